What follows belongs to an exercise in optimizing a design on an open flow for small area; a production flow would make more cautious choices. RTL that was checked went through simulation tests only; none was proved equivalent to the original. The runs stand in the order in which they began. Some may have run side by side, so a run need not build on the results above it, and the first need not be the original design. Some runs may be left out. An edit can pass the tests and still lose a function that they never use. Only the layout flow was run in runs 1 and 14; the RTL was not checked for function there. No driver is modelled on the clock port, so clocking that relies on it looks cheaper here than on a real chip. Power and IR drop assume default switching activity.

<file path="design/flow/design.v">
package read_guard_pkg;
  localparam int unsigned NumSlots     = 4;
  localparam int unsigned SlotIdxWidth = $clog2(NumSlots);
  localparam int unsigned IdWidth      = 4;
  localparam int unsigned AddrWidth    = 32;
  localparam int unsigned LenWidth     = 8;
  localparam int unsigned CntWidth     = 16;
  typedef logic [SlotIdxWidth-1:0] slot_idx_t;
  typedef logic [IdWidth-1:0]      id_t;
  typedef logic [AddrWidth-1:0]    addr_t;
  typedef logic [LenWidth-1:0]     len_t;
  typedef logic [CntWidth-1:0]     cnt_t;
  typedef enum logic [1:0] {
    PHASE_IDLE,
    PHASE_ADDR,
    PHASE_DATA
  } txn_phase_e;
  typedef enum logic [2:0] {
    FAULT_NONE,
    FAULT_AR_WAIT,
    FAULT_FIRST_DATA,
    FAULT_R_STALL,
    FAULT_BURST,
    FAULT_UNWANTED
  } fault_e;
endpackage
`timescale 1ns/10ps
module id_order_queue (
  input  logic                  clk_i,
  input  logic                  rst_ni,
  input  logic                  ar_valid_i,
  input  logic                  ar_ready_i,
  input  read_guard_pkg::id_t   ar_id_i,
  input  read_guard_pkg::addr_t ar_addr_i,
  input  read_guard_pkg::len_t  ar_len_i,
  input  logic                  r_valid_i,
  input  logic                  r_ready_i,
  input  read_guard_pkg::id_t   r_id_i,
  input  logic                  r_last_i,
  input  logic                  tracking_off_i,
  output logic                  full_o,
  output logic                  unwanted_o,
  output logic                      slot_alloc_o,
  output read_guard_pkg::slot_idx_t slot_alloc_slot_o,
  output read_guard_pkg::id_t       slot_alloc_id_o,
  output read_guard_pkg::addr_t     slot_alloc_addr_o,
  output read_guard_pkg::len_t      slot_alloc_len_o,
  output logic                      slot_beat_o,
  output logic                      slot_beat_hit_o,
  output read_guard_pkg::slot_idx_t slot_beat_slot_o,
  output logic                      slot_retire_o,
  output read_guard_pkg::slot_idx_t slot_retire_slot_o
);
  logic [read_guard_pkg::NumSlots-1:0]                            slot_free_q, slot_free_d;
  read_guard_pkg::slot_idx_t [read_guard_pkg::NumSlots-1:0]       next_q, next_d;
  logic [read_guard_pkg::NumSlots-1:0]                            ht_vld_q, ht_vld_d;
  read_guard_pkg::id_t [read_guard_pkg::NumSlots-1:0]             ht_id_q, ht_id_d;
  read_guard_pkg::slot_idx_t [read_guard_pkg::NumSlots-1:0]       ht_head_q, ht_head_d;
  read_guard_pkg::slot_idx_t [read_guard_pkg::NumSlots-1:0]       ht_tail_q, ht_tail_d;
  logic                                accept, retire, rsp_empties;
  logic                                rsp_hit, in_hit;
  read_guard_pkg::slot_idx_t           rsp_idx, in_idx, rsp_head;
  logic [read_guard_pkg::NumSlots-1:0] slot_free_now, ht_free_now;
  read_guard_pkg::slot_idx_t           new_slot, new_ht;
  assign full_o = (slot_free_q == '0);
  assign accept = ar_valid_i && ar_ready_i && !full_o && !tracking_off_i;
  always_comb begin
    rsp_hit = 1'b0;
    rsp_idx = '0;
    in_hit  = 1'b0;
    in_idx  = '0;
    for (int i = 0; i < read_guard_pkg::NumSlots; i++) begin
      if (ht_vld_q[i] && (ht_id_q[i] == r_id_i)) begin
        rsp_hit = 1'b1;
        rsp_idx = read_guard_pkg::slot_idx_t'(i);
      end
      if (ht_vld_q[i] && (ht_id_q[i] == ar_id_i)) begin
        in_hit = 1'b1;
        in_idx = read_guard_pkg::slot_idx_t'(i);
      end
    end
  end
  assign rsp_head    = ht_head_q[rsp_idx];
  assign retire      = r_valid_i && r_ready_i && r_last_i && rsp_hit;
  assign rsp_empties = retire && (rsp_head == ht_tail_q[rsp_idx]);
  assign unwanted_o  = r_valid_i && !rsp_hit;
  always_comb begin
    slot_free_now = slot_free_q;
    ht_free_now   = ~ht_vld_q;
    if (retire) begin
      slot_free_now[rsp_head] = 1'b1;
    end
    if (rsp_empties) begin
      ht_free_now[rsp_idx] = 1'b1;
    end
    new_slot = '0;
    new_ht   = '0;
    for (int i = read_guard_pkg::NumSlots - 1; i >= 0; i--) begin
      if (slot_free_now[i]) begin
        new_slot = read_guard_pkg::slot_idx_t'(i);
      end
      if (ht_free_now[i]) begin
        new_ht = read_guard_pkg::slot_idx_t'(i);
      end
    end
  end
  always_comb begin
    slot_free_d = slot_free_q;
    next_d      = next_q;
    ht_vld_d    = ht_vld_q;
    ht_id_d     = ht_id_q;
    ht_head_d   = ht_head_q;
    ht_tail_d   = ht_tail_q;
    if (retire) begin
      slot_free_d[rsp_head] = 1'b1;
      if (rsp_empties) begin
        ht_vld_d[rsp_idx] = 1'b0;
      end else begin
        ht_head_d[rsp_idx] = next_q[rsp_head];
      end
    end
    if (accept) begin
      slot_free_d[new_slot] = 1'b0;
      if (in_hit && !(rsp_empties && (rsp_idx == in_idx))) begin
        next_d[ht_tail_q[in_idx]] = new_slot;
        ht_tail_d[in_idx]         = new_slot;
      end else begin
        ht_vld_d[new_ht]  = 1'b1;
        ht_id_d[new_ht]   = ar_id_i;
        ht_head_d[new_ht] = new_slot;
        ht_tail_d[new_ht] = new_slot;
      end
    end
    if (tracking_off_i) begin
      slot_free_d = '1;
      ht_vld_d    = '0;
    end
  end
  always_ff @(posedge clk_i or negedge rst_ni) begin
    if (!rst_ni) begin
      slot_free_q <= '1;
      ht_vld_q    <= '0;
    end else begin
      slot_free_q <= slot_free_d;
      ht_vld_q    <= ht_vld_d;
    end
  end
  always_ff @(posedge clk_i) begin
    next_q    <= next_d;
    ht_id_q   <= ht_id_d;
    ht_head_q <= ht_head_d;
    ht_tail_q <= ht_tail_d;
  end
  assign slot_alloc_o       = accept;
  assign slot_alloc_slot_o  = new_slot;
  assign slot_alloc_id_o    = ar_id_i;
  assign slot_alloc_addr_o  = ar_addr_i;
  assign slot_alloc_len_o   = ar_len_i;
  assign slot_beat_o        = r_valid_i;
  assign slot_beat_hit_o    = r_valid_i && rsp_hit;
  assign slot_beat_slot_o   = rsp_head;
  assign slot_retire_o      = retire;
  assign slot_retire_slot_o = rsp_head;
endmodule
`timescale 1ns/10ps
module txn_timer (
  input  logic                   clk_i,
  input  logic                   rst_ni,
  input  logic                   ar_valid_i,
  input  logic                   ar_ready_i,
  input  logic                   r_ready_i,
  input  read_guard_pkg::cnt_t   budget_ar_i,
  input  read_guard_pkg::cnt_t   budget_first_i,
  input  read_guard_pkg::cnt_t   budget_stall_i,
  input  read_guard_pkg::cnt_t   budget_beat_i,
  input  logic                   tracking_off_i,
  output logic                   fault_o,
  output read_guard_pkg::fault_e fault_cause_o,
  output read_guard_pkg::id_t    fault_id_o,
  output read_guard_pkg::addr_t  fault_addr_o,
  output logic                   first_lat_vld_o,
  output read_guard_pkg::cnt_t   first_lat_o,
  output logic                   burst_lat_vld_o,
  output read_guard_pkg::cnt_t   burst_lat_o,
  input  logic                      slot_alloc_i,
  input  read_guard_pkg::slot_idx_t slot_alloc_slot_i,
  input  read_guard_pkg::id_t       slot_alloc_id_i,
  input  read_guard_pkg::addr_t     slot_alloc_addr_i,
  input  read_guard_pkg::len_t      slot_alloc_len_i,
  input  logic                      slot_beat_i,
  input  logic                      slot_beat_hit_i,
  input  read_guard_pkg::slot_idx_t slot_beat_slot_i,
  input  logic                      slot_retire_i,
  input  read_guard_pkg::slot_idx_t slot_retire_slot_i
);
  read_guard_pkg::txn_phase_e phase_q     [read_guard_pkg::NumSlots];
  read_guard_pkg::id_t        id_q        [read_guard_pkg::NumSlots];
  read_guard_pkg::addr_t      addr_q      [read_guard_pkg::NumSlots];
  read_guard_pkg::len_t       len_q       [read_guard_pkg::NumSlots];
  read_guard_pkg::cnt_t       first_cnt_q [read_guard_pkg::NumSlots];
  read_guard_pkg::cnt_t       stall_cnt_q [read_guard_pkg::NumSlots];
  read_guard_pkg::cnt_t       burst_cnt_q [read_guard_pkg::NumSlots];
  read_guard_pkg::cnt_t       ar_cnt_q;
  logic [read_guard_pkg::NumSlots-1:0]                        hit;
  logic [read_guard_pkg::CntWidth+read_guard_pkg::LenWidth:0] burst_budget;
  read_guard_pkg::fault_e                                     slot_cause;
  always_comb begin
    for (int i = 0; i < read_guard_pkg::NumSlots; i++) begin
      hit[i] = slot_beat_i && slot_beat_hit_i && (slot_beat_slot_i == i);
    end
  end
  always_ff @(posedge clk_i or negedge rst_ni) begin
    if (!rst_ni) begin
      for (int i = 0; i < read_guard_pkg::NumSlots; i++) begin
        phase_q[i] <= read_guard_pkg::PHASE_IDLE;
      end
      ar_cnt_q        <= '0;
      first_lat_vld_o <= 1'b0;
      burst_lat_vld_o <= 1'b0;
    end else begin
      first_lat_vld_o <= 1'b0;
      burst_lat_vld_o <= 1'b0;
      for (int i = 0; i < read_guard_pkg::NumSlots; i++) begin
        if (!tracking_off_i && hit[i] && (phase_q[i] == read_guard_pkg::PHASE_ADDR)) begin
          first_lat_vld_o <= 1'b1;
        end
        if (!tracking_off_i && slot_retire_i && (slot_retire_slot_i == i)) begin
          burst_lat_vld_o <= 1'b1;
        end
        if (tracking_off_i) begin
          phase_q[i] <= read_guard_pkg::PHASE_IDLE;
        end else if (slot_alloc_i && (slot_alloc_slot_i == i)) begin
          phase_q[i] <= read_guard_pkg::PHASE_ADDR;
        end else if (slot_retire_i && (slot_retire_slot_i == i)) begin
          phase_q[i] <= read_guard_pkg::PHASE_IDLE;
        end else if (hit[i] && (phase_q[i] == read_guard_pkg::PHASE_ADDR)) begin
          phase_q[i] <= read_guard_pkg::PHASE_DATA;
        end
      end
      if (tracking_off_i || (ar_valid_i && ar_ready_i)) begin
        ar_cnt_q <= '0;
      end else if (ar_valid_i) begin
        ar_cnt_q <= ar_cnt_q + 1'b1;
      end
    end
  end
  always_ff @(posedge clk_i) begin
    for (int i = 0; i < read_guard_pkg::NumSlots; i++) begin
      if (slot_alloc_i && (slot_alloc_slot_i == i)) begin
        id_q[i]        <= slot_alloc_id_i;
        addr_q[i]      <= slot_alloc_addr_i;
        len_q[i]       <= slot_alloc_len_i;
        first_cnt_q[i] <= '0;
        stall_cnt_q[i] <= '0;
        burst_cnt_q[i] <= '0;
      end else begin
        if (phase_q[i] == read_guard_pkg::PHASE_ADDR) begin
          first_cnt_q[i] <= first_cnt_q[i] + 1'b1;
        end
        if (phase_q[i] == read_guard_pkg::PHASE_DATA) begin
          burst_cnt_q[i] <= burst_cnt_q[i] + 1'b1;
        end
        if (hit[i] && !r_ready_i) begin
          stall_cnt_q[i] <= stall_cnt_q[i] + 1'b1;
        end
      end
      if (hit[i] && (phase_q[i] == read_guard_pkg::PHASE_ADDR)) begin
        first_lat_o <= first_cnt_q[i];
      end
      if (slot_retire_i && (slot_retire_slot_i == i)) begin
        burst_lat_o <= burst_cnt_q[i];
      end
    end
  end
  always_comb begin
    fault_o       = (ar_cnt_q > budget_ar_i);
    fault_cause_o = fault_o ? read_guard_pkg::FAULT_AR_WAIT : read_guard_pkg::FAULT_NONE;
    fault_id_o    = '0;
    fault_addr_o  = '0;
    burst_budget  = '0;
    slot_cause    = read_guard_pkg::FAULT_NONE;
    for (int i = read_guard_pkg::NumSlots - 1; i >= 0; i--) begin
      burst_budget = {{(read_guard_pkg::LenWidth + 1){1'b0}}, budget_beat_i} *
                     ({{(read_guard_pkg::CntWidth + 1){1'b0}}, len_q[i]} + 1'b1);
      slot_cause   = read_guard_pkg::FAULT_NONE;
      if ((phase_q[i] == read_guard_pkg::PHASE_DATA) &&
          ({{(read_guard_pkg::LenWidth + 1){1'b0}}, burst_cnt_q[i]} > burst_budget)) begin
        slot_cause = read_guard_pkg::FAULT_BURST;
      end
      if ((phase_q[i] != read_guard_pkg::PHASE_IDLE) && (stall_cnt_q[i] > budget_stall_i)) begin
        slot_cause = read_guard_pkg::FAULT_R_STALL;
      end
      if ((phase_q[i] == read_guard_pkg::PHASE_ADDR) && (first_cnt_q[i] > budget_first_i)) begin
        slot_cause = read_guard_pkg::FAULT_FIRST_DATA;
      end
      if (slot_cause != read_guard_pkg::FAULT_NONE) begin
        fault_o       = 1'b1;
        fault_cause_o = slot_cause;
        fault_id_o    = id_q[i];
        fault_addr_o  = addr_q[i];
      end
    end
  end
endmodule
`timescale 1ns/10ps
module fault_reporter (
  input  logic                   clk_i,
  input  logic                   rst_ni,
  input  logic                   tmr_fault_i,
  input  read_guard_pkg::fault_e tmr_cause_i,
  input  read_guard_pkg::id_t    tmr_id_i,
  input  read_guard_pkg::addr_t  tmr_addr_i,
  input  logic                   unwanted_i,
  input  read_guard_pkg::id_t    r_id_i,
  input  logic                   reset_clear_i,
  input  logic                   first_lat_vld_i,
  input  read_guard_pkg::cnt_t   first_lat_i,
  input  logic                   burst_lat_vld_i,
  input  read_guard_pkg::cnt_t   burst_lat_i,
  output logic                   reset_req_o,
  output logic                   irq_o,
  output read_guard_pkg::fault_e fault_cause_o,
  output read_guard_pkg::id_t    fault_id_o,
  output read_guard_pkg::addr_t  fault_addr_o,
  output read_guard_pkg::cnt_t   lat_first_o,
  output read_guard_pkg::cnt_t   lat_burst_o
);
  logic new_fault;
  assign new_fault = (tmr_fault_i || unwanted_i) && !reset_req_o;
  always_ff @(posedge clk_i or negedge rst_ni) begin
    if (!rst_ni) begin
      reset_req_o   <= 1'b0;
      irq_o         <= 1'b0;
      fault_cause_o <= read_guard_pkg::FAULT_NONE;
      lat_first_o   <= '0;
      lat_burst_o   <= '0;
    end else begin
      irq_o <= new_fault;
      if (new_fault) begin
        reset_req_o   <= 1'b1;
        fault_cause_o <= tmr_fault_i ? tmr_cause_i : read_guard_pkg::FAULT_UNWANTED;
      end else if (reset_clear_i) begin
        reset_req_o <= 1'b0;
      end
      if (first_lat_vld_i) begin
        lat_first_o <= first_lat_i;
      end
      if (burst_lat_vld_i) begin
        lat_burst_o <= burst_lat_i;
      end
    end
  end
  always_ff @(posedge clk_i) begin
    if (new_fault) begin
      fault_id_o   <= tmr_fault_i ? tmr_id_i : r_id_i;
      fault_addr_o <= tmr_fault_i ? tmr_addr_i : '0;
    end
  end
endmodule
`timescale 1ns/10ps
module read_guard (
  input  logic                   clk_i,
  input  logic                   rst_ni,
  input  logic                   ar_valid_i,
  input  logic                   ar_ready_i,
  input  read_guard_pkg::id_t    ar_id_i,
  input  read_guard_pkg::addr_t  ar_addr_i,
  input  read_guard_pkg::len_t   ar_len_i,
  input  logic                   r_valid_i,
  input  logic                   r_ready_i,
  input  read_guard_pkg::id_t    r_id_i,
  input  logic                   r_last_i,
  input  read_guard_pkg::cnt_t   budget_ar_i,
  input  read_guard_pkg::cnt_t   budget_first_i,
  input  read_guard_pkg::cnt_t   budget_stall_i,
  input  read_guard_pkg::cnt_t   budget_beat_i,
  input  logic                   reset_clear_i,
  output logic                   full_o,
  output logic                   reset_req_o,
  output logic                   irq_o,
  output read_guard_pkg::fault_e fault_cause_o,
  output read_guard_pkg::id_t    fault_id_o,
  output read_guard_pkg::addr_t  fault_addr_o,
  output read_guard_pkg::cnt_t   lat_first_o,
  output read_guard_pkg::cnt_t   lat_burst_o
);
  logic                   unwanted;
  logic                   tmr_fault;
  read_guard_pkg::fault_e tmr_cause;
  read_guard_pkg::id_t    tmr_id;
  read_guard_pkg::addr_t  tmr_addr;
  logic                   first_lat_vld, burst_lat_vld;
  read_guard_pkg::cnt_t   first_lat, burst_lat;
  logic                      slot_alloc;
  read_guard_pkg::slot_idx_t slot_alloc_slot;
  read_guard_pkg::id_t       slot_alloc_id;
  read_guard_pkg::addr_t     slot_alloc_addr;
  read_guard_pkg::len_t      slot_alloc_len;
  logic                      slot_beat;
  logic                      slot_beat_hit;
  read_guard_pkg::slot_idx_t slot_beat_slot;
  logic                      slot_retire;
  read_guard_pkg::slot_idx_t slot_retire_slot;
  id_order_queue i_queue (
    .clk_i          (clk_i),
    .rst_ni         (rst_ni),
    .ar_valid_i     (ar_valid_i),
    .ar_ready_i     (ar_ready_i),
    .ar_id_i        (ar_id_i),
    .ar_addr_i      (ar_addr_i),
    .ar_len_i       (ar_len_i),
    .r_valid_i      (r_valid_i),
    .r_ready_i      (r_ready_i),
    .r_id_i         (r_id_i),
    .r_last_i       (r_last_i),
    .tracking_off_i (reset_req_o),
    .full_o         (full_o),
    .unwanted_o     (unwanted),
    .slot_alloc_o       (slot_alloc),
    .slot_alloc_slot_o  (slot_alloc_slot),
    .slot_alloc_id_o    (slot_alloc_id),
    .slot_alloc_addr_o  (slot_alloc_addr),
    .slot_alloc_len_o   (slot_alloc_len),
    .slot_beat_o        (slot_beat),
    .slot_beat_hit_o    (slot_beat_hit),
    .slot_beat_slot_o   (slot_beat_slot),
    .slot_retire_o      (slot_retire),
    .slot_retire_slot_o (slot_retire_slot)
  );
  txn_timer i_timer (
    .clk_i           (clk_i),
    .rst_ni          (rst_ni),
    .ar_valid_i      (ar_valid_i),
    .ar_ready_i      (ar_ready_i),
    .r_ready_i       (r_ready_i),
    .budget_ar_i     (budget_ar_i),
    .budget_first_i  (budget_first_i),
    .budget_stall_i  (budget_stall_i),
    .budget_beat_i   (budget_beat_i),
    .tracking_off_i  (reset_req_o),
    .fault_o         (tmr_fault),
    .fault_cause_o   (tmr_cause),
    .fault_id_o      (tmr_id),
    .fault_addr_o    (tmr_addr),
    .first_lat_vld_o (first_lat_vld),
    .first_lat_o     (first_lat),
    .burst_lat_vld_o (burst_lat_vld),
    .burst_lat_o     (burst_lat),
    .slot_alloc_i       (slot_alloc),
    .slot_alloc_slot_i  (slot_alloc_slot),
    .slot_alloc_id_i    (slot_alloc_id),
    .slot_alloc_addr_i  (slot_alloc_addr),
    .slot_alloc_len_i   (slot_alloc_len),
    .slot_beat_i        (slot_beat),
    .slot_beat_hit_i    (slot_beat_hit),
    .slot_beat_slot_i   (slot_beat_slot),
    .slot_retire_i      (slot_retire),
    .slot_retire_slot_i (slot_retire_slot)
  );
  fault_reporter i_reporter (
    .clk_i           (clk_i),
    .rst_ni          (rst_ni),
    .tmr_fault_i     (tmr_fault),
    .tmr_cause_i     (tmr_cause),
    .tmr_id_i        (tmr_id),
    .tmr_addr_i      (tmr_addr),
    .unwanted_i      (unwanted),
    .r_id_i          (r_id_i),
    .reset_clear_i   (reset_clear_i),
    .first_lat_vld_i (first_lat_vld),
    .first_lat_i     (first_lat),
    .burst_lat_vld_i (burst_lat_vld),
    .burst_lat_i     (burst_lat),
    .reset_req_o     (reset_req_o),
    .irq_o           (irq_o),
    .fault_cause_o   (fault_cause_o),
    .fault_id_o      (fault_id_o),
    .fault_addr_o    (fault_addr_o),
    .lat_first_o     (lat_first_o),
    .lat_burst_o     (lat_burst_o)
  );
endmodule
</file>
<file path="design/flow/run.sh">
#!/bin/bash
# synth_recipe.tcl (not shown) runs the flow's synth.tcl, then flattens the netlist and writes it again
# the make line also repeats each setting of config.mk as NAME=value (left out here)
make -C /OpenROAD-flow-scripts/flow DESIGN_CONFIG=/design/flow/config.mk WORK_HOME=/design/flow/orfs CLKGATE_MAP_FILE= SYNTH_SCRIPT=/design/flow/synth_recipe.tcl finish
</file>
<file path="design/flow/config.mk">
export PLATFORM = sky130hd
export DESIGN_NAME = read_guard
export DESIGN_NICKNAME = read_guard
export VERILOG_FILES = /design/flow/design.v
export SDC_FILE = /design/flow/constraint.sdc
export NUM_CORES = 4
export LEC_CHECK = 0
export CAP_MARGIN = 20
export CORE_MARGIN = 2
export CORE_UTILIZATION = 40
export SLEW_MARGIN = 20
</file>
<file path="design/flow/constraint.sdc">
create_clock -name core_clock -period 10.0 [get_ports {clk_i}]
set_input_delay 2.0000 -clock core_clock [delete_from_list [all_inputs] [get_ports {clk_i}]]
set_output_delay 2.0000 -clock core_clock [all_outputs]
set_load 0.01 [all_outputs]
</file>
==> results of run 1 <==
==> cells in the final DEF (no fill, tap or decap), types with 191 or more instances in the layout <==
| cell | n |
|---|---|
| dfxtp_1 | 200 |
| nand2_1 | 442 |
| inv_1 | 646 |
| ha_1 | 424 |
| clkdlybuf4s50_1 | 192 |
| nor2_1 | 364 |
| edfxtp_1 | 276 |
| a21oi_1 | 200 |
| fa_1 | 396 |
| nor2b_1 | 191 |
==> area by class of cell <==
cell class                      count  area, µm²  area share (%)
Tap cell                         1536       1920            3.57
Clock buffer                       84       1800            3.34
Inverter                          649       2440            4.53
Multi-Input combinational cell   3645      30300            56.3
Clock inverter                     35        442           0.820
Sequential cell                   547      14100            26.1
Timing Repair Buffer              289       2830            5.25
==> sequential cells by signal (all words and copies together) (netlist names), 16 cells and up, named ones only <==
name and flops:
i_timer.ar_cnt_q 16, i_timer.addr_q 128, i_timer.len_q 32, i_reporter.fault_addr_o 32
i_timer.burst_cnt_q 64, i_timer.stall_cnt_q 64, i_timer.first_lat_o 16, i_reporter.lat_first_o 16
i_timer.id_q 16, i_queue.ht_id_q 16, i_timer.burst_lat_o 16, i_reporter.lat_burst_o 16
i_timer.first_cnt_q 64
==> stage by stage <==
stage	hold slack, ns	utilization [%]
4_1_cts	0.476	45.6
3_3_place_gp	0.456	43.7
6_report	0.472	45.6
2_1_floorplan	0.454	-
5_1_grt	0.491	45.6
3_5_place_dp	0.463	43.7
==> path summary, 6_finish.rpt <==
kind | from | to | slack, ns | cells after the start
worst max-delay path | budget_beat_i[0] | i_reporter.fault_cause_o[2]$_DFFE_PN0P_ | 0.90 | 29
worst min-delay path | i_timer.first_lat_o[11]$_DFFE_PP_ | i_reporter.lat_first_o[11]$_DFFE_PN0P_ | 0.47 | 1
worst max register to register | i_timer.len_q[1][0]$_DFFE_PP_ | i_reporter.fault_id_o[0]$_DFFE_PP_ | 1.06 | 34
worst min register to register | i_timer.first_lat_o[11]$_DFFE_PP_ | i_reporter.lat_first_o[11]$_DFFE_PN0P_ | 0.47 | 1
max in group asynchronous | rst_ni | i_reporter.lat_burst_o[10]$_DFFE_PN0P_ | 7.64 | 2
min in group asynchronous | rst_ni | i_reporter.lat_first_o[12]$_DFFE_PN0P_ | 1.22 | 1
==> Yosys cell counts (all sizes together), types with 7 or more instances <==
cell type	instances	area share [%]
and3	44	0.58
a21oi	205	2.2
o21a	31	0.49
dfxtp	200	8.4
nor3	55	0.75
buf	39	0.52
o31ai	12	0.20
and4	21	0.39
mux2i	61	1.3
edfxtp	276	17
o211ai	23	0.36
xnor2	119	2.2
a21o	52	0.82
a31oi	8	0.11
nand2	443	3.5
inv	649	5.1
fa	396	17
xor2	182	3.4
ha	424	11
nor2b	191	2.5
nand3b	7	0.11
o22ai	27	0.36
and2	167	2.2
a22o	18	0.33
nand2b	106	1.4
a211oi	26	0.41
nor4b	11	0.23
dfrtp	67	3.5
nor2	371	3.0
or2	15	0.20
a221oi	40	0.74
nand4	91	1.2
o21ai	184	1.9
o221ai	8	0.15
nor4	30	0.47
clkbuf	154	1.2
o21bai	44	0.69
nand3	107	1.1
or3	19	0.25
mux2	33	0.78
==> kinds of logic (layout without fill, tap and decap cells) <==
family | after synthesis | in the layout | synth area share [%]
AND/OR/NAND/NOR | 1695 | 1695 | 18.2
buffers and inverters | 842 | 1057 | 6.87
adder cells (fa/ha/maj) | 820 | 820 | 27.8
AO/OA/AOI/OAI | 735 | 735 | 9.93
flip-flops | 547 | 547 | 29.6
XOR/XNOR | 301 | 301 | 5.56
multiplexers | 94 | 94 | 2.06
==> power by group through the flow <==
stage / registers [mW] / clock network (mW) / logic [mW]
global placement: 2.74 / 0 / 3.89
detailed placement: 2.74 / 0 / 3.93
global route: 2.72 / 2.64 / 4.50
finish: 2.70 / 2.50 / 3.94
CTS: 2.69 / 2.55 / 3.96
floorplan: 2.69 / 0 / 2.86
==> routing by layer <==
| metal | up-vias | GRT usage (%) |
|---|---|---|
| li1 | 17162 | - |
| met1 | 17942 | 28.4 |
| met2 | 846 | 34.8 |
| met3 | 175 | 2.96 |
| met4 | 14 | 5.23 |
| met5 | - | 0 |
==> critical path: cells and delay by family <==
family | cells | cell delay, ns
fa+ha+maj | 6 | 2.72
compound gates | 11 | 2.06
buf+inv | 6 | 1.48
simple gates | 5 | 1.12
xor+xnor | 1 | 0.20
==> impl_metrics.json, run 1 <==
{
  "area_delta_synth_final_pct": 13.2,
  "ys_seq_elements": 547,
  "critPathCaptureType": "flop",
  "setup_viol": 0,
  "fmax_ghz": 0.110,
  "clk_pin_slew_ns": 0.05,
  "status": "complete, no violations",
  "seqPwrFrac_pct": 29.5,
  "finalWeightedCongestion": 0.898,
  "pwr-share-clk_pct": 27.4,
  "p_sw_share_pct": 38.3,
  "power_mw": 9.14,
  "p_leak_nw": 23.4,
  "p_per_area_nw_per_um2": 170,
  "cap_violations": 0,
  "routedWlPerCell_um": 18.6,
  "io_pins": 194,
  "wirelength_um": 126000,
  "power.switching_mw": 3.50,
  "grt_first_pass_wirelength_um": 203000,
  "cts_resized": 0,
  "drt-met1-wl_um": 57500,
  "yosys_warnings": 10,
  "met3_length_um": 6320,
  "place_ws_ns": 0.298,
  "grt_max_degree": 96,
  "ant_nets": 0,
  "portBuffers": 193,
  "cts_root_buf": "clkbuf_16",
  "critical_path.slowest_cell": "fa_1",
  "fillers": 11268,
  "htreeDepth": 3,
  "viasPerCell": 5.33,
  "dp_cells": 6666,
  "cts_setup_buffers": 0,
  "grt_pass1_vias": 36738,
  "clock-sinks": 547,
  "crit_arrival_ns": 9.61,
  "synth_area_um2": 47600,
  "tightest_slew_ns": 1.12,
  "gr-total-overflow": 0,
  "drtIter0Drc": 2251,
  "setup_tns_ns": 0,
  "synth_edf_count": 276,
  "holdBufCountCts": 0,
  "wl_met2_um": 59200,
  "critPathLaunchType": "primary input",
  "antenna_found_initial": 9,
  "clock_skew_ns": 0.0263,
  "grtUsageTotal_pct": 20.9,
  "cts_buffers": 66,
  "yosysUniqueCellTypes": 97,
  "cts_tree": "built",
  "critPathRequiredTime_ns": 10.51,
  "rows": 126,
  "final-hold-violation-count": 0,
  "clk_path_buf_depth": 3,
  "yosysSeqAreaShare_pct": 29.6,
  "dr.pass1.iters": 7,
  "syn_avg_cell_area_um2": 9.45,
  "die_w_um": 349,
  "drive_gt1_share_pct": 5.73,
  "clk_latency_ns": 0.63,
  "max_slew_margin_pct": 25.4,
  "cp_slowest_stage_delay_ns": 0.55,
  "comb_power_share_pct": 43.1,
  "fin_crit_ns": 9.10,
  "async_reset_ff_share_pct": 13.0,
  "diodes": 0,
  "vdd_drop_max_uv": 148,
  "synthFlopType": "edfxtp_1",
  "instances_no_fill": 6785,
  "core_um2": 118000,
  "vias": 36139,
  "top_layer": "met5",
  "layout.nets": 6138,
  "path_max_fanout": 34,
  "final_cell_area_um2": 53800,
  "rsz0062_at_grt": "no",
  "die-area_um2": 122000,
  "drc": 0,
  "dpl_cell_area_um2": 51600,
  "dieHeight_um": 349,
  "initial_core_util_pct": 40.3,
  "slew_viol_final": 0,
  "dpl.hpwl_um": 96500,
  "power.internal_mw": 5.64,
  "timing_worst_setup_path_type": "in2reg",
  "syn_inst": 5034,
  "hold_class": "reg2reg",
  "finalCritPeriodShare_pct": 91.0,
  "setup_ws_ns": 0.900,
  "syn_nets": 5974
}
==> inputs of run 2 (changes only) <==
==> design/flow/design.v (replaced) <==
package read_guard_pkg;
  localparam int unsigned NumSlots     = 4;
  localparam int unsigned SlotIdxWidth = $clog2(NumSlots);
  localparam int unsigned IdWidth      = 4;
  localparam int unsigned AddrWidth    = 32;
  localparam int unsigned LenWidth     = 8;
  localparam int unsigned CntWidth     = 16;
  typedef logic [SlotIdxWidth-1:0] slot_idx_t;
  typedef logic [IdWidth-1:0]      id_t;
  typedef logic [AddrWidth-1:0]    addr_t;
  typedef logic [LenWidth-1:0]     len_t;
  typedef logic [CntWidth-1:0]     cnt_t;
  typedef enum logic [1:0] {
    PHASE_IDLE,
    PHASE_ADDR,
    PHASE_DATA
  } txn_phase_e;
  typedef enum logic [2:0] {
    FAULT_NONE,
    FAULT_AR_WAIT,
    FAULT_FIRST_DATA,
    FAULT_R_STALL,
    FAULT_BURST,
    FAULT_UNWANTED
  } fault_e;
endpackage
`timescale 1ns/10ps
module read_guard (
  input  logic                   clk_i,
  input  logic                   rst_ni,
  input  logic                   ar_valid_i,
  input  logic                   ar_ready_i,
  input  read_guard_pkg::id_t    ar_id_i,
  input  read_guard_pkg::addr_t  ar_addr_i,
  input  read_guard_pkg::len_t   ar_len_i,
  input  logic                   r_valid_i,
  input  logic                   r_ready_i,
  input  read_guard_pkg::id_t    r_id_i,
  input  logic                   r_last_i,
  input  read_guard_pkg::cnt_t   budget_ar_i,
  input  read_guard_pkg::cnt_t   budget_first_i,
  input  read_guard_pkg::cnt_t   budget_stall_i,
  input  read_guard_pkg::cnt_t   budget_beat_i,
  input  logic                   reset_clear_i,
  output logic                   full_o,
  output logic                   reset_req_o,
  output logic                   irq_o,
  output read_guard_pkg::fault_e fault_cause_o,
  output read_guard_pkg::id_t    fault_id_o,
  output read_guard_pkg::addr_t  fault_addr_o,
  output read_guard_pkg::cnt_t   lat_first_o,
  output read_guard_pkg::cnt_t   lat_burst_o
);
  localparam int N = 4;
  logic [N-1:0] act_q, dat_q, nf_q;
  logic [16:0]  tmr_q [N];
  logic [16:0]  stl_q [N];
  logic [3:0]   id_q  [N];
  logic [31:0]  addr_q[N];
  logic [7:0]   len_q [N];
  logic [5:0]   old_q;
  logic [15:0]  ar_cnt_q;
  logic         vf_q, vb_q;
  logic [15:0]  lat_q;
  logic [N-1:0] match, sel, free, alloc, ev, stall_hit;
  logic         rsp_hit, accept, retire, unwanted;
  logic [N-1:0][N-1:0] older;   
  always_comb begin
    older = '0;
    older[0][1] =  old_q[0]; older[1][0] = !old_q[0];
    older[0][2] =  old_q[1]; older[2][0] = !old_q[1];
    older[0][3] =  old_q[2]; older[3][0] = !old_q[2];
    older[1][2] =  old_q[3]; older[2][1] = !old_q[3];
    older[1][3] =  old_q[4]; older[3][1] = !old_q[4];
    older[2][3] =  old_q[5]; older[3][2] = !old_q[5];
  end
  always_comb begin
    for (int i = 0; i < N; i++) begin
      match[i] = act_q[i] && (id_q[i] == r_id_i);
    end
    for (int i = 0; i < N; i++) begin
      sel[i] = match[i];
      for (int j = 0; j < N; j++) begin
        if (j != i && match[j] && older[j][i]) sel[i] = 1'b0;
      end
    end
  end
  assign rsp_hit  = |match;
  assign unwanted = r_valid_i && !rsp_hit;
  assign retire   = r_valid_i && r_ready_i && r_last_i && rsp_hit;
  assign full_o   = &act_q;
  assign accept   = ar_valid_i && ar_ready_i && !full_o && !reset_req_o;
  always_comb begin
    for (int i = 0; i < N; i++) begin
      free[i]      = !act_q[i] || (retire && sel[i]);
      ev[i]        = r_valid_i && sel[i] && !dat_q[i];
      stall_hit[i] = r_valid_i && sel[i] && !r_ready_i;
    end
    alloc[0] = accept && free[0];
    alloc[1] = accept && !free[0] && free[1];
    alloc[2] = accept && !free[0] && !free[1] && free[2];
    alloc[3] = accept && !free[0] && !free[1] && !free[2] && free[3];
  end
  logic [15:0] s_tmr;
  logic [16:0] s_stl;
  logic [7:0]  s_len;
  logic        s_addr_ph;
  always_comb begin
    s_tmr = '0; s_stl = '0; s_len = '0; s_addr_ph = 1'b0;
    for (int i = 0; i < N; i++) begin
      if (sel[i]) begin
        s_tmr     = s_tmr | tmr_q[i][15:0];
        s_stl     = s_stl | stl_q[i];
        s_len     = s_len | len_q[i];
        s_addr_ph = s_addr_ph | !dat_q[i];
      end
    end
  end
  logic [24:0] prod;
  logic        prod_nf;
  logic [16:0] stl_dec;
  logic [15:0] lat_d;
  assign prod    = {9'd0, budget_beat_i} * {16'd0, {1'b0, s_len} + 9'd1};
  assign prod_nf = (|prod[24:16]) || (&prod[15:0]);
  assign stl_dec = s_stl - 17'd1;
  assign lat_d   = (s_addr_ph ? budget_first_i : prod[15:0]) - s_tmr;
  always_ff @(posedge clk_i or negedge rst_ni) begin
    if (!rst_ni) begin
      act_q <= '0;
    end else begin
      for (int i = 0; i < N; i++) begin
        if (reset_req_o)                act_q[i] <= 1'b0;
        else if (alloc[i])              act_q[i] <= 1'b1;
        else if (retire && sel[i])      act_q[i] <= 1'b0;
      end
    end
  end
  always_ff @(posedge clk_i) begin
    for (int i = 0; i < N; i++) begin
      if (alloc[i]) begin
        dat_q[i]  <= 1'b0;
        tmr_q[i]  <= {1'b0, budget_first_i};
        stl_q[i]  <= {1'b0, budget_stall_i};
        id_q[i]   <= ar_id_i;
        addr_q[i] <= ar_addr_i;
        len_q[i]  <= ar_len_i;
      end else begin
        if (ev[i]) begin
          dat_q[i] <= 1'b1;
          tmr_q[i] <= {1'b0, prod[15:0]};
          nf_q[i]  <= prod_nf;
        end else begin
          tmr_q[i] <= tmr_q[i] - 17'd1;
        end
        if (stall_hit[i]) stl_q[i] <= stl_dec;
      end
    end
    if (alloc[0]) old_q[2:0] <= 3'b000;
    if (alloc[1]) begin old_q[0] <= 1'b1; old_q[4:3] <= 2'b00; end
    if (alloc[2]) begin old_q[1] <= 1'b1; old_q[3] <= 1'b1; old_q[5] <= 1'b0; end
    if (alloc[3]) begin old_q[2] <= 1'b1; old_q[4] <= 1'b1; old_q[5] <= 1'b1; end
    lat_q <= lat_d;
  end
  always_ff @(posedge clk_i or negedge rst_ni) begin
    if (!rst_ni) begin
      ar_cnt_q <= '0;
    end else if (reset_req_o || (ar_valid_i && ar_ready_i)) begin
      ar_cnt_q <= '0;
    end else if (ar_valid_i) begin
      ar_cnt_q <= ar_cnt_q + 1'b1;
    end
  end
  logic bf_max, bs_max;
  assign bf_max = &budget_first_i;
  assign bs_max = &budget_stall_i;
  logic                   tmr_fault;
  read_guard_pkg::fault_e tmr_cause;
  logic [3:0]             tmr_id;
  logic [31:0]            tmr_addr;
  always_comb begin
    tmr_fault = (ar_cnt_q > budget_ar_i);
    tmr_cause = tmr_fault ? read_guard_pkg::FAULT_AR_WAIT : read_guard_pkg::FAULT_NONE;
    tmr_id    = '0;
    tmr_addr  = '0;
    for (int i = N - 1; i >= 0; i--) begin
      if (act_q[i] && ((tmr_q[i][16] && (dat_q[i] ? !nf_q[i] : !bf_max)) ||
                       (stl_q[i][16] && !bs_max))) begin
        tmr_fault = 1'b1;
        tmr_id    = id_q[i];
        tmr_addr  = addr_q[i];
        if (!dat_q[i] && tmr_q[i][16] && !bf_max)
          tmr_cause = read_guard_pkg::FAULT_FIRST_DATA;
        else if (stl_q[i][16] && !bs_max)
          tmr_cause = read_guard_pkg::FAULT_R_STALL;
        else
          tmr_cause = read_guard_pkg::FAULT_BURST;
      end
    end
  end
  logic new_fault;
  assign new_fault = (tmr_fault || unwanted) && !reset_req_o;
  always_ff @(posedge clk_i or negedge rst_ni) begin
    if (!rst_ni) begin
      reset_req_o   <= 1'b0;
      irq_o         <= 1'b0;
      fault_cause_o <= read_guard_pkg::FAULT_NONE;
      lat_first_o   <= '0;
      lat_burst_o   <= '0;
      vf_q          <= 1'b0;
      vb_q          <= 1'b0;
    end else begin
      irq_o <= new_fault;
      if (new_fault) begin
        reset_req_o   <= 1'b1;
        fault_cause_o <= tmr_fault ? tmr_cause : read_guard_pkg::FAULT_UNWANTED;
      end else if (reset_clear_i) begin
        reset_req_o <= 1'b0;
      end
      vf_q <= !reset_req_o && |ev;
      vb_q <= !reset_req_o && retire;
      if (vf_q) lat_first_o <= lat_q;
      if (vb_q) lat_burst_o <= vf_q ? 16'd0 : lat_q;
    end
  end
  always_ff @(posedge clk_i) begin
    if (new_fault) begin
      fault_id_o   <= tmr_fault ? tmr_id : r_id_i;
      fault_addr_o <= tmr_fault ? tmr_addr : '0;
    end
  end
endmodule
==> run 2 against run 1 <==
Routed wire length shrank 43%; highest routed layer unchanged; synthesized cell count shrank 52%; count of clock-buffer cells in the layout shrank 12; largest cell class unchanged; sequential power shrank 8.1%.
==> impl_metrics.json, run 2 <==
{
  "status": "complete, no violations",
  "die-area_um2": 64900,
  "power_mw": 5.62,
  "vias": 19127,
  "yosysTopAreaCellShare_pct": 33.4,
  "crit_arrival_ns": 10.05,
  "timing_worst_setup_path_type": "in2reg",
  "grt_max_degree": 76,
  "wirelength_um": 71800,
  "rows": 91,
  "fmax_ghz": 0.104,
  "grt_pass1_vias": 19354,
  "seq_area_um2": 11800,
  "final_common_cell": "nand2_1",
  "die_w_um": 255,
  "reg_top3": "addr_q: 128 flops, stl_q: 68 flops, tmr_q: 68 flops",
  "r2r_slack_ns": 2.00,
  "r2r_start": "id_q[0][1]$_DFFE_PP_",
  "syn_avg_cell_area_um2": 10.4,
  "antenna_found_initial": 6,
  "fillers": 5717,
  "final_cell_mix": "315 x nand2_1, 280 x edfxtp_1, 198 x o21ai_0",
  "hold_depth": 2,
  "tightest_slew_ns": 1.06,
  "finalCritPeriodShare_pct": 95.8,
  "yosys_warnings": 6,
  "critPathLaunchType": "primary input",
  "critPathBufInv": 5,
  "synth_most_common_cell": "nand2_1",
  "synth_common_cells": "316 x nand2_1, 280 x edfxtp_1, 199 x o21ai_0",
  "finalWeightedCongestion": 0.890,
  "timing.hold.ws_ns": 0.469,
  "crit_family": "adder cells",
  "setup_viol": 0,
  "cts_root_buf": "clkbuf_16",
  "yosysSeqAreaShare_pct": 47.1,
  "drc": 0,
  "cts_setup_buffers": 0,
  "ys_seq_elements": 437,
  "gr-total-overflow": 0,
  "instances_no_fill": 3489,
  "max_slew_margin_pct": 29.4,
  "slew_viol_final": 0,
  "final-hold-violation-count": 0,
  "critPathRequiredTime_ns": 10.46,
  "place_ws_ns": -0.0995,
  "cts_tree": "built",
  "fin_crit_ns": 9.58,
  "clk_latency_ns": 0.59,
  "io_pins": 194,
  "critPathCaptureType": "flop",
  "crit_path_end": "lat_q[14]$_DFF_P_",
  "worstHoldStart": "old_q[5]$_SDFFE_PP1P_",
  "htreeDepth": 2,
  "dieHeight_um": 255,
  "clk_pin_slew_ns": 0.06,
  "area_delta_synth_final_pct": 18.8,
  "initial_core_util_pct": 40.6,
  "synth_edf_count": 280,
  "portBuffers": 193,
  "startpoint": "r_id_i[1]",
  "syn_nets": 2717,
  "dpl.hpwl_um": 50300,
  "ant_nets": 0,
  "yosysUniqueCellTypes": 84,
  "setup_tns_ns": 0,
  "grtUsageTotal_pct": 22.2,
  "grt_first_pass_wirelength_um": 111000,
  "reg2reg_depth": 31,
  "viasPerCell": 5.48,
  "ys_top_cells_by_area": "edfxtp_1 33%, fa_1 8.0%, dfxtp_1 7.8%, dfrtp_1 5.9%, nand2_1 4.7%",
  "drtIter0Drc": 1306,
  "r2r-end": "lat_q[14]$_DFF_P_",
  "p_per_area_nw_per_um2": 188,
  "regMostFlops": "addr_q",
  "setup_ws_ns": 0.415,
  "rsz0062_at_grt": "no",
  "multi_input_area_um2": 12200,
  "drive_gt1_share_pct": 9.93,
  "largest_reg_flops": 128,
  "core_um2": 61900,
  "yosys.area.top_type": "edfxtp_1",
  "path_depth": 32,
  "layout.nets": 2914,
  "clock_skew_ns": 0.0238,
  "holdBufCountCts": 0,
  "clk_path_buf_depth": 3,
  "p_leak_nw": 11.7,
  "cts_buffers": 46,
  "clock-sinks": 437,
  "critical_path.slowest_cell": "clkdlybuf4s50_1",
  "synth_area_um2": 25200,
  "synthFlopType": "edfxtp_1",
  "cts_resized": 0,
  "routedWlPerCell_um": 20.6,
  "cp_slowest_stage_delay_ns": 0.54,
  "dr.pass1.iters": 7,
  "path_max_fanout": 7,
  "vdd_drop_max_uv": 140,
  "hold_class": "reg2reg",
  "async_reset_ff_share_pct": 13.5,
  "dp_cells": 3400,
  "syn_inst": 2414,
  "cap_violations": 0
}
==> run 2: cell types whose count changed after synthesis, moves of 126 or more <==
cell     previous run  this run
inv_1             646       185
ha_1              424        83
fa_1              396       100
nor2_1            366       130
nor2b_1           191        12
xor2_1            182        42
a21oi_1           202        76
nand2_1           442       316
==> run 2: kinds of logic after synthesis <==
| group | synth area share [%] |
|---|---|
| fa+ha+maj | 12.1 |
| simple gates | 15.9 |
| buf+inv | 4.83 |
| mux | 3.54 |
| flops | 47.1 |
| xor+xnor | 4.31 |
| compound gates | 12.2 |
==> run 2: where the power goes <==
part	switching, mW	total (mW)	internal [mW]
clock network	0.727	1.81	1.09
registers	0.245	2.48	2.23
logic	0.696	1.32	0.628
total	1.67	5.62	3.95
==> run 2: how the worst min path moves through the flow <==
stage | end | slack [ns]
floorplan | old_q[5]$_SDFFE_PP1P_ | 0.44
global placement | old_q[5]$_SDFFE_PP1P_ | 0.45
detailed placement | old_q[5]$_SDFFE_PP1P_ | 0.46
CTS | old_q[5]$_SDFFE_PP1P_ | 0.47
global route | old_q[5]$_SDFFE_PP1P_ | 0.50
finish | old_q[5]$_SDFFE_PP1P_ | 0.47
==> run 2: metal layers <==
metal | track usage (%) | vias up | routed length (µm)
li1 | - | 8920 | -
met3 | 3.09 | 111 | 4660
met1 | 29.8 | 9490 | 30900
met4 | 6.28 | 6 | 1590
met5 | 0 | - | 42
met2 | 37.5 | 600 | 34600
==> run 2: worst register-to-register path: cells and delay by family, from the launching register on <==
| family | cells | cell delay, ns |
|---|---|---|
| AOI/OAI and AO/OA | 7 | 1.96 |
| and+or+nand+nor | 8 | 1.26 |
| xor gates and xnor gates | 4 | 0.82 |
| DFF | 1 | 0.43 |
| adders and majority gates | 7 | 2.79 |
| muxes | 1 | 0.29 |
| buffers and inverters | 4 | 0.32 |
==> run 2: cell type report <==
cell class	count	share of cell area, %
multi-input combinational	1673	40.8
inverter	187	2.36
clock inverter	14	0.732
clock buffer	72	4.63
antenna	3	0.0251
tap	837	3.50
sequential	437	39.6
timing repair buffer	266	8.36
==> run 2: stage by stage <==
stage / instance area (µm²) / util, %
floorplan: 25200 / -
global placement: 28300 / 45.6
detailed placement: 28300 / 45.6
CTS: 29900 / 48.2
global route: 29900 / 48.3
finish: 29900 / 48.3
==> inputs of run 3 (changes only) <==
==> design/flow/flow/run.sh (new file) <==
#!/bin/bash
# Standard layout, with the port buffers made from the smallest buffer cell.
set -euo pipefail
export BUFFER_PORTS_ARGS="-buffer_cell sky130_fd_sc_hd__buf_1"
bash standard.sh synth > synth.log 2>&1
bash standard.sh floorplan > floorplan.log 2>&1
bash standard.sh place > place.log 2>&1
bash standard.sh cts > cts.log 2>&1
bash standard.sh route > route.log 2>&1
bash standard.sh finish > finish.log 2>&1
==> design/flow/standard.sh (new file) <==
#!/bin/bash
# synth_recipe.tcl (not shown) runs the flow's synth.tcl, then flattens the netlist and writes it again
# the make line also repeats each setting of config.mk as NAME=value (left out here)
make -C /OpenROAD-flow-scripts/flow DESIGN_CONFIG=/design/flow/config.mk WORK_HOME=/design/flow/orfs CLKGATE_MAP_FILE= SYNTH_SCRIPT=/design/flow/synth_recipe.tcl "${@:-finish}"
--- a/design/flow/config.mk
+++ b/design/flow/config.mk
@@ -7,5 +7,7 @@
 export LEC_CHECK = 0
 export CAP_MARGIN = 20
 export CORE_MARGIN = 2
-export CORE_UTILIZATION = 40
+export CORE_UTILIZATION = 65
+export CTS_BUF_LIST = sky130_fd_sc_hd__clkbuf_4 sky130_fd_sc_hd__clkbuf_8
+export CTS_CLUSTER_SIZE = 30
 export SLEW_MARGIN = 20
removed: design/flow/run.sh
==> run 3 against run 2 <==
Count of clock-buffer cells in the layout increased by 39; via count increased by 0.50%; clock power down 9%; sequential power about the same.
==> impl_metrics.json, run 3 <==
{
  "gr-total-overflow": 0,
  "status": "complete, no violations",
  "rows": 72,
  "clock-sinks": 437,
  "final_common_cell": "nand2_1",
  "r2r_slack_ns": 1.96,
  "io_pins": 194,
  "portBuffers": 193,
  "yosys.area.top_type": "edfxtp_1",
  "cts_tree": "built",
  "async_reset_ff_share_pct": 13.5,
  "r2r-end": "lat_q[15]$_DFF_P_",
  "yosysUniqueCellTypes": 84,
  "clk_path_buf_depth": 3,
  "max_slew_margin_pct": 29.2,
  "crit_arrival_ns": 9.83,
  "syn_avg_cell_area_um2": 10.4,
  "r2r_start": "id_q[0][1]$_DFFE_PP_",
  "power_mw": 5.29,
  "hold_class": "reg2reg",
  "vias": 19222,
  "dieHeight_um": 201,
  "ant_nets": 0,
  "final-hold-violation-count": 0,
  "yosysSeqAreaShare_pct": 47.1,
  "final_cell_mix": "314 x nand2_1, 280 x edfxtp_1, 198 x o21ai_0",
  "critPathBufInv": 4,
  "initial_core_util_pct": 65.4,
  "htreeDepth": 3,
  "synth_common_cells": "316 x nand2_1, 280 x edfxtp_1, 199 x o21ai_0",
  "clock_skew_ns": 0.0276,
  "cts_setup_buffers": 0,
  "grt_max_degree": 75,
  "path_depth": 28,
  "synth_area_um2": 25200,
  "layout.nets": 2914,
  "die-area_um2": 40300,
  "rsz0062_at_grt": "no",
  "path_max_fanout": 31,
  "wirelength_um": 64700,
  "grt_first_pass_wirelength_um": 103000,
  "setup_viol": 0,
  "antenna_found_initial": 4,
  "core_um2": 38500,
  "critical_path.slowest_cell": "a311oi_2",
  "critPathRequiredTime_ns": 10.48,
  "crit_top_cell": "fa_1",
  "cts_buffers": 72,
  "die_w_um": 201,
  "timing.hold.ws_ns": 0.484,
  "timing_worst_setup_path_type": "in2reg",
  "reg_top3": "addr_q: 128 flops, stl_q: 68 flops, tmr_q: 68 flops",
  "clk_latency_ns": 0.62,
  "cap_violations": 0,
  "finalWeightedCongestion": 0.909,
  "reg2reg_depth": 27,
  "area_delta_synth_final_pct": 11.3,
  "startpoint": "r_id_i[0]",
  "fmax_ghz": 0.107,
  "yosys_warnings": 6,
  "critPathCaptureType": "flop",
  "synthFlopType": "edfxtp_1",
  "dpl_cell_area_um2": 26500,
  "p_leak_nw": 11.1,
  "drc": 0,
  "tightest_slew_ns": 1.06,
  "final_cell_area_um2": 28000,
  "drtIter0Drc": 1623,
  "routedWlPerCell_um": 20.3,
  "viasPerCell": 6.02,
  "yosysTopAreaCellShare_pct": 33.4,
  "slew_viol_final": 0,
  "ys_seq_elements": 437,
  "cts_resized": 0,
  "syn_inst": 2414,
  "setup_tns_ns": 0,
  "regMostFlops": "addr_q",
  "crit_path_end": "lat_q[15]$_DFF_P_",
  "synth_edf_count": 280,
  "critPathLaunchType": "primary input",
  "synth_most_common_cell": "nand2_1",
  "holdBufCountCts": 0,
  "clk_pin_slew_ns": 0.06,
  "fin_crit_ns": 9.35,
  "p_per_area_nw_per_um2": 189,
  "vdd_drop_max_uv": 178,
  "cts_root_buf": "clkbuf_8",
  "crit_family": "adder cells",
  "grt_pass1_vias": 18960,
  "cp_slowest_stage_delay_ns": 0.53,
  "ys_top_cells_by_area": "edfxtp_1 33%, fa_1 8.0%, dfxtp_1 7.8%, dfrtp_1 5.9%, nand2_1 4.7%",
  "largest_reg_flops": 128,
  "grtUsageTotal_pct": 32.5,
  "dr.pass1.iters": 6,
  "drive_gt1_share_pct": 10.8,
  "syn_nets": 2717,
  "finalCritPeriodShare_pct": 93.5,
  "dpl.hpwl_um": 45000
}
[run 3: cell counts after synthesis]
Identical to the previous run, type by type.
[run 3: how the worst min path moves through the flow]
stage | start | endpoint | slack (ns) | cells after the start
2_1_floorplan | old_q[5]$_SDFFE_PP1P_ | old_q[5]$_SDFFE_PP1P_ | 0.44 | 2
3_3_place_gp | old_q[5]$_SDFFE_PP1P_ | old_q[5]$_SDFFE_PP1P_ | 0.46 | 2
3_5_place_dp | old_q[0]$_SDFFE_PP1P_ | old_q[0]$_SDFFE_PP1P_ | 0.46 | 2
4_1_cts | old_q[0]$_SDFFE_PP1P_ | old_q[0]$_SDFFE_PP1P_ | 0.47 | 2
5_1_grt | old_q[0]$_SDFFE_PP1P_ | old_q[0]$_SDFFE_PP1P_ | 0.49 | 2
6_report | lat_q[1]$_DFF_P_ | lat_burst_o[1]$_DFFE_PN0P_ | 0.48 | 2
[run 3: cell type report]
| type | count | area [µm²] |
|---|---|---|
| fill | 2852 | 10500 |
| multi-input combinational | 1673 | 12200 |
| antenna | 4 | 10.0 |
| clock buffer | 111 | 1350 |
| timing repair buffer | 240 | 1090 |
| sequential | 437 | 11800 |
| tap | 518 | 648 |
| inverter | 187 | 704 |
| clock inverter | 21 | 181 |
[run 3: tightest hold or removal path, cell delays in order, from the launching register on]
cell,delay (ns)
dfxtp_1,0.31
nand3b_1,0.07
o21ai_0,0.07
[run 3: power by group]
part	switching [mW]	internal [mW]
clock network	0.711	0.937
registers	0.236	2.23
logic	0.672	0.494
total	1.62	3.67
[run 3: logic make-up after synthesis]
family                     after synthesis  share of synthesized area, %
AOI/OAI and AO/OA                      480                          12.2
xor gates and xnor gates               123                          4.31
adders and majority gates              183                          12.1
and+or+nand+nor                        807                          15.9
DFF                                    437                          47.1
muxes                                   80                          3.54
buffers and inverters                  304                          4.83
[run 3: routing by layer]
metal	global-route usage, %	routed length [µm]	up-vias
met5	0	0	-
met4	10.0	1460	0
met3	4.94	5140	119
met2	52.9	30700	853
met1	45.6	27300	9315
li1	-	-	8935
[run 3: per-stage QoR]
stage | utilization, % | setup WS [ns] | cells
2_1_floorplan | - | 0.603 | 2414
3_3_place_gp | 68.8 | 0.443 | 3055
3_5_place_dp | 68.8 | 0.202 | 3055
4_1_cts | 72.7 | 0.818 | 3187
5_1_grt | 72.8 | 0.124 | 3191
6_report | 72.8 | 0.651 | 3191
==> inputs of run 4 (changes only) <==
==> design/flow/run.sh (new file) <==
#!/bin/bash
# synth_recipe.tcl (not shown) runs the flow's synth.tcl, then flattens the netlist and writes it again
# the make line also repeats each setting of config.mk as NAME=value (left out here)
make -C /OpenROAD-flow-scripts/flow DESIGN_CONFIG=/design/flow/config.mk WORK_HOME=/design/flow/orfs CLKGATE_MAP_FILE= SYNTH_SCRIPT=/design/flow/synth_recipe.tcl finish
removed: design/flow/flow/run.sh
removed: design/flow/standard.sh
==> run 4 against run 3 <==
Still clean; clock power decreased by 5%; sequential power barely moved; combinational power increased by 12%; worst setup slack lost 0.30 ns; register-to-register slack about the same; final area grew 4.0%; core utilization grew 2.9 points; flip-flop and latch count did not move; synthesized cell count stayed put; die area did not move; non-clock buffer count up 4; critical path type unchanged; critical endpoint is now lat_q[14]$_DFF_P_.
==> impl_metrics.json, run 4 <==
{
  "status": "complete, no violations",
  "async_reset_ff_share_pct": 13.5,
  "vias": 19318,
  "io_pins": 194,
  "holdBufCountCts": 0,
  "r2r_slack_ns": 1.95,
  "clock_skew_ns": 0.0287,
  "cp_slowest_stage_delay_ns": 0.63,
  "grt_first_pass_wirelength_um": 105000,
  "fmax_ghz": 0.104,
  "clk_pin_slew_ns": 0.06,
  "synth_common_cells": "316 x nand2_1, 280 x edfxtp_1, 199 x o21ai_0",
  "holdPathEnd": "old_q[0]$_SDFFE_PP1P_",
  "critPathRequiredTime_ns": 10.49,
  "clk_latency_ns": 0.62,
  "drc": 0,
  "instances_no_fill": 3186,
  "syn_nets": 2717,
  "antenna_found_initial": 0,
  "p_per_area_nw_per_um2": 184,
  "ys_top_cells_by_area": "edfxtp_1 33%, fa_1 8.0%, dfxtp_1 7.8%, dfrtp_1 5.9%, nand2_1 4.7%",
  "synth_area_um2": 25200,
  "clk_path_buf_depth": 3,
  "cts_root_buf": "clkbuf_8",
  "vdd_drop_max_uv": 150,
  "ant_nets": 0,
  "p_leak_nw": 11.6,
  "cts_resized": 0,
  "dpl_cell_area_um2": 27700,
  "layout.nets": 2916,
  "initial_core_util_pct": 65.4,
  "worstHoldStart": "old_q[0]$_SDFFE_PP1P_",
  "grt_pass1_vias": 19471,
  "setup_viol": 0,
  "synth_most_common_cell": "nand2_1",
  "critPathLaunchType": "primary input",
  "drive_gt1_share_pct": 10.7,
  "setup_ws_ns": 0.349,
  "core_um2": 38500,
  "yosys_warnings": 6,
  "synthFlopType": "edfxtp_1",
  "final_common_cell": "nand2_1",
  "regMostFlops": "addr_q",
  "grtUsageTotal_pct": 33.2,
  "clock-sinks": 437,
  "r2r_start": "id_q[3][1]$_DFFE_PP_",
  "dpl.hpwl_um": 46000,
  "htreeDepth": 3,
  "area_delta_synth_final_pct": 15.8,
  "ys_seq_elements": 437,
  "cts_buffers": 70,
  "cap_violations": 0,
  "syn_avg_cell_area_um2": 10.4,
  "slew_viol_final": 0,
  "hold_depth": 2,
  "place_ws_ns": -0.0325,
  "crit_arrival_ns": 10.14,
  "reg_top3": "addr_q: 128 flops, stl_q: 68 flops, tmr_q: 68 flops",
  "wirelength_um": 66200,
  "rows": 72,
  "die_w_um": 201,
  "die-area_um2": 40300,
  "grt_max_degree": 76,
  "tightest_slew_ns": 1.04,
  "rsz0062_at_grt": "no",
  "dieHeight_um": 201,
  "timing_worst_setup_path_type": "in2reg",
  "syn_inst": 2414,
  "fin_crit_ns": 9.65,
  "critPathCaptureType": "flop",
  "path_max_fanout": 18,
  "finalWeightedCongestion": 0.940,
  "routedWlPerCell_um": 20.8,
  "final-hold-violation-count": 0,
  "diodes": 0,
  "largest_reg_flops": 128,
  "yosysUniqueCellTypes": 84,
  "dr.pass1.iters": 7,
  "finalCritPeriodShare_pct": 96.5,
  "final_cell_area_um2": 29100,
  "gr-total-overflow": 0,
  "cts_setup_buffers": 0,
  "reg2reg_depth": 30,
  "critical_path.slowest_cell": "clkdlybuf4s50_1",
  "synth_edf_count": 280,
  "dp_cells": 3058,
  "fin_util_pct": 75.7,
  "yosys.area.top_type": "edfxtp_1",
  "max_slew_margin_pct": 30.8,
  "yosysSeqAreaShare_pct": 47.1,
  "r2r-end": "lat_q[14]$_DFF_P_",
  "viasPerCell": 6.06,
  "drtIter0Drc": 1859,
  "portBuffers": 193,
  "cts_tree": "built",
  "final_cell_mix": "315 x nand2_1, 280 x edfxtp_1, 198 x o21ai_0",
  "power_mw": 5.35,
  "hold_class": "reg2reg",
  "yosysTopAreaCellShare_pct": 33.4
}
-- run 4: cell counts after synthesis --
Identical to the previous run, type by type.
-- run 4: area by class of cell --
class | instances | area (µm²)
clock buffer | 108 | 1310
clock inverter | 19 | 140
fill | 2684 | 9340
inverter | 187 | 702
multi-input combinational | 1673 | 12200
sequential | 437 | 11800
tap | 518 | 648
timing repair buffer | 244 | 2320
-- run 4: worst max path at each step --
stage / cells past startpoint / slack, ns / start / to
finish: 32 / 0.35 / r_id_i[3] / lat_q[14]$_DFF_P_
floorplan: 33 / 0.60 / r_id_i[1] / lat_q[14]$_DFF_P_
detailed placement: 28 / -0.03 / r_id_i[0] / nf_q[2]$_DFFE_PP_
global route: 27 / 0.09 / r_id_i[3] / nf_q[3]$_DFFE_PP_
CTS: 31 / 0.54 / r_id_i[0] / lat_q[14]$_DFF_P_
global placement: 31 / 0.18 / r_id_i[0] / lat_q[14]$_DFF_P_
-- run 4: layer usage --
metal / vias up / part of all wire [%] / track usage (%)
li1: 8918 / - / -
met1: 9341 / 41 / 44.5
met2: 907 / 47 / 54.4
met3: 152 / 8.2 / 5.60
met4: 0 / 3.4 / 13.3
met5: - / 0 / 0
-- run 4: cells by family (layout without fill, tap and decap cells) --
group           Yosys count  after routing  synth area share [%]
fa+ha+maj               183            183                  12.1
flops                   437            437                  47.1
buf+inv                 304            558                  4.83
mux                      80             80                  3.54
compound gates          480            480                  12.2
simple gates            807            807                  15.9
xor+xnor                123            123                  4.31
-- run 4: through the flow --
stage | TNS (ns) | hold WS (ns)
floorplan | 0 | 0.435
global placement | 0 | 0.456
detailed placement | -0.150 | 0.458
CTS | 0 | 0.468
global route | 0 | 0.492
finish | 0 | 0.474
-- run 4: critical path: cells and delay by family --
kind | cells | cell delay, ns
AND/OR/NAND/NOR | 9 | 1.44
XOR/XNOR | 4 | 0.79
AO/OA/AOI/OAI | 7 | 1.83
multiplexers | 1 | 0.30
adder cells (fa/ha/maj) | 6 | 2.50
buffers and inverters | 5 | 1.24
-- run 4: power by group --
group | total (mW) | leakage, nW | internal [mW] | switching [mW]
registers | 2.47 | 4.15 | 2.23 | 0.237
logic | 1.31 | 6.69 | 0.617 | 0.688
clock network | 1.57 | 0.774 | 0.883 | 0.688
total | 5.35 | 11.6 | 3.73 | 1.61
==> inputs of run 5 (changes only) <==
--- a/design/flow/design.v
+++ b/design/flow/design.v
@@ -116,12 +116,20 @@
       end
     end
   end
-  logic [24:0] prod;
-  logic        prod_nf;
+  logic [8:0]  mplr;
+  logic [16:0] prod;
+  logic        prod_big, prod_nf;
   logic [16:0] stl_dec;
   logic [15:0] lat_d;
-  assign prod    = {9'd0, budget_beat_i} * {16'd0, {1'b0, s_len} + 9'd1};
-  assign prod_nf = (|prod[24:16]) || (&prod[15:0]);
+  assign mplr = {1'b0, s_len} + 9'd1;
+  assign prod = {1'b0, budget_beat_i} * {8'd0, mplr};
+  always_comb begin
+    prod_big = 1'b0;
+    for (int j = 2; j <= 9; j++) begin
+      if ((|(mplr >> (j - 1))) && (|(budget_beat_i >> (17 - j)))) prod_big = 1'b1;
+    end
+  end
+  assign prod_nf = prod_big || prod[16] || (&prod[15:0]);
   assign stl_dec = s_stl - 17'd1;
   assign lat_d   = (s_addr_ph ? budget_first_i : prod[15:0]) - s_tmr;
   always_ff @(posedge clk_i or negedge rst_ni) begin
==> design/flow/flow/run.sh (new file) <==
#!/bin/bash
# Standard ORFS layout with three changes: port buffers use the smallest
# buffer cell, and clock tree synthesis uses larger sink clusters and no
# dummy loads. Each step's full output goes to its own log here.
set -euo pipefail
export BUFFER_PORTS_ARGS="-buffer_cell sky130_fd_sc_hd__buf_1"
export CTS_ARGS="-sink_clustering_enable -repair_clock_nets -dont_use_dummy_load -sink_clustering_size 25 -sink_clustering_max_diameter 80 -buf_list {sky130_fd_sc_hd__clkbuf_8 sky130_fd_sc_hd__clkbuf_16}"
for step in synth floorplan place cts route finish; do
  bash standard.sh $step > $step.log 2>&1
done
==> design/flow/standard.sh (new file) <==
#!/bin/bash
# synth_recipe.tcl (not shown) runs the flow's synth.tcl, then flattens the netlist and writes it again
# the make line also repeats each setting of config.mk as NAME=value (left out here)
make -C /OpenROAD-flow-scripts/flow DESIGN_CONFIG=/design/flow/config.mk WORK_HOME=/design/flow/orfs CLKGATE_MAP_FILE= SYNTH_SCRIPT=/design/flow/synth_recipe.tcl "${@:-finish}"
==> design/flow/config.mk (replaced) <==
export PLATFORM = sky130hd
export DESIGN_NAME = read_guard
export DESIGN_NICKNAME = read_guard
export VERILOG_FILES = /design/flow/design.v
export SDC_FILE = /design/flow/constraint.sdc
export NUM_CORES = 4
export LEC_CHECK = 0
export CAP_MARGIN = 5
export CORE_MARGIN = 2
export CORE_UTILIZATION = 65
export GPL_TIMING_DRIVEN = 0
export SLEW_MARGIN = 5
removed: design/flow/run.sh
==> run 5 against run 4 <==
Critical path type unchanged; area after synthesis is 6.5% lower; first-iteration DRC count is 9.8% lower; worst setup slack better by 0.039 ns; critical path depth unchanged; die area down 6.4%; register-to-register slack got worse by 0.44 ns; global-route usage increased by 0.45 points; largest power group unchanged.
==> impl_metrics.json, run 5 <==
{
  "drive_gt1_share_pct": 5.54,
  "clk_path_buf_depth": 3,
  "hold_class": "reg2reg",
  "yosysSeqAreaShare_pct": 50.4,
  "critPathCaptureType": "flop",
  "grt_first_pass_wirelength_um": 99600,
  "clk_pin_slew_ns": 0.07,
  "critical_path.slowest_cell": "fa_1",
  "vdd_drop_max_uv": 171,
  "cts_setup_buffers": 0,
  "async_reset_ff_share_pct": 13.5,
  "cts_tree": "built",
  "multi_input_area_um2": 10700,
  "fillers": 2655,
  "htreeDepth": 1,
  "reg_top3": "addr_q: 128 flops, stl_q: 68 flops, tmr_q: 68 flops",
  "wirelength_um": 63800,
  "yosysUniqueCellTypes": 79,
  "area_delta_synth_final_pct": 9.75,
  "grtUsageTotal_pct": 33.7,
  "synth_area_um2": 23500,
  "p_per_area_nw_per_um2": 177,
  "ant_nets": 0,
  "max_slew_margin_pct": 11.1,
  "antenna_found_initial": 1,
  "die_w_um": 194,
  "dpl.hpwl_um": 45900,
  "synthFlopType": "edfxtp_1",
  "largest_reg_flops": 128,
  "tightest_slew_ns": 1.32,
  "finalCritPeriodShare_pct": 96.1,
  "fmax_ghz": 0.104,
  "instances_no_fill": 2934,
  "finalWeightedCongestion": 0.956,
  "p_leak_nw": 9.78,
  "yosysTopAreaCellShare_pct": 35.7,
  "regMostFlops": "addr_q",
  "yosys_warnings": 6,
  "power_mw": 4.57,
  "clk_latency_ns": 0.60,
  "gr-total-overflow": 0,
  "final_cell_area_um2": 25800,
  "slew_viol_final": 0,
  "timing_worst_setup_path_type": "in2reg",
  "synth_most_common_cell": "edfxtp_1",
  "critPathLaunchType": "primary input",
  "final_cell_mix": "280 x edfxtp_1, 266 x nand2_1, 193 x buf_1",
  "seq_area_um2": 11800,
  "critPathRequiredTime_ns": 10.39,
  "clock-sinks": 437,
  "status": "complete, no violations",
  "dieHeight_um": 194,
  "layout.nets": 2731,
  "crit_arrival_ns": 10.01,
  "cp_slowest_stage_delay_ns": 0.51,
  "setup_tns_ns": 0,
  "fin_util_pct": 72.6,
  "routedWlPerCell_um": 21.8,
  "dp_cells": 2909,
  "grt_pass1_vias": 18134,
  "drtIter0Drc": 1677,
  "yosys.area.top_type": "edfxtp_1",
  "cts_root_buf": "clkbuf_16",
  "timing.hold.ws_ns": 0.484,
  "final-hold-violation-count": 0,
  "place_ws_ns": -1.02,
  "ys_top_cells_by_area": "edfxtp_1 36%, dfxtp_1 8.3%, fa_1 6.4%, dfrtp_1 6.3%, nand2_1 4.2%",
  "rows": 69,
  "syn_nets": 2511,
  "portBuffers": 185,
  "final_common_cell": "edfxtp_1",
  "viasPerCell": 6.29,
  "vias": 18467,
  "synth_edf_count": 280,
  "dpl_cell_area_um2": 25000,
  "fin_crit_ns": 9.61,
  "core_um2": 35600,
  "io_pins": 194,
  "ys_seq_elements": 437,
  "synth_common_cells": "280 x edfxtp_1, 266 x nand2_1, 183 x o21ai_0",
  "grt_max_degree": 48,
  "cts_buffers": 24,
  "syn_avg_cell_area_um2": 10.4,
  "setup_viol": 0,
  "syn_inst": 2253,
  "initial_core_util_pct": 66.1,
  "drc": 0,
  "dr.pass1.iters": 6,
  "path_max_fanout": 10,
  "setup_ws_ns": 0.388,
  "cap_violations": 0,
  "clock_skew_ns": 0.0875,
  "die-area_um2": 37700
}
run 5: changes by cell type in the layout (fill, tap and decap cells not counted), sizes merged, moves of 18 or more:
| cell | delta |
|---|---|
| a21oi | +32 |
| a222oi | +32 |
| a22oi | -38 |
| and2 | -28 |
| buf | +167 |
| clkdlybuf4s50 | -192 |
| fa | -25 |
| ha | -20 |
| mux2 | -43 |
| nand2 | -50 |
| nor2 | +42 |
| nor3 | -18 |
run 5: per-layer routing:
layer	global-route usage (%)	part of all wire [%]
met4	9.23	2.6
met2	55.0	47
met5	0	0
met1	45.9	39
met3	7.38	11
run 5: area by class of cell:
type,count,area share [%]
flip-flops and latches,437,45.9
multi-input cells,1525,41.6
repair buffers,195,3.44
inverters,184,2.68
clock buffers,24,2.33
well taps,461,2.23
plain buffers,106,1.81
diodes,2,0.0194
run 5: cell families after synthesis:
family | after synthesis | share of synthesized area [%]
flops | 437 | 50.4
simple gates | 737 | 15.0
buf+inv | 291 | 4.82
xor+xnor | 126 | 4.97
compound gates | 489 | 13.5
fa+ha+maj | 138 | 9.73
mux | 35 | 1.64
run 5: path summary, 6_finish.rpt:
check / startpoint / to / slack, ns / cells past startpoint
worst min register to register: lat_q[15]$_DFF_P_ / lat_burst_o[15]$_DFFE_PN0P_ / 0.48 / 2
worst max-delay path: r_id_i[2] / lat_q[15]$_DFF_P_ / 0.39 / 32
min in group asynchronous: rst_ni / lat_first_o[11]$_DFFE_PN0P_ / 1.45 / 1
worst max register to register: id_q[0][3]$_DFFE_PP_ / lat_q[15]$_DFF_P_ / 1.51 / 31
max in group asynchronous: rst_ni / ar_cnt_q[6]$_DFFE_PN0P_ / 7.90 / 2
worst min-delay path: lat_q[15]$_DFF_P_ / lat_burst_o[15]$_DFFE_PN0P_ / 0.48 / 2
run 5: report_power, final:
part           internal [mW]  switching (mW)
clock                  0.427           0.549
sequential              2.23           0.219
combinational          0.460           0.686
total                   3.12            1.45
run 5: critical path, delay by kind of cell:
kind                     cells  cell delay [ns]
AO/OA/AOI/OAI                9             1.90
multiplexers                 1             0.28
XOR/XNOR                     4             1.12
AND/OR/NAND/NOR              4             1.07
adder cells (fa/ha/maj)      7             2.87
buffers and inverters        7             0.73
run 5: repair_timing:
action / in CTS / in global routing
resized for setup: 14 / 29
hold buffers: 0 / 0
pin swaps: 0 / 2
setup endpoints to repair: 7 / 8
==> inputs of run 6 (changes only) <==
==> design/flow/flow/run.sh (replaced) <==
#!/bin/bash
# Standard ORFS layout with three changes: port buffers use the smallest
# buffer cell, and clock tree synthesis uses larger sink clusters and no
# dummy loads. Each step's full output goes to its own log here.
set -euo pipefail
export BUFFER_PORTS_ARGS="-buffer_cell sky130_fd_sc_hd__buf_1"
export CTS_ARGS="-sink_clustering_enable -repair_clock_nets -dont_use_dummy_load -sink_clustering_size 32 -sink_clustering_max_diameter 60 -buf_list {sky130_fd_sc_hd__clkbuf_8 sky130_fd_sc_hd__clkbuf_16}"
for step in synth floorplan place cts route finish; do
  bash standard.sh $step > $step.log 2>&1
done
==> run 6 against run 5 <==
Routed wire length shrank 0.34%; first-iteration DRC count grew 9.2%; critical path depth shrank 1; largest power group unchanged.
==> impl_metrics.json, run 6 <==
{
  "routedWlPerCell_um": 21.6,
  "die_w_um": 194,
  "rows": 69,
  "gr-total-overflow": 0,
  "largest_reg_flops": 128,
  "hold_class": "reg2reg",
  "cts_root_buf": "clkbuf_16",
  "vdd_drop_max_uv": 180,
  "yosys.area.top_type": "edfxtp_1",
  "p_per_area_nw_per_um2": 181,
  "ys_seq_elements": 437,
  "viasPerCell": 6.29,
  "clk_path_buf_depth": 3,
  "area_delta_synth_final_pct": 10.4,
  "fillers": 2637,
  "setup_ws_ns": 0.358,
  "yosysSeqAreaShare_pct": 50.4,
  "yosys_warnings": 6,
  "max_slew_margin_pct": 9.24,
  "vias": 18507,
  "portBuffers": 185,
  "critPathCaptureType": "flop",
  "syn_inst": 2253,
  "htreeDepth": 1,
  "multi_input_area_um2": 10700,
  "synth_most_common_cell": "edfxtp_1",
  "dp_cells": 2909,
  "ys_top_cells_by_area": "edfxtp_1 36%, dfxtp_1 8.3%, fa_1 6.4%, dfrtp_1 6.3%, nand2_1 4.2%",
  "drive_gt1_share_pct": 5.60,
  "synth_common_cells": "280 x edfxtp_1, 266 x nand2_1, 183 x o21ai_0",
  "wirelength_um": 63600,
  "timing_worst_setup_path_type": "in2reg",
  "clock-sinks": 437,
  "antenna_found_initial": 1,
  "critPathRequiredTime_ns": 10.22,
  "cts_tree": "built",
  "status": "complete, no violations",
  "async_reset_ff_share_pct": 13.5,
  "syn_avg_cell_area_um2": 10.4,
  "grt_first_pass_wirelength_um": 99200,
  "core_um2": 35600,
  "initial_core_util_pct": 66.1,
  "p_leak_nw": 9.84,
  "instances_no_fill": 2944,
  "die-area_um2": 37700,
  "critPathLaunchType": "primary input",
  "final-hold-violation-count": 0,
  "path_max_fanout": 10,
  "cts_buffers": 31,
  "drc": 0,
  "clk_pin_slew_ns": 0.07,
  "grtUsageTotal_pct": 33.5,
  "layout.nets": 2741,
  "grt_max_degree": 48,
  "final_common_cell": "edfxtp_1",
  "regMostFlops": "addr_q",
  "dr.pass1.iters": 6,
  "synth_area_um2": 23500,
  "r2r_slack_ns": 1.47,
  "grt_pass1_vias": 18248,
  "critical_path.slowest_cell": "fa_1",
  "clock_skew_ns": 0.0570,
  "cap_violations": 0,
  "synth_edf_count": 280,
  "finalCritPeriodShare_pct": 96.4,
  "crit_arrival_ns": 9.86,
  "ant_nets": 0,
  "syn_nets": 2511,
  "yosysTopAreaCellShare_pct": 35.7,
  "synthFlopType": "edfxtp_1",
  "seq_area_um2": 11800,
  "clk_latency_ns": 0.62,
  "yosysUniqueCellTypes": 79,
  "holdBufCountCts": 0,
  "drtIter0Drc": 1832,
  "reg_top3": "addr_q: 128 flops, stl_q: 68 flops, tmr_q: 68 flops",
  "io_pins": 194,
  "slew_viol_final": 0,
  "dpl.hpwl_um": 45900,
  "place_ws_ns": -1.02,
  "fmax_ghz": 0.104,
  "fin_crit_ns": 9.64,
  "finalWeightedCongestion": 0.956,
  "dieHeight_um": 194,
  "cp_slowest_stage_delay_ns": 0.51,
  "setup_tns_ns": 0,
  "tightest_slew_ns": 1.35,
  "setup_viol": 0,
  "final_cell_mix": "280 x edfxtp_1, 266 x nand2_1, 193 x buf_1"
}
-- run 6: cell counts after synthesis --
Identical to the previous run, type by type.
-- run 6: final timing paths --
kind | cells past startpoint | startpoint | end
max | 31 | r_id_i[1] | nf_q[0]$_DFFE_PP_
min | 2 | old_q[3]$_SDFFE_PP1P_ | old_q[3]$_SDFFE_PP1P_
max reg2reg | 29 | id_q[1][3]$_DFFE_PP_ | nf_q[0]$_DFFE_PP_
min reg2reg | 2 | old_q[3]$_SDFFE_PP1P_ | old_q[3]$_SDFFE_PP1P_
max in group asynchronous | 2 | rst_ni | ar_cnt_q[1]$_DFFE_PN0P_
min in group asynchronous | 1 | rst_ni | lat_first_o[11]$_DFFE_PN0P_
-- run 6: final cells by class --
type / instances / area share [%]
antenna: 2 / 0.0193
buffer: 107 / 1.79
clock buffer: 31 / 2.99
inverter: 184 / 2.66
multi-input combinational: 1525 / 41.2
sequential: 437 / 45.6
tap: 461 / 2.22
timing repair buffer: 197 / 3.47
-- run 6: through the flow --
step | utilization, % | cell area, µm² | hold slack (ns) | total power [mW]
6_report | 73.0 | 26000 | 0.483 | 4.70
5_1_grt | 73.0 | 26000 | 0.508 | 4.92
4_1_cts | 72.7 | 25900 | 0.475 | 4.68
3_5_place_dp | 70.4 | 25000 | 0.459 | 3.59
3_3_place_gp | 69.7 | 24800 | 0.456 | 3.54
2_1_floorplan | - | 23500 | 0.426 | 3.20
-- run 6: critical path: cells and delay by family --
kind            cells  cell delay (ns)
compound gates      9             1.93
fa+ha+maj           6             2.58
xor+xnor            4             1.10
simple gates        5             1.40
buf+inv             7             0.82
-- run 6: power breakdown --
part / internal [mW] / total (mW) / switching [mW]
logic: 0.461 / 1.15 / 0.684
registers: 2.23 / 2.45 / 0.219
clock network: 0.542 / 1.11 / 0.567
-- run 6: routing by layer --
layer / routed length (µm) / share of wire, % / global-route usage [%]
met1: 25300 / 40 / 45.7
met4: 1600 / 2.5 / 9.37
met3: 6790 / 11 / 7.03
met2: 29900 / 47 / 54.8
met5: 0 / 0 / 0
-- run 6: logic make-up after synthesis --
family	Yosys count	synth area share, %
simple gates	737	15.0
compound gates	489	13.5
flops	437	50.4
buf+inv	291	4.82
fa+ha+maj	138	9.73
xor+xnor	126	4.97
mux	35	1.64
-- run 6: what timing repair did --
item,4_1_cts,5_1_grt
gates resized for setup,8,23
setup endpoints to repair,7,10
setup buffers,0,2
pin swaps,0,1
hold endpoints to repair,0,0
==> inputs of run 7 (changes only) <==
==> design/flow/flow/run.sh (replaced) <==
#!/bin/bash
# Standard ORFS layout with three changes: port buffers use the smallest
# buffer cell, and clock tree synthesis uses larger sink clusters and no
# dummy loads. Each step's full output goes to its own log here.
set -euo pipefail
export BUFFER_PORTS_ARGS="-buffer_cell sky130_fd_sc_hd__buf_1"
export CTS_ARGS="-sink_clustering_enable -repair_clock_nets -dont_use_dummy_load -sink_clustering_size 25 -sink_clustering_max_diameter 80 -buf_list {sky130_fd_sc_hd__clkbuf_8 sky130_fd_sc_hd__clkbuf_16}"
for step in synth floorplan place cts route finish; do
  bash standard.sh $step > $step.log 2>&1
done
--- a/design/flow/config.mk
+++ b/design/flow/config.mk
@@ -8,5 +8,4 @@
 export CAP_MARGIN = 5
 export CORE_MARGIN = 2
 export CORE_UTILIZATION = 65
-export GPL_TIMING_DRIVEN = 0
 export SLEW_MARGIN = 5
==> run 7 against run 6 <==
Worst setup slack improved by 0.098 ns; global-route usage shrank 1.7 points; register-to-register slack improved by 0.25 ns; largest cell class unchanged.
==> impl_metrics.json, run 7 <==
{
  "rows": 69,
  "rsz0062_at_grt": "no",
  "syn_inst": 2253,
  "yosysUniqueCellTypes": 79,
  "largest_reg_flops": 128,
  "finalCritPeriodShare_pct": 95.4,
  "tightest_slew_ns": 1.10,
  "cts_root_buf": "clkbuf_16",
  "yosysSeqAreaShare_pct": 50.4,
  "hold_class": "reg2reg",
  "synthFlopType": "edfxtp_1",
  "synth_common_cells": "280 x edfxtp_1, 266 x nand2_1, 183 x o21ai_0",
  "drtIter0Drc": 1976,
  "max_slew_margin_pct": 26.5,
  "core_um2": 35600,
  "viasPerCell": 6.21,
  "die_w_um": 194,
  "setup_ws_ns": 0.457,
  "drt-met1-wl_um": 24800,
  "top_layer": "met5",
  "finalWeightedCongestion": 0.904,
  "cts_buffers": 25,
  "cp_slowest_stage_delay_ns": 0.71,
  "io_pins": 194,
  "initial_core_util_pct": 66.1,
  "layout.nets": 2675,
  "grt_first_pass_wirelength_um": 95400,
  "die-area_um2": 37700,
  "clk_pin_slew_ns": 0.08,
  "regMostFlops": "addr_q",
  "drc": 0,
  "routedWlPerCell_um": 20.9,
  "cts_setup_buffers": 0,
  "yosysTopAreaCellShare_pct": 35.7,
  "synth_area_um2": 23500,
  "timing_worst_setup_path_type": "in2reg",
  "reg_top3": "addr_q: 128 flops, stl_q: 68 flops, tmr_q: 68 flops",
  "ant_nets": 0,
  "clock-sinks": 437,
  "clk_path_buf_depth": 3,
  "dieHeight_um": 194,
  "synth_edf_count": 280,
  "path_max_fanout": 11,
  "htreeDepth": 1,
  "cts_tree": "built",
  "async_reset_ff_share_pct": 13.5,
  "critical_path.slowest_cell": "nor2b_1",
  "dpl_cell_area_um2": 24800,
  "power_mw": 4.56,
  "grtUsageTotal_pct": 31.8,
  "grt_max_degree": 77,
  "critPathRequiredTime_ns": 10.24,
  "final_common_cell": "edfxtp_1",
  "final_cell_mix": "280 x edfxtp_1, 265 x nand2_1, 192 x buf_1",
  "place_ws_ns": 0.0144,
  "fmax_ghz": 0.105,
  "portBuffers": 193,
  "drive_gt1_share_pct": 5.67,
  "clk_latency_ns": 0.59,
  "gr-total-overflow": 0,
  "final_cell_area_um2": 25500,
  "fin_crit_ns": 9.54,
  "clock_skew_ns": 0.101,
  "area_delta_synth_final_pct": 8.22,
  "critPathCaptureType": "flop",
  "antenna_found_initial": 1,
  "syn_avg_cell_area_um2": 10.4,
  "dpl.hpwl_um": 42200,
  "ys_seq_elements": 437,
  "met3_length_um": 5420,
  "cap_violations": 0,
  "syn_nets": 2511,
  "synth_most_common_cell": "edfxtp_1",
  "ys_top_cells_by_area": "edfxtp_1 36%, dfxtp_1 8.3%, fa_1 6.4%, dfrtp_1 6.3%, nand2_1 4.2%",
  "p_per_area_nw_per_um2": 179,
  "yosys_warnings": 6,
  "status": "complete, no violations",
  "vdd_drop_max_uv": 203,
  "instances_no_fill": 2877,
  "grt_pass1_vias": 17435,
  "setup_tns_ns": 0,
  "p_leak_nw": 9.68,
  "crit_arrival_ns": 9.78,
  "yosys.area.top_type": "edfxtp_1",
  "wl_met2_um": 28500,
  "holdBufCountCts": 0,
  "critPathLaunchType": "primary input",
  "dp_cells": 2851,
  "setup_viol": 0,
  "wirelength_um": 60200,
  "slew_viol_final": 0,
  "dr.pass1.iters": 6,
  "final-hold-violation-count": 0,
  "vias": 17871
}
run 7: critical path, delay by kind of cell:
kind	cells	cell delay [ns]
AOI/OAI and AO/OA	7	1.40
xor gates and xnor gates	3	0.78
adders and majority gates	5	2.30
buffers and inverters	6	0.77
and+or+nand+nor	8	2.53
run 7: report_power, final:
group	internal [mW]	switching (mW)	total [mW]	leakage (nW)
clock network	0.443	0.546	0.990	0.308
registers	2.23	0.217	2.44	4.16
logic	0.456	0.672	1.13	5.21
run 7: timing repair:
action	in CTS	in global routing
endpoints found under the hold margin	0	0
gates resized for setup	0	1
endpoints found under the setup margin	0	4
run 7: final cells by class:
cell class                      count  area [µm²]
Inverter                          184         696
Sequential cell                   437       11800
Multi-Input combinational cell   1525       10600
Clock buffer                       25         626
Timing Repair Buffer              244        1110
Fill cell                        2698       10100
Antenna cell                        1        2.50
Tap cell                          461         577
run 7: per-stage QoR:
stage / hold WS, ns / util [%]
after global routing: 0.497 / 71.6
final: 0.484 / 71.6
after floorplan: 0.426 / -
after CTS: 0.472 / 71.5
after global placement: 0.457 / 69.8
after detailed placement: 0.463 / 69.8
run 7: path summary, 6_finish.rpt:
| check | from | cells past startpoint | slack (ns) | endpoint |
|---|---|---|---|---|
| worst min register to register | old_q[0]$_SDFFE_PP1P_ | 2 | 0.48 | old_q[0]$_SDFFE_PP1P_ |
| worst max-delay path | r_id_i[3] | 29 | 0.46 | nf_q[0]$_DFFE_PP_ |
| max in group asynchronous | rst_ni | 2 | 7.92 | fault_cause_o[2]$_DFFE_PN0P_ |
| worst max register to register | id_q[0][3]$_DFFE_PP_ | 28 | 1.72 | nf_q[0]$_DFFE_PP_ |
| min in group asynchronous | rst_ni | 2 | 1.56 | lat_first_o[8]$_DFFE_PN0P_ |
| worst min-delay path | old_q[0]$_SDFFE_PP1P_ | 2 | 0.48 | old_q[0]$_SDFFE_PP1P_ |
run 7: cells by family (layout without fill, tap and decap cells):
kind of cell / after synthesis / count (layout) / share of synthesized area, %
buffers and inverters: 291 / 453 / 4.82
adder cells (fa/ha/maj): 138 / 138 / 9.73
flip-flops: 437 / 437 / 50.4
AO/OA/AOI/OAI: 489 / 489 / 13.5
AND/OR/NAND/NOR: 737 / 737 / 15.0
XOR/XNOR: 126 / 126 / 4.97
other: 0 / 1 / 0
multiplexers: 35 / 35 / 1.64
run 7: metal layers:
layer  track usage, %  up-vias
met5                0        -
met4             8.11        2
met3             5.01      103
met2             51.9      832
met1             44.9     8647
li1                 -     8287
==> inputs of run 8 (changes only) <==
--- a/design/flow/config.mk
+++ b/design/flow/config.mk
@@ -7,5 +7,5 @@
 export LEC_CHECK = 0
 export CAP_MARGIN = 5
 export CORE_MARGIN = 2
-export CORE_UTILIZATION = 65
+export CORE_UTILIZATION = 75
 export SLEW_MARGIN = 5
==> run 8 against run 7 <==
Critical endpoint is now lat_q[14]$_DFF_P_; still clean; routed wire length is 1.2% higher; non-clock buffer count is 3 lower; count of clock-buffer cells in the layout is 2 lower; final cell count is 2.5% lower; clock skew is 0.019 ns lower; critical path depth is 2 higher; global-route usage is 5.6 points higher; register-to-register slack better by 0.08 ns; largest cell class unchanged; highest routed layer is now met4; worst setup slack better by 0.073 ns.
==> impl_metrics.json, run 8 <==
{
  "status": "complete, no violations",
  "dieHeight_um": 181,
  "syn_nets": 2511,
  "reg_top3": "addr_q: 128 flops, stl_q: 68 flops, tmr_q: 68 flops",
  "clk_pin_slew_ns": 0.09,
  "diodes": 0,
  "core_um2": 30700,
  "htreeDepth": 1,
  "dpl_cell_area_um2": 24700,
  "finalWeightedCongestion": 0.936,
  "hold_class": "reg2reg",
  "crit_arrival_ns": 9.89,
  "cap_violations": 0,
  "portBuffers": 193,
  "cp_slowest_stage_delay_ns": 0.66,
  "use_met2_pct": 62.1,
  "yosysSeqAreaShare_pct": 50.4,
  "clk_latency_ns": 0.58,
  "final_cell_mix": "280 x edfxtp_1, 265 x nand2_1, 192 x buf_1",
  "ys_seq_elements": 437,
  "synth_most_common_cell": "edfxtp_1",
  "yosys_warnings": 6,
  "grt_pass1_vias": 18113,
  "drtIter0Drc": 2185,
  "cts_root_buf": "clkbuf_16",
  "critPathRequiredTime_ns": 10.42,
  "grt-busiest-layer": "met2",
  "grtUsageTotal_pct": 37.3,
  "timing_worst_setup_path_type": "in2reg",
  "final-hold-violation-count": 0,
  "grt_use_met3_pct": 5.34,
  "grt_use_met1_pct": 51.1,
  "tightest_slew_ns": 1.18,
  "clock_skew_ns": 0.0812,
  "synth_area_um2": 23500,
  "yosys.area.top_type": "edfxtp_1",
  "drc": 0,
  "fin_crit_ns": 9.47,
  "critPathBufInv": 4,
  "final_cell_area_um2": 25300,
  "area_delta_synth_final_pct": 7.53,
  "power_mw": 4.55,
  "rsz0062_at_grt": "no",
  "cts_tree": "built",
  "initial_core_util_pct": 76.5,
  "slew_viol_final": 0,
  "synthFlopType": "edfxtp_1",
  "setup_viol": 0,
  "dpl.hpwl_um": 42000,
  "vdd_drop_max_uv": 168,
  "layout.nets": 2670,
  "synth_common_cells": "280 x edfxtp_1, 266 x nand2_1, 183 x o21ai_0",
  "routedWlPerCell_um": 21.7,
  "crit_family": "adder cells",
  "syn_avg_cell_area_um2": 10.4,
  "fin_util_pct": 82.3,
  "critPathLaunchType": "primary input",
  "fmax_ghz": 0.106,
  "io_pins": 194,
  "final_common_cell": "edfxtp_1",
  "finalCritPeriodShare_pct": 94.7,
  "drive_gt1_share_pct": 5.48,
  "ant_nets": 0,
  "rows": 64,
  "largest_reg_flops": 128,
  "clock-sinks": 437,
  "ys_top_cells_by_area": "edfxtp_1 36%, dfxtp_1 8.3%, fa_1 6.4%, dfrtp_1 6.3%, nand2_1 4.2%",
  "synth_edf_count": 280,
  "grt_max_degree": 77,
  "holdBufCountCts": 0,
  "wirelength_um": 60900,
  "yosysTopAreaCellShare_pct": 35.7,
  "p_per_area_nw_per_um2": 180,
  "die_w_um": 181,
  "p_leak_nw": 9.64,
  "grt_first_pass_wirelength_um": 97000,
  "r2r_slack_ns": 1.80,
  "regMostFlops": "addr_q",
  "antenna_found_initial": 0,
  "yosysUniqueCellTypes": 79,
  "path_max_fanout": 14,
  "max_slew_margin_pct": 21.1,
  "cts_buffers": 23,
  "viasPerCell": 6.56,
  "clk_path_buf_depth": 3,
  "async_reset_ff_share_pct": 13.5,
  "gr-total-overflow": 0,
  "critical_path.slowest_cell": "a311oi_2",
  "dr.pass1.iters": 7,
  "die-area_um2": 32800,
  "critPathCaptureType": "flop",
  "vias": 18420,
  "syn_inst": 2253,
  "setup_tns_ns": 0,
  "crit_top_cell": "fa_1"
}
[run 8: worst register-to-register path, delay by kind of cell (launching register included)]
family | cells | cell delay (ns)
xor+xnor | 3 | 0.49
fa+ha+maj | 7 | 2.91
buf+inv | 3 | 0.30
flops | 1 | 0.44
mux | 1 | 0.29
simple gates | 6 | 1.24
compound gates | 10 | 2.37
[run 8: per-stage QoR]
step	cells	hold slack, ns	worst slack, ns
finish	2806	0.468	0.530
global route	2806	0.489	0.0659
CTS	2806	0.471	0.509
detailed placement	2783	0.462	0.00838
global placement	2783	0.457	0.420
floorplan	2253	0.426	0.953
[run 8: path summary, 6_finish.rpt]
path / from / endpoint / depth (start not counted)
setup / recovery: r_id_i[3] / lat_q[14]$_DFF_P_ / 31
hold / removal: lat_q[14]$_DFF_P_ / lat_burst_o[14]$_DFFE_PN0P_ / 2
setup reg to reg: id_q[2][3]$_DFFE_PP_ / lat_q[14]$_DFF_P_ / 30
hold reg to reg: lat_q[14]$_DFF_P_ / lat_burst_o[14]$_DFFE_PN0P_ / 2
max in group asynchronous: rst_ni / act_q[0]$_DFFE_PN0P_ / 2
min in group asynchronous: rst_ni / lat_first_o[11]$_DFFE_PN0P_ / 2
[run 8: metal layers]
metal / routed length (µm) / vias up / share of wire (%)
met3: 6550 / 187 / 11
met4: 2140 / 0 / 3.5
li1: - / 8274 / -
met1: 22900 / 8765 / 38
met2: 29300 / 1194 / 48
met5: 0 / - / 0
[run 8: final cells by class]
cell class,instances,area [µm²]
flip-flops and latches,437,11800
multi-input cells,1525,10600
fillers,1898,5450
repair buffers,241,1090
inverters,184,694
clock buffers,23,576
well taps,396,495
[run 8: cell families after synthesis]
logic type / synth area share, %
flip-flops: 50.4
XOR/XNOR: 4.97
adder cells (fa/ha/maj): 9.73
AO/OA/AOI/OAI: 13.5
multiplexers: 1.64
AND/OR/NAND/NOR: 15.0
buffers and inverters: 4.82
[run 8: repair_timing]
action,CTS,global route
gates resized for setup,0,1
endpoints found under the setup margin,0,1
setup buffers,0,0
[run 8: report_power, final]
| group | internal, mW | switching (mW) |
|---|---|---|
| Clock | 0.410 | 0.536 |
| Sequential | 2.23 | 0.223 |
| Combinational | 0.456 | 0.693 |
| Total | 3.09 | 1.45 |
==> inputs of run 9 (changes only) <==
--- a/design/flow/config.mk
+++ b/design/flow/config.mk
@@ -5,7 +5,7 @@
 export SDC_FILE = /design/flow/constraint.sdc
 export NUM_CORES = 4
 export LEC_CHECK = 0
-export CAP_MARGIN = 5
+export CAP_MARGIN = 0
 export CORE_MARGIN = 2
 export CORE_UTILIZATION = 75
-export SLEW_MARGIN = 5
+export SLEW_MARGIN = 0
==> run 9 against run 8 <==
Sequential share of layout area did not move; non-clock buffer count is the same; critical path type unchanged; largest cell class unchanged; synthesized cell count is the same; maximum frequency unchanged; critical endpoint unchanged.
==> impl_metrics.json, run 9 <==
{
  "crit_arrival_ns": 9.89,
  "setup_viol": 0,
  "cp_slowest_stage_delay_ns": 0.66,
  "synth_area_um2": 23500,
  "p_per_area_nw_per_um2": 180,
  "cap_violations": 0,
  "async_reset_ff_share_pct": 13.5,
  "rsz0062_at_grt": "no",
  "grt_first_pass_wirelength_um": 97000,
  "cts_tree": "built",
  "synth_most_common_cell": "edfxtp_1",
  "final-hold-violation-count": 0,
  "antenna_found_initial": 0,
  "yosysTopAreaCellShare_pct": 35.7,
  "clk_pin_slew_ns": 0.09,
  "diodes": 0,
  "clock-sinks": 437,
  "die-area_um2": 32800,
  "path_max_fanout": 14,
  "syn_inst": 2253,
  "ant_nets": 0,
  "crit_family": "adder cells",
  "initial_core_util_pct": 76.5,
  "clk_latency_ns": 0.58,
  "cts_buffers": 23,
  "syn_avg_cell_area_um2": 10.4,
  "final_cell_mix": "280 x edfxtp_1, 265 x nand2_1, 192 x buf_1",
  "synthFlopType": "edfxtp_1",
  "yosys.area.top_type": "edfxtp_1",
  "vias": 18420,
  "portBuffers": 193,
  "largest_reg_flops": 128,
  "tightest_slew_ns": 1.18,
  "status": "complete, no violations",
  "core_um2": 30700,
  "fin_util_pct": 82.3,
  "setup_tns_ns": 0,
  "hold_class": "reg2reg",
  "crit_top_cell": "fa_1",
  "fin_crit_ns": 9.47,
  "ys_seq_elements": 437,
  "cts_setup_buffers": 0,
  "htreeDepth": 1,
  "drtIter0Drc": 2185,
  "yosys_warnings": 6,
  "dieHeight_um": 181,
  "grtUsageTotal_pct": 37.3,
  "gr-total-overflow": 0,
  "io_pins": 194,
  "yosysSeqAreaShare_pct": 50.4,
  "ys_top_cells_by_area": "edfxtp_1 36%, dfxtp_1 8.3%, fa_1 6.4%, dfrtp_1 6.3%, nand2_1 4.2%",
  "dpl.hpwl_um": 42000,
  "rows": 64,
  "viasPerCell": 6.56,
  "power_mw": 4.55,
  "vdd_drop_max_uv": 168,
  "clock_skew_ns": 0.0812,
  "synth_edf_count": 280,
  "grt_pass1_vias": 18113,
  "regMostFlops": "addr_q",
  "clk_path_buf_depth": 3,
  "cts_root_buf": "clkbuf_16",
  "critical_path.slowest_cell": "a311oi_2",
  "slew_viol_final": 0,
  "syn_nets": 2511,
  "critPathBufInv": 4,
  "max_slew_margin_pct": 21.1,
  "critPathLaunchType": "primary input",
  "layout.nets": 2670,
  "dr.pass1.iters": 7,
  "routedWlPerCell_um": 21.7,
  "p_leak_nw": 9.64,
  "wirelength_um": 60900,
  "drive_gt1_share_pct": 5.48,
  "area_delta_synth_final_pct": 7.53,
  "finalWeightedCongestion": 0.936,
  "critPathCaptureType": "flop",
  "die_w_um": 181,
  "final_common_cell": "edfxtp_1",
  "grt_max_degree": 77,
  "critPathRequiredTime_ns": 10.42,
  "timing_worst_setup_path_type": "in2reg",
  "finalCritPeriodShare_pct": 94.7,
  "reg_top3": "addr_q: 128 flops, stl_q: 68 flops, tmr_q: 68 flops",
  "holdBufCountCts": 0,
  "drc": 0,
  "synth_common_cells": "280 x edfxtp_1, 266 x nand2_1, 183 x o21ai_0",
  "fmax_ghz": 0.106,
  "yosysUniqueCellTypes": 79
}
-- run 9: cell counts in the layout (fill, tap and decap cells not counted) --
Identical to the previous run, type by type.
-- run 9: cell families (layout without fill, tap and decap cells) --
logic type	count (synthesis)	count (layout)	synth area share (%)
buffers and inverters	291	448	4.82
DFF	437	437	50.4
and+or+nand+nor	737	737	15.0
adders and majority gates	138	138	9.73
xor gates and xnor gates	126	126	4.97
muxes	35	35	1.64
AOI/OAI and AO/OA	489	489	13.5
-- run 9: per-layer routing --
metal / vias up / wire [µm] / global-route usage (%)
li1: 8274 / - / -
met1: 8765 / 22900 / 51.1
met2: 1194 / 29300 / 62.1
met3: 187 / 6550 / 5.34
met4: 0 / 2140 / 12.7
met5: - / 0 / 0
-- run 9: metrics by stage --
stage	hold slack, ns	area, µm²	cells	setup slack [ns]
after floorplan	0.426	23500	2253	0.953
after global placement	0.457	24700	2783	0.420
after detailed placement	0.462	24700	2783	0.00838
after CTS	0.471	25300	2806	0.509
after global routing	0.489	25300	2806	0.0659
final	0.468	25300	2806	0.530
-- run 9: layout make-up --
cell class / count / area, µm²
Fill cell: 1898 / 5450
Inverter: 184 / 694
Multi-Input combinational cell: 1525 / 10600
Sequential cell: 437 / 11800
Timing Repair Buffer: 241 / 1090
Tap cell: 396 / 495
Clock buffer: 23 / 576
-- run 9: worst min-delay path, stage by stage (launching register included) --
cell and delay (ns):
dfxtp_1 0.34, nand3b_1 0.09, o21ai_0 0.08
-- run 9: final timing paths --
kind | slack (ns) | depth (start not counted) | from | end
setup reg to reg | 1.80 | 30 | id_q[2][3]$_DFFE_PP_ | lat_q[14]$_DFF_P_
min in group asynchronous | 1.56 | 2 | rst_ni | lat_first_o[11]$_DFFE_PN0P_
max in group asynchronous | 7.85 | 2 | rst_ni | act_q[0]$_DFFE_PN0P_
hold reg to reg | 0.47 | 2 | lat_q[14]$_DFF_P_ | lat_burst_o[14]$_DFFE_PN0P_
setup / recovery | 0.53 | 31 | r_id_i[3] | lat_q[14]$_DFF_P_
hold / removal | 0.47 | 2 | lat_q[14]$_DFF_P_ | lat_burst_o[14]$_DFFE_PN0P_
-- run 9: timing repair --
item / 4_1_cts / 5_1_grt
endpoints found under the setup margin: 0 / 1
gates resized for setup: 0 / 1
endpoints found under the hold margin: 0 / 0
-- run 9: report_power, final --
part	total, mW	internal (mW)	switching, mW
Clock	0.946	0.410	0.536
Combinational	1.15	0.456	0.693
Sequential	2.45	2.23	0.223
==> inputs of run 10 (changes only) <==
==> design/flow/flow/run.sh (replaced) <==
#!/bin/bash
# Standard ORFS layout with three changes: port buffers use the smallest
# buffer cell, and clock tree synthesis uses larger sink clusters and no
# dummy loads. Each step's full output goes to its own log here.
set -euo pipefail
export BUFFER_PORTS_ARGS="-buffer_cell sky130_fd_sc_hd__buf_2"
export CTS_ARGS="-sink_clustering_enable -repair_clock_nets -dont_use_dummy_load -sink_clustering_size 25 -sink_clustering_max_diameter 80 -buf_list {sky130_fd_sc_hd__clkbuf_8 sky130_fd_sc_hd__clkbuf_16}"
for step in synth floorplan place cts route finish; do
  bash standard.sh $step > $step.log 2>&1
done
--- a/design/flow/config.mk
+++ b/design/flow/config.mk
@@ -5,7 +5,7 @@
 export SDC_FILE = /design/flow/constraint.sdc
 export NUM_CORES = 4
 export LEC_CHECK = 0
-export CAP_MARGIN = 0
+export CAP_MARGIN = 5
 export CORE_MARGIN = 2
 export CORE_UTILIZATION = 75
-export SLEW_MARGIN = 0
+export SLEW_MARGIN = 5
==> run 10 against run 9 <==
Still clean on timing, DRC and antenna; non-clock buffer count rose by 2; total power rose by 1.0%; flip-flop and latch count did not move; hold slack improved by 0.031 ns; largest cell class unchanged; largest power group unchanged; highest routed layer is now met5.
==> impl_metrics.json, run 10 <==
{
  "status": "complete, no violations",
  "crit_top_cell": "ha_1",
  "instances_no_fill": 2811,
  "fin_util_pct": 83.1,
  "fmax_ghz": 0.108,
  "cts_buffers": 23,
  "clk_pin_slew_ns": 0.10,
  "yosysSeqAreaShare_pct": 50.4,
  "vdd_drop_max_uv": 223,
  "r2r_start": "id_q[2][0]$_DFFE_PP_",
  "crit_family": "adder cells",
  "yosysTopAreaCellShare_pct": 35.7,
  "vias": 18624,
  "ys_top_cells_by_area": "edfxtp_1 36%, dfxtp_1 8.3%, fa_1 6.4%, dfrtp_1 6.3%, nand2_1 4.2%",
  "layout.nets": 2672,
  "area_delta_synth_final_pct": 8.64,
  "power_mw": 4.59,
  "p_per_area_nw_per_um2": 180,
  "wl_met2_um": 29400,
  "top_layer": "met5",
  "met3_length_um": 7360,
  "holdPathEnd": "lat_burst_o[6]$_DFFE_PN0P_",
  "setup_ws_ns": 0.715,
  "grt_max_degree": 77,
  "dr.pass1.iters": 7,
  "regMostFlops": "addr_q",
  "clk_latency_ns": 0.58,
  "clock_skew_ns": 0.103,
  "ant_nets": 0,
  "critPathLaunchType": "primary input",
  "htreeDepth": 1,
  "reg2reg_depth": 29,
  "r2r-end": "nf_q[2]$_DFFE_PP_",
  "grtUsageTotal_pct": 38.0,
  "critPathRequiredTime_ns": 10.22,
  "yosys_warnings": 6,
  "cts_setup_buffers": 0,
  "gr-total-overflow": 0,
  "syn_nets": 2511,
  "final-hold-violation-count": 0,
  "viasPerCell": 6.63,
  "final_common_cell": "edfxtp_1",
  "cap_violations": 0,
  "holdBufCountCts": 0,
  "core_um2": 30700,
  "cp_slowest_stage_delay_ns": 0.76,
  "critPathCaptureType": "flop",
  "cts_resized": 0,
  "routedWlPerCell_um": 22.1,
  "largest_reg_flops": 128,
  "critPathBufInv": 5,
  "io_pins": 194,
  "drt-met1-wl_um": 22400,
  "r2r_slack_ns": 1.86,
  "async_reset_ff_share_pct": 13.5,
  "synth_most_common_cell": "edfxtp_1",
  "dpl.hpwl_um": 42300,
  "grt_pass1_vias": 18510,
  "wirelength_um": 62000,
  "place_ws_ns": 0.254,
  "die_w_um": 181,
  "die-area_um2": 32800,
  "ys_seq_elements": 437,
  "drtIter0Drc": 2243,
  "portBuffers": 193,
  "tightest_slew_ns": 1.15,
  "finalCritPeriodShare_pct": 92.8,
  "worstHoldStart": "lat_q[6]$_DFF_P_",
  "reg_top3": "addr_q: 128 flops, stl_q: 68 flops, tmr_q: 68 flops",
  "fin_crit_ns": 9.28,
  "syn_inst": 2253,
  "yosysUniqueCellTypes": 79,
  "grt_first_pass_wirelength_um": 98300,
  "timing_worst_setup_path_type": "in2reg",
  "crit_arrival_ns": 9.50,
  "cts_tree": "built",
  "p_leak_nw": 10.2,
  "yosys.area.top_type": "edfxtp_1",
  "initial_core_util_pct": 76.5,
  "antenna_found_initial": 4,
  "clock-sinks": 437,
  "hold_depth": 2,
  "drive_gt1_share_pct": 13.5,
  "hold_class": "reg2reg",
  "critical_path.slowest_cell": "xnor2_1",
  "rsz0062_at_grt": "no",
  "slew_viol_final": 0,
  "cts_root_buf": "clkbuf_16",
  "syn_avg_cell_area_um2": 10.4,
  "dieHeight_um": 181,
  "rows": 64,
  "max_slew_margin_pct": 23.6,
  "finalWeightedCongestion": 0.973,
  "drc": 0,
  "dp_cells": 2785,
  "synth_area_um2": 23500,
  "fillers": 1832,
  "final_cell_mix": "280 x edfxtp_1, 265 x nand2_1, 193 x buf_2",
  "clk_path_buf_depth": 3,
  "path_max_fanout": 11,
  "synthFlopType": "edfxtp_1",
  "synth_common_cells": "280 x edfxtp_1, 266 x nand2_1, 183 x o21ai_0",
  "synth_edf_count": 280,
  "setup_viol": 0,
  "setup_tns_ns": 0
}
run 10: cell types whose count changed in the layout (fill, tap and decap cells not counted), sizes merged:
cell,before,now
diode,0,3
buf,241,243
run 10: area by class of cell:
type	count	area, µm²	area share, %
Inverter	184	694	2.72
Timing Repair Buffer	243	1340	5.25
Tap cell	396	495	1.94
Multi-Input combinational cell	1525	10600	41.5
Sequential cell	437	11800	46.4
Antenna cell	3	7.51	0.0294
Clock buffer	23	576	2.25
run 10: metrics by stage:
step	area [µm²]	hold slack (ns)
final	25600	0.499
after global routing	25600	0.516
after CTS	25500	0.492
after detailed placement	25000	0.475
after global placement	25000	0.461
after floorplan	23500	0.426
run 10: logic make-up after synthesis:
family	Yosys count	synth area share (%)
and+or+nand+nor	737	15.0
AOI/OAI and AO/OA	489	13.5
DFF	437	50.4
buffers and inverters	291	4.82
adders and majority gates	138	9.73
xor gates and xnor gates	126	4.97
muxes	35	1.64
run 10: where the power goes:
part / internal, mW / total (mW) / switching [mW]
Sequential: 2.23 / 2.46 / 0.227
Combinational: 0.482 / 1.18 / 0.703
Clock: 0.410 / 0.954 / 0.543
Total: 3.12 / 4.59 / 1.47
run 10: worst reg2reg max path, delay by kind of cell, from the launching register on:
kind	cells	cell delay, ns
fa+ha+maj	7	2.48
simple gates	4	0.95
flops	1	0.44
xor+xnor	4	1.58
compound gates	10	2.15
buf+inv	4	0.19
run 10: worst max path at each step:
stage / startpoint / to / slack, ns / cells after the start
after global routing: r_id_i[1] / lat_q[14]$_DFF_P_ / 0.14 / 31
after detailed placement: r_id_i[0] / lat_q[14]$_DFF_P_ / 0.25 / 32
after floorplan: r_id_i[1] / lat_q[14]$_DFF_P_ / 0.95 / 33
after CTS: r_id_i[0] / lat_q[14]$_DFF_P_ / 0.77 / 32
after global placement: r_id_i[3] / lat_q[14]$_DFF_P_ / 0.51 / 32
final: r_id_i[1] / nf_q[2]$_DFFE_PP_ / 0.72 / 30
run 10: routing by layer:
layer,global-route usage [%],up-vias
met3,7.38,214
li1,-,8276
met2,62.5,1267
met5,0,-
met1,49.8,8865
met4,16.7,2
==> inputs of run 11 (changes only) <==
==> design/flow/flow/run.sh (replaced) <==
#!/bin/bash
# Standard ORFS layout with these changes: ABC maps the logic with an
# area-oriented script, port buffers use the smallest buffer cell, and clock
# tree synthesis uses larger sink clusters and no dummy loads. Each step's
# full output goes to its own log here.
set -euo pipefail
here=$(pwd)
export MY_ABC_SCRIPT=$here/flow/area.abc
export FLOW_SYNTH_TCL=$here/synth_recipe.tcl
export BUFFER_PORTS_ARGS="-buffer_cell sky130_fd_sc_hd__buf_1"
export CTS_ARGS="-sink_clustering_enable -repair_clock_nets -dont_use_dummy_load -sink_clustering_size 25 -sink_clustering_max_diameter 80 -buf_list {sky130_fd_sc_hd__clkbuf_8 sky130_fd_sc_hd__clkbuf_16}"
sed -e "s#SYNTH_SCRIPT=[^ ]*#SYNTH_SCRIPT=$here/flow/my_synth.tcl#" standard.sh > my_standard.sh
grep -q "SYNTH_SCRIPT=$here/flow/my_synth.tcl" my_standard.sh
for step in synth floorplan place cts route finish; do
  bash my_standard.sh $step > $step.log 2>&1
done
==> design/flow/flow/area.abc (new file) <==
strash
dch -f
amap
&get -n
&st
&dch -f
&nf -R 1000 -a
&put
mfs2
strash
dch -f
amap
&get -n
&st
&dch -f
&nf -R 1000 -a
&put
==> design/flow/flow/my_synth.tcl (new file) <==
# The standard flow's synthesis script, with ABC run on an area-oriented script
# (flow/area.abc) in place of ORFS's speed script. Everything else,
# including the synth -nofsm -noshare wrapper, flattening and renaming,
# comes unchanged from synth_recipe.tcl.
proc abc {args} {
  set i [lsearch -exact $args -script]
  if {$i >= 0} { lset args [expr {$i + 1}] $::env(MY_ABC_SCRIPT) }
  yosys abc {*}$args
}
source $::env(FLOW_SYNTH_TCL)
==> run 11 against run 10 <==
Routed wire length down 6.9%; clock power down 5.0%; final cell count down 6.3%; flip-flop and latch count unchanged; synthesized cell count down 12%; critical path type unchanged.
==> impl_metrics.json, run 11 <==
{
  "grt_first_pass_wirelength_um": 90600,
  "synth_common_cells": "284 x nand2_1, 280 x edfxtp_1, 222 x o21ai_0",
  "tightest_slew_ns": 1.15,
  "dr.pass1.iters": 7,
  "clock_skew_ns": 0.0438,
  "die-area_um2": 30900,
  "synthMuxAreaShare_pct": 1.57,
  "ant_nets": 0,
  "portBuffers": 193,
  "power.internal_mw": 3.12,
  "synth_edf_count": 280,
  "status": "complete, no violations",
  "vdd_drop_max_uv": 127,
  "fmax_ghz": 0.104,
  "pwr-share-clk_pct": 19.6,
  "yosysUniqueCellTypes": 56,
  "yosysSeqAreaShare_pct": 53.6,
  "io_pins": 194,
  "cts_root_buf": "clkbuf_16",
  "drtIter0Drc": 2312,
  "die_w_um": 176,
  "async_reset_ff_share_pct": 13.5,
  "cts_resized": 0,
  "area_delta_synth_final_pct": 10.5,
  "final_common_cell": "nand2_1",
  "power_mw": 4.61,
  "reg_top3": "addr_q: 128 flops, stl_q: 68 flops, tmr_q: 68 flops",
  "final-hold-violation-count": 0,
  "synthFlopType": "edfxtp_1",
  "cts_setup_buffers": 0,
  "synth_compound_area_share_pct": 15.4,
  "cp_slowest_stage_delay_ns": 0.57,
  "initial_core_util_pct": 76.6,
  "cap_violations": 0,
  "dieHeight_um": 176,
  "clk_latency_ns": 0.55,
  "critPathLaunchType": "primary input",
  "place_ws_ns": -0.183,
  "comb_power_share_pct": 25.7,
  "layout.nets": 2507,
  "regMostFlops": "addr_q",
  "vias": 17532,
  "wirelength_um": 57700,
  "viasPerCell": 6.66,
  "syn_avg_cell_area_um2": 11.2,
  "fillers": 1618,
  "critical_path.slowest_cell": "fa_1",
  "setup_ws_ns": 0.387,
  "synthAdderAreaFrac_pct": 10.4,
  "grtUsageTotal_pct": 37.4,
  "syn_inst": 1983,
  "crit_top_cell": "a21o_1",
  "drc": 0,
  "r2r_start": "id_q[3][1]$_DFFE_PP_",
  "yosys_warnings": 6,
  "worstHoldStart": "lat_q[3]$_DFF_P_",
  "r2r-end": "lat_q[15]$_DFF_P_",
  "timing.hold.ws_ns": 0.468,
  "yosys.area.top_type": "edfxtp_1",
  "setup_viol": 0,
  "routedWlPerCell_um": 21.9,
  "yosysTopAreaCellShare_pct": 38.0,
  "cts_buffers": 21,
  "rows": 62,
  "p_sw_share_pct": 32.5,
  "seq_area_um2": 11800,
  "antenna_found_initial": 4,
  "r2r_slack_ns": 1.61,
  "slew_viol_final": 0,
  "ys_seq_elements": 437,
  "clk_path_buf_depth": 3,
  "largest_reg_flops": 128,
  "cts_tree": "built",
  "yosys.area_share.simple_pct": 12.0,
  "critPathRequiredTime_ns": 10.46,
  "syn_nets": 2241,
  "core_um2": 28900,
  "final_cell_area_um2": 24400,
  "timing_worst_setup_path_type": "in2reg",
  "grt_pass1_vias": 17421,
  "holdBufCountCts": 0,
  "clk_pin_slew_ns": 0.09,
  "p_per_area_nw_per_um2": 189,
  "gr-total-overflow": 0,
  "dpl_cell_area_um2": 23900,
  "crit_arrival_ns": 10.07,
  "synth_comb_area_leader": "compound AO/OA/AOI/OAI gates",
  "finalWeightedCongestion": 0.942,
  "synth_area_um2": 22100,
  "crit_path_end": "lat_q[15]$_DFF_P_",
  "dpl.hpwl_um": 39700,
  "fin_crit_ns": 9.61,
  "multi_input_area_um2": 9810,
  "p_leak_nw": 8.71,
  "drive_gt1_share_pct": 4.45,
  "hold_depth": 2,
  "path_max_fanout": 10,
  "clock-sinks": 437,
  "htreeDepth": 1,
  "hold_class": "reg2reg",
  "rsz0062_at_grt": "no",
  "startpoint": "r_id_i[1]",
  "critPathCaptureType": "flop",
  "synth_most_common_cell": "nand2_1",
  "synthXorXnorAreaFrac_pct": 4.16,
  "ys_top_cells_by_area": "edfxtp_1 38%, dfxtp_1 8.9%, fa_1 6.8%, dfrtp_1 6.7%, o21ai_0 5.0%",
  "reg2reg_depth": 35,
  "grt_max_degree": 60,
  "finalCritPeriodShare_pct": 96.1,
  "seqPwrFrac_pct": 54.7,
  "final_cell_mix": "282 x nand2_1, 280 x edfxtp_1, 217 x o21ai_0",
  "max_slew_margin_pct": 23.5,
  "power.switching_mw": 1.50
}
## run 11: cell types whose count changed in the layout (fill, tap and decap cells not counted), moves of 22 or more
cell | before | now
mux2_1 | 0 | 29
a22o_1 | 27 | 1
nor2_1 | 169 | 89
nand3_1 | 55 | 15
buf_1 | 0 | 192
and2_0 | 0 | 50
buf_2 | 193 | 0
mux2_2 | 29 | 0
a22oi_1 | 19 | 41
o21ai_0 | 179 | 217
inv_1 | 178 | 0
a21oi_1 | 108 | 61
clkinv_1 | 1 | 173
and2_1 | 58 | 0
## run 11: cell families after synthesis
| family | count (synthesis) |
|---|---|
| mux | 31 |
| flops | 437 |
| xor+xnor | 105 |
| compound gates | 519 |
| simple gates | 576 |
| buf+inv | 177 |
| fa+ha+maj | 138 |
## run 11: worst min-delay path by stage
stage | slack (ns) | endpoint
global placement | 0.44 | lat_burst_o[6]$_DFFE_PN0P_
CTS | 0.47 | lat_burst_o[3]$_DFFE_PN0P_
floorplan | 0.43 | old_q[5]$_SDFFE_PP1P_
detailed placement | 0.45 | lat_burst_o[3]$_DFFE_PN0P_
finish | 0.47 | lat_burst_o[3]$_DFFE_PN0P_
global route | 0.49 | lat_burst_o[3]$_DFFE_PN0P_
## run 11: worst max-delay path, delay by kind of cell
| family | cells | cell delay [ns] |
|---|---|---|
| compound gates | 15 | 2.81 |
| simple gates | 5 | 1.11 |
| buf+inv | 5 | 0.62 |
| fa+ha+maj | 7 | 2.69 |
| mux | 1 | 0.33 |
| xor+xnor | 2 | 0.49 |
## run 11: routing by layer
metal  vias to the layer above  wire [µm]  track usage, %
met3                       171       6890            6.23
met2                      1249      27800            62.4
met5                         -          0               0
met1                      8364      21100            50.3
li1                       7748          -               -
met4                         0       1890            13.5
## run 11: layout make-up
cell class,instances,area share [%]
Antenna cell,3,0.0307
Tap cell,384,1.97
Timing Repair Buffer,243,4.51
Inverter,177,2.73
Clock buffer,21,2.15
Multi-Input combinational cell,1369,40.1
Sequential cell,437,48.5
## run 11: metrics by stage
stage	cells	setup TNS [ns]	utilization, %
after floorplan	1983	0	-
after global placement	2610	0	82.8
after detailed placement	2610	-0.183	82.8
after CTS	2631	0	84.6
after global routing	2634	0	84.7
final	2634	0	84.7
## run 11: power by group through the flow
stage / combinational (mW) / sequential [mW] / clock (mW)
finish: 1.19 / 2.52 / 0.906
global route: 1.32 / 2.55 / 0.947
CTS: 1.17 / 2.51 / 0.896
detailed placement: 1.16 / 2.54 / 0
global placement: 1.09 / 2.52 / 0
floorplan: 0.745 / 2.52 / 0
==> inputs of run 12 (changes only) <==
--- a/design/flow/design.v
+++ b/design/flow/design.v
@@ -232,8 +232,8 @@
   end
   always_ff @(posedge clk_i) begin
     if (new_fault) begin
-      fault_id_o   <= tmr_fault ? tmr_id : r_id_i;
-      fault_addr_o <= tmr_fault ? tmr_addr : '0;
+      fault_id_o   <= (tmr_fault || !unwanted) ? tmr_id : r_id_i;
+      fault_addr_o <= tmr_addr;
     end
   end
 endmodule
==> run 12 against run 11 <==
Clock skew fell by 0.0064 ns; routed wire length decreased by 1.6%; sequential power decreased by 2%; register-to-register slack better by 0.14 ns; critical path type unchanged; highest routed layer is now met5.
==> impl_metrics.json, run 12 <==
{
  "routedWlPerCell_um": 22.2,
  "drtIter0Drc": 2302,
  "yosysSeqAreaShare_pct": 54.0,
  "cts_buffers": 21,
  "core_um2": 28800,
  "grt_first_pass_wirelength_um": 89300,
  "yosys_warnings": 6,
  "syn_avg_cell_area_um2": 11.4,
  "wirelength_um": 56800,
  "tightest_slew_ns": 1.10,
  "vias": 17064,
  "largest_reg_flops": 128,
  "timing.hold.ws_ns": 0.461,
  "use_met2_pct": 60.2,
  "antenna_found_initial": 4,
  "clk_path_buf_depth": 3,
  "final_cell_mix": "280 x edfxtp_1, 263 x nand2_1, 192 x buf_1",
  "synth_common_cells": "280 x edfxtp_1, 263 x nand2_1, 180 x clkinv_1",
  "clk_latency_ns": 0.55,
  "synth_area_um2": 22000,
  "regMostFlops": "addr_q",
  "cap_violations": 0,
  "dieHeight_um": 175,
  "critPathRequiredTime_ns": 10.48,
  "dr.pass1.iters": 10,
  "final_common_cell": "edfxtp_1",
  "io_pins": 194,
  "grtUsageTotal_pct": 37.3,
  "critPathCaptureType": "flop",
  "p_per_area_nw_per_um2": 188,
  "htreeDepth": 1,
  "synth_most_common_cell": "edfxtp_1",
  "p_leak_nw": 8.60,
  "synth_edf_count": 280,
  "portBuffers": 193,
  "slew_viol_final": 0,
  "die-area_um2": 30700,
  "grt-busiest-layer": "met2",
  "yosysTopAreaCellShare_pct": 38.3,
  "syn_inst": 1924,
  "grt_pass1_vias": 16744,
  "die_w_um": 175,
  "cts_tree": "built",
  "final-hold-violation-count": 0,
  "path_max_fanout": 12,
  "grt_max_degree": 79,
  "dpl.hpwl_um": 39100,
  "timing_worst_setup_path_type": "in2reg",
  "clock_skew_ns": 0.0374,
  "drive_gt1_share_pct": 4.60,
  "initial_core_util_pct": 76.3,
  "rsz0062_at_grt": "no",
  "fmax_ghz": 0.105,
  "fin_crit_ns": 9.49,
  "clock-sinks": 437,
  "max_slew_margin_pct": 26.3,
  "grt_use_met1_pct": 51.5,
  "vdd_drop_max_uv": 143,
  "area_delta_synth_final_pct": 10.6,
  "finalCritPeriodShare_pct": 94.9,
  "critical_path.slowest_cell": "fa_1",
  "grt_use_met3_pct": 7.48,
  "status": "complete, no violations",
  "crit_arrival_ns": 9.98,
  "finalWeightedCongestion": 0.977,
  "cts_root_buf": "clkbuf_16",
  "gr-total-overflow": 0,
  "reg_top3": "addr_q: 128 flops, stl_q: 68 flops, tmr_q: 68 flops",
  "setup_viol": 0,
  "yosysUniqueCellTypes": 52,
  "layout.nets": 2432,
  "cp_slowest_stage_delay_ns": 0.51,
  "clk_pin_slew_ns": 0.11,
  "viasPerCell": 6.67,
  "synthFlopType": "edfxtp_1",
  "syn_nets": 2182,
  "power_mw": 4.58,
  "ys_seq_elements": 437,
  "hold_class": "reg2reg",
  "ant_nets": 0,
  "ys_top_cells_by_area": "edfxtp_1 38%, dfxtp_1 8.9%, fa_1 6.8%, dfrtp_1 6.7%, nand2_1 4.5%",
  "rows": 62,
  "drc": 0,
  "async_reset_ff_share_pct": 13.5,
  "yosys.area.top_type": "edfxtp_1",
  "critPathLaunchType": "primary input"
}
run 12: cells by family (layout without fill, tap and decap cells):
| kind of cell | after synthesis | after routing | synth area share, % |
|---|---|---|---|
| compound gates | 468 | 468 | 14.7 |
| xor+xnor | 105 | 105 | 4.19 |
| fa+ha+maj | 138 | 138 | 10.4 |
| buf+inv | 180 | 428 | 3.08 |
| flops | 437 | 437 | 54.0 |
| mux | 32 | 32 | 1.63 |
| other cells | 0 | 3 | 0 |
| simple gates | 564 | 564 | 12.0 |
run 12: cell type report:
class / count / area [µm²]
Tap cell: 384 / 480
Sequential cell: 437 / 11800
Inverter: 180 / 679
Clock buffer: 21 / 526
Multi-Input combinational cell: 1307 / 9760
Fill cell: 1576 / 4500
Timing Repair Buffer: 227 / 981
Antenna cell: 3 / 7.51
run 12: path summary, 6_finish.rpt:
check / from / end / slack, ns / depth (start not counted)
max in group asynchronous: rst_ni / fault_cause_o[0]$_DFFE_PN0P_ / 7.87 / 2
worst max register to register: id_q[1][0]$_DFFE_PP_ / lat_q[15]$_DFF_P_ / 1.75 / 33
worst min-delay path: lat_q[11]$_DFF_P_ / lat_burst_o[11]$_DFFE_PN0P_ / 0.46 / 2
worst min register to register: lat_q[11]$_DFF_P_ / lat_burst_o[11]$_DFFE_PN0P_ / 0.46 / 2
min in group asynchronous: rst_ni / lat_first_o[4]$_DFFE_PN0P_ / 1.61 / 2
worst max-delay path: r_id_i[0] / lat_q[15]$_DFF_P_ / 0.51 / 35
run 12: stage by stage:
step | worst slack (ns) | setup TNS (ns) | cell area, µm² | instances | util, %
2_1_floorplan | -0.0949 | -0.0949 | 22200 | 1924 | -
3_3_place_gp | 0.276 | 0 | 23700 | 2535 | 82.5
3_5_place_dp | 0.0314 | 0 | 23700 | 2535 | 82.5
4_1_cts | 0.518 | 0 | 24300 | 2556 | 84.3
5_1_grt | 0.0189 | 0 | 24300 | 2557 | 84.3
6_report | 0.506 | 0 | 24300 | 2559 | 84.4
run 12: critical path: cells and delay by family:
kind	cells	cell delay [ns]
adders and majority gates	6	2.55
AOI/OAI and AO/OA	11	2.42
and+or+nand+nor	8	1.61
buffers and inverters	6	0.64
xor gates and xnor gates	3	0.41
muxes	1	0.34
run 12: what timing repair did:
action,CTS,global route
setup buffers,0,0
gates resized for setup,0,1
endpoints found under the setup margin,0,1
hold buffers,0,0
run 12: power breakdown:
part / leakage (nW) / switching, mW / internal (mW) / total [mW]
registers: 4.15 / 0.230 / 2.24 / 2.47
logic: 4.19 / 0.716 / 0.480 / 1.20
clock network: 0.259 / 0.528 / 0.377 / 0.906
total: 8.60 / 1.47 / 3.10 / 4.58
run 12: per-layer routing:
layer | part of all wire [%] | wire [µm]
met5 | 0.023 | 13
met4 | 2.9 | 1620
met2 | 47 | 26800
met1 | 37 | 21200
met3 | 13 | 7130
==> inputs of run 13 (changes only) <==
==> design/flow/flow/run.sh (replaced) <==
#!/bin/bash
# Standard ORFS layout with these changes: ABC maps the logic, adders
# included, with an area-oriented script, port buffers use the smallest buffer cell, and clock
# tree synthesis uses larger sink clusters and no dummy loads. Each step's
# full output goes to its own log here.
set -euo pipefail
here=$(pwd)
export MY_ABC_SCRIPT=$here/flow/area.abc
export FLOW_SYNTH_TCL=$here/synth_recipe.tcl
export ADDER_MAP_FILE=
export BUFFER_PORTS_ARGS="-buffer_cell sky130_fd_sc_hd__buf_1"
export CTS_ARGS="-sink_clustering_enable -repair_clock_nets -dont_use_dummy_load -sink_clustering_size 25 -sink_clustering_max_diameter 80 -buf_list {sky130_fd_sc_hd__clkbuf_8 sky130_fd_sc_hd__clkbuf_16}"
sed -e "s#SYNTH_SCRIPT=[^ ]*#SYNTH_SCRIPT=$here/flow/my_synth.tcl#" standard.sh > my_standard.sh
grep -q "SYNTH_SCRIPT=$here/flow/my_synth.tcl" my_standard.sh
for step in synth floorplan place cts route finish; do
  bash my_standard.sh $step > $step.log 2>&1
done
==> run 13 against run 12 <==
Still clean on timing, DRC and antenna; critical path depth up 4; maximum frequency up 0.18%; register-to-register slack better by 0.04 ns; flip-flop and latch count unchanged; count of clock-buffer cells in the layout unchanged; total power up 1.1%; sequential share of layout area up 0.25 points; non-clock buffer count up 51; largest power group unchanged.
==> impl_metrics.json, run 13 <==
{
  "cts_tree": "built",
  "io_pins": 194,
  "ys_seq_elements": 437,
  "drc": 0,
  "rows": 61,
  "antenna_found_initial": 2,
  "place_ws_ns": -0.227,
  "crit_top_cell": "maj3_2",
  "area_delta_synth_final_pct": 12.5,
  "clk_path_buf_depth": 3,
  "setup_viol": 0,
  "ant_nets": 0,
  "fin_crit_ns": 9.48,
  "critPathCaptureType": "flop",
  "finalWeightedCongestion": 0.954,
  "critical_path.slowest_cell": "maj3_2",
  "max_slew_margin_pct": 24.6,
  "clk_latency_ns": 0.55,
  "core_um2": 28000,
  "p_leak_nw": 8.20,
  "portBuffers": 193,
  "initial_core_util_pct": 76.7,
  "cap_violations": 0,
  "clock_skew_ns": 0.0404,
  "crit_arrival_ns": 9.92,
  "ys_top_cells_by_area": "edfxtp_1 39%, dfxtp_1 9.1%, dfrtp_1 6.9%, nand2_1 6.0%, xnor2_1 6.0%",
  "grt_first_pass_wirelength_um": 93800,
  "wirelength_um": 59900,
  "critPathRequiredTime_ns": 10.44,
  "synth_most_common_cell": "nand2_1",
  "grt_pass1_vias": 17929,
  "fmax_ghz": 0.106,
  "dp_cells": 2694,
  "synth_common_cells": "346 x nand2_1, 280 x edfxtp_1, 222 x o21ai_0",
  "instances_no_fill": 2720,
  "synth_edf_count": 280,
  "final-hold-violation-count": 0,
  "tightest_slew_ns": 1.12,
  "power_mw": 4.62,
  "largest_reg_flops": 128,
  "drtIter0Drc": 2992,
  "clock-sinks": 437,
  "viasPerCell": 6.86,
  "timing.hold.ws_ns": 0.471,
  "holdBufCountCts": 0,
  "drive_gt1_share_pct": 6.66,
  "final_common_cell": "nand2_1",
  "die_w_um": 173,
  "layout.nets": 2463,
  "cts_root_buf": "clkbuf_16",
  "syn_nets": 2162,
  "regMostFlops": "addr_q",
  "dpl.hpwl_um": 40200,
  "hold_class": "reg2reg",
  "timing_worst_setup_path_type": "in2reg",
  "p_per_area_nw_per_um2": 191,
  "yosys_warnings": 6,
  "fillers": 1515,
  "die-area_um2": 30000,
  "routedWlPerCell_um": 22.0,
  "synthFlopType": "edfxtp_1",
  "yosys.area.top_type": "edfxtp_1",
  "syn_inst": 2042,
  "cp_slowest_stage_delay_ns": 0.35,
  "vdd_drop_max_uv": 155,
  "dieHeight_um": 173,
  "finalCritPeriodShare_pct": 94.8,
  "syn_avg_cell_area_um2": 10.5,
  "vias": 18653,
  "grtUsageTotal_pct": 39.0,
  "dr.pass1.iters": 11,
  "gr-total-overflow": 0,
  "synth_area_um2": 21500,
  "clk_pin_slew_ns": 0.10,
  "slew_viol_final": 0,
  "cts_buffers": 21,
  "yosysUniqueCellTypes": 55,
  "setup_ws_ns": 0.523,
  "setup_tns_ns": 0,
  "critPathLaunchType": "primary input",
  "async_reset_ff_share_pct": 13.5,
  "htreeDepth": 1,
  "reg_top3": "addr_q: 128 flops, stl_q: 68 flops, tmr_q: 68 flops",
  "yosysTopAreaCellShare_pct": 39.2,
  "status": "complete, no violations",
  "yosysSeqAreaShare_pct": 55.2,
  "grt_max_degree": 77,
  "path_max_fanout": 6,
  "final_cell_mix": "345 x nand2_1, 280 x edfxtp_1, 215 x o21ai_0"
}
run 13: cell count changes after synthesis, moves of 25 or more:
cell,previous run,this run
o21ai_0,173,222
ha_1,63,0
and2_0,54,11
nand3_1,9,37
xnor2_1,66,146
a22oi_1,35,60
nand2_1,263,346
xor2_1,39,87
clkinv_1,180,73
nor2_1,91,140
fa_1,75,0
maj3_1,0,27
run 13: cell families after synthesis:
| logic type | count (synthesis) | synth area share, % |
|---|---|---|
| xor+xnor | 233 | 9.50 |
| compound gates | 555 | 17.2 |
| flops | 437 | 55.2 |
| buf+inv | 73 | 1.28 |
| fa+ha+maj | 27 | 1.26 |
| mux | 29 | 1.45 |
| simple gates | 688 | 14.1 |
run 13: worst max-delay path, delay by kind of cell:
family	cells	cell delay (ns)
compound gates	8	1.93
xor+xnor	6	1.19
fa+ha+maj	6	1.88
buf+inv	5	0.77
mux	1	0.14
simple gates	13	2.00
run 13: power by group:
| group | switching, mW | leakage (nW) | internal (mW) |
|---|---|---|---|
| Sequential | 0.226 | 4.15 | 2.27 |
| Combinational | 0.746 | 3.79 | 0.476 |
| Clock | 0.531 | 0.259 | 0.377 |
run 13: worst paths after layout:
check	start	end	slack, ns	depth (start not counted)
hold / removal	lat_q[2]$_DFF_P_	lat_burst_o[2]$_DFFE_PN0P_	0.47	2
setup / recovery	r_id_i[0]	lat_q[15]$_DFF_P_	0.52	39
setup reg to reg	id_q[1][0]$_DFFE_PP_	lat_q[15]$_DFF_P_	1.79	39
hold reg to reg	lat_q[2]$_DFF_P_	lat_burst_o[2]$_DFFE_PN0P_	0.47	2
max in group asynchronous	rst_ni	act_q[2]$_DFFE_PN0P_	7.89	2
min in group asynchronous	rst_ni	lat_burst_o[11]$_DFFE_PN0P_	1.61	2
run 13: area by class of cell:
| class | count | area, µm² | area share [%] |
|---|---|---|---|
| Timing Repair Buffer | 278 | 1370 | 5.66 |
| Multi-Input combinational cell | 1532 | 9630 | 39.9 |
| Tap cell | 378 | 473 | 1.96 |
| Inverter | 73 | 312 | 1.29 |
| Clock buffer | 21 | 526 | 2.18 |
| Antenna cell | 1 | 2.50 | 0.0104 |
| Sequential cell | 437 | 11800 | 49.0 |
run 13: metal layers:
metal	vias up	track usage, %	routed length (µm)
met3	248	6.49	7330
met1	8750	52.5	21400
li1	8202	-	-
met4	4	14.6	2370
met2	1449	64.4	28700
met5	-	0	26
run 13: stage by stage:
step	util (%)	area (µm²)
finish	86.2	24200
global route	86.2	24200
floorplan	-	21700
CTS	86.0	24100
global placement	84.1	23600
detailed placement	84.1	23600
run 13: repair_timing:
action	4_1_cts	5_1_grt
setup buffers	0	4
resized for setup	0	11
endpoints found under the setup margin	0	6
==> inputs of run 14 (changes only) <==
--- a/design/flow/design.v
+++ b/design/flow/design.v
@@ -62,7 +62,7 @@
   logic [15:0]  ar_cnt_q;
   logic         vf_q, vb_q;
   logic [15:0]  lat_q;
-  logic [N-1:0] match, sel, free, alloc, ev, stall_hit;
+  logic [N-1:0] match, blocked, sel, free, alloc, ev, stall_hit;
   logic         rsp_hit, accept, retire, unwanted;
   logic [N-1:0][N-1:0] older;   
   always_comb begin
@@ -79,10 +79,11 @@
       match[i] = act_q[i] && (id_q[i] == r_id_i);
     end
     for (int i = 0; i < N; i++) begin
-      sel[i] = match[i];
+      blocked[i] = 1'b0;
       for (int j = 0; j < N; j++) begin
-        if (j != i && match[j] && older[j][i]) sel[i] = 1'b0;
-      end
+        if (j != i && act_q[j] && (id_q[j] == id_q[i]) && older[j][i]) blocked[i] = 1'b1;
+      end
+      sel[i] = match[i] && !blocked[i];
     end
   end
   assign rsp_hit  = |match;
==> run 14 against run 13 <==
Combinational power fell by 8%; routed wire length rose by 0.81%; clock skew rose by 0.028 ns; hold slack got worse by 0.0051 ns; sequential power barely moved; via count rose by 0.22%; total power fell by 2.2%; clock power rose by 2%; maximum frequency fell by 1.1%; critical path depth did not move; worst setup slack got worse by 0.11 ns; synthesized cell count rose by 1.9%; highest routed layer unchanged.
==> impl_metrics.json, run 14 <==
{
  "portBuffers": 193,
  "setup_tns_ns": 0,
  "dpl.hpwl_um": 40700,
  "yosysUniqueCellTypes": 60,
  "area_delta_synth_final_pct": 11.6,
  "finalCritPeriodShare_pct": 95.8,
  "grt_max_degree": 70,
  "holdPathEnd": "lat_burst_o[9]$_DFFE_PN0P_",
  "dr.pass1.iters": 7,
  "core_um2": 28600,
  "die-area_um2": 30400,
  "pwr-share-clk_pct": 20.5,
  "hold_depth": 2,
  "dpl_cell_area_um2": 23700,
  "synth_area_um2": 21800,
  "finalWeightedCongestion": 0.971,
  "seqPwrFrac_pct": 54.8,
  "wirelength_um": 60300,
  "grt_pass1_vias": 18299,
  "crit_arrival_ns": 9.99,
  "fmax_ghz": 0.104,
  "timing_worst_setup_path_type": "in2reg",
  "yosys_warnings": 6,
  "slew_viol_final": 0,
  "ant_nets": 0,
  "drc": 0,
  "synth_edf_count": 280,
  "fin_crit_ns": 9.58,
  "tightest_slew_ns": 1.21,
  "cts_root_buf": "clkbuf_16",
  "yosysSeqAreaShare_pct": 54.4,
  "dieHeight_um": 174,
  "critPathRequiredTime_ns": 10.41,
  "r2r_start": "id_q[3][1]$_DFFE_PP_",
  "p_per_area_nw_per_um2": 186,
  "r2r_slack_ns": 1.25,
  "path_max_fanout": 10,
  "crit_top_cell": "maj3_2",
  "viasPerCell": 6.81,
  "async_reset_ff_share_pct": 13.5,
  "syn_avg_cell_area_um2": 10.5,
  "gr-total-overflow": 0,
  "critPathLaunchType": "primary input",
  "setup_viol": 0,
  "drive_gt1_share_pct": 5.42,
  "clock_skew_ns": 0.0681,
  "syn_inst": 2080,
  "worstHoldStart": "lat_q[9]$_DFF_P_",
  "clk_path_buf_depth": 3,
  "routedWlPerCell_um": 22.0,
  "vias": 18694,
  "antenna_found_initial": 2,
  "setup_ws_ns": 0.418,
  "cts_buffers": 22,
  "diodes": 0,
  "largest_reg_flops": 128,
  "cp_slowest_stage_delay_ns": 0.54,
  "status": "complete, no violations",
  "comb_power_share_pct": 24.7,
  "final-hold-violation-count": 0,
  "hold_class": "reg2reg",
  "synth_most_common_cell": "nand2_1",
  "final_cell_mix": "359 x nand2_1, 280 x edfxtp_1, 212 x o21ai_0",
  "initial_core_util_pct": 76.1,
  "syn_nets": 2200,
  "yosys.area.top_type": "edfxtp_1",
  "yosysTopAreaCellShare_pct": 38.6,
  "reg_top3": "addr_q: 128 flops, stl_q: 68 flops, tmr_q: 68 flops",
  "die_w_um": 174,
  "place_ws_ns": -0.0870,
  "rows": 62,
  "grtUsageTotal_pct": 39.0,
  "clk_latency_ns": 0.55,
  "max_slew_margin_pct": 18.3,
  "synthFlopType": "edfxtp_1",
  "clock-sinks": 437,
  "power.switching_mw": 1.44,
  "regMostFlops": "addr_q",
  "timing.hold.ws_ns": 0.466,
  "power.internal_mw": 3.09,
  "htreeDepth": 1,
  "p_sw_share_pct": 31.8,
  "final_cell_area_um2": 24300,
  "ys_top_cells_by_area": "edfxtp_1 39%, dfxtp_1 9.0%, dfrtp_1 6.8%, nand2_1 6.2%, xnor2_1 5.7%",
  "r2r-end": "lat_q[15]$_DFF_P_",
  "cap_violations": 0,
  "p_leak_nw": 8.41,
  "power_mw": 4.52,
  "vdd_drop_max_uv": 144,
  "synth_common_cells": "359 x nand2_1, 280 x edfxtp_1, 213 x o21ai_0",
  "drtIter0Drc": 2785,
  "grt_first_pass_wirelength_um": 94400,
  "layout.nets": 2483,
  "io_pins": 194,
  "critical_path.slowest_cell": "or4_1",
  "critPathCaptureType": "flop",
  "cts_tree": "built",
  "reg2reg_depth": 35,
  "final_common_cell": "nand2_1",
  "ys_seq_elements": 437,
  "clk_pin_slew_ns": 0.09
}
-- run 14: changes by cell type after synthesis, moves of 5 or more --
cell	delta
xor2_1	+25
nand2_1	+13
o21a_1	+11
a22oi_1	-9
o21ai_0	-9
nor3_1	+8
nand2b_1	+7
a21boi_0	-5
nor4_1	+5
-- run 14: what timing repair did --
item                       4_1_cts  5_1_grt
setup buffers                    0        4
resized for setup                0        6
setup endpoints to repair        0        1
hold endpoints to repair         0        0
hold buffers                     0        0
-- run 14: kinds of logic (layout without fill, tap and decap cells) --
kind of cell               Yosys count  count (layout)  synth area share [%]
AOI/OAI and AO/OA                  541             541                  16.7
xor gates and xnor gates           255             255                  10.3
adders and majority gates           30              30                  1.38
buffers and inverters               77             358                  1.33
DFF                                437             437                  54.4
muxes                               32              32                  1.57
and+or+nand+nor                    708             708                  14.4
-- run 14: power groups by stage --
stage / registers, mW / clock network [mW] / logic (mW)
after floorplan: 2.47 / 0 / 0.701
after global placement: 2.48 / 0 / 1.02
after detailed placement: 2.50 / 0 / 1.08
after CTS: 2.47 / 0.916 / 1.10
after global routing: 2.50 / 0.970 / 1.22
final: 2.48 / 0.926 / 1.12
-- run 14: layout make-up --
cell class	instances	area, µm²
Fill cell	1579	4330
Multi-Input combinational cell	1566	9890
Tap cell	384	480
Inverter	77	293
Sequential cell	437	11800
Clock buffer	22	551
Timing Repair Buffer	259	1240
-- run 14: metal layers --
layer | up-vias | global-route usage (%) | routed length [µm]
met2 | 1409 | 65.5 | 29400
li1 | 8286 | - | -
met3 | 253 | 6.80 | 7100
met5 | - | 0 | 23
met4 | 4 | 15.8 | 2280
met1 | 8742 | 50.6 | 21600
-- run 14: critical path: cells and delay by family --
family | cells | cell delay (ns)
buf+inv | 4 | 0.69
fa+ha+maj | 7 | 2.35
simple gates | 11 | 1.74
xor+xnor | 7 | 1.03
compound gates | 10 | 2.13
-- run 14: through the flow --
stage / util (%) / std cells
finish: 84.9 / 2745
global route: 84.9 / 2745
detailed placement: 82.8 / 2719
global placement: 82.8 / 2719
floorplan: - / 2080
CTS: 84.7 / 2741
-- run 14: worst max-delay path by stage --
stage / start / to / slack [ns] / cells past startpoint
after floorplan: r_id_i[3] / lat_q[15]$_DFF_P_ / -0.49 / 37
after global placement: r_id_i[3] / lat_q[15]$_DFF_P_ / 0.11 / 35
after detailed placement: r_id_i[3] / lat_q[15]$_DFF_P_ / -0.09 / 35
after CTS: r_id_i[3] / lat_q[15]$_DFF_P_ / 0.43 / 35
after global routing: r_id_i[3] / lat_q[15]$_DFF_P_ / -0.05 / 36
final: r_id_i[3] / lat_q[15]$_DFF_P_ / 0.42 / 39
==> inputs of run 15 (changes only) <==
--- a/design/flow/design.v
+++ b/design/flow/design.v
@@ -62,7 +62,7 @@
   logic [15:0]  ar_cnt_q;
   logic         vf_q, vb_q;
   logic [15:0]  lat_q;
-  logic [N-1:0] match, blocked, sel, free, alloc, ev, stall_hit;
+  logic [N-1:0] match, sel, free, alloc, ev, stall_hit;
   logic         rsp_hit, accept, retire, unwanted;
   logic [N-1:0][N-1:0] older;   
   always_comb begin
@@ -79,11 +79,10 @@
       match[i] = act_q[i] && (id_q[i] == r_id_i);
     end
     for (int i = 0; i < N; i++) begin
-      blocked[i] = 1'b0;
+      sel[i] = match[i];
       for (int j = 0; j < N; j++) begin
-        if (j != i && act_q[j] && (id_q[j] == id_q[i]) && older[j][i]) blocked[i] = 1'b1;
-      end
-      sel[i] = match[i] && !blocked[i];
+        if (j != i && match[j] && older[j][i]) sel[i] = 1'b0;
+      end
     end
   end
   assign rsp_hit  = |match;
==> design/flow/flow/run.sh (replaced) <==
#!/bin/bash
# Standard ORFS layout with these changes: ABC maps the logic, adders
# included, with an area-oriented script, port buffers use the smallest buffer cell, and clock
# tree synthesis uses larger sink clusters and no dummy loads; after it,
# cells with slack to spare are downsized. Each step's
# full output goes to its own log here.
set -euo pipefail
here=$(pwd)
export MY_ABC_SCRIPT=$here/flow/area.abc
export FLOW_SYNTH_TCL=$here/synth_recipe.tcl
export ADDER_MAP_FILE=
export BUFFER_PORTS_ARGS="-buffer_cell sky130_fd_sc_hd__buf_1"
export POST_CTS_TCL=$here/flow/post_cts.tcl
export CTS_ARGS="-sink_clustering_enable -repair_clock_nets -dont_use_dummy_load -sink_clustering_size 25 -sink_clustering_max_diameter 80 -buf_list {sky130_fd_sc_hd__clkbuf_8 sky130_fd_sc_hd__clkbuf_16}"
sed -e "s#SYNTH_SCRIPT=[^ ]*#SYNTH_SCRIPT=$here/flow/my_synth.tcl#" standard.sh > my_standard.sh
grep -q "SYNTH_SCRIPT=$here/flow/my_synth.tcl" my_standard.sh
for step in synth floorplan place cts route finish; do
  bash my_standard.sh $step > $step.log 2>&1
done
==> design/flow/flow/post_cts.tcl (new file) <==
# After clock tree synthesis: downsize cells on paths with timing slack to
# spare, then legalize the placement again.
repair_timing -recover_power 100
detailed_placement
check_placement -verbose
==> run 15 against run 14 <==
Still clean on timing, DRC and antenna; count of clock-buffer cells in the layout fell by 1; worst setup slack improved by 0.082 ns; non-clock buffer count up 31; sequential power about the same; critical path depth grew 3; synthesized cell count fell by 1.8%; final cell count shrank 0.36%; clock skew is 0.026 ns lower; final area down 0.13%; clock power down 2%; global-route usage is 0.060 points higher; critical path type unchanged; critical endpoint unchanged; highest routed layer is now met4.
==> impl_metrics.json, run 15 <==
{
  "synth_most_common_cell": "nand2_1",
  "critPathCaptureType": "flop",
  "slew_viol_final": 0,
  "viasPerCell": 6.87,
  "ys_top_cells_by_area": "edfxtp_1 39%, dfxtp_1 9.1%, dfrtp_1 6.9%, nand2_1 6.0%, xnor2_1 6.0%",
  "met3_length_um": 7400,
  "syn_nets": 2162,
  "dpl_cell_area_um2": 23600,
  "layout.nets": 2475,
  "max_slew_margin_pct": 15.8,
  "synth_compound_area_share_pct": 17.2,
  "finalWeightedCongestion": 0.954,
  "clk_latency_ns": 0.55,
  "synth_area_um2": 21500,
  "setup_viol": 0,
  "crit_family": "simple AND/OR/NAND/NOR gates",
  "cp_slowest_stage_delay_ns": 0.42,
  "timing.hold.ws_ns": 0.474,
  "die_w_um": 173,
  "dieHeight_um": 173,
  "finalCritPeriodShare_pct": 95.0,
  "regMostFlops": "addr_q",
  "yosys.area_share.simple_pct": 14.1,
  "ant_nets": 0,
  "final_cell_area_um2": 24300,
  "vias": 18783,
  "synthXorXnorAreaFrac_pct": 9.50,
  "yosys.area.top_type": "edfxtp_1",
  "final-hold-violation-count": 0,
  "hold_class": "reg2reg",
  "instances_no_fill": 2735,
  "drtIter0Drc": 3404,
  "clock-sinks": 437,
  "p_leak_nw": 8.19,
  "async_reset_ff_share_pct": 13.5,
  "final_common_cell": "nand2_1",
  "yosysTopAreaCellShare_pct": 39.2,
  "grt_pass1_vias": 17881,
  "drc": 0,
  "area_delta_synth_final_pct": 13.0,
  "routedWlPerCell_um": 22.2,
  "drive_gt1_share_pct": 6.25,
  "synth_edf_count": 280,
  "grt_max_degree": 77,
  "dp_cells": 2694,
  "tightest_slew_ns": 1.26,
  "fin_util_pct": 86.6,
  "wl_met2_um": 29100,
  "die-area_um2": 30000,
  "top_layer": "met4",
  "rows": 61,
  "fmax_ghz": 0.105,
  "dr.pass1.iters": 13,
  "path_max_fanout": 5,
  "critical_path.slowest_cell": "maj3_1",
  "largest_reg_flops": 128,
  "synthFlopType": "edfxtp_1",
  "drt-met1-wl_um": 21700,
  "syn_avg_cell_area_um2": 10.5,
  "critPathLaunchType": "primary input",
  "grt_first_pass_wirelength_um": 93900,
  "io_pins": 194,
  "critPathRequiredTime_ns": 10.44,
  "fillers": 1488,
  "setup_tns_ns": 0,
  "cts_tree": "built",
  "clk_pin_slew_ns": 0.10,
  "initial_core_util_pct": 76.7,
  "antenna_found_initial": 2,
  "vdd_drop_max_uv": 154,
  "place_ws_ns": -0.227,
  "crit_arrival_ns": 9.94,
  "fin_crit_ns": 9.50,
  "power_mw": 4.63,
  "final_cell_mix": "345 x nand2_1, 280 x edfxtp_1, 217 x o21ai_0",
  "ys_seq_elements": 437,
  "synth_common_cells": "346 x nand2_1, 280 x edfxtp_1, 222 x o21ai_0",
  "cap_violations": 0,
  "yosys_warnings": 6,
  "clock_skew_ns": 0.0426,
  "core_um2": 28000,
  "wirelength_um": 60700,
  "synthAdderAreaFrac_pct": 1.26,
  "yosysSeqAreaShare_pct": 55.2,
  "critPathBufInv": 5,
  "dpl.hpwl_um": 40200,
  "reg_top3": "addr_q: 128 flops, stl_q: 68 flops, tmr_q: 68 flops",
  "p_per_area_nw_per_um2": 191,
  "syn_inst": 2042,
  "grtUsageTotal_pct": 39.0,
  "setup_ws_ns": 0.500,
  "crit_top_cell": "maj3_2",
  "timing_worst_setup_path_type": "in2reg",
  "status": "complete, no violations",
  "synthMuxAreaShare_pct": 1.45,
  "synth_comb_area_leader": "compound AO/OA/AOI/OAI gates",
  "portBuffers": 193,
  "yosysUniqueCellTypes": 55,
  "gr-total-overflow": 0
}
## run 15: cell types whose count changed in the layout (fill, tap and decap cells not counted), sizes merged, moves of 8 or more
cell and change:
nand2 -13, a22oi +9, clkbuf +35, nor3 -8
o21a -11, o21ai +9, xor2 -25
## run 15: path summary, 6_finish.rpt
kind | startpoint | end | slack, ns | cells after the start
hold reg to reg | lat_q[2]$_DFF_P_ | lat_burst_o[2]$_DFFE_PN0P_ | 0.47 | 2
max in group asynchronous | rst_ni | act_q[2]$_DFFE_PN0P_ | 7.79 | 2
min in group asynchronous | rst_ni | lat_burst_o[8]$_DFFE_PN0P_ | 1.66 | 2
setup / recovery | r_id_i[2] | lat_q[15]$_DFF_P_ | 0.50 | 42
setup reg to reg | id_q[1][0]$_DFFE_PP_ | lat_q[15]$_DFF_P_ | 1.73 | 41
hold / removal | lat_q[2]$_DFF_P_ | lat_burst_o[2]$_DFFE_PN0P_ | 0.47 | 2
## run 15: cell type report
class / instances / area, µm² / area share (%)
flip-flops and latches: 437 / 11800 / 48.8
repair buffers: 290 / 1480 / 6.10
diodes: 4 / 10.0 / 0.0412
inverters: 73 / 317 / 1.30
multi-input cells: 1532 / 9620 / 39.6
clock buffers: 21 / 526 / 2.17
well taps: 378 / 473 / 1.95
## run 15: logic make-up after synthesis
group / count (synthesis)
AOI/OAI and AO/OA: 555
xor gates and xnor gates: 233
adders and majority gates: 27
buffers and inverters: 73
DFF: 437
muxes: 29
and+or+nand+nor: 688
## run 15: per-layer routing
layer | vias to the layer above | track usage (%)
met3 | 266 | 6.66
met5 | - | 0
met4 | 0 | 15.0
li1 | 8219 | -
met1 | 8791 | 52.5
met2 | 1507 | 64.2
## run 15: where the power goes
part           internal [mW]  switching [mW]
Sequential              2.27           0.230
Combinational          0.474           0.752
Clock                  0.377           0.533
Total                   3.12            1.51
## run 15: worst min-delay path: cells and delay by family (launching register included)
kind	cells	cell delay, ns
compound gates	1	0.07
flops	1	0.32
simple gates	1	0.05
==> inputs of run 16 (changes only) <==
==> design/flow/flow/run.sh (replaced) <==
#!/bin/bash
# Standard ORFS layout with these changes: ABC maps the logic, adders
# included, with an area-oriented script, port buffers use the smallest buffer cell, and clock
# tree synthesis uses larger sink clusters and no dummy loads. Each step's
# full output goes to its own log here.
set -euo pipefail
here=$(pwd)
export MY_ABC_SCRIPT=$here/flow/area.abc
export FLOW_SYNTH_TCL=$here/synth_recipe.tcl
export ADDER_MAP_FILE=
export BUFFER_PORTS_ARGS="-buffer_cell sky130_fd_sc_hd__buf_1"
export CTS_ARGS="-sink_clustering_enable -repair_clock_nets -dont_use_dummy_load -sink_clustering_size 25 -sink_clustering_max_diameter 80 -buf_list {sky130_fd_sc_hd__clkbuf_8 sky130_fd_sc_hd__clkbuf_16}"
sed -e "s#SYNTH_SCRIPT=[^ ]*#SYNTH_SCRIPT=$here/flow/my_synth.tcl#" standard.sh > my_standard.sh
grep -q "SYNTH_SCRIPT=$here/flow/my_synth.tcl" my_standard.sh
for step in synth floorplan place cts route finish; do
  bash my_standard.sh $step > $step.log 2>&1
done
==> design/flow/flow/area.abc (replaced) <==
strash
dch -f
&get -n
&st
&deepsyn -T 120
&st
&dch -f
&nf -R 1000 -a
&put
mfs2
strash
dch -f
amap
&get -n
&st
&dch -f
&nf -R 1000 -a
&put
removed: design/flow/flow/post_cts.tcl
==> run 16 against run 15 <==
Hold slack worse by 0.017 ns; register-to-register slack worse by 0.11 ns; final cell count is 0.33% lower; critical endpoint unchanged; critical path type unchanged; sequential power is 2% lower; area after synthesis is 2.0% lower; core utilization is 0.24 points higher; sequential share of layout area is 0.40 points higher.
==> impl_metrics.json, run 16 <==
{
  "status": "complete, no violations",
  "yosys_warnings": 6,
  "finalCritPeriodShare_pct": 95.5,
  "comb_power_share_pct": 28.2,
  "synth_edf_count": 280,
  "antenna_found_initial": 1,
  "yosys.area.top_type": "edfxtp_1",
  "cts_buffers": 22,
  "die_w_um": 172,
  "syn_nets": 2126,
  "synth_compound_area_share_pct": 16.4,
  "critPathRequiredTime_ns": 10.44,
  "power.internal_mw": 3.19,
  "dieHeight_um": 172,
  "clk_pin_slew_ns": 0.10,
  "ant_nets": 0,
  "io_pins": 194,
  "grt_max_degree": 60,
  "hold_class": "reg2reg",
  "timing.hold.ws_ns": 0.458,
  "pwr-share-clk_pct": 19.5,
  "drc": 0,
  "drt-met1-wl_um": 21000,
  "holdBufCountCts": 0,
  "setup_ws_ns": 0.452,
  "fmax_ghz": 0.105,
  "synth_most_common_cell": "nand2_1",
  "tightest_slew_ns": 1.21,
  "yosys.area_share.simple_pct": 15.4,
  "final_cell_mix": "383 x nand2_1, 280 x edfxtp_1, 191 x buf_1",
  "finalWeightedCongestion": 0.998,
  "cap_violations": 0,
  "ys_top_cells_by_area": "edfxtp_1 40%, dfxtp_1 9.3%, dfrtp_1 7.0%, nand2_1 6.9%, xnor2_1 5.0%",
  "synth_comb_area_leader": "compound AO/OA/AOI/OAI gates",
  "timing_worst_setup_path_type": "in2reg",
  "p_sw_share_pct": 32.4,
  "max_slew_margin_pct": 18.3,
  "drtIter0Drc": 2886,
  "portBuffers": 193,
  "die-area_um2": 29400,
  "fin_crit_ns": 9.55,
  "clock_skew_ns": 0.0715,
  "area_delta_synth_final_pct": 14.3,
  "met3_length_um": 7410,
  "p_per_area_nw_per_um2": 196,
  "final-hold-violation-count": 0,
  "core_um2": 27700,
  "p_leak_nw": 8.80,
  "async_reset_ff_share_pct": 13.5,
  "clock-sinks": 437,
  "cp_slowest_stage_delay_ns": 0.53,
  "clk_path_buf_depth": 3,
  "cts_root_buf": "clkbuf_16",
  "dp_cells": 2691,
  "grtUsageTotal_pct": 40.4,
  "syn_inst": 2006,
  "fin_util_pct": 86.9,
  "viasPerCell": 6.86,
  "slew_viol_final": 0,
  "setup_tns_ns": 0,
  "yosysSeqAreaShare_pct": 56.3,
  "htreeDepth": 1,
  "synth_area_um2": 21000,
  "syn_avg_cell_area_um2": 10.5,
  "path_max_fanout": 8,
  "drive_gt1_share_pct": 8.52,
  "yosysUniqueCellTypes": 55,
  "clk_latency_ns": 0.55,
  "top_layer": "met4",
  "reg_top3": "addr_q: 128 flops, stl_q: 68 flops, tmr_q: 68 flops",
  "ys_seq_elements": 437,
  "initial_core_util_pct": 76.0,
  "largest_reg_flops": 128,
  "dr.pass1.iters": 10,
  "critPathCaptureType": "flop",
  "vias": 18711,
  "regMostFlops": "addr_q",
  "critical_path.slowest_cell": "or4_1",
  "place_ws_ns": -0.280,
  "synthAdderAreaFrac_pct": 1.05,
  "gr-total-overflow": 0,
  "layout.nets": 2469,
  "routedWlPerCell_um": 22.2,
  "worstHoldStart": "old_q[3]$_SDFFE_PP1P_",
  "vdd_drop_max_uv": 183,
  "crit_top_cell": "nor2_1",
  "rows": 61,
  "synthFlopType": "edfxtp_1",
  "synthXorXnorAreaFrac_pct": 8.00,
  "synth_common_cells": "388 x nand2_1, 280 x edfxtp_1, 143 x nor2_1",
  "setup_viol": 0,
  "r2r_start": "id_q[3][0]$_DFFE_PP_",
  "startpoint": "r_id_i[1]",
  "power.switching_mw": 1.53,
  "final_common_cell": "nand2_1",
  "wirelength_um": 60600,
  "yosysTopAreaCellShare_pct": 39.9,
  "instances_no_fill": 2726,
  "grt_first_pass_wirelength_um": 92700,
  "grt_pass1_vias": 18065,
  "seqPwrFrac_pct": 52.2,
  "critPathLaunchType": "primary input",
  "cts_tree": "built",
  "crit_arrival_ns": 9.99,
  "synthMuxAreaShare_pct": 1.52,
  "dpl.hpwl_um": 40500,
  "wl_met2_um": 29100
}
[run 16: cell type report]
class / instances / area [µm²]
Fill cell: 1398 / 3640
Antenna cell: 1 / 2.50
Tap cell: 378 / 473
Inverter: 73 / 288
Timing Repair Buffer: 319 / 1690
Clock buffer: 22 / 551
Multi-Input combinational cell: 1496 / 9220
Sequential cell: 437 / 11800
[run 16: cell families after synthesis]
group	count (synthesis)
adder cells (fa/ha/maj)	22
multiplexers	30
buffers and inverters	73
XOR/XNOR	189
AND/OR/NAND/NOR	741
flip-flops	437
AO/OA/AOI/OAI	514
[run 16: stage by stage]
step | power [mW] | instance area (µm²)
finish | 4.71 | 24100
global route | 4.89 | 24100
CTS | 4.65 | 23900
detailed placement | 3.75 | 23400
global placement | 3.67 | 23400
floorplan | 3.25 | 21300
[run 16: repair_timing]
action / 4_1_cts / 5_1_grt
gates resized for setup: 0 / 14
setup buffers: 0 / 12
setup endpoints to repair: 0 / 10
[run 16: critical path: cells and delay by family]
kind            cells  cell delay [ns]
fa+ha+maj           2             0.59
xor+xnor            4             0.91
mux                 1             0.19
buf+inv             5             0.73
compound gates     17             2.95
simple gates       12             2.58
[run 16: power by group through the flow]
stage          logic, mW  registers [mW]  clock network [mW]
2_1_floorplan      0.790            2.46                   0
3_3_place_gp        1.21            2.46                   0
3_5_place_dp        1.27            2.48                   0
4_1_cts             1.29            2.45               0.915
5_1_grt             1.45            2.48               0.964
6_report            1.33            2.46               0.921
[run 16: path summary, 6_finish.rpt]
path,slack [ns],end,depth (start not counted)
min,0.46,old_q[3]$_SDFFE_PP1P_,2
min in group asynchronous,1.60,lat_burst_o[6]$_DFFE_PN0P_,2
max,0.45,lat_q[15]$_DFF_P_,41
max in group asynchronous,7.93,ar_cnt_q[12]$_DFFE_PN0P_,2
max reg2reg,1.62,lat_q[15]$_DFF_P_,40
min reg2reg,0.46,old_q[3]$_SDFFE_PP1P_,2
[run 16: per-layer routing]
| layer | GRT usage, % | vias to the layer above |
|---|---|---|
| met5 | 0.870 | - |
| met4 | 19.4 | 0 |
| met3 | 7.69 | 309 |
| met2 | 66.9 | 1489 |
| met1 | 51.4 | 8728 |
| li1 | - | 8185 |

## port drivers added, routing unchanged
The flow's constraints put no driver on any port. The routed layouts listed below were extracted and timed again, unchanged, in two steps. Step 1 assumes that a clkbuf_16 drives the clock port and a buf_2 every other input. Step 2, shift: input delay + t, output delay - t, t = (earliest + latest rising clock arrival at the registers) / 2. This alone moves slack from input paths to output paths. Slacks: no drivers / after step 1 / after step 2; pairs: no drivers / after step 1.
run | t (ns) | slack for setup (ns) | hold WS [ns] | worst setup path at the end | pins driven straight from the clock port
run 1 | 0.690 | 0.900 / 0.935 / 0.245 | 0.472 / 0.472 / 0.472 | input to register | 1
run 2 | 0.637 | 0.415 / 0.420 / -0.216 | 0.469 / 0.469 / 0.469 | input to register | 1
run 3 | 0.661 | 0.651 / 0.663 / 0.002 | 0.484 / 0.484 / 0.484 | input to register | 1
run 4 | 0.665 | 0.349 / 0.349 / -0.316 | 0.474 / 0.474 / 0.474 | input to register | 1
run 5 | 0.606 | 0.388 / 0.394 / -0.212 | 0.484 / 0.484 / 0.484 | input to register | 1
run 6 | 0.645 | 0.358 / 0.381 / -0.264 | 0.483 / 0.483 / 0.483 | input to register | 1
run 7 | 0.594 | 0.457 / 0.451 / -0.143 | 0.484 / 0.484 / 0.484 | input to register | 1
run 8 | 0.592 | 0.530 / 0.511 / -0.080 | 0.468 / 0.468 / 0.468 | input to register | 1
run 9 | 0.592 | 0.530 / 0.511 / -0.080 | 0.468 / 0.468 / 0.468 | input to register | 1
run 10 | 0.589 | 0.715 / 0.728 / 0.139 | 0.499 / 0.499 / 0.499 | input to register | 1
run 11 | 0.586 | 0.387 / 0.400 / -0.186 | 0.468 / 0.468 / 0.468 | input to register | 1
run 12 | 0.584 | 0.506 / 0.488 / -0.096 | 0.461 / 0.461 / 0.461 | input to register | 1
run 13 | 0.582 | 0.523 / 0.509 / -0.073 | 0.471 / 0.471 / 0.471 | input to register | 1
run 14 | 0.572 | 0.418 / 0.421 / -0.151 | 0.466 / 0.466 / 0.466 | input to register | 1
run 15 | 0.581 | 0.500 / 0.491 / -0.089 | 0.474 / 0.474 / 0.474 | input to register | 1
run 16 | 0.566 | 0.452 / 0.454 / -0.112 | 0.458 / 0.458 / 0.458 | input to register | 1
With both steps, setup timing fails in 13 of these runs, where it was met with ideal ports. For run 4, which loses most, drivers alone change the setup slack by 0.000 ns; drivers and shift together by -0.665 ns.
